This design comes from an exercise in tuning for small area on the open sky130 flow, not from production work. RTL that was checked went through simulation tests only; none was proved equivalent to the original. The runs stand in the order in which they began. Some may have run side by side, so a run need not build on the results above it, and the first need not be the original design. The series may have gaps, and a smaller design here may also do less where the tests do not look. No functional check of the RTL was part of runs 4 to 8. The flow treats the clock pin as an ideal source. Dropping or thinning the clock tree relies on that and would not hold on a real chip.

===== flow/run.sh =====
#!/bin/bash
# synth_recipe.tcl (not shown) runs the flow's synth.tcl, then flattens the netlist and writes it again
# the make line also repeats each setting of config.mk as NAME=value (left out here)
make -C /OpenROAD-flow-scripts/flow DESIGN_CONFIG=/design/flow/config.mk WORK_HOME=/design/flow/orfs CLKGATE_MAP_FILE= SYNTH_SCRIPT=/design/flow/synth_recipe.tcl finish

===== flow/config.mk =====
export PLATFORM = sky130hd
export DESIGN_NAME = command_parser_top
export DESIGN_NICKNAME = command_parser_top
export VERILOG_FILES = /design/flow/design.v
export SDC_FILE = /design/flow/constraint.sdc
export NUM_CORES = 4
export LEC_CHECK = 0
export CAP_MARGIN = 20
export CORE_MARGIN = 2
export CORE_UTILIZATION = 40
export SLEW_MARGIN = 20

===== flow/constraint.sdc =====
create_clock -name core_clock -period 10.0 [get_ports {clk}]
set_input_delay 2.0000 -clock core_clock [delete_from_list [all_inputs] [get_ports {clk}]]
set_output_delay 2.0000 -clock core_clock [all_outputs]
set_load 0.01 [all_outputs]

===== flow/design.v =====
module command_parser_top #(
  parameter int DIVISOR      = 434,
  parameter int SAMPLE_PHASE = DIVISOR / 2,
  parameter int NUM_REGS     = 32
) (
  input  logic clk,
  input  logic i_reset,
  input  logic i_rx,
  output logic o_tx
);
  localparam int CW = $clog2(DIVISOR);
  localparam int AW = (NUM_REGS > 1) ? $clog2(NUM_REGS) : 1;
  localparam logic [CW-1:0] BIT_LAST  = CW'(DIVISOR - 1);
  localparam logic [CW-1:0] SAMPLE_AT = CW'(SAMPLE_PHASE);
  localparam logic [7:0]    CMD_WRITE = 8'hAA;
  localparam logic [7:0]    CMD_READ  = 8'h00;
  typedef enum logic [1:0] {RX_IDLE, RX_START, RX_DATA, RX_STOP} rx_state_t;
  typedef enum logic [2:0] {IDLE, GET_ADDR, GET_DATA, EXEC, SEND} state_t;
  logic            rx_meta, rx_sync, rx_prev;
  rx_state_t       rx_state, rx_state_n;
  logic [CW-1:0]   rx_cnt, rx_cnt_n;
  logic [2:0]      rx_bit, rx_bit_n;
  logic [7:0]      rx_shift, rx_shift_n;
  logic            rx_valid, rx_valid_n;
  logic [7:0]      rx_byte;
  logic [8:0]      tx_shift;
  logic [CW-1:0]   tx_cnt;
  logic [3:0]      tx_bit;
  logic            tx_busy;
  logic            tx_ready;
  logic            tx_load;
  logic [7:0]      tx_data;
  state_t          state, state_n;
  logic            is_write;
  logic [7:0]      addr;
  logic [31:0]     data_buf;
  logic [1:0]      byte_cnt;
  logic [31:0]     tx_word;
  logic [31:0]     regs [NUM_REGS];
  logic            in_range;
  logic [AW-1:0]   idx;
  assign rx_byte  = rx_shift;
  assign in_range = (32'(addr) < 32'(NUM_REGS));
  assign idx      = addr[AW-1:0];
  assign tx_data  = tx_word[7:0];
  assign tx_ready = !tx_busy || ((tx_cnt == BIT_LAST) && (tx_bit == 4'd9));
  always_ff @(posedge clk or posedge i_reset) begin
    if (i_reset) begin
      rx_meta  <= 1'b1;
      rx_sync  <= 1'b1;
      rx_prev  <= 1'b1;
      rx_state <= RX_IDLE;
      rx_cnt   <= '0;
      rx_bit   <= 3'd0;
      rx_shift <= 8'd0;
      rx_valid <= 1'b0;
    end else begin
      rx_meta  <= i_rx;
      rx_sync  <= rx_meta;
      rx_prev  <= rx_sync;
      rx_state <= rx_state_n;
      rx_cnt   <= rx_cnt_n;
      rx_bit   <= rx_bit_n;
      rx_shift <= rx_shift_n;
      rx_valid <= rx_valid_n;
    end
  end
  always_comb begin
    rx_state_n = rx_state;
    rx_cnt_n   = rx_cnt + CW'(1);
    rx_bit_n   = rx_bit;
    rx_shift_n = rx_shift;
    rx_valid_n = 1'b0;
    case (rx_state)
      RX_IDLE: begin
        rx_cnt_n = '0;
        if (rx_prev && !rx_sync) rx_state_n = RX_START;
        else                     rx_state_n = RX_IDLE;
      end
      RX_START: begin
        if (rx_cnt == SAMPLE_AT) begin
          rx_cnt_n = '0;
          rx_bit_n = 3'd0;
          if (rx_sync) rx_state_n = RX_IDLE;
          else         rx_state_n = RX_DATA;
        end else begin
          rx_state_n = RX_START;
        end
      end
      RX_DATA: begin
        if (rx_cnt == BIT_LAST) begin
          rx_cnt_n   = '0;
          rx_shift_n = {rx_sync, rx_shift[7:1]};
          if (rx_bit == 3'd7) rx_state_n = RX_STOP;
          else                rx_bit_n   = rx_bit + 3'd1;
        end else begin
          rx_state_n = RX_DATA;
        end
      end
      RX_STOP: begin
        if (rx_cnt == BIT_LAST) begin
          rx_state_n = RX_IDLE;
          rx_valid_n = rx_sync;
        end else begin
          rx_state_n = RX_STOP;
        end
      end
      default: rx_state_n = RX_IDLE;
    endcase
  end
  always_ff @(posedge clk or posedge i_reset) begin
    if (i_reset) begin
      o_tx     <= 1'b1;
      tx_shift <= 9'h1FF;
      tx_cnt   <= '0;
      tx_bit   <= 4'd0;
      tx_busy  <= 1'b0;
    end else if (tx_load) begin
      o_tx     <= 1'b0;
      tx_shift <= {1'b1, tx_data};
      tx_cnt   <= '0;
      tx_bit   <= 4'd0;
      tx_busy  <= 1'b1;
    end else if (tx_busy) begin
      if (tx_cnt == BIT_LAST) begin
        tx_cnt <= '0;
        if (tx_bit == 4'd9) begin
          tx_busy <= 1'b0;
          o_tx    <= 1'b1;
        end else begin
          o_tx     <= tx_shift[0];
          tx_shift <= {1'b1, tx_shift[8:1]};
          tx_bit   <= tx_bit + 4'd1;
        end
      end else begin
        tx_cnt <= tx_cnt + CW'(1);
      end
    end else begin
      o_tx <= 1'b1;
    end
  end
  always_ff @(posedge clk or posedge i_reset) begin
    if (i_reset) state <= IDLE;
    else         state <= state_n;
  end
  always_comb begin
    state_n = state;
    tx_load = 1'b0;
    case (state)
      IDLE: begin
        if (rx_valid && ((rx_byte == CMD_WRITE) || (rx_byte == CMD_READ))) state_n = GET_ADDR;
        else                                                               state_n = IDLE;
      end
      GET_ADDR: begin
        if (rx_valid) state_n = GET_DATA;
        else          state_n = GET_ADDR;
      end
      GET_DATA: begin
        if (rx_valid && (byte_cnt == 2'd3)) state_n = EXEC;
        else                                state_n = GET_DATA;
      end
      EXEC: begin
        if (is_write) state_n = IDLE;
        else          state_n = SEND;
      end
      SEND: begin
        if (tx_ready) begin
          tx_load = 1'b1;
          if (byte_cnt == 2'd3) state_n = IDLE;
          else                  state_n = SEND;
        end else begin
          state_n = SEND;
        end
      end
      default: state_n = IDLE;
    endcase
  end
  always_ff @(posedge clk or posedge i_reset) begin
    if (i_reset) begin
      is_write <= 1'b0;
      addr     <= 8'd0;
      data_buf <= 32'd0;
      byte_cnt <= 2'd0;
      tx_word  <= 32'd0;
      for (int i = 0; i < NUM_REGS; i++) regs[i] <= 32'd0;
    end else begin
      case (state)
        IDLE: begin
          if (rx_valid) is_write <= (rx_byte == CMD_WRITE);
        end
        GET_ADDR: begin
          if (rx_valid) begin
            addr     <= rx_byte;
            byte_cnt <= 2'd0;
          end
        end
        GET_DATA: begin
          if (rx_valid) begin
            data_buf <= {rx_byte, data_buf[31:8]};
            byte_cnt <= byte_cnt + 2'd1;
          end
        end
        EXEC: begin
          byte_cnt <= 2'd0;
          if (in_range) begin
            if (is_write) regs[idx] <= data_buf;
            tx_word <= regs[idx];
          end else begin
            tx_word <= 32'd0;
          end
        end
        SEND: begin
          if (tx_load) begin
            tx_word  <= {8'h00, tx_word[31:8]};
            byte_cnt <= byte_cnt + 2'd1;
          end
        end
        default: ;
      endcase
    end
  end
endmodule

==> results of run 1 <==
-- metrics by stage --
step                hold WS, ps  cells
global placement            347   5360
CTS                         356   5592
finish                      355   5597
global route                363   5592
detailed placement          348   5362
floorplan                   345   3923
-- worst max-delay path, stage by stage (launching register included) --
cell and delay [ps]:
dfrtp_1 580, nand3b_4 140, nor4_4 140, buf_4 570, nand2_4 640, nor3_4 1060, buf_4 720, mux2_2 400
-- final cells by class --
type / instances / area (um2) / share of cell area [%]
clock buffer: 188 / 3810 / 6.63
multi-input combinational: 2393 / 21200 / 36.8
clock inverter: 42 / 407 / 0.706
timing repair buffer: 136 / 1130 / 1.96
tap: 1662 / 2080 / 3.61
sequential: 1151 / 28800 / 50.1
inverter: 20 / 78.8 / 0.137
antenna: 5 / 12.5 / 0.0217
-- per-layer routing --
metal	vias to the layer above	share of wire (%)	track usage, %	wire length [um]
met5	-	0.020	0	37
met4	6	4.8	12.5	8860
met3	456	8.9	5.80	16400
met2	1795	45	41.9	81900
met1	19000	42	38.3	76700
li1	14300	-	-	-
-- state kept, by name, indices dropped and copies added, names as in the netlist, 3 cells and up --
register and flops:
rx_bit 3, tx_shift 8, state 3, tx_bit 4, data_buf 32, rx_shift 8
addr 8, rx_cnt 9, tx_cnt 9, tx_word 32, regs 1024
-- synth_stat cells, drive strengths merged, types with 9 or more instances --
cell and instances:
mux2i 21, mux2 1070, and3 216, nand3 78
a22oi 268, nand3b 16, buf 194, dfrtp 1139
inv 20, a221oi 19, nor3 45, nor2 79
nand2 140, o21ai 78, ha 14, dfstp 12
a21oi 38, nor4 36, nand4 53, a32o 9
o221ai 24, a2111oi 69, clkbuf 165
-- path summary, 6_finish.rpt --
kind,start,to,slack (ps),cells after the start
worst min register to register,rx_meta,rx_sync,360,0
max in group asynchronous,i_reset,regs[22][12],6060,4
worst min-delay path,rx_meta,rx_sync,360,0
min in group asynchronous,i_reset,tx_cnt[8],1880,2
worst max register to register,state[1],regs[21][5],5510,7
worst max-delay path,state[1],regs[21][5],5510,7
-- layout by cell type, fill, tap and decap left out, types with 9 or more instances in the layout --
cell type and instances:
dfrtp_1 1117, mux2_2 1008, a22oi_1 267, and3_1 215
nand2_1 136, clkbuf_16 133, buf_4 123, nand3_1 77
o21ai_0 75, a2111oi_0 68, mux2_1 62, nand4_1 53
nor2_1 46, a21oi_1 38, nor4_1 35, nor3_4 32
clkbuf_8 28, clkbuf_1 27, o221ai_1 24, dfrtp_2 22
clkinv_2 22, mux2i_1 21, nor2_4 20, inv_1 19
a221oi_1 19, ha_1 14, nand3b_1 13, nor2_2 13
nor3_1 13, dfstp_2 12, a32o_1 9
-- kinds of logic after synthesis --
| family | Yosys count |
|---|---|
| flops | 1151 |
| mux | 1091 |
| simple gates | 713 |
| compound gates | 562 |
| buf+inv | 379 |
| fa+ha+maj | 14 |
| xor+xnor | 13 |
==> run notes, run 1 <==
initial antenna violation count 14; slew of the pin with the lowest slew margin around 1100 ps; mux cell area share after synthesis a little under a quarter; placed cell areas between 50000 and 60000 um2; Port Buffers 3; die width about 360 um; Die Span Y approximately 360 um; Resize count post-CTS 0; CP Class reg -> reg; PnR worst setup slack 5510 ps; WL final 184 mm; DRC 0; H-tree depth 4; EDFF count, synth 0; hpwl dp ~110 mm; fin util a little under half; crit start category flop; number of synthesized register bits around 1200; Yosys warning count 2; syn nets about 3900; CTS tree built; Skew-Pair Late Insertion Delay 750 ps; GR Util All Layers ~28%; WP data arrival roughly 5100 ps; period utilisation layout between 40% and 50%; P&R area growth vs syn 11.4%; routed vias 35600; final setup TNS 0 ps; Max Clock Skew around 34 ps; Synth Flop Type dfrtp_1; CP Capture Type flop; Netlist Area Pre-Place 51700 um2; syn avg cell area ~13 um2; TritonCTS buffer count 131; post-CTS setup buffer count 0; vias in the first global route between 30000 and 40000; GP Congestion between 0.8 and 0.9; status no timing/DRC/antenna violations; Max transition margin between 20% and 30%; Max Slew Vio Count 0; CTS clk-pin slew, worst paths about 60 ps; fin area about 58000 um2; nets@finish slightly below 4000; Worst EP required about 11000 ps; CTS Hold Bufs 0; pre-CTS WS roughly 5200 ps; Tmin final 4490 ps; crit path max fanout 34; wire per inst approximately 33 um; adder and majority cell fraction of the synthesized area less than 1%; largest family of logic cells by synthesized area multiplexers; DR vias/cell between 6 and 7; Max Cap Violations 0; initial drt markers around 4300; Final ANT Viol Nets 0; GR Overflow Total 0; fmax 223 MHz; cell type with the largest total area after synthesis dfrtp_1; root buf cell clkbuf_16; sequential element share of the synthesized area between 50% and 60%; die area roughly 130000 um2; drt pass-1 iters 8; Synth async-reset ratio between 90% and 100%; fraction of final layout cells sized beyond drive strength 1 between 30% and 40%; final hold vios 0; Hold Crit Class reg -> reg; CTS max path bufs 3; core area about 130000 um2; IO Pins 4; Layout fillers 11600; Post-Synthesis Cells 3923; Synth area leaders dfrtp_1 55%, mux2_2 22%, a22oi_1 3.9%; XOR/XNOR Fraction of Synth Area less than 1%; largest net degree at the start of global routing between 150 and 200; Starting Density 40.4%; Clock Sinks 1151; post-synth top area share between 50 and 60%; final setup violation count 0; wire length of the first global-routing pass between 200 and 300 mm; Compound-Gate Fraction of Synth Area about 8%; simple-gate share of the synthesized area between 8 and 9%; library cells used by synthesis just under 80; RSZ-0062 raised after global routing false; Site Rows 131
Power of run 1 is not shown: the default activity estimate is doubtful for this run.
==> inputs of run 2 (changes only) <==
==> flow/design.v (replaced) <==
module command_parser_top #(
  parameter int DIVISOR      = 434,
  parameter int SAMPLE_PHASE = DIVISOR / 2,
  parameter int NUM_REGS     = 32
) (
  input  logic clk,
  input  logic i_reset,
  input  logic i_rx,
  output logic o_tx
);
  localparam int CW = $clog2(DIVISOR);
  localparam int AW = (NUM_REGS > 1) ? $clog2(NUM_REGS) : 1;
  localparam int PW = AW + 2;                  
  localparam int NSLOT = 1 << PW;              
  localparam logic [CW-1:0] BIT_LAST  = CW'(DIVISOR - 1);
  localparam logic [CW-1:0] SAMPLE_AT = CW'(SAMPLE_PHASE);
  localparam logic [7:0]    CMD_WRITE = 8'hAA;
  localparam logic [7:0]    CMD_READ  = 8'h00;
  typedef enum logic [1:0] {RX_IDLE, RX_START, RX_DATA, RX_STOP} rx_state_t;
  typedef enum logic [2:0] {IDLE, GET_ADDR, GET_DATA, EXEC, SEND} state_t;
  logic            rx_meta, rx_sync, rx_prev;
  rx_state_t       rx_state, rx_state_n;
  logic [CW-1:0]   rx_cnt, rx_cnt_n;
  logic [2:0]      rx_bit, rx_bit_n;
  logic [7:0]      rx_shift, rx_shift_n;
  logic            rx_valid, rx_valid_n;
  always_ff @(posedge clk or posedge i_reset) begin
    if (i_reset) begin
      rx_meta  <= 1'b1;
      rx_sync  <= 1'b1;
      rx_prev  <= 1'b1;
      rx_state <= RX_IDLE;
      rx_shift <= 8'd0;
      rx_valid <= 1'b0;
    end else begin
      rx_meta  <= i_rx;
      rx_sync  <= rx_meta;
      rx_prev  <= rx_sync;
      rx_state <= rx_state_n;
      rx_shift <= rx_shift_n;
      rx_valid <= rx_valid_n;
    end
  end
  always_ff @(posedge clk) begin
    rx_cnt <= rx_cnt_n;
    rx_bit <= rx_bit_n;
  end
  always_comb begin
    rx_state_n = rx_state;
    rx_cnt_n   = rx_cnt + CW'(1);
    rx_bit_n   = rx_bit;
    rx_shift_n = rx_shift;
    rx_valid_n = 1'b0;
    case (rx_state)
      RX_IDLE: begin
        rx_cnt_n = '0;
        if (rx_prev && !rx_sync) rx_state_n = RX_START;
      end
      RX_START: begin
        if (rx_cnt == SAMPLE_AT) begin
          rx_cnt_n = '0;
          rx_bit_n = 3'd0;
          if (rx_sync) rx_state_n = RX_IDLE;
          else         rx_state_n = RX_DATA;
        end
      end
      RX_DATA: begin
        if (rx_cnt == BIT_LAST) begin
          rx_cnt_n   = '0;
          rx_shift_n = {rx_sync, rx_shift[7:1]};
          if (rx_bit == 3'd7) rx_state_n = RX_STOP;
          else                rx_bit_n   = rx_bit + 3'd1;
        end
      end
      RX_STOP: begin
        if (rx_cnt == BIT_LAST) begin
          rx_state_n = RX_IDLE;
          rx_valid_n = rx_sync;
        end
      end
      default: rx_state_n = RX_IDLE;
    endcase
  end
  logic [PW-1:0]        phase;      
  logic                 clr;        
  logic [8*NSLOT-1:0]   ring;
  logic [7:0]           tap;
  logic                 hit;
  logic                 wr_pend;
  logic                 ins;
  logic [AW-1:0]   idx;
  logic            in_range;
  logic [1:0]      byte_cnt;
  assign tap = ring[8*NSLOT-1 -: 8];
  assign hit = (phase == {idx, byte_cnt});
  assign ins = clr || (wr_pend && hit);
  always_ff @(posedge clk or posedge i_reset) begin
    if (i_reset) begin
      phase <= '0;
      clr   <= 1'b1;
    end else begin
      phase <= phase + PW'(1);
      if (&phase) clr <= 1'b0;
    end
  end
  always_ff @(posedge clk) begin
    ring <= {ring[8*NSLOT-9:0], ins ? rx_shift : tap};
  end
  logic [10:0]     tx_sh;
  logic [CW-1:0]   tx_cnt;
  logic            tx_idle, tx_end, tx_last, tx_ready, tx_load;
  assign o_tx     = tx_sh[0];
  assign tx_last  = (tx_cnt == BIT_LAST);
  assign tx_idle  = (tx_sh[10:1] == 10'd0);
  assign tx_ready = (tx_sh[10:2] == 9'd0) && (!tx_sh[1] || tx_last);
  always_ff @(posedge clk or posedge i_reset) begin
    if (i_reset) begin
      tx_sh <= 11'd1;
    end else if (tx_load) begin
      tx_sh <= {2'b11, 8'h00, 1'b0};
    end else if (!tx_idle) begin
      if (tx_last)                         tx_sh <= {1'b0, tx_sh[10:1]};
      else if (tx_sh[10] && in_range && hit) tx_sh[8:1] <= tap;
    end
  end
  always_ff @(posedge clk) begin
    if (tx_load || tx_last) tx_cnt <= '0;
    else                    tx_cnt <= tx_cnt + CW'(1);
  end
  state_t          state, state_n;
  logic            is_write;
  always_ff @(posedge clk or posedge i_reset) begin
    if (i_reset) state <= IDLE;
    else         state <= state_n;
  end
  always_comb begin
    state_n = state;
    tx_load = 1'b0;
    case (state)
      IDLE:     if (rx_valid && ((rx_shift == CMD_WRITE) || (rx_shift == CMD_READ))) state_n = GET_ADDR;
      GET_ADDR: if (rx_valid) state_n = GET_DATA;
      GET_DATA: if (rx_valid && (byte_cnt == 2'd3)) state_n = EXEC;
      EXEC:     if (is_write) state_n = IDLE; else state_n = SEND;
      SEND: begin
        if (tx_ready) begin
          tx_load = 1'b1;
          if (byte_cnt == 2'd3) state_n = IDLE;
        end
      end
      default:  state_n = IDLE;
    endcase
  end
  always_ff @(posedge clk or posedge i_reset) begin
    if (i_reset) wr_pend <= 1'b0;
    else if (state == GET_DATA && rx_valid && is_write && in_range) wr_pend <= 1'b1;
    else if (hit) wr_pend <= 1'b0;
  end
  always_ff @(posedge clk) begin
    case (state)
      IDLE:     if (rx_valid) is_write <= (rx_shift == CMD_WRITE);
      GET_ADDR: if (rx_valid) begin
                  idx      <= rx_shift[AW-1:0];
                  in_range <= (32'(rx_shift) < 32'(NUM_REGS));
                  byte_cnt <= 2'd0;
                end
      GET_DATA: if (rx_valid) byte_cnt <= byte_cnt + 2'd1;
      EXEC:     byte_cnt <= 2'd0;
      SEND:     if (tx_load) byte_cnt <= byte_cnt + 2'd1;
      default: ;
    endcase
  end
endmodule
==> run notes, run 2 <==
status no timing/DRC/antenna violations; most frequent cell after synthesis dfxtp_1; final setup TNS 0 ps (unchanged); most frequent cells in the layout 1042 x dfxtp_1, 95 x clkbuf_16, 45 x nor2_1, 32 x dfrtp_1, 22 x clkbuf_8; nets@finish 1417 (-63%); initial drt markers 326 (-92%); crit path max fanout 2 (-94%); CP Capture Type output port; Synth Flop Type dfxtp_1; CTS tree built; Max Cap Violations 0 (unchanged); crit start category flop; GR Util All Layers 8.45% (-19 points); fin util 47.2% (+2.2 points); Die Span Y 248 um (-32%); H-tree depth 3 (-1); WP data arrival 1670 ps (-3430 ps); Worst EP required 8000 ps (-2610 ps); die width 248 um (-32%); cell type with the largest total area after synthesis dfxtp_1; Post-Synthesis Cells 1310 (-67%); P&R area growth vs syn 17.1%; Tmin final 3670 ps (-824 ps); CTS clk-pin slew, worst paths 60 ps (about the same); CP Class reg -> out; initial antenna violation count 0 (-14); wire per inst 10.9 um (-67%); Hold Crit Class reg -> reg; Largest regs ring (1024), tx_sh (11); wire length of the first global-routing pass 42.4 mm (-84%); Max Clock Skew 14.4 ps (-19.3 ps); Layout fillers 4845 (-58%); fraction of final layout cells sized beyond drive strength 1 12.3% (-25 points); Site Rows 89 (-32%); Max Slew Vio Count 0 (unchanged); syn avg cell area 18.1 um2 (+38%); antenna cells 0 (-5); largest net degree at the start of global routing 29 (-84%); post-CTS setup buffer count 0 (unchanged); Post-synth top cells 1042 x dfxtp_1, 45 x nor2_1, 32 x dfrtp_1; Max transition margin 41.9% (+19 points); fin area 27800 um2 (-52%); syn nets 1326 (-66%); Crit path largest cell delay 530 ps (-530 ps); Skew-Pair Late Insertion Delay 620 ps (-130 ps); routed vias 8609 (-76%); RSZ-0062 raised after global routing false; DRC 0 (unchanged); Clock Sinks 1091 (-5.2%); placed cell areas 24700 um2 (-54%); core area 58900 um2 (-54%); TritonCTS buffer count 91 (-31%); Synth async-reset ratio 3.39% (-97 points); IO Pins 4 (unchanged); period utilisation layout 36.7% (-8.2 points); Final ANT Viol Nets 0 (unchanged); register area 22200 um2 (-23%); Yosys warning count 1 (-1); library cells used by synthesis 51 (-34%); Resize count post-CTS 0 (unchanged); CP top delay family flip-flops; final setup violation count 0 (unchanged); drt pass-1 iters 5 (-3); Netlist Area Pre-Place 23800 um2 (-54%); hpwl dp 11.8 mm (-89%); final hold vios 0 (unchanged); number of synthesized register bits 1091 (-5.2%); crit path cell chain clkdlybuf4s50_1; Worst Path Buf+Inv 1 (-1); root buf cell clkbuf_16; Starting Density 40.3% (-0.094 points); fmax 273 MHz (+22%); GR Overflow Total 0 (unchanged); Port Buffers 3 (unchanged); CTS max path bufs 3 (unchanged); WL final 24.4 mm (-87%); vias in the first global route 8791 (-75%); Synth area leaders dfxtp_1 88%, dfrtp_1 3.4%, edfxtp_1 1.5%; register with the most flip-flops ring; slew of the pin with the lowest slew margin 869 ps (-279 ps); max FFs per register 1024 (unchanged); DR vias/cell 3.83 (-40%); GP Congestion 0.687 (-19%); sequential element share of the synthesized area 93.3% (+37 points); most common cell after layout, fill and taps aside dfxtp_1; EDFF count, synth 12 (+12); Max stage delay cell, worst path dfstp_2; die area 61400 um2 (-54%); post-synth top area share 87.8% (+33 points); area of the multi-input gates 1530 um2 (-93%); CTS Hold Bufs 0 (unchanged)
run 2: cell count changes after synthesis, sizes merged, moves of 41 or more:
cell     before   now
nor3         45     4
nand4        53     6
dfxtp         0  1042
buf         194     3
clkbuf      165     3
a22oi       268     1
mux2       1070    25
dfrtp      1139    32
nand2       140    15
nand3        78    10
a2111oi      69     1
o21ai        78     1
and3        216     2
run 2: cell type report:
type,count,share of cell area (%)
multi-input combinational,202,5.49
clock inverter,34,1.27
tap,773,3.48
clock buffer,130,9.81
sequential,1091,79.7
timing repair buffer,4,0.135
inverter,11,0.148
run 2: metrics by stage:
step,hold slack [ps],setup slack [ps],instances
detailed placement,312,6920,2081
global placement,310,6950,2081
floorplan,310,7180,1310
global route,327,6270,2245
finish,318,6330,2245
CTS,320,6280,2245
run 2: cells by family after synthesis:
family / synth area share, %
DFF: 93.3
and+or+nand+nor: 2.34
muxes: 1.65
xor gates and xnor gates: 1.06
AOI/OAI and AO/OA: 0.690
buffers and inverters: 0.316
adders and majority gates: 0.685
run 2: final timing paths:
| check | startpoint | end | slack, ps | depth (start not counted) |
|---|---|---|---|---|
| min | ring[607] | ring[615] | 320 | 0 |
| max in group asynchronous | i_reset | rx_meta | 7610 | 3 |
| min reg2reg | ring[607] | ring[615] | 320 | 0 |
| max reg2reg | tx_sh[10] | tx_sh[4] | 7530 | 5 |
| max | tx_sh[0] | o_tx | 6330 | 1 |
| min in group asynchronous | i_reset | phase[6] | 1660 | 2 |
run 2: routing by layer:
layer	share of wire [%]	vias to the layer above	wire length, um	GRT usage [%]
met5	0	-	0	0
met4	3.5	0	863	3.91
met3	5.3	75	1300	3.18
met2	37	125	9010	11.0
met1	54	4075	13300	12.3
li1	-	4334	-	-
Power of run 2 is not shown: the default activity estimate is doubtful for this run.
==> inputs of run 3 (changes only) <==
--- a/flow/config.mk
+++ b/flow/config.mk
@@ -7,5 +7,5 @@
 export LEC_CHECK = 0
 export CAP_MARGIN = 20
 export CORE_MARGIN = 2
-export CORE_UTILIZATION = 40
+export CORE_UTILIZATION = 70
 export SLEW_MARGIN = 20
==> run notes, run 3 <==
crit path max fanout 2 (unchanged); max FFs per register 1024 (unchanged); Resize count post-CTS 0 (unchanged); Final ANT Viol Nets 0 (unchanged); Netlist Area Pre-Place 23800 um2 (unchanged); slew of the pin with the lowest slew margin 887 ps (+17.2 ps); period utilisation layout 36.5% (-0.17 points); Post-Synthesis Cells 1310 (unchanged); non-filler cells, final 1915 (-15%); H-tree depth 3 (unchanged); P&R area growth vs syn 15.1%; Synth async-reset ratio 3.39% (unchanged); Starting Density 71.0% (+31 points); antenna cells 0 (unchanged); initial antenna violation count 0 (unchanged); most frequent cells in the layout 1042 x dfxtp_1, 94 x clkbuf_16, 45 x nor2_1, 32 x dfrtp_1, 19 x clkbuf_1; DRC 0 (unchanged); Die Span Y 188 um (-24%); WP data arrival 1650 ps (-20 ps); CP Capture Type output port; die width 188 um (-24%); hold_ws 315 ps (-2.89 ps); crit start category flop; drt pass-1 iters 4 (-1); DR vias/cell 4.63 (+21%); final setup TNS 0 ps (unchanged); EDFF count, synth 12 (unchanged); largest net degree at the start of global routing 38 (+31%); final setup violation count 0 (unchanged); GR Util met1 25.9% (+14 points); syn nets 1326 (unchanged); crit path cell chain clkdlybuf4s50_1; IO Pins 4 (unchanged); CP top delay family flip-flops; GR Util All Layers 20.2% (+12 points); number of synthesized register bits 1091 (unchanged); library cells used by synthesis 51 (unchanged); Largest regs ring (1024), tx_sh (11); root buf cell clkbuf_16; Top Usage Layer GRT met2; initial drt markers 391 (+20%); cell type with the largest total area after synthesis dfxtp_1; RSZ-0062 raised after global routing false; CTS Hold Bufs 0 (unchanged); most common cell after layout, fill and taps aside dfxtp_1; post-synth top area share 87.8% (unchanged); Synth Flop Type dfxtp_1; routed vias 8868 (+3.0%); Port Buffers 3 (unchanged); Post-synth top cells 1042 x dfxtp_1, 45 x nor2_1, 32 x dfrtp_1; Worst Path Buf+Inv 1 (unchanged); hpwl dp 12.1 mm (+2.0%); Max Cap Violations 0 (unchanged); Yosys warning count 1 (unchanged); Site Rows 67 (-25%); Inst Count DP 1756 (-16%); CP Class reg -> out; CTS clk-pin slew, worst paths 80 ps (+20 ps); post-CTS setup buffer count 0 (unchanged); fraction of final layout cells sized beyond drive strength 1 11.6% (-0.71 points); M3 GR Usage 3.84% (+0.66 points); sequential element share of the synthesized area 93.3% (unchanged); GP Congestion 0.745 (+8.5%); Skew-Pair Late Insertion Delay 620 ps (about the same); Synth area leaders dfxtp_1 88%, dfrtp_1 3.4%, edfxtp_1 1.5%; CTS tree built; syn avg cell area 18.1 um2 (unchanged); Crit path largest cell delay 520 ps (about the same); TritonCTS buffer count 90 (-1.1%); GR Overflow Total 0 (unchanged); Max stage delay cell, worst path dfstp_2; CTS max path bufs 3 (unchanged); vias in the first global route 9813 (+12%); final hold vios 0 (unchanged); WL final 33.4 mm (+37%); register with the most flip-flops ring; most frequent cell after synthesis dfxtp_1; status no timing/DRC/antenna violations; Tmin final 3650 ps (-17.5 ps); core area 33400 um2 (-43%); wire length of the first global-routing pass 54.3 mm (+28%); met2 GRT Util 33.7% (+23 points); nets@finish 1416 (-0.071%); die area 35400 um2 (-42%); Max transition margin 40.8% (-1.1 points); Clock Sinks 1091 (unchanged); fmax 274 MHz (+0.48%); wire per inst 17.5 um (+60%); Hold Crit Class reg -> reg; Max Slew Vio Count 0 (unchanged); Max Clock Skew 18.2 ps (+3.78 ps); Worst EP required 8000 ps (about the same)
## run 3: cell type report
cell class	instances	area [um2]
clock inverters	32	398
inverters	11	41.3
well taps	448	561
repair buffers	4	37.5
clock buffers	127	2620
multi-input cells	202	1530
fillers	1462	6120
flip-flops and latches	1091	22200
## run 3: kinds of logic (layout without fill, tap and decap cells)
kind of cell | Yosys count | count (layout) | share of synthesized area (%)
flip-flops | 1091 | 1091 | 93.3
AO/OA/AOI/OAI | 19 | 19 | 0.690
adder cells (fa/ha/maj) | 13 | 13 | 0.685
XOR/XNOR | 27 | 27 | 1.06
buffers and inverters | 17 | 174 | 0.316
multiplexers | 36 | 36 | 1.65
AND/OR/NAND/NOR | 107 | 107 | 2.34
## run 3: stage by stage
| stage | setup slack (ps) | util [%] | cell area, um2 |
|---|---|---|---|
| 2_1_floorplan | 7180 | - | 23800 |
| 3_3_place_gp | 6970 | 72.7 | 24300 |
| 3_5_place_dp | 6960 | 72.7 | 24300 |
| 4_1_cts | 6310 | 81.7 | 27300 |
| 5_1_grt | 6310 | 81.7 | 27300 |
| 6_report | 6350 | 81.7 | 27300 |
## run 3: path summary, 6_finish.rpt
check	from	endpoint	slack, ps	depth (start not counted)
worst max-delay path	tx_sh[0]	o_tx	6350	1
worst min-delay path	ring[82]	ring[90]	320	0
worst max register to register	tx_sh[10]	tx_sh[7]	7550	5
worst min register to register	ring[82]	ring[90]	320	0
max in group asynchronous	i_reset	tx_sh[0]	7800	3
min in group asynchronous	i_reset	rx_valid	1840	3
## run 3: metal layers
layer,vias to the layer above,share of wire [%]
met3,71,3.1
li1,4332,-
met5,-,0
met4,0,2.9
met1,4337,44
met2,128,50
Power of run 3 is not shown: the default activity estimate is doubtful for this run.
==> inputs of run 4 (changes only) <==
--- a/flow/design.v
+++ b/flow/design.v
@@ -12,44 +12,50 @@
   localparam int AW = (NUM_REGS > 1) ? $clog2(NUM_REGS) : 1;
   localparam int PW = AW + 2;                  
   localparam int NSLOT = 1 << PW;              
-  localparam logic [CW-1:0] BIT_LAST  = CW'(DIVISOR - 1);
-  localparam logic [CW-1:0] SAMPLE_AT = CW'(SAMPLE_PHASE);
   localparam logic [7:0]    CMD_WRITE = 8'hAA;
   localparam logic [7:0]    CMD_READ  = 8'h00;
-  typedef enum logic [1:0] {RX_IDLE, RX_START, RX_DATA, RX_STOP} rx_state_t;
   typedef enum logic [2:0] {IDLE, GET_ADDR, GET_DATA, EXEC, SEND} state_t;
+  function automatic logic [CW-1:0] lfsr_next(input logic [CW-1:0] s);
+    lfsr_next = {s[CW-2:0], ~(s[8] ^ s[4])};
+  endfunction
+  function automatic logic [CW-1:0] lfsr_at(input int n);
+    logic [CW-1:0] s;
+    s = '0;
+    for (int i = 0; i < n; i++) s = lfsr_next(s);
+    lfsr_at = s;
+  endfunction
+  localparam logic [CW-1:0] BIT_LAST  = lfsr_at(DIVISOR - 1);
+  localparam logic [CW-1:0] SAMPLE_AT = lfsr_at(SAMPLE_PHASE);
+  typedef enum logic [1:0] {RX_IDLE, RX_START, RX_DATA} rx_state_t;
   logic            rx_meta, rx_sync, rx_prev;
   rx_state_t       rx_state, rx_state_n;
   logic [CW-1:0]   rx_cnt, rx_cnt_n;
-  logic [2:0]      rx_bit, rx_bit_n;
-  logic [7:0]      rx_shift, rx_shift_n;
+  logic [8:0]      rx_sh, rx_sh_n;
   logic            rx_valid, rx_valid_n;
+  logic [7:0]      rx_byte;
+  assign rx_byte = rx_sh[8:1];
   always_ff @(posedge clk or posedge i_reset) begin
     if (i_reset) begin
       rx_meta  <= 1'b1;
       rx_sync  <= 1'b1;
       rx_prev  <= 1'b1;
       rx_state <= RX_IDLE;
-      rx_shift <= 8'd0;
+      rx_sh    <= 9'd0;
       rx_valid <= 1'b0;
     end else begin
       rx_meta  <= i_rx;
       rx_sync  <= rx_meta;
       rx_prev  <= rx_sync;
       rx_state <= rx_state_n;
-      rx_shift <= rx_shift_n;
+      rx_sh    <= rx_sh_n;
       rx_valid <= rx_valid_n;
     end
   end
-  always_ff @(posedge clk) begin
-    rx_cnt <= rx_cnt_n;
-    rx_bit <= rx_bit_n;
-  end
+  always_ff @(posedge clk) rx_cnt <= rx_cnt_n;
   always_comb begin
     rx_state_n = rx_state;
-    rx_cnt_n   = rx_cnt + CW'(1);
-    rx_bit_n   = rx_bit;
-    rx_shift_n = rx_shift;
+    rx_cnt_n   = lfsr_next(rx_cnt);
+    rx_sh_n    = rx_sh;
     rx_valid_n = 1'b0;
     case (rx_state)
       RX_IDLE: begin
@@ -59,26 +65,22 @@
       RX_START: begin
         if (rx_cnt == SAMPLE_AT) begin
           rx_cnt_n = '0;
-          rx_bit_n = 3'd0;
+          rx_sh_n  = 9'h100;
           if (rx_sync) rx_state_n = RX_IDLE;
           else         rx_state_n = RX_DATA;
         end
       end
-      RX_DATA: begin
+      default: begin
         if (rx_cnt == BIT_LAST) begin
-          rx_cnt_n   = '0;
-          rx_shift_n = {rx_sync, rx_shift[7:1]};
-          if (rx_bit == 3'd7) rx_state_n = RX_STOP;
-          else                rx_bit_n   = rx_bit + 3'd1;
+          rx_cnt_n = '0;
+          if (rx_sh[0]) begin
+            rx_state_n = RX_IDLE;
+            rx_valid_n = rx_sync;
+          end else begin
+            rx_sh_n = {rx_sync, rx_sh[8:1]};
+          end
         end
       end
-      RX_STOP: begin
-        if (rx_cnt == BIT_LAST) begin
-          rx_state_n = RX_IDLE;
-          rx_valid_n = rx_sync;
-        end
-      end
-      default: rx_state_n = RX_IDLE;
     endcase
   end
   logic [PW-1:0]        phase;      
@@ -104,7 +106,7 @@
     end
   end
   always_ff @(posedge clk) begin
-    ring <= {ring[8*NSLOT-9:0], ins ? rx_shift : tap};
+    ring <= {ring[8*NSLOT-9:0], ins ? rx_byte : tap};
   end
   logic [10:0]     tx_sh;
   logic [CW-1:0]   tx_cnt;
@@ -125,7 +127,7 @@
   end
   always_ff @(posedge clk) begin
     if (tx_load || tx_last) tx_cnt <= '0;
-    else                    tx_cnt <= tx_cnt + CW'(1);
+    else                    tx_cnt <= lfsr_next(tx_cnt);
   end
   state_t          state, state_n;
   logic            is_write;
@@ -137,7 +139,7 @@
     state_n = state;
     tx_load = 1'b0;
     case (state)
-      IDLE:     if (rx_valid && ((rx_shift == CMD_WRITE) || (rx_shift == CMD_READ))) state_n = GET_ADDR;
+      IDLE:     if (rx_valid && ((rx_byte == CMD_WRITE) || (rx_byte == CMD_READ))) state_n = GET_ADDR;
       GET_ADDR: if (rx_valid) state_n = GET_DATA;
       GET_DATA: if (rx_valid && (byte_cnt == 2'd3)) state_n = EXEC;
       EXEC:     if (is_write) state_n = IDLE; else state_n = SEND;
@@ -157,10 +159,10 @@
   end
   always_ff @(posedge clk) begin
     case (state)
-      IDLE:     if (rx_valid) is_write <= (rx_shift == CMD_WRITE);
+      IDLE:     if (rx_valid) is_write <= (rx_byte == CMD_WRITE);
       GET_ADDR: if (rx_valid) begin
-                  idx      <= rx_shift[AW-1:0];
-                  in_range <= (32'(rx_shift) < 32'(NUM_REGS));
+                  idx      <= rx_byte[AW-1:0];
+                  in_range <= (32'(rx_byte) < 32'(NUM_REGS));
                   byte_cnt <= 2'd0;
                 end
       GET_DATA: if (rx_valid) byte_cnt <= byte_cnt + 2'd1;
--- a/flow/config.mk
+++ b/flow/config.mk
@@ -8,4 +8,7 @@
 export CAP_MARGIN = 20
 export CORE_MARGIN = 2
 export CORE_UTILIZATION = 70
+export CTS_BUF_LIST = sky130_fd_sc_hd__clkbuf_16
+export CTS_CLUSTER_DIAMETER = 100
+export CTS_CLUSTER_SIZE = 30
 export SLEW_MARGIN = 20
==> run notes, run 4 <==
Crit path largest cell delay 550 ps (+30 ps); nets@finish 1324 (-6.5%); GP Congestion 0.754 (+1.2%); slew of the pin with the lowest slew margin 940 ps (+53.4 ps); hold path startpoint ring[245]; CP top delay family flip-flops; max FFs per register 1024 (unchanged); initial drt markers 459 (+17%); final hold vios 0 (unchanged); most common cell after layout, fill and taps aside dfxtp_1; period utilisation layout 36.4% (-0.059 points); Max Cap Violations 0 (unchanged); GR Util All Layers 15.8% (-4.4 points); most frequent cells in the layout 1042 x dfxtp_1, 42 x clkbuf_16, 33 x dfrtp_1, 23 x inv_1, 13 x nand2_1; number of synthesized register bits 1089 (-0.18%); Skew-Pair Late Insertion Delay 570 ps (-50 ps); WP data arrival 1640 ps (about the same); Final ANT Viol Nets 0 (unchanged); CP Class reg -> out; vias in the first global route 8295 (-15%); crit path cell chain clkdlybuf4s50_1; DR vias/cell 4.63 (-0.11%); core area 32700 um2 (-2.2%); Hold Crit Class reg -> reg; drt pass-1 iters 6 (+2); root buf cell clkbuf_16; WL final 26.2 mm (-22%); antenna cells 0 (unchanged); Max transition margin 36.9% (-3.9 points); most frequent cell after synthesis dfxtp_1; routed vias 8183 (-7.7%); Starting Density 71.5% (+0.53 points); wire length of the first global-routing pass 44.2 mm (-19%); register with the most flip-flops ring; wire per inst 14.8 um (-15%); Max Clock Skew 19.2 ps (+1.02 ps); IO Pins 4 (unchanged); Worst EP required 8000 ps (about the same); DRC 0 (unchanged); final setup TNS 0 ps (unchanged); Synth Flop Type dfxtp_1; status no timing/DRC/antenna violations; Resize count post-CTS 0 (unchanged); P&R area growth vs syn 7.22%; Port Buffers 3 (unchanged); post-CTS setup buffer count 0 (unchanged); Die Span Y 187 um (-0.74%); initial antenna violation count 0 (unchanged); Netlist Area Pre-Place 23400 um2 (-1.5%); R2R depth 4 (-1); Max stage delay cell, worst path dfstp_2; cell type with the largest total area after synthesis dfxtp_1; die width 187 um (-0.74%); hold endpoint ring[253]; hpwl dp 12.4 mm (+3.0%); largest net degree at the start of global routing 39 (+2.6%); Worst Path Buf+Inv 1 (unchanged); sequential element share of the synthesized area 94.4% (+1.1 points); CTS clk-pin slew, worst paths 110 ps (+30 ps); hold_ws 321 ps (+5.73 ps); H-tree depth 2 (-1); Post-Synthesis Cells 1278 (-2.4%); EDFF count, synth 9 (-3); RSZ-0062 raised after global routing false; Hold Path Stages 0 (unchanged); Yosys warning count 1 (unchanged); CP Capture Type output port; pre-CTS WS 6950 ps (-12.9 ps); Max Slew Vio Count 0 (unchanged); syn nets 1283 (-3.2%); Worst R2R End tx_sh[2]; R2R Setup Slk 7470 ps (-80 ps); syn avg cell area 18.3 um2 (+0.96%); reg2reg start tx_sh[2]; CTS Hold Bufs 0 (unchanged); library cells used by synthesis 53 (+3.9%); Synth async-reset ratio 3.49% (+0.098 points); GR Overflow Total 0 (unchanged); Tmin final 3640 ps (-5.87 ps); Post-synth top cells 1042 x dfxtp_1, 33 x dfrtp_1, 15 x inv_1; fmax 275 MHz (+0.16%); TritonCTS buffer count 42 (-53%); fraction of final layout cells sized beyond drive strength 1 4.82% (-6.8 points); CTS tree built; Site Rows 66 (-1.5%); PnR worst setup slack 6360 ps (+5.87 ps); die area 34900 um2 (-1.5%); Clock Sinks 1089 (-0.18%); crit start category flop; Largest regs ring (1024), tx_sh (11); post-synth top area share 89.2% (+1.3 points); crit path max fanout 2 (unchanged); Synth area leaders dfxtp_1 89%, dfrtp_1 3.5%, edfxtp_1 1.2%; final setup violation count 0 (unchanged); CTS max path bufs 3 (unchanged)
[run 4: logic make-up after synthesis]
logic type	count (synthesis)	share of synthesized area, %
flip-flops	1089	94.4
AND/OR/NAND/NOR	92	2.39
AO/OA/AOI/OAI	50	1.75
buffers and inverters	22	0.364
XOR/XNOR	15	0.594
multiplexers	8	0.385
adder cells (fa/ha/maj)	2	0.107
[run 4: per-stage QoR]
stage	instances	utilization [%]	cell area [um2]
after CTS	1769	76.7	25100
final	1769	76.7	25100
after floorplan	1278	-	23400
after global routing	1769	76.7	25100
after detailed placement	1717	73.3	24000
after global placement	1717	73.3	24000
[run 4: final cells by class]
type	count	area, um2
clock buffer	42	1050
clock inverter	10	76.3
timing repair buffer	4	37.5
sequential	1089	22100
fill	1830	7620
tap	442	553
multi-input combinational	167	1220
inverter	15	56.3
[run 4: how the worst max path moves through the flow]
stage	startpoint	end	slack, ps	depth (start not counted)
6_report	tx_sh[0]	o_tx	6360	1
5_1_grt	tx_sh[0]	o_tx	6280	1
4_1_cts	tx_sh[0]	o_tx	6310	1
3_5_place_dp	tx_sh[0]	o_tx	6950	1
3_3_place_gp	tx_sh[0]	o_tx	6970	1
2_1_floorplan	i_reset	phase[0]	7150	1
[run 4: per-layer routing]
metal  part of all wire, %  track usage, %
met4                   2.1            4.88
met1                    52            24.2
met5                     0               0
met2                    42            22.8
met3                   3.7            3.32
Power of run 4 is not shown: the default activity estimate is doubtful for this run.
==> inputs of run 5 (changes only) <==
--- a/flow/config.mk
+++ b/flow/config.mk
@@ -9,6 +9,6 @@
 export CORE_MARGIN = 2
 export CORE_UTILIZATION = 70
 export CTS_BUF_LIST = sky130_fd_sc_hd__clkbuf_16
-export CTS_CLUSTER_DIAMETER = 100
-export CTS_CLUSTER_SIZE = 30
+export CTS_CLUSTER_DIAMETER = 60
+export CTS_CLUSTER_SIZE = 34
 export SLEW_MARGIN = 20
==> run notes, run 5 <==
status no timing/DRC/antenna violations; fin util 77.4% (+0.67 points); syn nets 1283 (unchanged); metal3 WL 860 um (-11%); most frequent cell after synthesis dfxtp_1; wire length of the first global-routing pass 44.0 mm (-0.37%); hpwl dp 12.4 mm (unchanged); Resize count post-CTS 0 (unchanged); IO Pins 4 (unchanged); Max Slew Vio Count 0 (unchanged); Largest regs ring (1024), tx_sh (11); M1 wire length 14.1 mm (+3.7%); die width 187 um (unchanged); DR vias/cell 4.59 (-0.67%); Crit path largest cell delay 550 ps (about the same); CP Class reg -> out; post-synth top area share 89.2% (unchanged); number of synthesized register bits 1089 (unchanged); Starting Density 71.5% (unchanged); Hold Crit Class reg -> reg; EDFF count, synth 9 (unchanged); drt pass-1 iters 4 (-2); root buf cell clkbuf_16; max FFs per register 1024 (unchanged); Port Buffers 3 (unchanged); Max Clock Skew 20.1 ps (+0.825 ps); period utilisation layout 36.5% (+0.088 points); WL final 26.6 mm (+1.4%); fraction of final layout cells sized beyond drive strength 1 5.75% (+0.93 points); fmax 274 MHz (-0.24%); GR Overflow Total 0 (unchanged); Max transition margin 38.3% (+1.5 points); H-tree depth 2 (unchanged); crit start category flop; RSZ-0062 raised after global routing false; Synth area leaders dfxtp_1 89%, dfrtp_1 3.5%, edfxtp_1 1.2%; initial drt markers 429 (-6.5%); syn avg cell area 18.3 um2 (unchanged); Site Rows 66 (unchanged); Synth Flop Type dfxtp_1; CTS Hold Bufs 0 (unchanged); CTS clk-pin slew, worst paths 120 ps (about the same); WP data arrival 1650 ps (about the same); CTS tree built; largest net degree at the start of global routing 39 (unchanged); wire per inst 14.9 um (+0.70%); DRC 0 (unchanged); non-filler cells, final 1781 (+0.68%); Worst Path Buf+Inv 1 (unchanged); Post-Synthesis Cells 1278 (unchanged); Post-synth top cells 1042 x dfxtp_1, 33 x dfrtp_1, 15 x inv_1; Yosys warning count 1 (unchanged); Clock Sinks 1089 (unchanged); Hold Path Stages 0 (unchanged); Inst Count DP 1717 (unchanged); Synth async-reset ratio 3.49% (unchanged); core area 32700 um2 (unchanged); Worst EP required 8000 ps (about the same); DR WL met2 11.0 mm (-0.67%); library cells used by synthesis 53 (unchanged); P&R area growth vs syn 8.15%; die area 34900 um2 (unchanged); Skew-Pair Late Insertion Delay 580 ps (about the same); crit path max fanout 2 (unchanged); final setup violation count 0 (unchanged); CP top delay family flip-flops; Netlist Area Pre-Place 23400 um2 (unchanged); cell type with the largest total area after synthesis dfxtp_1; sequential element share of the synthesized area 94.4% (unchanged); Die Span Y 187 um (unchanged); CTS max path bufs 3 (unchanged); CP Capture Type output port; Max stage delay cell, worst path dfstp_2; initial antenna violation count 0 (unchanged); most common cell after layout, fill and taps aside dfxtp_1; R2R Setup Slk 7490 ps (+20 ps); GP Congestion 0.754 (unchanged); Tmin final 3650 ps (+8.76 ps); vias in the first global route 8254 (-0.49%); final setup TNS 0 ps (unchanged); most frequent cells in the layout 1042 x dfxtp_1, 43 x clkbuf_16, 33 x dfrtp_1, 20 x inv_1, 13 x nand2_1; final hold vios 0 (unchanged); Final ANT Viol Nets 0 (unchanged); Max Cap Violations 0 (unchanged); antenna cells 0 (unchanged); register with the most flip-flops ring; routed vias 8183 (unchanged); TritonCTS buffer count 41 (-2.4%); nets@finish 1323 (-0.076%); crit path cell chain clkdlybuf4s50_1; post-CTS setup buffer count 0 (unchanged); Max Used Layer met4; GR Util All Layers 15.8% (about the same); critical path depth 1 (unchanged); R2R depth 4 (unchanged); slew of the pin with the lowest slew margin 918 ps (-21.6 ps)
## run 5: cell counts after synthesis
Identical to the previous run, type by type.
## run 5: metal layers
layer | global-route usage [%] | up-vias
met5 | 0 | -
li1 | - | 4152
met3 | 3.17 | 42
met1 | 24.6 | 3904
met2 | 22.4 | 85
met4 | 5.07 | 0
## run 5: path summary, 6_finish.rpt
kind | startpoint | end
min in group asynchronous | i_reset | rx_state[0]
max in group asynchronous | i_reset | tx_sh[0]
worst min-delay path | ring[475] | ring[483]
worst min register to register | ring[475] | ring[483]
worst max register to register | state[0] | tx_sh[2]
worst max-delay path | tx_sh[0] | o_tx
## run 5: final cells by class
cell class	count	area [um2]
multi-input combinational	167	1220
inverter	15	56.3
clock inverter	21	269
fill	1807	7400
sequential	1089	22100
timing repair buffer	4	37.5
clock buffer	43	1080
tap	442	553
## run 5: metrics by stage
| step | cell area, um2 | worst slack (ps) | hold WS [ps] |
|---|---|---|---|
| after floorplan | 23400 | 7150 | 310 |
| after global placement | 24000 | 6970 | 310 |
| after detailed placement | 24000 | 6950 | 312 |
| after CTS | 25300 | 6310 | 326 |
| after global routing | 25300 | 6290 | 332 |
| final | 25300 | 6350 | 319 |
## run 5: cells by family after synthesis
logic type / after synthesis / share of synthesized area (%)
compound gates: 50 / 1.75
xor+xnor: 15 / 0.594
fa+ha+maj: 2 / 0.107
buf+inv: 22 / 0.364
flops: 1089 / 94.4
mux: 8 / 0.385
simple gates: 92 / 2.39
Power of run 5 is not shown: the default activity estimate is doubtful for this run.
==> inputs of run 6 (changes only) <==
--- a/flow/config.mk
+++ b/flow/config.mk
@@ -9,6 +9,7 @@
 export CORE_MARGIN = 2
 export CORE_UTILIZATION = 70
 export CTS_BUF_LIST = sky130_fd_sc_hd__clkbuf_16
-export CTS_CLUSTER_DIAMETER = 60
+export CTS_CLUSTER_DIAMETER = 150
 export CTS_CLUSTER_SIZE = 34
+export PLACE_DENSITY = 0.75
 export SLEW_MARGIN = 20
==> run notes, run 6 <==
Synth async-reset ratio 3.49% (unchanged); Site Rows 66 (unchanged); EDFF count, synth 9 (unchanged); antenna cells 0 (unchanged); area of the multi-input gates 1220 um2 (unchanged); most frequent cell after synthesis dfxtp_1; CTS clk-pin slew, worst paths 120 ps (about the same); RSZ-0062 raised after global routing false; initial antenna violation count 0 (unchanged); fmax 273 MHz (-0.38%); cell type with the largest total area after synthesis dfxtp_1; hold path startpoint ring[325]; CP Capture Type output port; Worst EP required 8000 ps (about the same); die width 187 um (unchanged); Largest regs ring (1024), tx_sh (11); status no timing/DRC/antenna violations; register with the most flip-flops ring; Post-synth top cells 1042 x dfxtp_1, 33 x dfrtp_1, 15 x inv_1; vias in the first global route 8760 (+6.1%); wire per inst 17.0 um (+14%); nets@finish 1320 (-0.23%); WP data arrival 1660 ps (about the same); H-tree depth 2 (unchanged); crit start category flop; DR vias/cell 4.69 (+2.0%); GR Overflow Total 0 (unchanged); Crit path largest cell delay 560 ps (about the same); initial drt markers 510 (+19%); CTS Hold Bufs 0 (unchanged); Resize count post-CTS 0 (unchanged); post-CTS setup buffer count 0 (unchanged); library cells used by synthesis 53 (unchanged); wire length of the first global-routing pass 48.9 mm (+11%); max FFs per register 1024 (unchanged); placed cell areas 24000 um2 (unchanged); CTS tree built; post-synth top area share 89.2% (unchanged); Post-Synthesis Cells 1278 (unchanged); Synth area leaders dfxtp_1 89%, dfrtp_1 3.5%, edfxtp_1 1.2%; GP Congestion 0.715 (-5.2%); TritonCTS buffer count 38 (-7.3%); Skew-Pair Late Insertion Delay 570 ps (about the same); syn nets 1283 (unchanged); slew of the pin with the lowest slew margin 988 ps (+69.4 ps); Port Buffers 3 (unchanged); Max Clock Skew 39.0 ps (+19.0 ps); syn avg cell area 18.3 um2 (unchanged); fraction of final layout cells sized beyond drive strength 1 4.68% (-1.1 points); sequential element share of the synthesized area 94.4% (unchanged); Die Span Y 187 um (unchanged); number of synthesized register bits 1089 (unchanged); fin area 25000 um2 (-1.1%); Yosys warning count 1 (unchanged); die area 34900 um2 (unchanged); Worst Path Buf+Inv 1 (unchanged); crit path max fanout 2 (unchanged); Max transition margin 33.6% (-4.7 points); CP top delay family flip-flops; Hold Crit Class reg -> reg; largest net degree at the start of global routing 39 (unchanged); most common cell after layout, fill and taps aside dfxtp_1; IO Pins 4 (unchanged); crit path cell chain clkdlybuf4s50_1; Max Cap Violations 0 (unchanged); Max Slew Vio Count 0 (unchanged); Synth Flop Type dfxtp_1; Layout fillers 1716 (-5.0%); CP Class reg -> out; routed vias 8277 (+1.1%); drt pass-1 iters 4 (unchanged); reg2reg start state[0]; register area 22100 um2 (unchanged); DRC 0 (unchanged); Netlist Area Pre-Place 23400 um2 (unchanged); CTS max path bufs 3 (unchanged); final hold vios 0 (unchanged); Max stage delay cell, worst path dfstp_2; Clock Sinks 1089 (unchanged); final setup violation count 0 (unchanged); Final ANT Viol Nets 0 (unchanged); worst setup path startpoint tx_sh[0]; period utilisation layout 36.6% (+0.14 points); root buf cell clkbuf_16; GR Util All Layers 17.9% (+2.1 points); hpwl dp 13.6 mm (+9.6%); hold_ws 284 ps (-35.5 ps); Tmin final 3660 ps (+14.0 ps); core area 32700 um2 (unchanged); most frequent cells in the layout 1042 x dfxtp_1, 39 x clkbuf_16, 33 x dfrtp_1, 22 x inv_1, 13 x nand2_1; WL final 29.9 mm (+13%); Starting Density 71.5% (unchanged); final setup TNS 0 ps (unchanged); P&R area growth vs syn 6.94%
run 6: kinds of logic (layout without fill, tap and decap cells):
group	Yosys count	after routing	share of synthesized area (%)
AOI/OAI and AO/OA	50	50	1.75
buffers and inverters	22	68	0.364
xor gates and xnor gates	15	15	0.594
DFF	1089	1089	94.4
adders and majority gates	2	2	0.107
and+or+nand+nor	92	92	2.39
muxes	8	8	0.385
run 6: layer usage:
layer	vias to the layer above	global-route usage, %	part of all wire (%)
met5	-	0	0
li1	4123	-	-
met4	0	4.82	1.6
met3	40	2.95	2.8
met2	111	30.1	49
met1	4003	24.6	47
run 6: path summary, 6_finish.rpt:
check                         endpoint  depth (start not counted)  slack (ps)
max                               o_tx                          1        6340
min reg2reg                  ring[333]                          0         280
min in group asynchronous  rx_state[1]                          3        1830
min                          ring[333]                          0         280
max reg2reg                   tx_sh[2]                          4        7450
max in group asynchronous     tx_sh[0]                          3        7790
run 6: stage by stage:
step | setup WS [ps] | cells | util [%]
global route | 6280 | 1766 | 76.5
floorplan | 7150 | 1278 | -
finish | 6340 | 1766 | 76.5
global placement | 6940 | 1717 | 73.3
CTS | 6300 | 1766 | 76.5
detailed placement | 6930 | 1717 | 73.3
run 6: final cells by class:
type | instances | area share, %
clock buffer | 39 | 3.90
clock inverter | 10 | 0.340
inverter | 15 | 0.225
multi-input combinational | 167 | 4.89
sequential | 1089 | 88.3
tap | 442 | 2.21
timing repair buffer | 4 | 0.150
Power of run 6 is not shown: the default activity estimate is doubtful for this run.
==> inputs of run 7 (changes only) <==
--- a/flow/config.mk
+++ b/flow/config.mk
@@ -7,9 +7,9 @@
 export LEC_CHECK = 0
 export CAP_MARGIN = 20
 export CORE_MARGIN = 2
-export CORE_UTILIZATION = 70
+export CORE_UTILIZATION = 80
 export CTS_BUF_LIST = sky130_fd_sc_hd__clkbuf_16
-export CTS_CLUSTER_DIAMETER = 150
-export CTS_CLUSTER_SIZE = 34
-export PLACE_DENSITY = 0.75
+export CTS_CLUSTER_DIAMETER = 100
+export CTS_CLUSTER_SIZE = 36
+export PLACE_DENSITY = 0.85
 export SLEW_MARGIN = 20
==> run notes, run 7 <==
Die Span Y 175 um (-6.3%); die width 175 um (-6.3%); status stopped before the end; Post-synth top cells 1042 x dfxtp_1, 33 x dfrtp_1, 15 x inv_1; Port Buffers 3 (unchanged); Starting Density 81.3% (+9.7 points); syn avg cell area 18.3 um2 (unchanged); Site Rows 62 (-6.1%); XOR/XNOR Fraction of Synth Area 0.594% (unchanged); hpwl dp 22.2 mm (+63%); Netlist Area Pre-Place 23400 um2 (unchanged); GP Congestion 0.777 (+8.8%); Synth area leaders dfxtp_1 89%, dfrtp_1 3.5%, edfxtp_1 1.2%; sequential element share of the synthesized area 94.4% (unchanged); number of synthesized register bits 1089 (unchanged); EDFF count, synth 9 (unchanged); syn nets 1283 (unchanged); Post-Synthesis Cells 1278 (unchanged); largest family of logic cells by synthesized area simple AND/OR/NAND/NOR gates; adder and majority cell fraction of the synthesized area 0.107% (unchanged); Compound-Gate Fraction of Synth Area 1.75% (unchanged); Log Error [ERROR DPL-0033] detailed placement checks failed during check placement.; mux cell area share after synthesis 0.385% (unchanged); Yosys warning count 1 (unchanged); most frequent cell after synthesis dfxtp_1; simple-gate share of the synthesized area 2.39% (unchanged); Synth Flop Type dfxtp_1; IO Pins 4 (unchanged); post-synth top area share 89.2% (unchanged); Synth async-reset ratio 3.49% (unchanged); Fail Step 3_5_place_dp; library cells used by synthesis 53 (unchanged); cell type with the largest total area after synthesis dfxtp_1
## run 7: cell counts after synthesis
No cell type changed its count.
## run 7: logic make-up after synthesis
kind of cell	Yosys count
compound gates	50
xor+xnor	15
fa+ha+maj	2
buf+inv	22
flops	1089
mux	8
simple gates	92
## run 7: through the flow
step	setup slack (ps)	instance area [um2]
after floorplan	7150	23400
after global placement	6970	23900
## run 7: worst max-delay path by stage
stage	start	endpoint
2_1_floorplan	i_reset	phase[0]
3_3_place_gp	tx_sh[0]	o_tx
==> inputs of run 8 (changes only) <==
==> flow/design.v (replaced) <==
module command_parser_top #(
  parameter int DIVISOR      = 434,
  parameter int SAMPLE_PHASE = DIVISOR / 2,
  parameter int NUM_REGS     = 32
) (
  input  logic clk,
  input  logic i_reset,
  input  logic i_rx,
  output logic o_tx
);
  localparam int CW = $clog2(DIVISOR);
  localparam int AW = (NUM_REGS > 1) ? $clog2(NUM_REGS) : 1;
  localparam int PW = AW + 2;                  
  localparam int NSLOT = 1 << PW;              
  localparam logic [7:0]    CMD_WRITE = 8'hAA;
  localparam logic [7:0]    CMD_READ  = 8'h00;
  typedef enum logic [2:0] {IDLE, ADDR_W, ADDR_R, DATA_W, DATA_R, EXEC, SEND, W_FLUSH} state_t;
  function automatic logic [CW-1:0] lfsr_next(input logic [CW-1:0] s);
    lfsr_next = {s[CW-2:0], ~(s[8] ^ s[4])};
  endfunction
  function automatic logic [CW-1:0] lfsr_at(input int n);
    logic [CW-1:0] s;
    s = '0;
    for (int i = 0; i < n; i++) s = lfsr_next(s);
    lfsr_at = s;
  endfunction
  localparam logic [CW-1:0] BIT_LAST  = lfsr_at(DIVISOR - 1);
  localparam logic [CW-1:0] SAMPLE_AT = lfsr_at(SAMPLE_PHASE);
  typedef enum logic [1:0] {RX_IDLE, RX_START, RX_DATA, RX_VALID} rx_state_t;
  logic            rx_meta, rx_sync, rx_prev;
  logic            rx_first;
  rx_state_t       rx_state, rx_state_n;
  logic [CW-1:0]   rx_cnt, rx_cnt_n;
  logic [8:0]      rx_sh, rx_sh_n;
  logic            rx_valid;
  logic [7:0]      rx_byte;
  assign rx_byte  = rx_sh[8:1];
  assign rx_valid = (rx_state == RX_VALID);
  always_ff @(posedge clk or posedge i_reset) begin
    if (i_reset) begin
      rx_meta  <= 1'b1;
      rx_sync  <= 1'b1;
      rx_prev  <= 1'b1;
      rx_state <= RX_IDLE;
      rx_sh    <= 9'd0;
    end else begin
      rx_meta  <= i_rx;
      rx_sync  <= rx_meta;
      rx_prev  <= rx_sync;
      rx_state <= rx_state_n;
      rx_sh    <= rx_sh_n;
    end
  end
  always_ff @(posedge clk) rx_cnt <= rx_cnt_n;
  always_comb begin
    rx_state_n = rx_state;
    rx_cnt_n   = lfsr_next(rx_cnt);
    rx_sh_n    = rx_sh;
    rx_first   = 1'b0;
    case (rx_state)
      RX_IDLE, RX_VALID: begin
        rx_cnt_n = '0;
        if (rx_prev && !rx_sync) rx_state_n = RX_START;
        else                     rx_state_n = RX_IDLE;
      end
      RX_START: begin
        if (rx_cnt == SAMPLE_AT) begin
          rx_cnt_n = '0;
          rx_sh_n  = 9'h100;
          rx_first = 1'b1;
          if (rx_sync) rx_state_n = RX_IDLE;
          else         rx_state_n = RX_DATA;
        end
      end
      RX_DATA: begin
        if (rx_cnt == BIT_LAST) begin
          rx_cnt_n = '0;
          if (rx_sh[0]) begin
            rx_state_n = rx_sync ? RX_VALID : RX_IDLE;
            rx_sh_n[0] = rx_sync;
          end else begin
            rx_sh_n = {rx_sync, rx_sh[8:1]};
          end
        end
      end
    endcase
  end
  logic [PW-1:0]        phase;
  logic                 clr;        
  logic [8*NSLOT-1:0]   ring;
  logic [7:0]           tap;
  logic                 hit;
  logic                 wr_en;
  logic                 ins;
  state_t          state, state_n;
  logic [AW-1:0]   idx;
  logic            in_range;
  logic [1:0]      byte_cnt;
  assign tap = ring[8*NSLOT-1 -: 8];
  assign hit = (phase == {idx, byte_cnt});
  assign wr_en = in_range && ((state == W_FLUSH) ||
                 ((state == DATA_W) && rx_sh[0] && ((rx_state == RX_IDLE) || (rx_state == RX_START))));
  assign ins = clr || (wr_en && hit);
  always_ff @(posedge clk or posedge i_reset) begin
    if (i_reset) begin
      phase <= '0;
      clr   <= 1'b1;
    end else begin
      phase <= {phase[5:0], ~(phase[6] ^ phase[5]) ^ (&phase[5:0])};
      if (rx_first) clr <= 1'b0;
    end
  end
  always_ff @(posedge clk) begin
    ring <= {ring[8*NSLOT-9:0], ins ? rx_byte : tap};
  end
  logic [9:0]      tx_sh;
  logic [CW-1:0]   tx_cnt;
  logic            tx_idle, tx_last, tx_ready, tx_load;
  assign tx_last  = (tx_cnt == BIT_LAST);
  assign tx_idle  = (tx_sh[9:1] == 9'd0);       
  assign o_tx     = tx_sh[0] || tx_idle;
  assign tx_ready = tx_idle && (!tx_sh[0] || tx_last);
  always_ff @(posedge clk or posedge i_reset) begin
    if (i_reset) begin
      tx_sh <= 10'd0;
    end else if (tx_load) begin
      tx_sh <= {1'b1, 8'h00, 1'b0};
    end else if (tx_last) begin
      tx_sh <= {1'b0, tx_sh[9:1]};
    end else if (tx_sh[9] && in_range && hit) begin
      tx_sh[8:1] <= tap;
    end
  end
  always_ff @(posedge clk) begin
    if (tx_load || tx_last) tx_cnt <= '0;
    else                    tx_cnt <= lfsr_next(tx_cnt);
  end
  always_ff @(posedge clk or posedge i_reset) begin
    if (i_reset) state <= IDLE;
    else         state <= state_n;
  end
  always_comb begin
    state_n = state;
    tx_load = 1'b0;
    case (state)
      IDLE: if (rx_valid) begin
              if (rx_byte == CMD_WRITE)     state_n = ADDR_W;
              else if (rx_byte == CMD_READ) state_n = ADDR_R;
            end
      ADDR_W: if (rx_valid) state_n = DATA_W;
      ADDR_R: if (rx_valid) state_n = DATA_R;
      DATA_W: if (rx_valid && (byte_cnt == 2'd3)) state_n = W_FLUSH;
      DATA_R: if (rx_valid && (byte_cnt == 2'd3)) state_n = EXEC;
      EXEC:   state_n = SEND;
      SEND: begin
        if (tx_ready) begin
          tx_load = 1'b1;
          if (byte_cnt == 2'd3) state_n = IDLE;
        end
      end
      default: if (hit) state_n = IDLE;    
    endcase
  end
  always_ff @(posedge clk) begin
    case (state)
      ADDR_W, ADDR_R: if (rx_valid) begin
                  idx      <= rx_byte[AW-1:0];
                  in_range <= (32'(rx_byte) < 32'(NUM_REGS));
                  byte_cnt <= 2'd0;
                end
      DATA_W, DATA_R: if (rx_valid) byte_cnt <= byte_cnt + 2'd1;
      SEND:     if (tx_load) byte_cnt <= byte_cnt + 2'd1;
      default: ;
    endcase
  end
endmodule
--- a/flow/config.mk
+++ b/flow/config.mk
@@ -7,9 +7,9 @@
 export LEC_CHECK = 0
 export CAP_MARGIN = 20
 export CORE_MARGIN = 2
-export CORE_UTILIZATION = 80
+export CORE_UTILIZATION = 70
 export CTS_BUF_LIST = sky130_fd_sc_hd__clkbuf_16
-export CTS_CLUSTER_DIAMETER = 100
-export CTS_CLUSTER_SIZE = 36
-export PLACE_DENSITY = 0.85
+export CTS_CLUSTER_DIAMETER = 150
+export CTS_CLUSTER_SIZE = 34
+export PLACE_DENSITY = 0.75
 export SLEW_MARGIN = 20
==> run notes, run 8 <==
most frequent cell after synthesis dfxtp_1; Synth area leaders dfxtp_1 90%, dfrtp_1 3.3%, edfxtp_1 1.0%; CTS max path bufs 3; Max stage delay cell, worst path clkdlybuf4s50_1; wire length of the first global-routing pass a little over 40 mm; crit path max fanout 3; TritonCTS buffer count 37; DR vias/cell between 4 and 5; antenna cells 0; Max transition margin between 50% and 60%; Netlist Area Pre-Place 23200 um2 (-0.83%); most frequent cells in the layout 1042 x dfxtp_1, 37 x clkbuf_16, 31 x dfrtp_1, 17 x nor2_1, 14 x inv_1; EDFF count, synth 8 (-1); Max Slew Vio Count 0; fmax approximately 240 MHz; register with the most flip-flops ring; Top Usage Layer GRT met1; GR Util All Layers between 15 and 20%; R2R Setup Slk between 7000 and 8000 ps; Post-Synthesis Cells 1258 (-1.6%); Worst EP required 8000 ps; period utilisation layout a little over 40%; CTS Hold Bufs 0; wire per inst about 14 um; core area 32600 um2; final hold vios 0; max FFs per register ~1000; Resize count post-CTS 0; WP data arrival around 2100 ps; Worst Path Buf+Inv 1; crit path cell chain nor4_1 -> nand3_1 -> nand2b_1 -> clkdlybuf4s50_1; Skew-Pair Late Insertion Delay ~560 ps; initial drt markers 382; met2 GRT Util about 22%; Die Span Y 186 um (+6.3%); Post-synth top cells 1042 x dfxtp_1, 31 x dfrtp_1, 17 x nor2_1; nets@finish about 1300; CP Class reg -> out; hpwl dp 12.0 mm (-46%); Largest regs ring (1024), tx_sh (10); H-tree depth 2; Crit path largest cell delay 530 ps; Yosys warning count 1 (unchanged); GR Util met1 between 20% and 30%; fraction of final layout cells sized beyond drive strength 1 4.71%; number of synthesized register bits 1085 (-0.37%); sequential element share of the synthesized area 94.7% (+0.34 points); GR Overflow Total 0; final setup TNS 0 ps; drt pass-1 iters 4; Hold Crit Class reg -> reg; Clock Sinks approximately 1100; Port Buffers 3 (unchanged); CTS tree built; die width 186 um (+6.3%); IO Pins 4 (unchanged); largest net degree at the start of global routing 36; Starting Density 71.1% (-10 points); root buf cell clkbuf_16; cell type with the largest total area after synthesis dfxtp_1; most common cell after layout, fill and taps aside dfxtp_1; CP Capture Type output port; CP top delay family simple AND/OR/NAND/NOR gates; Site Rows 66 (+6.5%); CTS clk-pin slew, worst paths roughly 120 ps; routed vias around 8000; Max Cap Violations 0; final setup violation count 0; M3 GR Usage under 10%; vias in the first global route 7864; syn nets 1266 (-1.3%); die area 34600 um2; Synth async-reset ratio 3.23% (-0.26 points); WL final between 20 and 25 mm; slew of the pin with the lowest slew margin between 700 and 800 ps; post-CTS setup buffer count 0; library cells used by synthesis 58 (+9.4%); GP Congestion 0.757 (-2.7%); DRC 0; P&R area growth vs syn 6.47%; syn avg cell area 18.4 um2 (+0.74%); Tmin final around 4100 ps; initial antenna violation count 1; Synth Flop Type dfxtp_1; fin util around 76%; Final ANT Viol Nets 0; Max Clock Skew 18.4 ps; status no timing/DRC/antenna violations; post-synth top area share 89.9% (+0.75 points); crit start category flop; RSZ-0062 raised after global routing false
==> run 8: changes by cell type after synthesis, moves of 6 or more <==
cell	previous run	this run
nor3_1	10	3
nor2_1	6	17
mux2i_1	0	8
a221oi_1	8	1
o311ai_0	6	0
a21oi_1	5	12
nand2_1	13	4
xnor2_1	9	3
==> run 8: cell families after synthesis <==
group	after synthesis	share of synthesized area, %
flops	1085	94.7
simple gates	74	1.93
compound gates	47	1.52
buf+inv	18	0.313
mux	17	0.782
xor+xnor	12	0.453
fa+ha+maj	5	0.270
==> run 8: layout make-up <==
type / count / area, um2
sequential: 1085 / 22000
fill: 1799 / 7920
multi-input combinational: 155 / 1150
clock buffer: 37 / 926
tap: 442 / 553
inverter: 11 / 41.3
timing repair buffer: 4 / 37.5
clock inverter: 4 / 16.3
==> run 8: metrics by stage <==
stage / hold WS [ps] / std cells / worst slack [ps] / instance area, um2
after global placement: 312 / 1697 / 6490 / 23800
after CTS: 335 / 1738 / 5810 / 24700
after global routing: 340 / 1738 / 5720 / 24700
after detailed placement: 312 / 1697 / 6380 / 23800
after floorplan: 310 / 1258 / 7110 / 23200
final: 331 / 1738 / 5860 / 24700
==> run 8: worst register-to-register path: cells and delay by family, from the launching register on <==
kind               cells  cell delay [ps]
AOI/OAI and AO/OA      2              540
DFF                    1              340
and+or+nand+nor        3             1060
==> run 8: worst paths after layout <==
kind                            from     endpoint  depth (start not counted)
hold / removal             ring[356]    ring[364]                          0
setup / recovery            tx_sh[3]         o_tx                          4
max in group asynchronous    i_reset          clr                          3
min in group asynchronous    i_reset     state[2]                          3
setup reg to reg           tx_cnt[7]  byte_cnt[0]                          5
hold reg to reg            ring[356]    ring[364]                          0
==> run 8: metal layers <==
layer,part of all wire (%),vias up
met3,3.0,48
li1,-,4009
met1,54,3671
met2,40,68
met4,2.6,0
met5,0,-
Power of run 8 is not shown: the default activity estimate is doubtful for this run.
==> inputs of run 9 (changes only) <==
--- a/flow/design.v
+++ b/flow/design.v
@@ -21,7 +21,7 @@
   function automatic logic [CW-1:0] lfsr_at(input int n);
     logic [CW-1:0] s;
     s = '0;
-    for (int i = 0; i < n; i++) s = lfsr_next(s);
+    for (int i = 0; i < n; i++) s = {s[CW-2:0], ~(s[8] ^ s[4])};
     lfsr_at = s;
   endfunction
   localparam logic [CW-1:0] BIT_LAST  = lfsr_at(DIVISOR - 1);
@@ -76,7 +76,8 @@
         if (rx_cnt == BIT_LAST) begin
           rx_cnt_n = '0;
           if (rx_sh[0]) begin
-            rx_state_n = rx_sync ? RX_VALID : RX_IDLE;
+            if (rx_sync) rx_state_n = RX_VALID;
+            else         rx_state_n = RX_IDLE;
             rx_sh_n[0] = rx_sync;
           end else begin
             rx_sh_n = {rx_sync, rx_sh[8:1]};
==> run notes, run 9 <==
status no timing/DRC/antenna violations; nets@finish 1310 (+0.61%); most frequent cells in the layout 1042 x dfxtp_1, 38 x clkbuf_16, 31 x dfrtp_1, 18 x nand2_1, 16 x and2_1; final setup TNS 0 ps (unchanged); Tmin final 4120 ps (-14.5 ps); P&R area growth vs syn 6.67%; max FFs per register 1024 (unchanged); syn avg cell area 18.4 um2 (-0.49%); Starting Density 71.2% (about the same); Post-Synthesis Cells 1265 (+0.56%); crit path cell chain nor4_1 -> nand3_1 -> nand2b_1 -> clkdlybuf4s50_1; hpwl dp 13.2 mm (+10%); initial drt markers 419 (+9.7%); TritonCTS buffer count 37 (unchanged); cell type with the largest total area after synthesis dfxtp_1; reg2reg start rx_state[1]; R2R depth 6 (+1); WP data arrival 2120 ps (-20 ps); Layout fillers 1768 (-1.7%); library cells used by synthesis 53 (-8.6%); CP top delay family simple AND/OR/NAND/NOR gates; Max stage delay cell, worst path clkdlybuf4s50_1; Synth async-reset ratio 3.23% (unchanged); RSZ-0062 raised after global routing false; EDFF count, synth 8 (unchanged); sequential element share of the synthesized area 94.7% (about the same); Max transition margin 62.4% (+12 points); fmax 243 MHz (+0.35%); GR Util All Layers 17.2% (+2.1 points); hold endpoint ring[945]; H-tree depth 2 (unchanged); Final ANT Viol Nets 0 (unchanged); drt pass-1 iters 4 (unchanged); slew of the pin with the lowest slew margin 564 ps (-183 ps); most common cell after layout, fill and taps aside dfxtp_1; CTS Hold Bufs 0 (unchanged); DRC 0 (unchanged); Largest regs ring (1024), tx_sh (10); Max Clock Skew 19.7 ps (+1.28 ps); post-synth top area share 89.9% (about the same); Die Span Y 186 um (about the same); vias in the first global route 8287 (+5.4%); period utilisation layout 41.2% (-0.15 points); initial antenna violation count 0 (-1); final setup violation count 0 (unchanged); WL final 28.2 mm (+13%); core area 32600 um2 (unchanged); Netlist Area Pre-Place 23200 um2 (about the same); GP Congestion 0.724 (-4.3%); final hold vios 0 (unchanged); die width 186 um (about the same); fraction of final layout cells sized beyond drive strength 1 4.36% (-0.35 points); most frequent cell after synthesis dfxtp_1; Synth Flop Type dfxtp_1; Worst Path Buf+Inv 1 (unchanged); GR Util met1 24.5% (+1.1 points); Port Buffers 3 (unchanged); met2 GRT Util 28.1% (+6.4 points); largest net degree at the start of global routing 36 (unchanged); Clock Sinks 1085 (unchanged); Site Rows 66 (unchanged); Hold Path Stages 0 (unchanged); wire length of the first global-routing pass 45.3 mm (+11%); Hold Crit Class reg -> reg; crit path max fanout 3 (unchanged); routed vias 7908 (+1.4%); die area 34600 um2 (about the same); Resize count post-CTS 0 (unchanged); GR Overflow Total 0 (unchanged); number of synthesized register bits 1085 (unchanged); hold path startpoint ring[937]; CP Capture Type output port; CTS clk-pin slew, worst paths 120 ps (about the same); register with the most flip-flops ring; Max Cap Violations 0 (unchanged); root buf cell clkbuf_16; Worst R2R End ring[6]; IO Pins 4 (unchanged); syn nets 1273 (+0.55%); Synth area leaders dfxtp_1 90%, dfrtp_1 3.3%, edfxtp_1 1.0%; Post-synth top cells 1042 x dfxtp_1, 31 x dfrtp_1, 18 x nand2_1; Crit path largest cell delay 530 ps (about the same); post-CTS setup buffer count 0 (unchanged); M3 GR Usage 2.39% (-0.039 points); Top Usage Layer GRT met2; Yosys warning count 1 (unchanged); Worst EP required 8000 ps (about the same); Max Slew Vio Count 0 (unchanged); R2R Setup Slk 7930 ps (+130 ps); CTS tree built; CP Class reg -> out; wire per inst 16.1 um (+12%); DR vias/cell 4.52 (+0.74%); crit start category flop; Skew-Pair Late Insertion Delay 550 ps (about the same); antenna cells 0 (unchanged); CTS max path bufs 3 (unchanged)
-- run 9: final cells by class --
class	count	area (um2)	share of cell area [%]
Sequential cell	1085	22000	88.8
Multi-Input combinational cell	164	1160	4.70
Clock buffer	38	951	3.84
Tap cell	442	553	2.23
Clock inverter	7	40.0	0.162
Timing Repair Buffer	4	37.5	0.152
Inverter	10	37.5	0.152
-- run 9: worst max path at each step --
stage,from,to,slack [ps],cells after the start
after CTS,tx_sh[3],o_tx,5860,4
final,tx_sh[3],o_tx,5880,4
after global placement,tx_sh[3],o_tx,6480,4
after detailed placement,tx_sh[3],o_tx,6480,4
after floorplan,tx_sh[3],o_tx,7120,3
after global routing,tx_sh[3],o_tx,5780,4
-- run 9: metrics by stage --
stage               instances  utilization (%)  setup slack, ps  hold WS (ps)  area (um2)
floorplan                1265                -             7120           310       23200
global placement         1705             72.9             6480           310       23800
detailed placement       1705             72.9             6480           312       23800
CTS                      1750             75.9             5860           319       24800
global route             1750             75.9             5780           326       24800
finish                   1750             75.9             5880           319       24800
-- run 9: layer usage --
layer | routed length (um) | vias up
met1 | 13900 | 3783
met2 | 13200 | 65
li1 | - | 4024
met4 | 488 | 0
met5 | 0 | -
met3 | 627 | 36
-- run 9: kinds of logic after synthesis --
kind of cell,synth area share [%]
buf+inv,0.307
compound gates,1.53
flops,94.7
fa+ha+maj,0.269
mux,0.728
simple gates,2.07
xor+xnor,0.415
-- run 9: worst reg2reg max path: stages (launching register included) --
cell and delay [ps]:
dfrtp_1 410, inv_1 90, ha_1 240, o21ai_0 260, a21oi_1 130, a21oi_2 430
mux2_1 400
Power of run 9 is not shown: the default activity estimate is doubtful for this run.
==> inputs of run 10 (changes only) <==
--- a/flow/design.v
+++ b/flow/design.v
@@ -25,7 +25,7 @@
     lfsr_at = s;
   endfunction
   localparam logic [CW-1:0] BIT_LAST  = lfsr_at(DIVISOR - 1);
-  localparam logic [CW-1:0] SAMPLE_AT = lfsr_at(SAMPLE_PHASE);
+  localparam logic [CW-1:0] RX_WAIT   = lfsr_at(DIVISOR - 1 - SAMPLE_PHASE);
   typedef enum logic [1:0] {RX_IDLE, RX_START, RX_DATA, RX_VALID} rx_state_t;
   logic            rx_meta, rx_sync, rx_prev;
   logic            rx_first;
@@ -59,12 +59,12 @@
     rx_first   = 1'b0;
     case (rx_state)
       RX_IDLE, RX_VALID: begin
-        rx_cnt_n = '0;
+        rx_cnt_n = RX_WAIT;
         if (rx_prev && !rx_sync) rx_state_n = RX_START;
         else                     rx_state_n = RX_IDLE;
       end
       RX_START: begin
-        if (rx_cnt == SAMPLE_AT) begin
+        if (rx_cnt == BIT_LAST) begin
           rx_cnt_n = '0;
           rx_sh_n  = 9'h100;
           rx_first = 1'b1;
@@ -114,23 +114,29 @@
   always_ff @(posedge clk) begin
     ring <= {ring[8*NSLOT-9:0], ins ? rx_byte : tap};
   end
-  logic [9:0]      tx_sh;
+  localparam logic [3:0] TX_STOP = 4'd1;
+  localparam logic [3:0] TX_IDLE = 4'd2;
+  localparam logic [3:0] TX_START = 4'd8;
+  logic [3:0]      tx_ph;
+  logic            tx_nb;
   logic [CW-1:0]   tx_cnt;
-  logic            tx_idle, tx_last, tx_ready, tx_load;
+  logic            tx_last, tx_ready, tx_load;
   assign tx_last  = (tx_cnt == BIT_LAST);
-  assign tx_idle  = (tx_sh[9:1] == 9'd0);       
-  assign o_tx     = tx_sh[0] || tx_idle;
-  assign tx_ready = tx_idle && (!tx_sh[0] || tx_last);
+  assign tx_ready = (tx_ph == TX_IDLE) || ((tx_ph == TX_STOP) && tx_last);
   always_ff @(posedge clk or posedge i_reset) begin
     if (i_reset) begin
-      tx_sh <= 10'd0;
+      o_tx  <= 1'b1;
+      tx_ph <= TX_IDLE;
     end else if (tx_load) begin
-      tx_sh <= {1'b1, 8'h00, 1'b0};
-    end else if (tx_last) begin
-      tx_sh <= {1'b0, tx_sh[9:1]};
-    end else if (tx_sh[9] && in_range && hit) begin
-      tx_sh[8:1] <= tap;
+      o_tx  <= 1'b0;
+      tx_ph <= TX_START;
+    end else if (tx_last && (tx_ph != TX_IDLE)) begin
+      o_tx  <= !tx_ph[3] || tx_nb;
+      tx_ph <= tx_ph + 4'd1;
     end
+  end
+  always_ff @(posedge clk) begin
+    if (tx_ph[3] && hit) tx_nb <= in_range && tap[tx_ph[2:0]];
   end
   always_ff @(posedge clk) begin
     if (tx_load || tx_last) tx_cnt <= '0;
--- a/flow/config.mk
+++ b/flow/config.mk
@@ -9,7 +9,7 @@
 export CORE_MARGIN = 2
 export CORE_UTILIZATION = 70
 export CTS_BUF_LIST = sky130_fd_sc_hd__clkbuf_16
-export CTS_CLUSTER_DIAMETER = 150
-export CTS_CLUSTER_SIZE = 34
+export CTS_CLUSTER_DIAMETER = 100
+export CTS_CLUSTER_SIZE = 32
 export PLACE_DENSITY = 0.75
 export SLEW_MARGIN = 20
==> run notes, run 10 <==
vias in the first global route 8500 (+2.6%); most common cell after layout, fill and taps aside dfxtp_1; crit start category flop; largest net degree at the start of global routing 34 (-5.6%); slew of the pin with the lowest slew margin 756 ps (+193 ps); Max Clock Skew 20.3 ps (+0.583 ps); placed cell areas 23700 um2 (-0.38%); R2R depth 4 (-2); WL final 28.7 mm (+1.8%); DRC 0 (unchanged); sequential element share of the synthesized area 94.8% (+0.10 points); CTS tree built; core area 32500 um2 (-0.25%); Clock Sinks 1081 (-0.37%); GR Overflow Total 0 (unchanged); final setup violation count 0 (unchanged); CTS max path bufs 3 (unchanged); Max transition margin 49.1% (-13 points); IO Pins 4 (unchanged); Max stage delay cell, worst path dfstp_2; Synth async-reset ratio 2.78% (-0.45 points); antenna cells 0 (unchanged); Hold Crit Class reg -> reg; root buf cell clkbuf_16; Worst Path Buf+Inv 1 (unchanged); Max Slew Vio Count 0 (unchanged); most frequent cell after synthesis dfxtp_1; most frequent cells in the layout 1042 x dfxtp_1, 40 x clkbuf_16, 24 x dfrtp_1, 16 x inv_1, 14 x nand2_1; Synth Flop Type dfxtp_1; WP data arrival 1630 ps (-490 ps); Post-Synthesis Cells 1251 (-1.1%); Layout fillers 1734 (-1.9%); P&R area growth vs syn 7.11%; fmax 275 MHz (+13%); initial antenna violation count 0 (unchanged); crit path max fanout 2 (-1); final setup TNS 0 ps (unchanged); Skew-Pair Late Insertion Delay 570 ps (+20 ps); cell type with the largest total area after synthesis dfxtp_1; hpwl dp 13.3 mm (+0.50%); post-CTS setup buffer count 0 (unchanged); routed vias 7964 (+0.71%); GP Congestion 0.777 (+7.2%); max FFs per register 1024 (unchanged); die width 186 um (-0.26%); number of synthesized register bits 1081 (-0.37%); wire length of the first global-routing pass 46.3 mm (+2.3%); final hold vios 0 (unchanged); period utilisation layout 36.3% (-4.9 points); R2R Setup Slk 7570 ps (-360 ps); CP Capture Type output port; GR Util All Layers 17.5% (+0.37 points); Die Span Y 186 um (-0.26%); syn avg cell area 18.5 um2 (+0.59%); Starting Density 71.0% (-0.20 points); post-synth top area share 90.3% (+0.48 points); crit path to o_tx; EDFF count, synth 9 (+1); Tmin final 3630 ps (-490 ps); fin area 24700 um2 (-0.11%); RSZ-0062 raised after global routing false; Worst R2R End rx_sh[1]; Crit path largest cell delay 550 ps (+20 ps); CP top delay family flip-flops; CP Class reg -> out; Post-synth top cells 1042 x dfxtp_1, 24 x dfrtp_1, 14 x nand2_1; wire per inst 16.5 um (+2.4%); Yosys warning count 1 (unchanged); worst setup path startpoint o_tx; CTS clk-pin slew, worst paths 110 ps (about the same); Resize count post-CTS 0 (unchanged); Final ANT Viol Nets 0 (unchanged); syn nets 1262 (-0.86%); pre-CTS WS 6960 ps (+486 ps); Worst EP required 8000 ps (about the same); critical path depth 1 (-3); H-tree depth 2 (unchanged); fraction of final layout cells sized beyond drive strength 1 5.08% (+0.73 points); initial drt markers 351 (-16%); DR vias/cell 4.58 (+1.3%); CTS Hold Bufs 0 (unchanged); Netlist Area Pre-Place 23100 um2 (-0.53%); die area 34500 um2 (-0.52%); PnR worst setup slack 6370 ps (+490 ps); Port Buffers 3 (unchanged); Site Rows 66 (unchanged); register with the most flip-flops ring; library cells used by synthesis 47 (-11%); status no timing/DRC/antenna violations; hold path startpoint ring[492]; nets@finish 1302 (-0.61%); drt pass-1 iters 4 (unchanged); TritonCTS buffer count 39 (+5.4%); Synth area leaders dfxtp_1 90%, dfrtp_1 2.6%, edfxtp_1 1.2%; crit path cell chain clkdlybuf4s50_1; Max Cap Violations 0 (unchanged); reg2reg start rx_cnt[4]
[run 10: cell types whose count changed in the layout (fill, tap and decap cells not counted), moves of 5 or more]
cell	before	now
mux2_1	7	0
and3_1	0	5
mux2i_1	9	2
and2_1	16	11
mux2_2	0	8
dfrtp_1	31	24
a21oi_1	4	13
[run 10: area by class of cell]
cell class | instances | area, um2 | share of cell area, %
clock inverter | 8 | 52.6 | 0.212
inverter | 11 | 41.3 | 0.167
sequential | 1081 | 21900 | 88.5
timing repair buffer | 4 | 57.6 | 0.233
tap | 442 | 553 | 2.24
multi-input combinational | 154 | 1140 | 4.62
clock buffer | 40 | 1000 | 4.05
[run 10: cells by family (layout without fill, tap and decap cells)]
| logic type | after synthesis | count (layout) | synth area share, % |
|---|---|---|---|
| flops | 1081 | 1081 | 94.8 |
| simple gates | 73 | 73 | 1.83 |
| compound gates | 47 | 47 | 1.48 |
| buf+inv | 16 | 63 | 0.271 |
| xor+xnor | 14 | 14 | 0.531 |
| mux | 12 | 12 | 0.672 |
| fa+ha+maj | 8 | 8 | 0.433 |
[run 10: through the flow]
step	std cells	utilization [%]	hold WS (ps)
3_5_place_dp	1692	72.8	312
4_1_cts	1740	76.0	322
2_1_floorplan	1251	-	310
3_3_place_gp	1691	72.7	310
5_1_grt	1740	76.0	327
6_report	1740	76.0	324
[run 10: worst min-delay path by stage]
stage | end | slack, ps | cells past startpoint
after floorplan | ring[1000] | 310 | 0
after detailed placement | ring[1018] | 310 | 0
final | ring[500] | 320 | 0
after global placement | ring[884] | 310 | 0
after global routing | ring[338] | 330 | 0
after CTS | ring[338] | 320 | 0
[run 10: routing by layer]
metal / part of all wire, % / up-vias / GRT usage, %
met5: 0 / - / 0
met1: 49 / 3827 / 25.1
met4: 2.3 / 0 / 4.85
met3: 2.4 / 51 / 2.60
met2: 46 / 85 / 28.5
li1: - / 4001 / -
[run 10: worst reg2reg max path, cell delays in order (launching register included)]
cell	delay, ps
dfxtp_1	410
nor4bb_1	470
nand4_1	490
nor3_1	730
a22o_1	270
Power of run 10 is not shown: the default activity estimate is doubtful for this run.
==> inputs of run 11 (changes only) <==
--- a/flow/config.mk
+++ b/flow/config.mk
@@ -9,7 +9,7 @@
 export CORE_MARGIN = 2
 export CORE_UTILIZATION = 70
 export CTS_BUF_LIST = sky130_fd_sc_hd__clkbuf_16
-export CTS_CLUSTER_DIAMETER = 100
-export CTS_CLUSTER_SIZE = 32
+export CTS_CLUSTER_DIAMETER = 70
+export CTS_CLUSTER_SIZE = 34
 export PLACE_DENSITY = 0.75
 export SLEW_MARGIN = 20
==> run notes, run 11 <==
root buf cell clkbuf_16; most frequent cells in the layout 1042 x dfxtp_1, 39 x clkbuf_16, 24 x dfrtp_1, 16 x inv_1, 14 x nand2_1; GR Overflow Total 0 (unchanged); Worst EP required 8000 ps (about the same); TritonCTS buffer count 38 (-2.6%); Port Buffers 3 (unchanged); most frequent cell after synthesis dfxtp_1; Max Cap Violations 0 (unchanged); DR vias/cell 4.56 (-0.41%); CP Class reg -> out; library cells used by synthesis 47 (unchanged); crit start category flop; Synth Flop Type dfxtp_1; PnR worst setup slack 6390 ps (+23.5 ps); syn avg cell area 18.5 um2 (unchanged); Hold Crit Class reg -> reg; Synth area leaders dfxtp_1 90%, dfrtp_1 2.6%, edfxtp_1 1.2%; CP Capture Type output port; Die Span Y 186 um (unchanged); Crit path largest cell delay 550 ps (about the same); IO Pins 4 (unchanged); Starting Density 71.0% (unchanged); die area 34500 um2 (unchanged); Max transition margin 48.1% (-1.0 points); hpwl dp 13.3 mm (unchanged); CTS tree built; Post-synth top cells 1042 x dfxtp_1, 24 x dfrtp_1, 14 x nand2_1; initial drt markers 421 (+20%); cell type with the largest total area after synthesis dfxtp_1; vias in the first global route 8417 (-0.98%); antenna cells 0 (unchanged); CTS Hold Bufs 0 (unchanged); Skew-Pair Late Insertion Delay 570 ps (about the same); fin util 76.0% (about the same); crit path cell chain clkdlybuf4s50_1; Max stage delay cell, worst path dfstp_2; CP top delay family flip-flops; final setup violation count 0 (unchanged); Final ANT Viol Nets 0 (unchanged); period utilisation layout 36.1% (-0.23 points); fraction of final layout cells sized beyond drive strength 1 5.16% (+0.073 points); die width 186 um (unchanged); Synth async-reset ratio 2.78% (unchanged); CTS clk-pin slew, worst paths 110 ps (about the same); crit path max fanout 2 (unchanged); post-synth top area share 90.3% (unchanged); Worst Path Buf+Inv 1 (unchanged); Resize count post-CTS 0 (unchanged); max FFs per register 1024 (unchanged); wire length of the first global-routing pass 45.9 mm (-0.79%); GP Congestion 0.777 (unchanged); nets@finish 1301 (-0.077%); Max Clock Skew 17.3 ps (-3.00 ps); drt pass-1 iters 4 (unchanged); GR Util All Layers 17.5% (-0.021 points); Tmin final 3610 ps (-23.5 ps); Clock Sinks 1081 (unchanged); most common cell after layout, fill and taps aside dfxtp_1; Post-Synthesis Cells 1251 (unchanged); pre-CTS WS 6960 ps (unchanged); EDFF count, synth 9 (unchanged); Max Slew Vio Count 0 (unchanged); slew of the pin with the lowest slew margin 779 ps (+22.5 ps); fin area 24700 um2 (about the same); final hold vios 0 (unchanged); sequential element share of the synthesized area 94.8% (unchanged); Netlist Area Pre-Place 23100 um2 (unchanged); syn nets 1262 (unchanged); WP data arrival 1610 ps (-20 ps); register with the most flip-flops ring; placed cell areas 23700 um2 (unchanged); WL final 28.7 mm (about the same); final setup TNS 0 ps (unchanged); routed vias 7936 (-0.35%); P&R area growth vs syn 7.11% (about the same); Site Rows 66 (unchanged); fmax 277 MHz (+0.65%); status no timing/DRC/antenna violations; largest net degree at the start of global routing 36 (+5.9%); RSZ-0062 raised after global routing false; post-CTS setup buffer count 0 (unchanged); Yosys warning count 1 (unchanged); CTS max path bufs 3 (unchanged); wire per inst 16.5 um (about the same); number of synthesized register bits 1081 (unchanged); core area 32500 um2 (unchanged); DRC 0 (unchanged); H-tree depth 2 (unchanged); initial antenna violation count 0 (unchanged)
==> run 11: cell types whose count changed in the layout (fill, tap and decap cells not counted), sizes merged <==
cell,change
clkbuf,-1
clkinv,+1
inv,+1
==> run 11: metrics by stage <==
stage,std cells,hold slack [ps]
after floorplan,1251,310
after global routing,1741,336
final,1741,323
after CTS,1741,333
after global placement,1691,310
after detailed placement,1692,312
==> run 11: cell type report <==
| cell class | count | area, um2 |
|---|---|---|
| timing repair buffer | 4 | 57.6 |
| tap | 442 | 553 |
| clock buffer | 39 | 976 |
| clock inverter | 10 | 76.3 |
| inverter | 11 | 41.3 |
| sequential | 1081 | 21900 |
| multi-input combinational | 154 | 1140 |
| fill | 1751 | 7800 |
==> run 11: cells by family (layout without fill, tap and decap cells) <==
kind of cell | count (synthesis) | after routing | share of synthesized area [%]
adder cells (fa/ha/maj) | 8 | 8 | 0.433
AND/OR/NAND/NOR | 73 | 73 | 1.83
multiplexers | 12 | 12 | 0.672
buffers and inverters | 16 | 64 | 0.271
XOR/XNOR | 14 | 14 | 0.531
flip-flops | 1081 | 1081 | 94.8
AO/OA/AOI/OAI | 47 | 47 | 1.48
==> run 11: routing by layer <==
metal	wire [um]	part of all wire, %	vias to the layer above	global-route usage [%]
met5	0	0	-	0
met1	13800	48	3811	24.6
li1	-	-	4000	-
met4	476	1.7	0	4.19
met2	13700	48	86	29.1
met3	738	2.6	39	2.70
==> run 11: worst paths after layout <==
check	slack, ps	cells after the start	start	to
setup / recovery	6390	1	o_tx	o_tx
hold / removal	320	0	ring[948]	ring[956]
setup reg to reg	7630	6	rx_state[1]	ring[1]
hold reg to reg	320	0	ring[948]	ring[956]
max in group asynchronous	7600	3	i_reset	o_tx
min in group asynchronous	1810	2	i_reset	rx_state[1]
Power of run 11 is not shown: the default activity estimate is doubtful for this run.
==> inputs of run 12 (changes only) <==
--- a/flow/config.mk
+++ b/flow/config.mk
@@ -10,6 +10,6 @@
 export CORE_UTILIZATION = 70
 export CTS_BUF_LIST = sky130_fd_sc_hd__clkbuf_16
 export CTS_CLUSTER_DIAMETER = 70
-export CTS_CLUSTER_SIZE = 34
-export PLACE_DENSITY = 0.75
+export CTS_CLUSTER_SIZE = 35
+export PLACE_DENSITY = 0.65
 export SLEW_MARGIN = 20
==> run notes, run 12 <==
status no timing/DRC/antenna violations; routed vias 7734 (-2.5%); simple-gate share of the synthesized area 1.83% (unchanged); mux cell area share after synthesis 0.672% (unchanged); most common cell after layout, fill and taps aside dfxtp_1; vias in the first global route 7510 (-11%); CTS tree built; cell type with the largest total area after synthesis dfxtp_1; syn avg cell area 18.5 um2 (unchanged); final setup TNS 0 ps (unchanged); IO Pins 4 (unchanged); die width 186 um (unchanged); syn nets 1262 (unchanged); fmax 276 MHz (-0.51%); Site Rows 66 (unchanged); CTS clk-pin slew, worst paths 120 ps (about the same); GR Util All Layers 14.3% (-3.2 points); root buf cell clkbuf_16; Worst EP required 8000 ps (about the same); DRC 0 (unchanged); initial drt markers 486 (+15%); crit path max fanout 2 (unchanged); core area 32500 um2 (unchanged); wire per inst 13.7 um (-17%); crit start category flop; Post-Synthesis Cells 1251 (unchanged); Netlist Area Pre-Place 23100 um2 (unchanged); H-tree depth 2 (unchanged); GR Overflow Total 0 (unchanged); max FFs per register 1024 (unchanged); drt pass-1 iters 4 (unchanged); Crit path largest cell delay 560 ps (about the same); library cells used by synthesis 47 (unchanged); largest family of logic cells by synthesized area simple AND/OR/NAND/NOR gates; Post-synth top cells 1042 x dfxtp_1, 24 x dfrtp_1, 14 x nand2_1; adder and majority cell fraction of the synthesized area 0.433% (unchanged); wire length of the first global-routing pass 38.7 mm (-16%); RSZ-0062 raised after global routing false; Synth Flop Type dfxtp_1; post-synth top area share 90.3% (unchanged); register with the most flip-flops ring; Max stage delay cell, worst path dfstp_2; XOR/XNOR Fraction of Synth Area 0.531% (unchanged); initial antenna violation count 1 (+1); die area 34500 um2 (unchanged); Final ANT Viol Nets 0 (unchanged); Synth async-reset ratio 2.78% (unchanged); largest net degree at the start of global routing 37 (+2.8%); final hold vios 0 (unchanged); Max Cap Violations 0 (unchanged); final setup violation count 0 (unchanged); post-CTS setup buffer count 0 (unchanged); WL final 23.9 mm (-17%); CP Class reg -> out; Die Span Y 186 um (unchanged); CTS max path bufs 3 (unchanged); P&R area growth vs syn 7.02% (about the same); antenna cells 0 (unchanged); number of synthesized register bits 1081 (unchanged); Worst Path Buf+Inv 1 (unchanged); slew of the pin with the lowest slew margin 775 ps (-3.10 ps); crit path cell chain clkdlybuf4s50_1; Yosys warning count 1 (unchanged); Compound-Gate Fraction of Synth Area 1.48% (unchanged); EDFF count, synth 9 (unchanged); fraction of final layout cells sized beyond drive strength 1 5.24% (+0.081 points); Max Clock Skew 23.7 ps (+6.38 ps); Clock Sinks 1081 (unchanged); nets@finish 1299 (-0.15%); Hold Crit Class reg -> reg; Max transition margin 48.3% (+0.21 points); Skew-Pair Late Insertion Delay 560 ps (about the same); DR vias/cell 4.44 (-2.5%); Synth area leaders dfxtp_1 90%, dfrtp_1 2.6%, edfxtp_1 1.2%; Starting Density 71.0% (unchanged); period utilisation layout 36.3% (+0.18 points); hpwl dp 11.5 mm (-14%); Port Buffers 3 (unchanged); WP data arrival 1630 ps (+20 ps); most frequent cells in the layout 1042 x dfxtp_1, 38 x clkbuf_16, 24 x dfrtp_1, 14 x nand2_1, 14 x inv_1; TritonCTS buffer count 37 (-2.6%); fin area 24700 um2 (about the same); CP top delay family flip-flops; hold_ws 328 ps (+5.04 ps); Max Slew Vio Count 0 (unchanged); Layout fillers 1899 (+8.5%); sequential element share of the synthesized area 94.8% (unchanged); GP Congestion 0.726 (-6.5%); CTS Hold Bufs 0 (unchanged); placed cell areas 23700 um2 (-0.12%); most frequent cell after synthesis dfxtp_1; CP Capture Type output port; Tmin final 3630 ps (+18.5 ps); Resize count post-CTS 0 (unchanged)
==> run 12: worst paths after layout <==
kind / startpoint / endpoint / slack [ps] / cells after the start
hold / removal: ring[855] / ring[863] / 330 / 0
max in group asynchronous: i_reset / phase[3] / 7740 / 2
setup reg to reg: rx_state[1] / ring[0] / 7740 / 6
setup / recovery: o_tx / o_tx / 6370 / 1
hold reg to reg: ring[855] / ring[863] / 330 / 0
min in group asynchronous: i_reset / rx_sh[0] / 1840 / 2
==> run 12: cells by family (layout without fill, tap and decap cells) <==
| group | Yosys count | after routing |
|---|---|---|
| flops | 1081 | 1081 |
| simple gates | 73 | 73 |
| compound gates | 47 | 47 |
| buf+inv | 16 | 63 |
| xor+xnor | 14 | 14 |
| mux | 12 | 12 |
| fa+ha+maj | 8 | 8 |
==> run 12: area by class of cell <==
cell class / instances / area [um2] / area share [%]
sequential: 1081 / 21900 / 88.6
multi-input combinational: 154 / 1140 / 4.62
clock buffer: 38 / 951 / 3.85
tap: 442 / 553 / 2.24
clock inverter: 11 / 108 / 0.435
inverter: 11 / 41.3 / 0.167
timing repair buffer: 3 / 30.0 / 0.122
==> run 12: metrics by stage <==
| step | std cells | setup WS [ps] | utilization, % |
|---|---|---|---|
| floorplan | 1251 | 7380 | - |
| global placement | 1691 | 6620 | 72.7 |
| detailed placement | 1691 | 6950 | 72.7 |
| CTS | 1740 | 6340 | 76.0 |
| global route | 1740 | 6290 | 76.0 |
| finish | 1740 | 6370 | 76.0 |
==> run 12: metal layers <==
metal	vias up	global-route usage [%]	routed length, um
li1	3996	-	-
met1	3635	23.7	13700
met2	63	19.2	9050
met3	40	2.70	706
met4	0	3.97	447
met5	-	0	0
Power of run 12 is not shown: the default activity estimate is doubtful for this run.
==> inputs of run 13 (changes only) <==
==> flow/flow/run.sh (new file) <==
#!/bin/bash
# The standard layout (standard.sh) with two changes to clock tree synthesis:
#  - no dummy loads: TritonCTS otherwise hangs unconnected buffers and inverters on
#    the tree to balance it;
#  - flatten.tcl (run by ORFS after CTS) drives every leaf buffer straight from the
#    root buffer and removes the levels in between, then repairs timing again.
# The full output of the ORFS run goes to standard_flow.log in this folder; ORFS's
# own per-step logs stay under orfs/logs/.
set -euo pipefail
here=$(pwd)
export CTS_ARGS="-sink_clustering_enable -repair_clock_nets -sink_clustering_size 34 -sink_clustering_max_diameter 70 -buf_list sky130_fd_sc_hd__clkbuf_16 -dont_use_dummy_load"
export POST_CTS_TCL="$here/flow/flatten.tcl"
bash standard.sh finish > "$here/standard_flow.log" 2>&1
==> flow/flow/flatten.tcl (new file) <==
# Runs after ORFS's CTS (POST_CTS_TCL). The clock tree's leaf buffers, the ones that
# drive flip-flops, are all driven straight from the root buffer on the clock port;
# the buffers between root and leaves are removed.
set block [ord::get_db_block]
set clknet [$block findNet clk]
set root ""
foreach it [$clknet getITerms] {
  if {[$it isInputSignal]} {
    set m [[$it getInst] getMaster]
    if {![$m isSequential]} { set root [$it getInst] }
  }
}
if {$root ne ""} {
  set rootnet [[$root findITerm X] getNet]
  set inner {}
  set todo [list $rootnet]
  set leaves 0
  while {[llength $todo]} {
    set net [lindex $todo 0]
    set todo [lrange $todo 1 end]
    foreach it [$net getITerms] {
      if {![$it isInputSignal]} { continue }
      set inst [$it getInst]
      if {[[$inst getMaster] isSequential]} { continue }
      set out [$inst findITerm X]
      if {$out eq "NULL"} { continue }
      set onet [$out getNet]
      if {$onet eq "NULL"} { continue }
      set ff 0
      foreach it2 [$onet getITerms] {
        if {[$it2 isInputSignal] && [[[$it2 getInst] getMaster] isSequential]} { set ff 1 }
      }
      if {$ff} { incr leaves } else { lappend inner $inst; lappend todo $onet }
    }
  }
  puts "flatten: root [$root getName], $leaves leaves, removing [llength $inner] inner buffers"
  foreach inst $inner {
    set onet [[$inst findITerm X] getNet]
    foreach it [$onet getITerms] {
      if {[$it isInputSignal]} { $it disconnect; $it connect $rootnet }
    }
  }
  foreach inst $inner {
    set onet [[$inst findITerm X] getNet]
    odb::dbInst_destroy $inst
    odb::dbNet_destroy $onet
  }
  estimate_parasitics -placement
  repair_timing_helper
  detailed_placement
  check_placement -verbose
  report_clock_skew
  report_worst_slack -min
}
==> flow/standard.sh (new file) <==
#!/bin/bash
# synth_recipe.tcl (not shown) runs the flow's synth.tcl, then flattens the netlist and writes it again
# the make line also repeats each setting of config.mk as NAME=value (left out here)
make -C /OpenROAD-flow-scripts/flow DESIGN_CONFIG=/design/flow/config.mk WORK_HOME=/design/flow/orfs CLKGATE_MAP_FILE= SYNTH_SCRIPT=/design/flow/synth_recipe.tcl "${@:-finish}"
--- a/flow/config.mk
+++ b/flow/config.mk
@@ -10,6 +10,6 @@
 export CORE_UTILIZATION = 70
 export CTS_BUF_LIST = sky130_fd_sc_hd__clkbuf_16
 export CTS_CLUSTER_DIAMETER = 70
-export CTS_CLUSTER_SIZE = 35
-export PLACE_DENSITY = 0.65
+export CTS_CLUSTER_SIZE = 34
+export PLACE_DENSITY = 0.75
 export SLEW_MARGIN = 20
removed: flow/run.sh
==> run notes, run 13 <==
initial antenna violation count 1 (unchanged); IO Pins 4 (unchanged); M1 wire length 14.0 mm (+2.4%); Max Clock Skew 32.0 ps (+8.32 ps); Max Cap Violations 0 (unchanged); largest net degree at the start of global routing 35 (-5.4%); slew of the pin with the lowest slew margin 787 ps (+11.7 ps); crit path cell chain clkdlybuf4s50_1; Yosys warning count 1 (unchanged); Max transition margin 47.5% (-0.78 points); Die Span Y 186 um (unchanged); most common cell after layout, fill and taps aside dfxtp_1; fraction of final layout cells sized beyond drive strength 1 4.44% (-0.80 points); crit path max fanout 2 (unchanged); Final ANT Viol Nets 0 (unchanged); WP data arrival 1700 ps (+70 ps); final setup TNS 0 ps (unchanged); Inst Count DP 1692 (+0.059%); hpwl dp 13.3 mm (+16%); RSZ-0062 raised after global routing false; crit start category flop; vias in the first global route 8386 (+12%); GR Util All Layers 18.5% (+4.2 points); fmax 271 MHz (-1.8%); largest family of logic cells by synthesized area simple AND/OR/NAND/NOR gates; placed cell areas 23700 um2 (+0.12%); XOR/XNOR Fraction of Synth Area 0.531% (unchanged); Site Rows 66 (unchanged); Compound-Gate Fraction of Synth Area 1.48% (unchanged); nets@finish 1297 (-0.15%); Netlist Area Pre-Place 23100 um2 (unchanged); Synth area leaders dfxtp_1 90%, dfrtp_1 2.6%, edfxtp_1 1.2%; library cells used by synthesis 47 (unchanged); Max Used Layer met5; status no timing/DRC/antenna violations; cell type with the largest total area after synthesis dfxtp_1; Port Buffers 3 (unchanged); register with the most flip-flops ring; core area 32500 um2 (unchanged); Max Slew Vio Count 0 (unchanged); period utilisation layout 37.0% (+0.67 points); adder and majority cell fraction of the synthesized area 0.433% (unchanged); Worst Path Buf+Inv 1 (unchanged); Crit path largest cell delay 540 ps (-20 ps); Max stage delay cell, worst path dfstp_2; post-synth top area share 90.3% (unchanged); CP Class reg -> out; Starting Density 71.0% (unchanged); metal3 WL 745 um (+5.5%); Clock Sinks 1081 (unchanged); CP Capture Type output port; DRC 0 (unchanged); final hold vios 0 (unchanged); die area 34500 um2 (unchanged); most frequent cells in the layout 1042 x dfxtp_1, 34 x clkbuf_16, 24 x dfrtp_1, 14 x nand2_1, 13 x a21oi_1; Worst EP required 8000 ps (about the same); antenna cells 0 (unchanged); wire per inst 16.7 um (+22%); drt pass-1 iters 4 (unchanged); fin area 24500 um2 (-0.73%); CTS clk-pin slew, worst paths 110 ps (about the same); non-filler cells, final 1726 (-0.80%); syn avg cell area 18.5 um2 (unchanged); mux cell area share after synthesis 0.672% (unchanged); Post-Synthesis Cells 1251 (unchanged); number of synthesized register bits 1081 (unchanged); Hold Crit Class reg -> reg; EDFF count, synth 9 (unchanged); Post-synth top cells 1042 x dfxtp_1, 24 x dfrtp_1, 14 x nand2_1; WL final 28.9 mm (+21%); most frequent cell after synthesis dfxtp_1; sequential element share of the synthesized area 94.8% (unchanged); simple-gate share of the synthesized area 1.83% (unchanged); DR vias/cell 4.58 (+2.9%); CP top delay family flip-flops; Synth async-reset ratio 2.78% (unchanged); Tmin final 3700 ps (+67.4 ps); wire length of the first global-routing pass 46.2 mm (+19%); final setup violation count 0 (unchanged); Skew-Pair Late Insertion Delay 660 ps (+100 ps); DR WL met2 13.6 mm (+51%); GP Congestion 0.777 (+6.9%); syn nets 1262 (unchanged); die width 186 um (unchanged); P&R area growth vs syn 6.24%; GR Overflow Total 0 (unchanged); initial drt markers 409 (-16%); max FFs per register 1024 (unchanged); Synth Flop Type dfxtp_1; routed vias 7897 (+2.1%)
==> run 13: cell counts after synthesis <==
No cell type changed its count.
==> run 13: metal layers <==
metal / global-route usage (%) / up-vias
met5: 0 / -
met4: 6.49 / 2
met3: 5.13 / 43
met2: 29.2 / 75
met1: 24.9 / 3805
li1: - / 3972
==> run 13: path summary, 6_finish.rpt <==
path | start | endpoint | slack (ps) | cells after the start
worst max register to register | rx_cnt[4] | rx_sh[1] | 7650 | 4
worst max-delay path | o_tx | o_tx | 6300 | 1
worst min-delay path | ring[1006] | ring[1014] | 310 | 0
worst min register to register | ring[1006] | ring[1014] | 310 | 0
max in group asynchronous | i_reset | o_tx | 7680 | 3
min in group asynchronous | i_reset | rx_sh[0] | 1700 | 2
==> run 13: cell type report <==
cell class	count	area [um2]
sequential	1081	21900
tap	442	553
clock buffer	34	851
inverter	11	41.3
timing repair buffer	4	57.6
fill	1771	8000
multi-input combinational	154	1140
==> run 13: metrics by stage <==
step	utilization, %	hold slack (ps)	worst slack [ps]
global placement	72.7	310	6630
finish	75.4	311	6300
floorplan	-	310	7380
detailed placement	72.8	312	6960
global route	75.4	320	6240
==> run 13: kinds of logic (layout without fill, tap and decap cells) <==
group | after synthesis | after routing
flip-flops | 1081 | 1081
buffers and inverters | 16 | 49
multiplexers | 12 | 12
XOR/XNOR | 14 | 14
AO/OA/AOI/OAI | 47 | 47
adder cells (fa/ha/maj) | 8 | 8
AND/OR/NAND/NOR | 73 | 73
Power of run 13 is not shown: the default activity estimate is doubtful for this run.
==> inputs of run 14 (changes only) <==
==> flow/flow/run.sh (replaced) <==
#!/bin/bash
# The standard layout (standard.sh) with two changes to clock tree synthesis:
#  - no dummy loads: TritonCTS otherwise hangs unconnected buffers and inverters on
#    the tree to balance it;
#  - ctree.tcl (run by ORFS right after CTS, as POST_CTS_TCL) drives every leaf
#    buffer straight from the root buffer, removes the levels in between, moves
#    flip-flops off leaves whose clock slew is too high onto nearby leaves, and
#    repairs timing again.
# The full output of the ORFS run goes to standard_flow.log in this folder; ORFS's
# own per-step logs stay under orfs/logs/.
set -euo pipefail
here=$(pwd)
export CTS_ARGS="-sink_clustering_enable -repair_clock_nets -sink_clustering_size 34 -sink_clustering_max_diameter 70 -buf_list sky130_fd_sc_hd__clkbuf_16 -dont_use_dummy_load"
export POST_CTS_TCL="$here/flow/ctree.tcl"
bash standard.sh finish > "$here/standard_flow.log" 2>&1
==> flow/flow/ctree.tcl (new file) <==
# Highest clock slew (ps, estimated from placement) allowed at a leaf's flip-flops.
set ctree_slew_max_ps 119

# Runs after ORFS's CTS (POST_CTS_TCL). The clock tree's leaf buffers, the ones that
# drive flip-flops, are all driven straight from the root buffer on the clock port;
# the buffers between root and leaves are removed. Then flip-flops are moved from
# leaves whose clock slew (estimated from placement) is above ctree_slew_max to
# nearby leaves below it.
set ctree_slew_max [expr {$ctree_slew_max_ps * 1e-12}]

proc ctree_leaf_slew {buf} {
  set w 0
  set net [get_nets -of_objects [get_pins [$buf getName]/X]]
  foreach p [get_pins -of_objects $net -filter "direction==input"] {
    foreach e {rise fall} {
      set s [sta::time_ui_sta [get_property $p slew_max_$e]]
      if {$s > $w} { set w $s }
    }
  }
  return $w
}

set block [ord::get_db_block]
set clknet [$block findNet clk]
set root ""
foreach it [$clknet getITerms] {
  if {[$it isInputSignal] && ![[[$it getInst] getMaster] isSequential]} { set root [$it getInst] }
}
set rootnet [[$root findITerm X] getNet]
set inner {}
set leaves {}
set todo [list $rootnet]
while {[llength $todo]} {
  set net [lindex $todo 0]
  set todo [lrange $todo 1 end]
  foreach it [$net getITerms] {
    if {![$it isInputSignal]} { continue }
    set inst [$it getInst]
    if {[[$inst getMaster] isSequential]} { continue }
    set onet [[$inst findITerm X] getNet]
    set ff 0
    foreach it2 [$onet getITerms] {
      if {[$it2 isInputSignal] && [[[$it2 getInst] getMaster] isSequential]} { set ff 1 }
    }
    if {$ff} { lappend leaves $inst } else { lappend inner $inst; lappend todo $onet }
  }
}
puts "flatten: root [$root getName], [llength $leaves] leaves, removing [llength $inner] inner buffers"
foreach inst $inner {
  foreach it [[[$inst findITerm X] getNet] getITerms] {
    if {[$it isInputSignal]} { $it disconnect; $it connect $rootnet }
  }
}
foreach inst $inner {
  set onet [[$inst findITerm X] getNet]
  odb::dbInst_destroy $inst
  odb::dbNet_destroy $onet
}

# Rebalance: while a leaf is over the limit, hand its flip-flop farthest from its
# buffer to the nearest other leaf that is under the limit.
proc ctree_sinks {buf} {
  set r {}
  foreach it [[[$buf findITerm X] getNet] getITerms] {
    if {[$it isInputSignal]} { lappend r $it }
  }
  return $r
}
proc ctree_center {obj} {
  set bb [$obj getBBox]
  return [list [expr {([$bb xMin] + [$bb xMax]) / 2}] [expr {([$bb yMin] + [$bb yMax]) / 2}]]
}
set moved 0
for {set iter 0} {$iter < 400} {incr iter} {
  estimate_parasitics -placement
  set worst ""; set ws 0
  foreach buf $leaves {
    set s($buf) [ctree_leaf_slew $buf]
    if {$s($buf) > $ws} { set ws $s($buf); set worst $buf }
  }
  if {$ws <= $ctree_slew_max} { break }
  lassign [ctree_center $worst] bx by
  set far ""; set fd -1
  foreach it [ctree_sinks $worst] {
    lassign [ctree_center [$it getInst]] x y
    set d [expr {abs($x - $bx) + abs($y - $by)}]
    if {$d > $fd} { set fd $d; set far $it }
  }
  lassign [ctree_center [$far getInst]] x y
  set best ""; set bd -1
  foreach buf $leaves {
    if {$buf eq $worst || $s($buf) > $ctree_slew_max - 3e-12} { continue }
    lassign [ctree_center $buf] cx cy
    set d [expr {abs($x - $cx) + abs($y - $cy)}]
    if {$bd < 0 || $d < $bd} { set bd $d; set best $buf }
  }
  if {$best eq ""} { break }
  $far disconnect
  $far connect [[$best findITerm X] getNet]
  incr moved
}
puts [format "flatten: moved %d flip-flops, worst leaf %.1f ps" $moved [expr {$ws * 1e12}]]
foreach buf $leaves { puts [format "flatten: leaf %s %.1f ps" [$buf getName] [expr {[ctree_leaf_slew $buf]*1e12}]] }
estimate_parasitics -placement
repair_timing_helper
detailed_placement
check_placement -verbose
report_clock_skew
--- a/flow/config.mk
+++ b/flow/config.mk
@@ -5,11 +5,11 @@
 export SDC_FILE = /design/flow/constraint.sdc
 export NUM_CORES = 4
 export LEC_CHECK = 0
-export CAP_MARGIN = 20
+export CAP_MARGIN = 0
 export CORE_MARGIN = 2
 export CORE_UTILIZATION = 70
 export CTS_BUF_LIST = sky130_fd_sc_hd__clkbuf_16
 export CTS_CLUSTER_DIAMETER = 70
 export CTS_CLUSTER_SIZE = 34
 export PLACE_DENSITY = 0.75
-export SLEW_MARGIN = 20
+export SLEW_MARGIN = 0
removed: flow/flow/flatten.tcl
==> run notes, run 14 <==
status no timing/DRC/antenna violations; Synth async-reset ratio 2.78% (unchanged); Netlist Area Pre-Place 23100 um2 (unchanged); Max stage delay cell, worst path dfstp_2; Synth Flop Type dfxtp_1; Post-synth top cells 1042 x dfxtp_1, 24 x dfrtp_1, 14 x nand2_1; Synth area leaders dfxtp_1 90%, dfrtp_1 2.6%, edfxtp_1 1.2%; hold_ws 300 ps (-10.9 ps); GP Congestion 0.777 (unchanged); EDFF count, synth 9 (unchanged); die width 186 um (unchanged); Post-Synthesis Cells 1251 (unchanged); syn nets 1262 (unchanged); library cells used by synthesis 47 (unchanged); hold path startpoint ring[948]; final setup TNS 0 ps (unchanged); max FFs per register 1024 (unchanged); drt pass-1 iters 4 (unchanged); GR Util All Layers 17.8% (-0.71 points); core area 32500 um2 (unchanged); Site Rows 66 (unchanged); simple-gate share of the synthesized area 1.83% (unchanged); Worst EP required 8000 ps (about the same); fraction of final layout cells sized beyond drive strength 1 4.36% (-0.074 points); fin util 75.3% (-0.085 points); final hold vios 0 (unchanged); crit path cell chain clkdlybuf4s50_1; hold endpoint ring[956]; slew of the pin with the lowest slew margin 1140 ps (+350 ps); R2R Setup Slk 7680 ps (+30 ps); CTS clk-pin slew, worst paths 110 ps (about the same); antenna cells 0 (unchanged); WP data arrival 1690 ps (about the same); Hold Path Stages 0 (unchanged); DRC 0 (unchanged); period utilisation layout 36.9% (about the same); CP top delay family flip-flops; post-synth top area share 90.3% (unchanged); routed vias 7812 (-1.1%); Starting Density 71.0% (unchanged); reg2reg start rx_cnt[4]; CP Capture Type output port; vias in the first global route 8246 (-1.7%); most common cell after layout, fill and taps aside dfxtp_1; Max Slew Vio Count 0 (unchanged); largest net degree at the start of global routing 36 (+2.9%); die area 34500 um2 (unchanged); final setup violation count 0 (unchanged); initial antenna violation count 1 (unchanged); nets@finish 1296 (-0.077%); sequential element share of the synthesized area 94.8% (unchanged); Worst R2R End rx_sh[3]; Final ANT Viol Nets 0 (unchanged); wire per inst 16.1 um (-3.7%); Die Span Y 186 um (unchanged); cell type with the largest total area after synthesis dfxtp_1; number of synthesized register bits 1081 (unchanged); Max Clock Skew 32.0 ps (+0.0313 ps); RSZ-0062 raised after global routing false; fmax 271 MHz (about the same); GR Overflow Total 0 (unchanged); largest family of logic cells by synthesized area simple AND/OR/NAND/NOR gates; Clock Sinks 1081 (unchanged); XOR/XNOR Fraction of Synth Area 0.531% (unchanged); R2R depth 4 (unchanged); syn avg cell area 18.5 um2 (unchanged); mux cell area share after synthesis 0.672% (unchanged); DR vias/cell 4.53 (-1.0%); register with the most flip-flops ring; most frequent cell after synthesis dfxtp_1; P&R area growth vs syn 6.12%; Hold Crit Class reg -> reg; adder and majority cell fraction of the synthesized area 0.433% (unchanged); crit path max fanout 2 (unchanged); Compound-Gate Fraction of Synth Area 1.48% (unchanged); IO Pins 4 (unchanged); Port Buffers 3 (unchanged); Tmin final 3690 ps (-0.710 ps); Crit path largest cell delay 540 ps (about the same); Yosys warning count 1 (unchanged); hpwl dp 13.3 mm (-0.10%); CP Class reg -> out; crit start category flop; Max transition margin 24.1% (-23 points); most frequent cells in the layout 1042 x dfxtp_1, 34 x clkbuf_16, 24 x dfrtp_1, 14 x nand2_1, 13 x a21oi_1; Max Cap Violations 0 (unchanged); wire length of the first global-routing pass 44.6 mm (-3.5%); Worst Path Buf+Inv 1 (unchanged); initial drt markers 450 (+10%); WL final 27.8 mm (-3.8%); Skew-Pair Late Insertion Delay 660 ps (about the same)
run 14: cell counts after synthesis:
No cell type changed its count.
run 14: per-layer routing:
| metal | up-vias | GRT usage (%) | share of wire (%) |
|---|---|---|---|
| met3 | 40 | 5.44 | 2.9 |
| met4 | 2 | 6.74 | 1.7 |
| met5 | - | 0 | 0.040 |
| met2 | 70 | 26.3 | 45 |
| li1 | 3972 | - | - |
| met1 | 3728 | 25.0 | 50 |
run 14: worst max-delay path by stage:
| stage | from | end | slack, ps | cells past startpoint |
|---|---|---|---|---|
| final | o_tx | o_tx | 6310 | 1 |
| after global routing | o_tx | o_tx | 6230 | 1 |
| after detailed placement | i_reset | phase[0] | 6580 | 2 |
| after global placement | i_reset | tx_ph[2] | 6630 | 2 |
| after floorplan | i_reset | phase[0] | 7380 | 1 |
run 14: logic make-up (layout without fill, tap and decap cells):
family	Yosys count	in the layout
adder cells (fa/ha/maj)	8	8
multiplexers	12	12
buffers and inverters	16	48
AND/OR/NAND/NOR	73	73
XOR/XNOR	14	14
flip-flops	1081	1081
AO/OA/AOI/OAI	47	47
run 14: final cells by class:
cell class / count / area (um2)
Multi-Input combinational cell: 154 / 1140
Inverter: 11 / 41.3
Sequential cell: 1081 / 21900
Fill cell: 1766 / 8030
Clock buffer: 34 / 851
Timing Repair Buffer: 3 / 30.0
Tap cell: 442 / 553
run 14: per-stage QoR:
step,instance area (um2),cells,setup slack [ps]
6_report,24500,1725,6310
5_1_grt,24500,1725,6230
3_5_place_dp,23700,1691,6580
3_3_place_gp,23700,1691,6630
2_1_floorplan,23100,1251,7380
Power of run 14 is not shown: the default activity estimate is doubtful for this run.
==> inputs of run 15 (changes only) <==
--- a/flow/flow/run.sh
+++ b/flow/flow/run.sh
@@ -1,5 +1,6 @@
 #!/bin/bash
-# The standard layout (standard.sh) with two changes to clock tree synthesis:
+# The standard layout (standard.sh) with the ports buffered by buf_1 cells
+# (BUFFER_PORTS_ARGS) and two changes to clock tree synthesis:
 #  - no dummy loads: TritonCTS otherwise hangs unconnected buffers and inverters on
 #    the tree to balance it;
 #  - ctree.tcl (run by ORFS right after CTS, as POST_CTS_TCL) drives every leaf
@@ -10,6 +11,7 @@
 # own per-step logs stay under orfs/logs/.
 set -euo pipefail
 here=$(pwd)
+export BUFFER_PORTS_ARGS="-buffer_cell sky130_fd_sc_hd__buf_1"
 export CTS_ARGS="-sink_clustering_enable -repair_clock_nets -sink_clustering_size 34 -sink_clustering_max_diameter 70 -buf_list sky130_fd_sc_hd__clkbuf_16 -dont_use_dummy_load"
 export POST_CTS_TCL="$here/flow/ctree.tcl"
 bash standard.sh finish > "$here/standard_flow.log" 2>&1
==> run notes, run 15 <==
Max Clock Skew 31.7 ps (-0.330 ps); final setup violation count 0 (unchanged); Die Span Y 186 um (unchanged); R2R depth 4 (unchanged); Max Used Layer met4; routed vias 7816 (+0.051%); period utilisation layout 33.4% (-3.5 points); Post-synth top cells 1042 x dfxtp_1, 24 x dfrtp_1, 14 x nand2_1; most common cell after layout, fill and taps aside dfxtp_1; Synth Flop Type dfxtp_1; WP data arrival 1340 ps (-350 ps); core area 32500 um2 (unchanged); GP Congestion 0.796 (+2.6%); Starting Density 71.0% (unchanged); largest net degree at the start of global routing 36 (unchanged); antenna cells 0 (unchanged); RSZ-0062 raised after global routing false; Max Slew Vio Count 0 (unchanged); fraction of final layout cells sized beyond drive strength 1 4.36% (unchanged); CTS clk-pin slew, worst paths 90 ps (-20 ps); Max stage delay cell, worst path dfstp_2; Hold Path Stages 0 (unchanged); P&R area growth vs syn 6.04% (about the same); fmax 299 MHz (+10%); wire per inst 16.1 um (about the same); syn nets 1262 (unchanged); nets@finish 1296 (unchanged); sequential element share of the synthesized area 94.8% (unchanged); Post-Synthesis Cells 1251 (unchanged); crit path max fanout 2 (unchanged); hpwl dp 13.4 mm (+0.67%); Max Cap Violations 0 (unchanged); initial drt markers 475 (+5.6%); die area 34500 um2 (unchanged); metal3 WL 908 um (+11%); die width 186 um (unchanged); DR WL met2 12.4 mm (-0.59%); crit start category flop; max FFs per register 1024 (unchanged); Layout fillers 1805 (+2.2%); Netlist Area Pre-Place 23100 um2 (unchanged); register with the most flip-flops ring; Port Buffers 3 (unchanged); Clock Sinks 1081 (unchanged); library cells used by synthesis 47 (unchanged); Synth area leaders dfxtp_1 90%, dfrtp_1 2.6%, edfxtp_1 1.2%; critical path depth 1 (unchanged); number of synthesized register bits 1081 (unchanged); Worst EP required 8000 ps (about the same); DR vias/cell 4.53 (about the same); GR Util All Layers 17.7% (-0.031 points); WL final 27.8 mm (about the same); vias in the first global route 8144 (-1.2%); GR Overflow Total 0 (unchanged); initial antenna violation count 1 (unchanged); crit path cell chain buf_1; IO Pins 4 (unchanged); M1 wire length 13.9 mm (-0.43%); final hold vios 0 (unchanged); post-synth top area share 90.3% (unchanged); Final ANT Viol Nets 0 (unchanged); DRC 0 (unchanged); Site Rows 66 (unchanged); Crit path largest cell delay 540 ps (about the same); slew of the pin with the lowest slew margin 1170 ps (+32.6 ps); CP top delay family flip-flops; Skew-Pair Late Insertion Delay 680 ps (+20 ps); Worst Path Buf+Inv 1 (unchanged); status no timing/DRC/antenna violations; wire length of the first global-routing pass 44.3 mm (-0.65%); EDFF count, synth 9 (unchanged); Max transition margin 21.9% (-2.2 points); Synth async-reset ratio 2.78% (unchanged); CP Capture Type output port; syn avg cell area 18.5 um2 (unchanged); cell type with the largest total area after synthesis dfxtp_1; drt pass-1 iters 4 (unchanged); Hold Crit Class reg -> reg; final setup TNS 0 ps (unchanged); most frequent cell after synthesis dfxtp_1; Yosys warning count 1 (unchanged); Tmin final 3340 ps (-350 ps); most frequent cells in the layout 1042 x dfxtp_1, 34 x clkbuf_16, 24 x dfrtp_1, 14 x nand2_1, 13 x a21oi_1; CP Class reg -> out
run 15: cell types whose count changed in the layout (fill, tap and decap cells not counted):
cell             before  now
buf_1                 0    3
clkdlybuf4s50_1       3    0
run 15: per-stage QoR:
stage / hold slack, ps / instances / worst slack (ps) / cell area [um2] / utilization (%)
6_report: 325 / 1725 / 6660 / 24500 / 75.3
3_5_place_dp: 312 / 1691 / 6890 / 23600 / 72.6
2_1_floorplan: 310 / 1251 / 7380 / 23100 / -
3_3_place_gp: 309 / 1691 / 6940 / 23600 / 72.6
5_1_grt: 331 / 1725 / 6580 / 24500 / 75.3
run 15: area by class of cell:
| type | instances | area [um2] | area share, % |
|---|---|---|---|
| Tap cell | 442 | 553 | 2.26 |
| Inverter | 11 | 41.3 | 0.169 |
| Multi-Input combinational cell | 154 | 1140 | 4.67 |
| Clock buffer | 34 | 851 | 3.47 |
| Sequential cell | 1081 | 21900 | 89.4 |
| Timing Repair Buffer | 3 | 11.3 | 0.0460 |
run 15: routing by layer:
layer | track usage, % | vias up
li1 | - | 3967
met1 | 24.3 | 3719
met2 | 26.8 | 89
met3 | 5.44 | 41
met4 | 7.09 | 0
met5 | 0 | -
run 15: cell families after synthesis:
group / Yosys count / synth area share (%)
AO/OA/AOI/OAI: 47 / 1.48
XOR/XNOR: 14 / 0.531
adder cells (fa/ha/maj): 8 / 0.433
buffers and inverters: 16 / 0.271
flip-flops: 1081 / 94.8
multiplexers: 12 / 0.672
AND/OR/NAND/NOR: 73 / 1.83
run 15: worst paths after layout:
check,startpoint,endpoint,slack [ps]
worst min register to register,ring[972],ring[980],330
worst max register to register,rx_cnt[4],rx_sh[3],7720
max in group asynchronous,i_reset,phase[2],7660
worst min-delay path,ring[972],ring[980],330
min in group asynchronous,i_reset,rx_state[0],1600
worst max-delay path,o_tx,o_tx,6660
run 15: worst register-to-register path, stage by stage (launching register included):
cell      delay (ps)
dfxtp_1          400
nor4bb_1         370
nand4_1          460
nor3_1           720
a22o_1           250
Power of run 15 is not shown: the default activity estimate is doubtful for this run.
==> inputs of run 16 (changes only) <==
==> flow/flow/run.sh (replaced) <==
#!/bin/bash
# The standard layout (standard.sh), with these changes:
#  - after the standard synthesis, remap.tcl runs the logic between the flip-flops
#    through ABC again with an area-oriented script (remap.abc); the flip-flops
#    themselves are kept exactly as the standard synthesis made them;
#  - the ports are buffered by buf_1 cells (BUFFER_PORTS_ARGS);
#  - clock tree synthesis adds no dummy loads, and ctree.tcl (run by ORFS right
#    after CTS, as POST_CTS_TCL) drives every leaf buffer straight from the root
#    buffer, removes the levels in between, moves flip-flops off leaves whose clock
#    slew is too high onto nearby leaves, and repairs timing again.
# Each tool's full output goes to a log file in this folder (standard_synth.log,
# remap.log, standard_flow.log); ORFS's own per-step logs stay under orfs/logs/.
set -euo pipefail
here=$(pwd)
plat=$FLOW_HOME/platforms/$FLOW_PLATFORM
res=$here/orfs/results/$FLOW_PLATFORM/command_parser_top/base
export BUFFER_PORTS_ARGS="-buffer_cell sky130_fd_sc_hd__buf_1"
export CTS_ARGS="-sink_clustering_enable -repair_clock_nets -sink_clustering_size 33 -sink_clustering_max_diameter 70 -buf_list sky130_fd_sc_hd__clkbuf_16 -dont_use_dummy_load"
export POST_CTS_TCL="$here/flow/ctree.tcl"

bash standard.sh synth > "$here/standard_synth.log" 2>&1

cp "$res/1_2_yosys.v" "$here/standard_synth.v"
dont_use=$(sed -n '/^export DONT_USE_CELLS += /,/^#/p' "$plat/config.mk" | grep -oE 'sky130_fd_sc_hd__[a-z0-9_]+' | tr '\n' ' ')
REMAP_IN="$here/standard_synth.v" REMAP_OUT="$res/1_2_yosys.v" \
  REMAP_LIB="$plat/lib/sky130_fd_sc_hd__tt_025C_1v80.lib" REMAP_SCRIPT="$here/flow/remap.abc" \
  REMAP_DONT_USE="$dont_use" REMAP_TOP="$FLOW_TOP" \
  yosys -c "$here/flow/remap.tcl" > "$here/remap.log" 2>&1

bash standard.sh finish > "$here/standard_flow.log" 2>&1
--- a/flow/flow/ctree.tcl
+++ b/flow/flow/ctree.tcl
@@ -1,11 +1,11 @@
 # Highest clock slew (ps, estimated from placement) allowed at a leaf's flip-flops.
-set ctree_slew_max_ps 119
+set ctree_slew_max_ps 118
 
 # Runs after ORFS's CTS (POST_CTS_TCL). The clock tree's leaf buffers, the ones that
 # drive flip-flops, are all driven straight from the root buffer on the clock port;
 # the buffers between root and leaves are removed. Then flip-flops are moved from
 # leaves whose clock slew (estimated from placement) is above ctree_slew_max to
-# nearby leaves below it.
+# nearby leaves below it; a leaf that cannot shed enough is split in two.
 set ctree_slew_max [expr {$ctree_slew_max_ps * 1e-12}]
 
 proc ctree_leaf_slew {buf} {
@@ -71,7 +71,9 @@
   return [list [expr {([$bb xMin] + [$bb xMax]) / 2}] [expr {([$bb yMin] + [$bb yMax]) / 2}]]
 }
 set moved 0
-for {set iter 0} {$iter < 400} {incr iter} {
+set since_split 0
+set nsplit 0
+for {set iter 0} {$iter < 600} {incr iter} {
   estimate_parasitics -placement
   set worst ""; set ws 0
   foreach buf $leaves {
@@ -79,26 +81,62 @@
     if {$s($buf) > $ws} { set ws $s($buf); set worst $buf }
   }
   if {$ws <= $ctree_slew_max} { break }
-  lassign [ctree_center $worst] bx by
-  set far ""; set fd -1
+  set best ""
+  if {$since_split < 40} {
+    lassign [ctree_center $worst] bx by
+    set far ""; set fd -1
+    foreach it [ctree_sinks $worst] {
+      lassign [ctree_center [$it getInst]] x y
+      set d [expr {abs($x - $bx) + abs($y - $by)}]
+      if {$d > $fd} { set fd $d; set far $it }
+    }
+    lassign [ctree_center [$far getInst]] x y
+    set bd -1
+    foreach buf $leaves {
+      if {$buf eq $worst || $s($buf) > $ctree_slew_max - 3e-12} { continue }
+      lassign [ctree_center $buf] cx cy
+      set d [expr {abs($x - $cx) + abs($y - $cy)}]
+      if {$bd < 0 || $d < $bd} { set bd $d; set best $buf }
+    }
+  }
+  if {$best ne ""} {
+    $far disconnect
+    $far connect [[$best findITerm X] getNet]
+    incr moved
+    incr since_split
+    continue
+  }
+  # No leaf nearby can take a flip-flop: split the worst leaf in two.
+  set sinks {}
   foreach it [ctree_sinks $worst] {
     lassign [ctree_center [$it getInst]] x y
-    set d [expr {abs($x - $bx) + abs($y - $by)}]
-    if {$d > $fd} { set fd $d; set far $it }
+    lappend sinks [list $x $y $it]
   }
-  lassign [ctree_center [$far getInst]] x y
-  set best ""; set bd -1
-  foreach buf $leaves {
-    if {$buf eq $worst || $s($buf) > $ctree_slew_max - 3e-12} { continue }
-    lassign [ctree_center $buf] cx cy
-    set d [expr {abs($x - $cx) + abs($y - $cy)}]
-    if {$bd < 0 || $d < $bd} { set bd $d; set best $buf }
+  set xs [lsort -integer [lmap v $sinks {lindex $v 0}]]
+  set ys [lsort -integer [lmap v $sinks {lindex $v 1}]]
+  set ax [expr {([lindex $xs end] - [lindex $xs 0]) >= ([lindex $ys end] - [lindex $ys 0]) ? 0 : 1}]
+  set sorted [lsort -integer -index $ax $sinks]
+  set half [expr {[llength $sorted] / 2}]
+  set g1 [lrange $sorted 0 [expr {$half - 1}]]
+  set g2 [lrange $sorted $half end]
+  set nb [odb::dbInst_create $block [$worst getMaster] ctree_split_$nsplit]
+  set nn [odb::dbNet_create $block ctree_split_net_$nsplit]
+  $nn setSigType CLOCK
+  foreach {g b} [list $g1 $worst $g2 $nb] {
+    set cx 0; set cy 0
+    foreach v $g { set cx [expr {$cx + [lindex $v 0]}]; set cy [expr {$cy + [lindex $v 1]}] }
+    $b setLocation [expr {$cx / [llength $g]}] [expr {$cy / [llength $g]}]
+    $b setPlacementStatus PLACED
   }
-  if {$best eq ""} { break }
-  $far disconnect
-  $far connect [[$best findITerm X] getNet]
-  incr moved
+  foreach v $g2 { set it [lindex $v 2]; $it disconnect; $it connect $nn }
+  [$nb findITerm X] connect $nn
+  [$nb findITerm A] connect $rootnet
+  lappend leaves $nb
+  incr nsplit
+  set since_split 0
+  detailed_placement
 }
+puts "flatten: split $nsplit leaves"
 puts [format "flatten: moved %d flip-flops, worst leaf %.1f ps" $moved [expr {$ws * 1e12}]]
 foreach buf $leaves { puts [format "flatten: leaf %s %.1f ps" [$buf getName] [expr {[ctree_leaf_slew $buf]*1e12}]] }
 estimate_parasitics -placement
==> flow/flow/remap.abc (new file) <==
strash
dch -f
amap
strash
dch -f
amap
topo
==> flow/flow/remap.tcl (new file) <==
# Re-map the logic between the flip-flops of the standard synthesis netlist for area.
# The flip-flops are kept as they are (same instances, names and cells): they stay
# unflattened instances of their liberty models, and only the top module's logic
# goes through ABC again, with an area-oriented script.
# Env: REMAP_IN, REMAP_OUT, REMAP_LIB, REMAP_SCRIPT, REMAP_DONT_USE, REMAP_TOP
set lib $::env(REMAP_LIB)
set top $::env(REMAP_TOP)
yosys read_liberty -ignore_miss_func $lib
yosys setattr -mod -set keep_hierarchy 1 sky130_fd_sc_hd__df* sky130_fd_sc_hd__edf* sky130_fd_sc_hd__sdf* sky130_fd_sc_hd__dl* sky130_fd_sc_hd__sedf*
yosys read_verilog $::env(REMAP_IN)
yosys hierarchy -top $top
yosys flatten
yosys delete t:\$scopeinfo
yosys techmap $top
yosys opt -fast $top
set du {}
foreach c $::env(REMAP_DONT_USE) { lappend du -dont_use $c }
yosys abc -liberty $lib {*}$du -script $::env(REMAP_SCRIPT) $top
yosys opt_clean -purge $top
yosys hilomap -singleton -hicell sky130_fd_sc_hd__conb_1 HI -locell sky130_fd_sc_hd__conb_1 LO $top
yosys splitnets $top
yosys opt_clean -purge $top
yosys insbuf -buf sky130_fd_sc_hd__buf_4 A X $top
yosys rename -enumerate -pattern remap_% $top
yosys select -module $top
yosys tee -o $::env(REMAP_OUT).stat stat -liberty $lib
yosys write_verilog -selected -noattr -noexpr -nohex -nodec $::env(REMAP_OUT)
==> run notes, run 16 <==
die width 185 um (-0.55%); R2R Setup Slk 7160 ps (-560 ps); initial antenna violation count 2 (+1); hpwl dp 13.1 mm (-2.3%); Inst Count DP 1713 (+1.3%); period utilisation layout 34.2% (+0.79 points); core area 32400 um2 (-0.51%); largest net degree at the start of global routing 35 (-2.8%); crit path max fanout 2 (unchanged); most frequent cells in the layout 1042 x dfxtp_1, 38 x nor2_1, 37 x clkinv_1, 35 x clkbuf_16, 24 x dfrtp_1; syn avg cell area 18.0 um2 (-2.4%); Tmin final 3420 ps (+79.3 ps); Max Slew Vio Count 0 (unchanged); final setup violation count 0 (unchanged); Skew-Pair Late Insertion Delay 680 ps (about the same); RSZ-0062 raised after global routing false; Max Cap Violations 0 (unchanged); final hold vios 0 (unchanged); register with the most flip-flops ring; syn nets 1271 (+0.71%); GP Congestion 0.779 (-2.2%); Netlist Area Pre-Place 22800 um2 (-1.1%); worst setup path startpoint o_tx; Yosys warning count 1 (unchanged); CP top delay family flip-flops; P&R area growth vs syn 6.32%; CP Capture Type output port; WL final 27.4 mm (-1.3%); CP Class reg -> out; Worst EP required 8000 ps (about the same); Post-Synthesis Cells 1268 (+1.4%); CTS clk-pin slew, worst paths 120 ps (+30 ps); WP data arrival 1420 ps (+80 ps); Crit path largest cell delay 550 ps (about the same); Port Buffers 3 (unchanged); hold path startpoint ring[368]; IO Pins 4 (unchanged); DR vias/cell 4.54 (about the same); most common cell after layout, fill and taps aside dfxtp_1; nets@finish 1311 (+1.2%); Max transition margin 17.2% (-4.7 points); reg2reg start rx_cnt[7]; drt pass-1 iters 5 (+1); initial drt markers 437 (-8.0%); die area 34100 um2 (-1.1%); fmax 292 MHz (-2.3%); GR Overflow Total 0 (unchanged); Starting Density 70.5% (-0.43 points); slew of the pin with the lowest slew margin 1230 ps (+60.4 ps); Die Span Y 185 um (-0.55%); max FFs per register 1024 (unchanged); Site Rows 66 (unchanged); final setup TNS 0 ps (unchanged); routed vias 7932 (+1.5%); crit start category flop; Max stage delay cell, worst path dfstp_2; crit path cell chain buf_1; non-filler cells, final 1749 (+1.4%); Clock Sinks 1081 (unchanged); Worst Path Buf+Inv 1 (unchanged); Max Clock Skew 33.0 ps (+1.30 ps); status no timing/DRC/antenna violations; Hold Crit Class reg -> reg; wire length of the first global-routing pass 44.9 mm (+1.3%); fraction of final layout cells sized beyond drive strength 1 3.14% (-1.2 points); Final ANT Viol Nets 0 (unchanged); GR Util All Layers 18.0% (+0.29 points); DRC 0 (unchanged); wire per inst 15.7 um (-2.6%); vias in the first global route 8253 (+1.3%)
-- run 16: cell count changes in the layout (fill, tap and decap cells not counted), sizes merged, moves of 4 or more --
cell / change
o21ai: +7
nor2b: +7
ha: -8
a22o: -6
nand2: +4
xnor2: -8
and2: -12
xor2: -6
mux2: -8
o22ai: +10
clkinv: +37
inv: -11
nor2: +30
-- run 16: worst paths after layout --
kind,to,depth (start not counted)
hold / removal,ring[376],0
hold reg to reg,ring[376],0
max in group asynchronous,state[1],2
setup / recovery,o_tx,1
min in group asynchronous,tx_ph[3],2
setup reg to reg,rx_sh[5],7
-- run 16: area by class of cell, clock buffers not listed --
cell class	count	area [um2]
Fill cell	1774	8090
Timing Repair Buffer	3	11.3
Tap cell	442	553
Sequential cell	1081	21900
Antenna cell	1	2.50
Multi-Input combinational cell	150	810
Inverter	37	139
-- run 16: metal layers --
layer	global-route usage, %	wire length [um]	up-vias
met4	6.86	459	0
met3	5.63	1070	35
met5	0	0	-
met2	27.8	12700	90
met1	24.3	13300	3785
li1	-	-	4022
-- run 16: through the flow --
| stage | worst slack (ps) | util [%] | cell area, um2 | hold slack [ps] |
|---|---|---|---|---|
| 5_1_grt | 6500 | 75.0 | 24300 | 311 |
| 3_3_place_gp | 7290 | 72.3 | 23400 | 311 |
| 3_5_place_dp | 7280 | 72.3 | 23400 | 312 |
| 2_1_floorplan | 7470 | - | 22800 | 310 |
| 6_report | 6580 | 75.0 | 24300 | 304 |
Power of run 16 is not shown: the default activity estimate is doubtful for this run.
==> inputs of run 17 (changes only) <==
==> flow/flow/remap.abc (replaced) <==
strash
&get -n
&deepsyn -T 20
&put
dch -f
amap
strash
dch -f
amap
topo
--- a/flow/config.mk
+++ b/flow/config.mk
@@ -10,6 +10,6 @@
 export CORE_UTILIZATION = 70
 export CTS_BUF_LIST = sky130_fd_sc_hd__clkbuf_16
 export CTS_CLUSTER_DIAMETER = 70
-export CTS_CLUSTER_SIZE = 34
+export CTS_CLUSTER_SIZE = 33
 export PLACE_DENSITY = 0.75
 export SLEW_MARGIN = 0
==> run notes, run 17 <==
status no timing/DRC/antenna violations; Port Buffers 3 (unchanged); WP data arrival 1400 ps (-20 ps); period utilisation layout 34.0% (-0.27 points); final hold vios 0 (unchanged); CTS clk-pin slew, worst paths 110 ps (about the same); reg2reg start phase[5]; fmax 294 MHz (+0.79%); register with the most flip-flops ring; initial drt markers 440 (+0.69%); crit path max fanout 2 (unchanged); Clock Sinks 1081 (unchanged); GR Overflow Total 0 (unchanged); pre-CTS WS 7320 ps (+41.0 ps); nets@finish 1308 (-0.23%); die width 184 um (about the same); antenna cells 0 (-1); fin util 75.1% (about the same); most common cell after layout, fill and taps aside dfxtp_1; Post-Synthesis Cells 1264 (-0.32%); final setup violation count 0 (unchanged); most frequent cells in the layout 1042 x dfxtp_1, 48 x clkinv_1, 35 x clkbuf_16, 33 x nor2_1, 24 x dfrtp_1; crit start category flop; Skew-Pair Late Insertion Delay 680 ps (about the same); vias in the first global route 8357 (+1.3%); Max Slew Vio Count 0 (unchanged); Max stage delay cell, worst path dfstp_2; PnR worst setup slack 6600 ps (+27.0 ps); Starting Density 70.6% (about the same); wire per inst 16.6 um (+6.0%); Hold Crit Class reg -> reg; slew of the pin with the lowest slew margin 883 ps (-347 ps); initial antenna violation count 0 (-2); max FFs per register 1024 (unchanged); IO Pins 4 (unchanged); largest net degree at the start of global routing 36 (+2.9%); Crit path largest cell delay 550 ps (about the same); hpwl dp 13.7 mm (+5.1%); syn nets 1267 (-0.31%); DRC 0 (unchanged); WL final 29.0 mm (+5.8%); GR Util All Layers 18.7% (+0.71 points); Yosys warning count 1 (unchanged); Max Clock Skew 32.0 ps (-0.982 ps); Worst EP required 8000 ps (about the same); Netlist Area Pre-Place 22800 um2 (-0.19%); Site Rows 66 (unchanged); Hold Path Stages 0 (unchanged); Max Cap Violations 0 (unchanged); CP Class reg -> out; fraction of final layout cells sized beyond drive strength 1 3.22% (+0.084 points); CP Capture Type output port; hold path startpoint ring[686]; final setup TNS 0 ps (unchanged); Worst Path Buf+Inv 1 (unchanged); Layout fillers 1694 (-4.5%); hold_ws 308 ps (+4.06 ps); hold endpoint ring[694]; die area 34000 um2 (-0.18%); R2R Setup Slk 7310 ps (+150 ps); core area 32300 um2 (-0.25%); Die Span Y 184 um (about the same); P&R area growth vs syn 6.35% (about the same); drt pass-1 iters 4 (-1); GP Congestion 0.845 (+8.5%); CP top delay family flip-flops; Worst R2R End ring[5]; RSZ-0062 raised after global routing false; routed vias 7925 (-0.088%); Final ANT Viol Nets 0 (unchanged); DR vias/cell 4.54 (+0.14%); R2R depth 10 (+3); crit path cell chain buf_1; Max transition margin 40.8% (+24 points); syn avg cell area 18.0 um2 (+0.12%); Tmin final 3400 ps (-27.0 ps); wire length of the first global-routing pass 45.9 mm (+2.3%)
==> run 17: worst max path at each step <==
stage | start | end | cells after the start
floorplan | o_tx | o_tx | 0
finish | o_tx | o_tx | 1
detailed placement | o_tx | o_tx | 1
global route | o_tx | o_tx | 1
global placement | o_tx | o_tx | 1
==> run 17: area by class of cell, clock buffers not listed <==
type | instances | area [um2] | share of cell area (%)
Sequential cell | 1081 | 21900 | 90.3
Multi-Input combinational cell | 135 | 724 | 2.99
Tap cell | 442 | 553 | 2.28
Inverter | 48 | 180 | 0.743
Timing Repair Buffer | 4 | 18.8 | 0.0774
==> run 17: per-layer routing <==
| metal | GRT usage (%) | wire length (um) | share of wire (%) |
|---|---|---|---|
| met4 | 8.99 | 698 | 2.4 |
| met2 | 28.7 | 13400 | 46 |
| met5 | 0 | 0 | 0 |
| met1 | 25.2 | 13800 | 48 |
| met3 | 4.88 | 1090 | 3.7 |
==> run 17: per-stage QoR <==
stage / std cells / area (um2)
floorplan: 1264 / 22800
global placement: 1710 / 23400
detailed placement: 1710 / 23400
global route: 1745 / 24200
finish: 1745 / 24200
Power of run 17 is not shown: the default activity estimate is doubtful for this run.
==> inputs of run 18 (changes only) <==
--- a/flow/config.mk
+++ b/flow/config.mk
@@ -11,5 +11,5 @@
 export CTS_BUF_LIST = sky130_fd_sc_hd__clkbuf_16
 export CTS_CLUSTER_DIAMETER = 70
 export CTS_CLUSTER_SIZE = 33
-export PLACE_DENSITY = 0.75
+export PLACE_DENSITY = 0.65
 export SLEW_MARGIN = 0
==> run notes, run 18 <==
final setup TNS 0 ps (unchanged); vias in the first global route 7559 (-9.5%); Clock Sinks 1081 (unchanged); crit path cell chain buf_1; crit start category flop; R2R Setup Slk 7280 ps (-30 ps); RSZ-0062 raised after global routing false; antenna cells 0 (unchanged); Post-Synthesis Cells 1264 (unchanged); initial drt markers 458 (+4.1%); Max Cap Violations 0 (unchanged); WL final 23.6 mm (-19%); Port Buffers 3 (unchanged); Tmin final 3390 ps (-11.4 ps); fin util 75.1% (about the same); largest net degree at the start of global routing 35 (-2.8%); DRC 0 (unchanged); Max Clock Skew 36.5 ps (+4.51 ps); Final ANT Viol Nets 0 (unchanged); Netlist Area Pre-Place 22800 um2 (unchanged); most frequent cells in the layout 1042 x dfxtp_1, 48 x clkinv_1, 35 x clkbuf_16, 33 x nor2_1, 24 x dfrtp_1; final hold vios 0 (unchanged); GR Overflow Total 0 (unchanged); max FFs per register 1024 (unchanged); period utilisation layout 33.9% (-0.11 points); GP Congestion 0.746 (-12%); final setup violation count 0 (unchanged); worst setup path startpoint o_tx; syn avg cell area 18.0 um2 (unchanged); routed vias 7737 (-2.4%); Max stage delay cell, worst path dfstp_2; CTS clk-pin slew, worst paths 110 ps (about the same); crit path to o_tx; drt pass-1 iters 4 (unchanged); Site Rows 66 (unchanged); CP top delay family flip-flops; reg2reg start tx_cnt[4]; most common cell after layout, fill and taps aside dfxtp_1; Skew-Pair Late Insertion Delay 680 ps (about the same); wire length of the first global-routing pass 38.3 mm (-17%); nets@finish 1307 (-0.076%); status no timing/DRC/antenna violations; R2R depth 8 (-2); crit path max fanout 2 (unchanged); Max transition margin 30.0% (-11 points); Die Span Y 184 um (unchanged); register with the most flip-flops ring; Max Slew Vio Count 0 (unchanged); syn nets 1267 (unchanged); fmax 295 MHz (+0.34%); GR Util All Layers 15.2% (-3.5 points); initial antenna violation count 0 (unchanged); slew of the pin with the lowest slew margin 1040 ps (+160 ps); DR vias/cell 4.44 (-2.3%); hpwl dp 12.2 mm (-11%); CP Capture Type output port; Yosys warning count 1 (unchanged); Starting Density 70.6% (unchanged); P&R area growth vs syn 6.32% (about the same); CP Class reg -> out; Worst Path Buf+Inv 1 (unchanged); die width 184 um (unchanged); Worst R2R End tx_cnt[2]; Worst EP required 8000 ps (about the same); Hold Path Stages 0 (unchanged); critical path depth 1 (unchanged); WP data arrival 1390 ps (about the same); die area 34000 um2 (unchanged); Crit path largest cell delay 550 ps (about the same); IO Pins 4 (unchanged); fraction of final layout cells sized beyond drive strength 1 3.15% (-0.074 points); core area 32300 um2 (unchanged); wire per inst 13.5 um (-19%); Hold Crit Class reg -> reg
-- run 18: cell count changes in the layout (fill, tap and decap cells not counted), sizes merged --
cell | previous run | this run
buf | 4 | 3
-- run 18: per-stage QoR --
| stage | setup slack (ps) | cell area, um2 | hold WS, ps | instances |
|---|---|---|---|---|
| after detailed placement | 7280 | 23400 | 312 | 1709 |
| final | 6610 | 24200 | 293 | 1744 |
| after global routing | 6560 | 24200 | 294 | 1744 |
| after floorplan | 7470 | 22800 | 310 | 1264 |
| after global placement | 7300 | 23400 | 310 | 1709 |
-- run 18: worst min-delay path by stage --
stage	start	endpoint	slack, ps
6_report	ring[1015]	ring[1023]	290
5_1_grt	ring[1015]	ring[1023]	290
3_5_place_dp	ring[278]	ring[286]	310
3_3_place_gp	ring[669]	ring[677]	310
2_1_floorplan	ring[992]	ring[1000]	310
-- run 18: metal layers --
layer	vias up	GRT usage, %	share of wire, %
met5	-	0	0
met4	0	6.82	1.9
met3	35	5.39	3.6
met2	77	20.4	40
met1	3632	22.3	54
li1	3993	-	-
-- run 18: cell type report, clock buffers not listed --
cell class / instances / area, um2
Tap cell: 442 / 553
Timing Repair Buffer: 3 / 11.3
Sequential cell: 1081 / 21900
Inverter: 48 / 180
Fill cell: 1924 / 8060
Multi-Input combinational cell: 135 / 724
-- run 18: worst reg2reg max path, delay by kind of cell, from the launching register on --
kind	cells	cell delay (ps)
buffers and inverters	2	260
AND/OR/NAND/NOR	5	1760
flip-flops	1	340
AO/OA/AOI/OAI	1	210
Power of run 18 is not shown: the default activity estimate is doubtful for this run.
==> inputs of run 19 (changes only) <==
--- a/flow/flow/run.sh
+++ b/flow/flow/run.sh
@@ -4,10 +4,12 @@
 #    through ABC again with an area-oriented script (remap.abc); the flip-flops
 #    themselves are kept exactly as the standard synthesis made them;
 #  - the ports are buffered by buf_1 cells (BUFFER_PORTS_ARGS);
-#  - clock tree synthesis adds no dummy loads, and ctree.tcl (run by ORFS right
-#    after CTS, as POST_CTS_TCL) drives every leaf buffer straight from the root
-#    buffer, removes the levels in between, moves flip-flops off leaves whose clock
-#    slew is too high onto nearby leaves, and repairs timing again.
+#  - clock tree synthesis builds its tree of buf_12 cells (for their size, they
+#    drive a cluster of flip-flops best) and adds no dummy loads; ctree.tcl (run by
+#    ORFS right after CTS, as POST_CTS_TCL) makes the root a clkbuf_16 that drives
+#    every leaf buffer straight, removes the levels in between, moves flip-flops
+#    off leaves whose clock slew is too high onto nearby leaves, and repairs
+#    timing again.
 # Each tool's full output goes to a log file in this folder (standard_synth.log,
 # remap.log, standard_flow.log); ORFS's own per-step logs stay under orfs/logs/.
 set -euo pipefail
@@ -15,7 +17,7 @@
 plat=$FLOW_HOME/platforms/$FLOW_PLATFORM
 res=$here/orfs/results/$FLOW_PLATFORM/command_parser_top/base
 export BUFFER_PORTS_ARGS="-buffer_cell sky130_fd_sc_hd__buf_1"
-export CTS_ARGS="-sink_clustering_enable -repair_clock_nets -sink_clustering_size 33 -sink_clustering_max_diameter 70 -buf_list sky130_fd_sc_hd__clkbuf_16 -dont_use_dummy_load"
+export CTS_ARGS="-sink_clustering_enable -repair_clock_nets -sink_clustering_size 32 -sink_clustering_max_diameter 70 -buf_list sky130_fd_sc_hd__buf_12 -dont_use_dummy_load"
 export POST_CTS_TCL="$here/flow/ctree.tcl"
 
 bash standard.sh synth > "$here/standard_synth.log" 2>&1
--- a/flow/flow/ctree.tcl
+++ b/flow/flow/ctree.tcl
@@ -27,6 +27,8 @@
   if {[$it isInputSignal] && ![[[$it getInst] getMaster] isSequential]} { set root [$it getInst] }
 }
 set rootnet [[$root findITerm X] getNet]
+# The root drives every leaf: make it the strongest clock buffer.
+$root swapMaster [[ord::get_db] findMaster sky130_fd_sc_hd__clkbuf_16]
 set inner {}
 set leaves {}
 set todo [list $rootnet]
--- a/flow/config.mk
+++ b/flow/config.mk
@@ -10,6 +10,6 @@
 export CORE_UTILIZATION = 70
 export CTS_BUF_LIST = sky130_fd_sc_hd__clkbuf_16
 export CTS_CLUSTER_DIAMETER = 70
-export CTS_CLUSTER_SIZE = 33
+export CTS_CLUSTER_SIZE = 32
 export PLACE_DENSITY = 0.65
 export SLEW_MARGIN = 0
==> run notes, run 19 <==
status no timing/DRC/antenna violations; Hold Crit Class reg -> reg; wire per inst 13.3 um (-1.5%); Worst Path Buf+Inv 1 (unchanged); routed vias 7701 (-0.47%); hold path startpoint ring[1015]; register with the most flip-flops ring; Layout fillers 1964 (+2.1%); RSZ-0062 raised after global routing false; Hold Path Stages 0 (unchanged); GR Util All Layers 15.2% (-0.022 points); hold endpoint ring[1023]; drt pass-1 iters 4 (unchanged); max FFs per register 1024 (unchanged); Tmin final 3380 ps (-1.81 ps); initial antenna violation count 0 (unchanged); WL final 23.2 mm (-1.5%); hpwl dp 12.2 mm (unchanged); slew of the pin with the lowest slew margin 1040 ps (-0.528 ps); largest net degree at the start of global routing 35 (unchanged); Site Rows 66 (unchanged); Max Cap Violations 0 (unchanged); Skew-Pair Late Insertion Delay 660 ps (-20 ps); DRC 0 (unchanged); syn avg cell area 18.0 um2 (unchanged); vias in the first global route 7579 (+0.26%); antenna cells 0 (unchanged); R2R Setup Slk 7420 ps (+140 ps); GP Congestion 0.746 (unchanged); GR Overflow Total 0 (unchanged); Clock Sinks 1081 (unchanged); final setup TNS 0 ps (unchanged); fraction of final layout cells sized beyond drive strength 1 3.15% (unchanged); core area 32300 um2 (unchanged); nets@finish 1307 (unchanged); wire length of the first global-routing pass 38.2 mm (-0.23%); fmax 296 MHz (about the same); Crit path largest cell delay 560 ps (about the same); die width 184 um (unchanged); crit path max fanout 2 (unchanged); Max Clock Skew 13.9 ps (-22.6 ps); die area 34000 um2 (unchanged); CP Class reg -> out; period utilisation layout 33.8% (about the same); initial drt markers 420 (-8.3%); Final ANT Viol Nets 0 (unchanged); WP data arrival 1380 ps (about the same); CP Capture Type output port; reg2reg start phase[5]; CTS clk-pin slew, worst paths 110 ps (about the same); Netlist Area Pre-Place 22800 um2 (unchanged); DR vias/cell 4.42 (-0.47%); Max Slew Vio Count 0 (unchanged); Worst EP required 8000 ps (about the same); crit path cell chain buf_1; Die Span Y 184 um (unchanged); Max stage delay cell, worst path dfstp_2; crit start category flop; final setup violation count 0 (unchanged); IO Pins 4 (unchanged); Yosys warning count 1 (unchanged); Post-Synthesis Cells 1264 (unchanged); Max transition margin 30.0% (+0.035 points); most frequent cells in the layout 1042 x dfxtp_1, 48 x clkinv_1, 34 x buf_12, 33 x nor2_1, 24 x dfrtp_1; syn nets 1267 (unchanged); P&R area growth vs syn 5.57%; Port Buffers 3 (unchanged); CP top delay family flip-flops; final hold vios 0 (unchanged); Worst R2R End ring[7]; most common cell after layout, fill and taps aside dfxtp_1; Starting Density 70.6% (unchanged); R2R depth 11 (+3)
run 19: cell types whose count changed in the layout (fill, tap and decap cells not counted):
| cell | change |
|---|---|
| buf_12 | +34 |
| clkbuf_16 | -34 |
run 19: worst max-delay path by stage:
stage / cells past startpoint / endpoint / slack [ps] / startpoint
after global routing: 1 / o_tx / 6540 / o_tx
final: 1 / o_tx / 6620 / o_tx
after floorplan: 0 / o_tx / 7470 / o_tx
after detailed placement: 2 / tx_ph[0] / 7280 / i_reset
after global placement: 2 / tx_ph[0] / 7300 / i_reset
run 19: layout make-up, clock buffers not listed:
cell class                      instances  area, um2  share of cell area (%)
Multi-Input combinational cell        135        724                    3.01
Sequential cell                      1081      21900                    91.0
Inverter                               48        180                   0.749
Tap cell                              442        553                    2.30
Timing Repair Buffer                    3       11.3                  0.0468
run 19: layer usage:
metal  track usage [%]  routed length, um
met1              22.4              12900
met4              7.07                425
met3              5.51                732
met5                 0                  0
met2              20.1               9140
run 19: per-stage QoR:
| stage | setup WS [ps] | area (um2) | cells | hold slack (ps) | utilization [%] |
|---|---|---|---|---|---|
| 5_1_grt | 6540 | 24100 | 1744 | 331 | 74.5 |
| 3_5_place_dp | 7280 | 23400 | 1709 | 312 | 72.3 |
| 3_3_place_gp | 7300 | 23400 | 1709 | 310 | 72.3 |
| 6_report | 6620 | 24100 | 1744 | 326 | 74.5 |
| 2_1_floorplan | 7470 | 22800 | 1264 | 310 | - |
Power of run 19 is not shown: the default activity estimate is doubtful for this run.

==> static timing again, ports no longer ideal <==
Ports are ideal in the flow. The routed layouts listed here were re-timed in OpenROAD. Step 1 assumes that a clkbuf_16 drives the clock port and a buf_2 every other input. Step 2 adds t to the input delays and takes it off the output delays; t is the mean of the earliest and latest rising clock arrival at the registers after step 1. Input paths then give back, and output paths get back, about the clock's delay inside the block. Slacks: no drivers / after step 1 / after step 2; pairs: no drivers / after step 1.
| run | shift t [ns] | slack for setup (ns) | worst setup path at the end |
|---|---|---|---|
| run 1 | 0.806 | 5.511 / 5.511 / 5.303 | input, reset recovery |
| run 2 | 0.659 | 6.335 / 6.283 / 6.941 | register to output |
| run 3 | 0.659 | 6.352 / 6.297 / 6.957 | register to output |
| run 4 | 0.613 | 6.358 / 6.306 / 6.918 | register to output |
| run 5 | 0.618 | 6.349 / 6.299 / 6.917 | register to output |
| run 6 | 0.609 | 6.335 / 6.279 / 6.889 | register to output |
| run 8 | 0.600 | 5.863 / 5.809 / 6.409 | register to output |
| run 9 | 0.599 | 5.877 / 5.827 / 6.425 | register to output |
| run 10 | 0.611 | 6.367 / 6.317 / 6.928 | register to output |
| run 11 | 0.601 | 6.390 / 6.340 / 6.941 | register to output |
| run 12 | 0.596 | 6.372 / 6.321 / 6.917 | register to output |
| run 13 | 0.703 | 6.305 / 6.254 / 6.957 | register to output |
| run 14 | 0.704 | 6.305 / 6.251 / 6.704 | input, reset recovery |
| run 15 | 0.712 | 6.655 / 6.603 / 6.980 | input, reset recovery |
| run 16 | 0.721 | 6.576 / 6.524 / 7.163 | register to register |
| run 17 | 0.721 | 6.603 / 6.550 / 7.271 | register to output |
| run 18 | 0.714 | 6.614 / 6.562 / 7.276 | register to output |
| run 19 | 0.707 | 6.616 / 6.565 / 7.272 | register to output |
After both steps every run listed still meets setup and hold. The setup slack of run 1, which loses most, moves by 0.000 ns with the drivers and by -0.208 ns with both steps. The worst setup slack also covers recovery checks on asynchronous resets.
